This design comes from an exercise in tuning for small area, a short achievable clock period and few clock cycles per item on the open sky130 flow, not from production work. Where RTL was checked, it was by simulation tests only, not by an equivalence proof against the original. Runs are listed by start time; runs that overlapped did not see each other's results, and the first one shown may already differ from the original design. The series may have gaps, and a smaller design here may also do less where the tests do not look. Only the layout flow was run in runs 2 to 4; the RTL was not checked for function there.

**flow/run.sh**
```bash
#!/bin/bash
# synth_recipe.tcl (not shown) runs the flow's synth.tcl, then flattens the netlist and writes it again
# the make line also repeats each setting of config.mk as NAME=value (left out here)
make -C /OpenROAD-flow-scripts/flow DESIGN_CONFIG=/design/flow/config.mk WORK_HOME=/design/flow/orfs CLKGATE_MAP_FILE= SYNTH_SCRIPT=/design/flow/synth_recipe.tcl finish
```
**flow/config.mk**
```make
export PLATFORM = sky130hd
export DESIGN_NAME = complex_mult_pipe
export DESIGN_NICKNAME = complex_mult_pipe
export VERILOG_FILES = /design/flow/design.v
export SDC_FILE = /design/flow/constraint.sdc
export NUM_CORES = 4
export LEC_CHECK = 0
export CAP_MARGIN = 20
export CORE_MARGIN = 2
export CORE_UTILIZATION = 40
export SLEW_MARGIN = 20
```
**flow/constraint.sdc**
```tcl
create_clock -name core_clock -period 6.5 [get_ports {CLK}]
set_input_delay 1.3000 -clock core_clock [delete_from_list [all_inputs] [get_ports {CLK}]]
set_output_delay 1.3000 -clock core_clock [all_outputs]
set_load 0.01 [all_outputs]
```
**flow/design.v**
```verilog
module cmul_scale #(
  parameter int P     = 29,
  parameter int OUT_W = 16,
  parameter int SH    = 10,
  parameter int ROUND = 1
) (
  input  logic signed [P-1:0]     sum,
  output logic signed [OUT_W-1:0] res
  , output logic                  sat
);
  localparam int RSH = (SH > 0) ? SH - 1 : 0;
  localparam logic signed [P-1:0] RND = (ROUND != 0 && SH > 0) ? (P'(1) << RSH) : '0;
  logic signed [P-1:0] biased;
  assign biased = sum + RND;
  localparam logic signed [P-1:0] MAXV = {{(P-OUT_W+1){1'b0}}, {(OUT_W-1){1'b1}}};
  localparam logic signed [P-1:0] MINV = {{(P-OUT_W+1){1'b1}}, {(OUT_W-1){1'b0}}};
  logic signed [P-1:0] shifted;
  assign shifted = biased >>> SH;
  always_comb begin
    sat = 1'b0;
    res = shifted[OUT_W-1:0];
    if (shifted > MAXV) begin
      sat = 1'b1;
      res = MAXV[OUT_W-1:0];
    end else if (shifted < MINV) begin
      sat = 1'b1;
      res = MINV[OUT_W-1:0];
    end
  end
endmodule
module complex_mult_pipe #(
  parameter int IN0_W    = 16,
  parameter int IN0_FRAC = 8,
  parameter int IN1_W    = 12,
  parameter int IN1_FRAC = 10,
  parameter int OUT_W    = 16,
  parameter int OUT_FRAC = 8,
  parameter int ROUND    = 1
) (
  input  logic             CLK,
  input  logic             RST_N,
  input  logic             IN_VALID,
  output logic             IN_READY,
  input  logic             CONJ,
  input  logic [IN0_W-1:0] IN0_Real,
  input  logic [IN0_W-1:0] IN0_Img,
  input  logic [IN1_W-1:0] IN1_Real,
  input  logic [IN1_W-1:0] IN1_Img,
  output logic             OUT_VALID,
  input  logic             OUT_READY,
  output logic [OUT_W-1:0] OUT_Real,
  output logic [OUT_W-1:0] OUT_Img,
  output logic             OVF
);
  localparam int STAGES = 3;
  localparam int PW     = IN0_W + IN1_W;           
  localparam int P      = PW + 1;                  
  localparam int SH     = IN0_FRAC + IN1_FRAC - OUT_FRAC;
  if (OUT_FRAC > IN0_FRAC + IN1_FRAC) begin : g_frac_chk
    $error("complex_mult_pipe: OUT_FRAC must not exceed IN0_FRAC + IN1_FRAC");
  end
  typedef struct packed {
    logic             conj;
    logic [IN0_W-1:0] ar;
    logic [IN0_W-1:0] ai;
    logic [IN1_W-1:0] br;
    logic [IN1_W-1:0] bi;
  } s1_t;
  typedef struct packed {
    logic          conj;
    logic [PW-1:0] rr;    
    logic [PW-1:0] ii;    
    logic [PW-1:0] ri;    
    logic [PW-1:0] ir;    
  } s2_t;
  logic [STAGES:1] vld_q;
  logic [STAGES:0] vld_pipe;
  logic            stall;
  s1_t             s1;
  s2_t             s2;
  logic [1:0][OUT_W-1:0] out_q;
  assign stall     = vld_pipe[STAGES] & ~OUT_READY;
  assign IN_READY  = ~stall;
  assign vld_pipe  = {vld_q, IN_VALID & ~stall};
  assign OUT_VALID = vld_pipe[STAGES];
  assign OUT_Real  = out_q[0];
  assign OUT_Img   = out_q[1];
  always_ff @(posedge CLK or negedge RST_N) begin
    if (!RST_N)      vld_q <= '0;
    else if (!stall) vld_q <= vld_pipe[STAGES-1:0];
  end
  always_ff @(posedge CLK or negedge RST_N) begin
    if (!RST_N)      s1 <= '0;
    else if (!stall) s1 <= {CONJ, IN0_Real, IN0_Img,
                             IN1_Real, IN1_Img};
  end
  logic signed [PW-1:0] ar_x, ai_x, br_x, bi_x;
  assign ar_x = {{IN1_W{s1.ar[IN0_W-1]}}, s1.ar};
  assign ai_x = {{IN1_W{s1.ai[IN0_W-1]}}, s1.ai};
  assign br_x = {{IN0_W{s1.br[IN1_W-1]}}, s1.br};
  assign bi_x = {{IN0_W{s1.bi[IN1_W-1]}}, s1.bi};
  always_ff @(posedge CLK or negedge RST_N) begin
    if (!RST_N)      s2 <= '0;
    else if (!stall) s2 <= {s1.conj, PW'(ar_x * br_x), PW'(ai_x * bi_x),
                             PW'(ar_x * bi_x), PW'(ai_x * br_x)};
  end
  logic signed [P-1:0] rr, ii, ri, ir;
  assign rr = {s2.rr[PW-1], s2.rr};
  assign ii = {s2.ii[PW-1], s2.ii};
  assign ri = {s2.ri[PW-1], s2.ri};
  assign ir = {s2.ir[PW-1], s2.ir};
  logic [1:0][P-1:0] sum;
  always_comb begin
    sum = '0;
    if (s2.conj) begin
      sum[0] = rr + ii;
      sum[1] = ir - ri;
    end else begin
      sum[0] = rr - ii;
      sum[1] = ri + ir;
    end
  end
  logic [1:0][OUT_W-1:0] res;
  logic [1:0] sat;
  for (genvar g = 0; g < 2; g++) begin : g_scale
    cmul_scale #(.P(P), .OUT_W(OUT_W), .SH(SH), .ROUND(ROUND)) u_scale (
      .sum (sum[g]),
      .res (res[g])
      , .sat (sat[g])
    );
  end
  always_ff @(posedge CLK or negedge RST_N) begin
    if (!RST_N)      out_q <= '0;
    else if (!stall) out_q <= res;
  end
  logic ovf_q;
  assign OVF = ovf_q;
  always_ff @(posedge CLK or negedge RST_N) begin
    if (!RST_N)                                 ovf_q <= 1'b0;
    else if (vld_pipe[2] && !stall && (|sat))   ovf_q <= 1'b1;
  end
endmodule
```
==> summary.md, run 1 <==
| Metric | Value |
|---|---|
| CP Data Required Time | 6.95 ns |
| Post-synth EDFFs | 0 |
| Per-cell routed wire length | ~18 µm |
| Setup crit start kind | flop |
| Fin nets | between 5000 and 6000 |
| Element type at the critical path end | flop |
| Chip height | approximately 320 µm |
| Post-Syn Area | roughly 40000 µm² |
| Top sig layer | met5 |
| First-pass GRT wire length | 174 mm |
| # DRC | 0 |
| RSZ-0062 raised after global routing | no |
| HPWL after detailed placement | between 80 and 90 mm |
| Met3 Wirelength | roughly 7 mm |
| Adder-Cell Fraction of Synth Area | 0.453 |
| Num CTS Buffers | 30 |
| Detailed Route Iter0 Violations | about 2100 |
| Critical-path top delay cell | dfrtp_1 |
| Initial antenna violation count | 8 |
| Crit path buf inv count | 1 |
| CTS tree | built |
| Fraction of registers with async set/reset | 1.00 |
| Total grt overflow | 0 |
| Total track usage | 0.219 |
| CP Data Arrival Time | around 6.6 ns |
| XOR/XNOR Fraction of Synth Area | 0.0482 |
| Met2 routed WL | 47.9 mm |
| Worst slew pin tran | roughly 0.95 ns |
| GPL Wtd Cong | about 0.93 |
| Relative slew slack | 0.367 |
| Vias | 29900 |
| Wl on met1 | slightly above 50 mm |
| Post-synthesis simple-gate area fraction | 0.182 |
| Routed Wire Length | 109 mm |
| Crit-path max FO | 15 |
| Period utilization | 0.948 |
| CTS Hold Bufs | 0 |
| CTS Buffer Depth | 3 |
| Yosys warns | 2 |
| Final setup vio count | 0 |
| Crit path top cell by count | fa_1 |
| Worst-path cell chain | nand2_1 > fa_1 > fa_1 > fa_1 > fa_1 > inv_1 > fa_1 > ha_1 > a21o_1 > a21o_1 > a21oi_1 > nand2_1 > o211ai_1 > o21ai_0 > or4_1 > a31oi_1 > xor2_1 > o21ai_0 |
| Fillers | 9641 |
| Die Width | roughly 320 µm |
| IO Pins | 96 |
| Type of the tightest min-delay check | flop to flop |
| Core Rows | ~120 |
| Core Area | roughly 98000 µm² |
| Initial core utilization | 0.403 |
| Worst slack, placed | 0.242 ns |
| Clk Latency, worst-skew pair | about 0.63 ns |
| Final worst setup slack | about 0.34 ns |
| Mean Syn Cell Area | between 8 and 9 µm² |
| Worst-path clk slew | ~0.06 ns |
| Post-synth cell types | 96 |
| Router iterations before antenna repair | 7 |
| Vias in the first global route | 30500 |
| Top_reg_cell synth | dfrtp_1 |
| Mux share of post-synthesis cell area | 0.00237 |
| Synth Register Bits | approximately 210 |
| Final Skew | roughly 0.030 ns |
| # clock sinks | about 200 |
| Slowest cell delay on critical path | 0.80 ns |
| Sequential fraction of the synthesis area | 0.130 |
| Largest net degree at the start of global routing | 170 |
| Max Clk Rate | 162 MHz |
| CP top delay family | adder cells |
| Max Cap Viol | 0 |
| I/O Buffers | 95 |
| Largest family of logic cells by synthesized area | adder cells |
| Final Critical Period | between 6 and 7 ns |
| Layout area overhead | 10.9% |
| Layout cell share with drive strength beyond 1 | 0.0657 |
| CTS HTree Levels | 1 |
| Clock Tree Root | clkbuf_16 |
| Net count after synthesis | 5584 |
| Synthesized instance count | around 4500 |
| Fin. max-slew vios | 0 |
| Compound-Gate Fraction of Synth Area | 0.0863 |
| Final hold viol count | 0 |
| DR vias/cell | about 5.1 |
| Status | finished clean |
| Crit Path Class | flop to flop |
| Antenna viol nets, final | 0 |
| Setup total negative slack | 0 ns |
| DIE AREA | around 100000 µm² |
## synth_stat cells (7+ instances only)
master	number	share of area
nand2b_1	79	0.012
nand2_1	809	0.077
inv_1	804	0.076
a211o_1	7	0.0015
nand3_1	37	0.0047
xnor2_1	142	0.031
dfrtp_1	206	0.13
clkbuf_1	183	0.017
o2111ai_1	7	0.0015
fa_1	712	0.36
nor2_1	179	0.017
nor2b_1	15	0.0024
and2_1	255	0.040
nor4_1	13	0.0021
o21ai_1	8	0.0010
ha_1	295	0.093
a21oi_2	22	0.0049
o21a_1	30	0.0057
nor3_1	48	0.0061
a21oi_1	180	0.023
and4_1	7	0.0015
a21boi_0	8	0.0015
xor2_1	76	0.017
a211oi_1	15	0.0028
or2_2	7	0.0011
a31oi_1	19	0.0030
o21ai_0	97	0.012
o211ai_1	18	0.0034
o31ai_1	23	0.0044
or3_1	12	0.0019
and3_1	18	0.0028
o21bai_1	14	0.0027
buf_2	7	0.00088
a21o_1	37	0.0070
nand4_1	10	0.0016
## cells by family after synthesis
kind of cell / Yosys count
buf+inv: 1011
xor+xnor: 218
flops: 206
mux: 9
fa+ha+maj: 1007
simple gates: 1535
compound gates: 530
## through the flow
step / utilization / hold slack, ns / instances / area (µm²)
after floorplan: - / 0.430 / 4516 / 39600
after global placement: 0.435 / 0.452 / 5858 / 42800
after detailed placement: 0.435 / 0.461 / 5858 / 42800
after CTS: 0.446 / 0.475 / 5914 / 43900
after global routing: 0.447 / 0.480 / 5914 / 43900
final: 0.447 / 0.467 / 5915 / 43900
## cell type report
cell class | instances | area, µm² | area share
Inverter | 805 | 3030 | 0.0690
Clock inverter | 16 | 234 | 0.00533
Timing Repair Buffer | 261 | 2440 | 0.0555
Tap cell | 1287 | 1610 | 0.0367
Antenna cell | 1 | 2.50 | 0.0000570
Clock buffer | 40 | 848 | 0.0193
Multi-Input combinational cell | 3299 | 30600 | 0.696
Sequential cell | 206 | 5170 | 0.118
## worst paths after layout
kind	startpoint	slack, ns	end	depth (start not counted)
worst min register to register	ovf_q	0.47	ovf_q	1
worst max-delay path	s1[51]	0.34	s2[110]	18
max in group asynchronous	RST_N	4.61	s1[26]	2
worst min-delay path	ovf_q	0.47	ovf_q	1
min in group asynchronous	RST_N	0.70	out_q[30]	1
worst max register to register	s1[51]	0.34	s2[110]	18
## sequential cells by signal (all words and copies together) (netlist names)
name,count
out_q,32
ovf_q,1
s1,57
s2,113
vld_q,3
## cell usage in the layout, fill, tap and decap left out, types with 13 or more instances in the layout
cell             count
nand2_1            809
inv_1              804
fa_1               712
ha_1               295
and2_1             255
dfrtp_1            196
a21oi_1            180
nor2_1             179
buf_4              145
xnor2_1            142
o21ai_0             96
clkdlybuf4s50_1     94
nand2b_1            79
xor2_1              76
nor3_1              47
a21o_1              37
nand3_1             37
o21a_1              30
clkbuf_16           30
o31ai_1             23
a21oi_2             22
a31oi_1             18
and3_1              18
o211ai_1            18
buf_12              18
a211oi_1            15
o21bai_1            14
nor2b_1             14
nor4_1              13
## what timing repair did
action                                  CTS  global route
resized for setup                         0            17
hold endpoints to repair                  0             0
setup buffers                             0             0
endpoints found under the setup margin    0             9
## metal layers
metal | GRT usage | vias up
li1 | - | 14100
met3 | 0.0403 | 120
met4 | 0.0591 | 4
met2 | 0.338 | 765
met1 | 0.315 | 14900
met5 | 0 | -
Testbench counts, summed over its fixed seeds: cycles 16,024, items 16,000.
Power of run 1 is not shown: default switching activity piles up to over one toggle a cycle in this logic, so the estimate is an artifact.
==> run 2: too many edits to list; what changed since run 1 <==
flow/design.v: 142 -> 1053 lines; modules unchanged: 0
  complex_mult_pipe: edited, 112 -> 1053 lines, shown in part
  removed: cmul_scale
==> module complex_mult_pipe, changes in run 2, first 53 of 1110 lines <==
@@ -22,91 +22,1032 @@
   output logic [OUT_W-1:0] OUT_Img,
   output logic             OVF
 );
-  localparam int STAGES = 3;
-  localparam int PW     = IN0_W + IN1_W;           
-  localparam int P      = PW + 1;                  
-  localparam int SH     = IN0_FRAC + IN1_FRAC - OUT_FRAC;
-  if (OUT_FRAC > IN0_FRAC + IN1_FRAC) begin : g_frac_chk
-    $error("complex_mult_pipe: OUT_FRAC must not exceed IN0_FRAC + IN1_FRAC");
-  end
-  typedef struct packed {
-    logic             conj;
-    logic [IN0_W-1:0] ar;
-    logic [IN0_W-1:0] ai;
-    logic [IN1_W-1:0] br;
-    logic [IN1_W-1:0] bi;
-  } s1_t;
-  typedef struct packed {
-    logic          conj;
-    logic [PW-1:0] rr;    
-    logic [PW-1:0] ii;    
-    logic [PW-1:0] ri;    
-    logic [PW-1:0] ir;    
-  } s2_t;
-  logic [STAGES:1] vld_q;
-  logic [STAGES:0] vld_pipe;
-  logic            stall;
-  s1_t             s1;
-  s2_t             s2;
-  logic [1:0][OUT_W-1:0] out_q;
-  assign stall     = vld_pipe[STAGES] & ~OUT_READY;
+  logic [2:1] vld_q;
+  logic stall;
+  assign stall     = vld_q[2] & ~OUT_READY;
   assign IN_READY  = ~stall;
-  assign vld_pipe  = {vld_q, IN_VALID & ~stall};
-  assign OUT_VALID = vld_pipe[STAGES];
-  assign OUT_Real  = out_q[0];
-  assign OUT_Img   = out_q[1];
+  assign OUT_VALID = vld_q[2];
   always_ff @(posedge CLK or negedge RST_N) begin
     if (!RST_N)      vld_q <= '0;
-    else if (!stall) vld_q <= vld_pipe[STAGES-1:0];
+    else if (!stall) vld_q <= {vld_q[1], IN_VALID};
   end
-  always_ff @(posedge CLK or negedge RST_N) begin
-    if (!RST_N)      s1 <= '0;
-    else if (!stall) s1 <= {CONJ, IN0_Real, IN0_Img,
-                             IN1_Real, IN1_Img};
-  end
-  logic signed [PW-1:0] ar_x, ai_x, br_x, bi_x;
-  assign ar_x = {{IN1_W{s1.ar[IN0_W-1]}}, s1.ar};
==> summary.md, run 2 <==
| Metric | Value |
|---|---|
| DIE AREA | about 60000 µm² |
| Most common cell in the netlist | inv_1 |
| Biggest regs | ia_q (19), ra_q (19) |
| Num CTS Buffers | 17 |
| Hold path cells | 1 |
| Vias in the first global route | roughly 19000 |
| Crit Path Class | flop to output port |
| Worst reg2reg path depth | 12 |
| CTS Buffer Depth | 2 |
| Core Rows | 89 |
| Post CTS Setup Buffer Count | 0 |
| Final worst setup slack | 0.460 ns |
| Top post-synthesis cells by count | 288 x inv_1, 242 x xnor2_1, 224 x a221oi_1, 224 x a22o_1, 216 x fa_1 |
| Post-synth EDFFs | ~180 |
| # DRC | 0 |
| Routed Wire Length | 74.4 mm |
| Worst slew pin tran | 1.17 ns |
| Top_reg_cell synth | edfxtp_1 |
| GPL Wtd Cong | slightly below 1 |
| Net count after synthesis | between 2000 and 3000 |
| Crit-path max FO | 17 |
| Setup total negative slack | 0 ns |
| CTS HTree Levels | 4 |
| HPWL after detailed placement | 53.6 mm |
| Core Area | just under 60000 µm² |
| Layout cell share with drive strength beyond 1 | 0.0608 |
| CTS Hold Bufs | 0 |
| Final Critical Period | 6.04 ns |
| Detailed Route Iter0 Violations | approximately 2400 |
| Worst-path clk slew | approximately 0.070 ns |
| Fin. max-slew vios | 0 |
| Slowest cell delay on critical path | roughly 0.61 ns |
| Final setup vio count | 0 |
| Router iterations before antenna repair | 7 |
| Relative slew slack | 0.217 |
| Setup crit start kind | flop |
| Post-Syn Area | between 20000 and 25000 µm² |
| Per-cell routed wire length | 24.2 µm |
| Post-synth cell types | 73 |
| Max Clk Rate | between 150 and 200 MHz |
| Main area contributors after synthesis | edfxtp_1 23%, fa_1 18%, xnor2_1 8.9% |
| Max Cap Viol | 0 |
| Sequential fraction of the synthesis area | 0.236 |
| RSZ-0062 raised after global routing | no |
| Final hold viol count | 0 |
| CTS tree | built |
| Cell count along the critical path | 14 |
| DR vias/cell | roughly 6 |
| Final Skew | around 0.024 ns |
| Total track usage | 0.248 |
| Total grt overflow | 0 |
| Element type at the critical path end | output port |
| Initial core utilization | 0.403 |
| Synth area leader | edfxtp_1 |
| Commonest non-fill, non-tap cells in the layout | 288 x inv_1, 242 x xnor2_1, 224 x a22o_1, 224 x a221oi_1, 216 x fa_1 |
| Yosys warns | 1 |
| Worst slack, placed | 0.976 ns |
| Antenna viol nets, final | 0 |
| Critical-path top delay cell | mux2i_4 |
| Crit path buf inv count | 3 |
| Design area | between 20000 and 30000 µm² |
| Fraction of registers with async set/reset | 0.0160 |
| Synthesized instance count | around 2400 |
| CP Data Required Time | between 5 and 6 ns |
| Initial antenna violation count | 0 |
| Fin nets | 2706 |
| Post-cts repair resize count | 0 |
| First-pass GRT wire length | 115 mm |
| # clock sinks | approximately 190 |
| Clk Latency, worst-skew pair | approximately 0.50 ns |
| Status | finished clean |
| Period utilization | 0.929 |
| Vias | roughly 19000 |
| Synth top area share | 0.233 |
| Mean Syn Cell Area | 10.1 µm² |
| Area after DPL | approximately 25000 µm² |
| Type of the tightest min-delay check | flop to flop |
| I/O Buffers | between 90 and 100 |
| Largest net degree at the start of global routing | 75 |
| Antenna cells | 0 |
| Fillers | 5556 |
| IO Pins | 96 |
| Chip height | about 250 µm |
| Commonest non-fill, non-tap cell in the layout | inv_1 |
| Synth Register Bits | between 150 and 200 |
| Worst-path cell chain | inv_1 > fa_1 > inv_1 > fa_1 > a211oi_1 > o21bai_1 > a2111o_1 > o211ai_2 > o31ai_4 > xnor2_4 > mux2i_4 > nor2_2 > a31o_2 > clkdlybuf4s50_1 |
| CP top delay family | compound AO/OA/AOI/OAI gates |
| Clock Tree Root | clkbuf_16 |
| Die Width | 248 µm |
| CP Data Arrival Time | approximately 4.7 ns |
| Layout area overhead | 8.67% |
-- run 2: area by class of cell --
| type | instances | area, µm² | area share |
|---|---|---|---|
| Inverter | 291 | 1090 | 0.0423 |
| Timing Repair Buffer | 165 | 1480 | 0.0572 |
| Sequential cell | 187 | 5600 | 0.217 |
| Multi-Input combinational cell | 1629 | 16100 | 0.624 |
| Clock buffer | 17 | 425 | 0.0165 |
| Clock inverter | 15 | 150 | 0.00582 |
| Tap cell | 773 | 967 | 0.0375 |
-- run 2: through the flow --
stage          hold slack (ns)   util  cells
2_1_floorplan            0.430      -   2362
3_3_place_gp             0.444  0.428   3045
3_5_place_dp             0.451  0.428   3045
4_1_cts                  0.467  0.438   3077
5_1_grt                  0.494  0.438   3077
6_report                 0.461  0.438   3077
-- run 2: final timing paths --
| check | start | end | slack, ns |
|---|---|---|---|
| setup reg to reg | br_s2[0] | ib_q[9] | 1.76 |
| hold / removal | ovf_q | ovf_q | 0.46 |
| setup / recovery | ra_q[0] | OUT_Real[3] | 0.46 |
| min in group asynchronous | RST_N | vld_q[1] | 0.98 |
| hold reg to reg | ovf_q | ovf_q | 0.46 |
| max in group asynchronous | RST_N | ovf_q | 5.38 |
-- run 2: metal layers --
metal	routed length (µm)	GRT usage
met5	0	0
met4	3620	0.130
met3	7340	0.0564
met2	33400	0.391
met1	30100	0.318
-- run 2: kinds of logic after synthesis --
kind of cell / after synthesis / synth area share
buffers and inverters: 546 / 0.0868
xor gates and xnor gates: 363 / 0.135
DFF: 187 / 0.236
and+or+nand+nor: 225 / 0.0505
adders and majority gates: 354 / 0.255
AOI/OAI and AO/OA: 678 / 0.232
muxes: 9 / 0.00437
Power of run 2 is not shown: the default activity estimate is doubtful for this run.
==> run 3: changes to the inputs <==
--- a/flow/config.mk
+++ b/flow/config.mk
@@ -8,4 +8,5 @@
 export CAP_MARGIN = 20
 export CORE_MARGIN = 2
 export CORE_UTILIZATION = 40
+export SETUP_SLACK_MARGIN = 3.0
 export SLEW_MARGIN = 20
==> summary.md, run 3 <==
| Metric | Value |
|---|---|
| CP Data Arrival Time | 3.75 ns |
| Fin nets | 2969 |
| Setup crit start kind | flop |
| Final setup vio count | 0 |
| Slowest cell delay on critical path | 0.42 ns |
| Clk Latency, worst-skew pair | about 0.5 ns |
| Biggest regs | ia_q (19), ra_q (19) |
| Layout cell share with drive strength beyond 1 | 0.304 |
| Top_reg_cell synth | edfxtp_1 |
| Area after DPL | roughly 26000 µm² |
| Per-cell routed wire length | approximately 26 µm |
| Routed Wire Length | between 80 and 90 mm |
| Vias in the first global route | ~21000 |
| Antenna viol nets, final | 0 |
| Main area contributors after synthesis | edfxtp_1 23%, fa_1 18%, xnor2_1 8.9% |
| Yosys warns | 1 |
| Fin. max-slew vios | 0 |
| Max Clk Rate | between 150 and 200 MHz |
| Worst slew pin tran | around 0.8 ns |
| First-pass GRT wire length | ~130 mm |
| Total grt overflow | 0 |
| CTS Buffer Depth | 2 |
| Crit path buf inv count | 5 |
| Num CTS Buffers | 17 |
| Total track usage | 0.284 |
| Final hold viol count | 0 |
| Die Width | 248 µm |
| Core Rows | roughly 90 |
| CTS tree | built |
| Vias | approximately 21000 |
| GPL Wtd Cong | between 0.9 and 1 |
| CP top delay family | compound AO/OA/AOI/OAI gates |
| CP Data Required Time | between 5 and 6 ns |
| Detailed Route Iter0 Violations | between 2000 and 3000 |
| Worst-path clk slew | ~0.070 ns |
| # DRC | 0 |
| Max Cap Viol | 0 |
| Post-synthesis simple-gate area fraction | 0.0505 |
| Crit Path Class | flop to output port |
| Commonest non-fill, non-tap cell in the layout | xnor2_1 |
| Synthesized instance count | approximately 2400 |
| CTS HTree Levels | 4 |
| Initial antenna violation count | 0 |
| Adder-Cell Fraction of Synth Area | 0.255 |
| Fraction of registers with async set/reset | 0.0160 |
| Status | finished clean |
| Sequential fraction of the synthesis area | 0.236 |
| DIE AREA | approximately 61000 µm² |
| DR vias/cell | between 6 and 7 |
| RSZ-0062 raised after global routing | yes |
| Crit-path max FO | 4 |
| # clock sinks | about 190 |
| Post-synth cell types | 73 |
| Final core utilization | 0.512 |
| Chip height | ~250 µm |
| Initial core utilization | 0.403 |
| I/O Buffers | 95 |
| Core Area | 58900 µm² |
| Period utilization | 0.776 |
| Post-synth EDFFs | 184 |
| Final Skew | around 0.015 ns |
| HPWL after detailed placement | between 50 and 60 mm |
| Type of the tightest min-delay check | flop to flop |
| Layout area overhead | 26.9% |
| Setup total negative slack | 0 ns |
| Worst-path cell chain | inv_2 > fa_2 > inv_2 > fa_2 > a211oi_2 > o21bai_1 > a2111o_1 > o211ai_4 > o31ai_4 > xnor2_4 > mux2i_4 > buf_6 > buf_12 > o21ai_2 > or2_1 > buf_2 |
| Element type at the critical path end | output port |
| CTS Hold Bufs | 0 |
| Relative slew slack | 0.472 |
| Router iterations before antenna repair | 10 |
| Post-Syn Area | approximately 24000 µm² |
| Synth Register Bits | 187 |
| Mean Syn Cell Area | just over 10 µm² |
| Commonest non-fill, non-tap cells in the layout | 225 x xnor2_1, 223 x a22o_1, 217 x inv_1 |
| IO Pins | between 90 and 100 |
| Synth top area share | 0.233 |
| Antenna cells | 0 |
| Final Critical Period | 5.05 ns |
| Clock Tree Root | clkbuf_16 |
| Mux share of post-synthesis cell area | 0.00437 |
| Largest net degree at the start of global routing | 66 |
| Design area | around 30000 µm² |
| Largest family of logic cells by synthesized area | adder cells |
| XOR/XNOR Fraction of Synth Area | 0.135 |
| Critical-path top delay cell | a2111o_1 |
| Top post-synthesis cells by count | 288 x inv_1, 242 x xnor2_1, 224 x a221oi_1, 224 x a22o_1, 216 x fa_1 |
| Compound-Gate Fraction of Synth Area | 0.232 |
| Most common cell in the netlist | inv_1 |
| Synth area leader | edfxtp_1 |
| Net count after synthesis | ~2800 |
[run 3: cell types whose count changed in the layout (fill, tap and decap cells not counted), sizes merged, moves of 2 or more]
| cell | change |
|---|---|
| buf | +292 |
| clkdlybuf4s50 | -41 |
| clkbuf | +3 |
| bufinv | +2 |
| dlygate4sd2 | +4 |
| dlymetal6s2s | +2 |
| bufbuf | +3 |
| clkinv | -2 |
[run 3: path summary, 6_finish.rpt]
check / from / endpoint / slack [ns] / cells past startpoint
worst max-delay path: ra_q[0] / OVF / 1.45 / 16
worst min-delay path: vld_q[1] / vld_q[2] / 0.47 / 1
max in group asynchronous: RST_N / ovf_q / 5.35 / 1
worst min register to register: vld_q[1] / vld_q[2] / 0.47 / 1
worst max register to register: br_s4[0] / rb_q[3] / 2.53 / 12
min in group asynchronous: RST_N / vld_q[2] / 0.99 / 1
[run 3: final cells by class]
type                       instances  area [µm²]
tap                              773         967
fill                            5198       28800
sequential                       187        5600
inverter                         291        1090
multi-input combinational       1630       17600
clock inverter                    14         176
timing repair buffer             427        4230
clock buffer                      18         429
[run 3: through the flow]
| step | hold slack, ns | cells | setup WS [ns] |
|---|---|---|---|
| 3_5_place_dp | 0.447 | 3041 | 1.14 |
| 6_report | 0.467 | 3340 | 1.45 |
| 5_1_grt | 0.489 | 3340 | 1.29 |
| 3_3_place_gp | 0.444 | 3041 | 1.22 |
| 4_1_cts | 0.463 | 3311 | 1.24 |
| 2_1_floorplan | 0.430 | 2362 | 2.18 |
[run 3: cells by family after synthesis]
| kind of cell | count (synthesis) |
|---|---|
| AOI/OAI and AO/OA | 678 |
| xor gates and xnor gates | 363 |
| adders and majority gates | 354 |
| buffers and inverters | 546 |
| DFF | 187 |
| muxes | 9 |
| and+or+nand+nor | 225 |
[run 3: per-layer routing]
layer | vias up | global-route usage | part of all wire
met1 | 10200 | 0.350 | 0.38
met5 | - | 0 | 0
li1 | 8915 | - | -
met4 | 0 | 0.182 | 0.071
met2 | 1391 | 0.434 | 0.43
met3 | 411 | 0.0849 | 0.12
[run 3: timing repair]
item,CTS,global route
gates resized for setup,447,147
setup endpoints to repair,106,103
hold endpoints to repair,0,0
gates cloned,12,1
setup buffers,226,28
pin swaps,158,132
[run 3: worst reg2reg max path, stage by stage (launching register included)]
cell and delay [ns]:
edfxtp_1 0.48, buf_4 0.18, buf_6 0.12, buf_12 0.14, buf_12 0.13, a22o_1 0.20
a221oi_2 0.20, xor2_1 0.25, fa_2 0.50, fa_2 0.54, inv_2 0.04, fa_2 0.53
fa_2 0.42
Power of run 3 is not shown: the default activity estimate is doubtful for this run.
==> run 4: changes to the inputs <==
--- a/flow/design.v
+++ b/flow/design.v
@@ -22,14 +22,14 @@
   output logic [OUT_W-1:0] OUT_Img,
   output logic             OVF
 );
-  logic [2:1] vld_q;
+  logic [3:1] vld_q;
   logic stall;
-  assign stall     = vld_q[2] & ~OUT_READY;
+  assign stall     = vld_q[3] & ~OUT_READY;
   assign IN_READY  = ~stall;
-  assign OUT_VALID = vld_q[2];
+  assign OUT_VALID = vld_q[3];
   always_ff @(posedge CLK or negedge RST_N) begin
     if (!RST_N)      vld_q <= '0;
-    else if (!stall) vld_q <= {vld_q[1], IN_VALID};
+    else if (!stall) vld_q <= {vld_q[2:1], IN_VALID};
   end
   logic [15:0] ar, ai;
   logic [17:0] ar3, ai3;
@@ -147,7 +147,20 @@
   logic im_s829, im_c830, im_s831, im_c832, im_s833, im_c834, im_s835, im_c836, im_s837, im_c838, im_s839, im_c840;
   logic im_s841, im_c842, im_s843, im_c844, im_s845, im_c846, im_s847, im_c848, im_s849, im_c850, im_s851, im_c852;
   logic im_s853, im_c854, im_s855, im_c856, im_s857, im_c858, im_s859, im_c860, im_s861, im_c862, im_s863, im_c864;
-  logic im_s865, im_c866, im_s867, im_c868, im_s869, im_c870, im_s871, im_c872;
+  logic im_s865, im_c866, im_s867, im_c868, im_s869, im_c870, im_s871, im_c872, t_q875, t_q876, t_q877, t_q878;
+  logic t_q879, t_q880, t_q881, t_q882, t_q883, t_q884, t_q885, t_q886, t_q887, t_q888, t_q889, t_q890;
+  logic t_q891, t_q892, t_q893, t_q894, t_q895, t_q896, t_q897, t_q898, t_q899, t_q900, t_q901, t_q902;
+  logic t_q903, t_q904, t_q905, t_q906, t_q907, t_q908, t_q909, t_q910, t_q911, t_q912, t_q913, t_q914;
+  logic t_q915, t_q916, t_q917, t_q918, t_q919, t_q920, t_q921, t_q922, t_q923, t_q924, t_q925, t_q926;
+  logic t_q927, t_q928, t_q929, t_q930, t_q931, t_q932, t_q933, t_q934, t_q935, t_q936, t_q937, t_q938;
+  logic t_q939, t_q940, t_q941, t_q942, t_q943, t_q944, t_q945, t_q946, t_q947, t_q948, t_q949, t_q950;
+  logic t_q951, t_q952, re_s953, re_c954, re_s955, re_c956, re_s957, re_c958, re_s959, re_c960, re_s961, re_c962;
+  logic re_s963, re_c964, re_s965, re_c966, re_s967, re_c968, re_s969, re_c970, re_s971, re_c972, re_s973, re_c974;
+  logic re_s975, re_c976, re_s977, re_c978, re_s979, re_c980, re_s981, re_c982, re_s983, re_c984, re_s985, re_c986;
+  logic re_s987, re_c988, re_s989, re_c990, im_s991, im_c992, im_s993, im_c994, im_s995, im_c996, im_s997, im_c998;
+  logic im_s999, im_c1000, im_s1001, im_c1002, im_s1003, im_c1004, im_s1005, im_c1006, im_s1007, im_c1008, im_s1009, im_c1010;
+  logic im_s1011, im_c1012, im_s1013, im_c1014, im_s1015, im_c1016, im_s1017, im_c1018, im_s1019, im_c1020, im_s1021, im_c1022;
+  logic im_s1023, im_c1024, im_s1025, im_c1026, im_s1027, im_c1028;
   assign re_pp1 = ((br_s1[0] & ar[0]) | (br_s3[0] & ar3[0])) ^ br_neg[0];
   assign re_pp2 = ((br_s1[0] & ar[1]) | (br_s2[0] & ar[0]) | (br_s3[0] & ar3[1])) ^ br_neg[0];
   assign re_pp3 = ((br_s1[0] & ar[2]) | (br_s2[0] & ar[1]) | (br_s3[0] & ar3[2]) | (br_s4[0] & ar[0])) ^ br_neg[0];
@@ -1020,34 +1033,194 @@
   assign im_c870 = (im_ni320 & im_c754) | (im_ni320 & im_s755) | (im_c754 & im_s755);
   assign im_s871 = im_pp236 ^ im_c756;
   assign im_c872 = im_pp236 & im_c756;
-  logic [28:0] re_a, re_b, im_a, im_b;
-  assign re_a = {re_c812, re_c810, re_c808, re_c806, re_c804, re_c802, re_c800, re_c798, re_c796, re_c794, re_c792, re_c790, re_c788, re_c786, re_c784, re_c782, re_c780, re_c778, re_c776, re_c774, re_c772, re_c770, re_c768, re_c766, re_c764, re_c762, re_c760, re_c758, re_s757};
-  assign re_b = {re_s813, re_s811, re_s809, re_s807, re_s805, re_s803, re_s801, re_s799, re_s797, re_s795, re_s793, re_s791, re_s789, re_s787, re_s785, re_s783, re_s781, re_s779, re_s777, re_s775, re_s773, re_s771, re_s769, re_s767, re_s765, re_s763, re_s761, re_s759, re_s653};
-  assign im_a = {im_c870, im_c868, im_c866, im_c864, im_c862, im_c860, im_c858, im_c856, im_c854, im_c852, im_c850, im_c848, im_c846, im_c844, im_c842, im_c840, im_c838, im_c836, im_c834, im_c832, im_c830, im_c828, im_c826, im_c824, im_c822, im_c820, im_c818, im_c816, im_s815};
-  assign im_b = {im_s871, im_s869, im_s867, im_s865, im_s863, im_s861, im_s859, im_s857, im_s855, im_s853, im_s851, im_s849, im_s847, im_s845, im_s843, im_s841, im_s839, im_s837, im_s835, im_s833, im_s831, im_s829, im_s827, im_s825, im_s823, im_s821, im_s819, im_s817, im_s705};
-  logic [10:0] re_lo, im_lo;
-  assign re_lo = {1'b0, re_a[9:0]} + {1'b0, re_b[9:0]};
-  assign im_lo = {1'b0, im_a[9:0]} + {1'b0, im_b[9:0]};
-  logic [18:0] ra_q, rb_q, ia_q, ib_q;
-  logic        rc_q, ic_q;
+  logic [10:0] re_lo873;
+  assign re_lo873 = {1'b0, re_c774, re_c772, re_c770, re_c768, re_c766, re_c764, re_c762, re_s761, re_c758, re_s653} + {1'b0, re_s775, re_s773, re_s771, re_s769, re_s767, re_s765, re_s763, re_c760, re_s759, re_s757};
+  logic [10:0] im_lo874;
+  assign im_lo874 = {1'b0, im_c832, im_c830, im_c828, im_c826, im_c824, im_c822, im_c820, im_s819, im_c816, im_s705} + {1'b0, im_s833, im_s831, im_s829, im_s827, im_s825, im_s823, im_s821, im_c818, im_s817, im_s815};
   always_ff @(posedge CLK) begin
     if (!stall) begin
-      ra_q <= re_a[28:10]; rb_q <= re_b[28:10]; rc_q <= re_lo[10];
-      ia_q <= im_a[28:10]; ib_q <= im_b[28:10]; ic_q <= im_lo[10];
+      t_q875 <= re_c776;
+      t_q876 <= re_s777;
+      t_q877 <= re_lo873[10];
+      t_q878 <= re_c778;
+      t_q879 <= re_s779;
+      t_q880 <= re_c780;
+      t_q881 <= re_s781;
+      t_q882 <= re_c782;
+      t_q883 <= re_s783;
+      t_q884 <= re_c784;
+      t_q885 <= re_s785;
+      t_q886 <= re_c786;
+      t_q887 <= re_s787;
+      t_q888 <= re_c788;
+      t_q889 <= re_s789;
+      t_q890 <= re_c790;
+      t_q891 <= re_s791;
+      t_q892 <= re_c792;
+      t_q893 <= re_s793;
+      t_q894 <= re_c794;
+      t_q895 <= re_s795;
+      t_q896 <= re_c796;
+      t_q897 <= re_s797;
+      t_q898 <= re_c798;
+      t_q899 <= re_s799;
+      t_q900 <= re_c800;
+      t_q901 <= re_s801;
+      t_q902 <= re_c802;
+      t_q903 <= re_s803;
+      t_q904 <= re_c804;
+      t_q905 <= re_s805;
+      t_q906 <= re_c806;
+      t_q907 <= re_s807;
+      t_q908 <= re_c808;
+      t_q909 <= re_s809;
+      t_q910 <= re_c810;
+      t_q911 <= re_s811;
+      t_q912 <= re_c812;
+      t_q913 <= re_s813;
+      t_q914 <= im_c834;
+      t_q915 <= im_s835;
+      t_q916 <= im_lo874[10];
+      t_q917 <= im_c836;
+      t_q918 <= im_s837;
+      t_q919 <= im_c838;
+      t_q920 <= im_s839;
+      t_q921 <= im_c840;
+      t_q922 <= im_s841;
+      t_q923 <= im_c842;
+      t_q924 <= im_s843;
+      t_q925 <= im_c844;
+      t_q926 <= im_s845;
+      t_q927 <= im_c846;
+      t_q928 <= im_s847;
+      t_q929 <= im_c848;
+      t_q930 <= im_s849;
+      t_q931 <= im_c850;
+      t_q932 <= im_s851;
+      t_q933 <= im_c852;
+      t_q934 <= im_s853;
+      t_q935 <= im_c854;
+      t_q936 <= im_s855;
+      t_q937 <= im_c856;
+      t_q938 <= im_s857;
+      t_q939 <= im_c858;
+      t_q940 <= im_s859;
+      t_q941 <= im_c860;
+      t_q942 <= im_s861;
+      t_q943 <= im_c862;
+      t_q944 <= im_s863;
+      t_q945 <= im_c864;
+      t_q946 <= im_s865;
+      t_q947 <= im_c866;
+      t_q948 <= im_s867;
+      t_q949 <= im_c868;
+      t_q950 <= im_s869;
+      t_q951 <= im_c870;
+      t_q952 <= im_s871;
     end
   end
-  logic [18:0] yr_q, yi_q;
-  assign yr_q = ra_q + rb_q + {18'b0, rc_q};
-  assign yi_q = ia_q + ib_q + {18'b0, ic_q};
+  assign re_s953 = t_q875 ^ t_q876;
+  assign re_c954 = t_q875 & t_q876;
+  assign re_s955 = t_q878 ^ t_q879;
+  assign re_c956 = t_q878 & t_q879;
+  assign re_s957 = t_q880 ^ t_q881;
+  assign re_c958 = t_q880 & t_q881;
+  assign re_s959 = t_q882 ^ t_q883;
+  assign re_c960 = t_q882 & t_q883;
+  assign re_s961 = t_q884 ^ t_q885;
+  assign re_c962 = t_q884 & t_q885;
+  assign re_s963 = t_q886 ^ t_q887;
+  assign re_c964 = t_q886 & t_q887;
+  assign re_s965 = t_q888 ^ t_q889;
+  assign re_c966 = t_q888 & t_q889;
+  assign re_s967 = t_q890 ^ t_q891;
+  assign re_c968 = t_q890 & t_q891;
+  assign re_s969 = t_q892 ^ t_q893;
+  assign re_c970 = t_q892 & t_q893;
+  assign re_s971 = t_q894 ^ t_q895;
+  assign re_c972 = t_q894 & t_q895;
+  assign re_s973 = t_q896 ^ t_q897;
+  assign re_c974 = t_q896 & t_q897;
+  assign re_s975 = t_q898 ^ t_q899;
+  assign re_c976 = t_q898 & t_q899;
+  assign re_s977 = t_q900 ^ t_q901;
+  assign re_c978 = t_q900 & t_q901;
+  assign re_s979 = t_q902 ^ t_q903;
+  assign re_c980 = t_q902 & t_q903;
+  assign re_s981 = t_q904 ^ t_q905;
+  assign re_c982 = t_q904 & t_q905;
+  assign re_s983 = t_q906 ^ t_q907;
+  assign re_c984 = t_q906 & t_q907;
+  assign re_s985 = t_q908 ^ t_q909;
+  assign re_c986 = t_q908 & t_q909;
+  assign re_s987 = t_q910 ^ t_q911;
+  assign re_c988 = t_q910 & t_q911;
+  assign re_s989 = t_q912 ^ t_q913;
+  assign re_c990 = t_q912 & t_q913;
+  assign im_s991 = t_q914 ^ t_q915;
+  assign im_c992 = t_q914 & t_q915;
+  assign im_s993 = t_q917 ^ t_q918;
+  assign im_c994 = t_q917 & t_q918;
+  assign im_s995 = t_q919 ^ t_q920;
+  assign im_c996 = t_q919 & t_q920;
+  assign im_s997 = t_q921 ^ t_q922;
+  assign im_c998 = t_q921 & t_q922;
+  assign im_s999 = t_q923 ^ t_q924;
+  assign im_c1000 = t_q923 & t_q924;
+  assign im_s1001 = t_q925 ^ t_q926;
+  assign im_c1002 = t_q925 & t_q926;
+  assign im_s1003 = t_q927 ^ t_q928;
+  assign im_c1004 = t_q927 & t_q928;
+  assign im_s1005 = t_q929 ^ t_q930;
+  assign im_c1006 = t_q929 & t_q930;
+  assign im_s1007 = t_q931 ^ t_q932;
+  assign im_c1008 = t_q931 & t_q932;
+  assign im_s1009 = t_q933 ^ t_q934;
+  assign im_c1010 = t_q933 & t_q934;
+  assign im_s1011 = t_q935 ^ t_q936;
+  assign im_c1012 = t_q935 & t_q936;
+  assign im_s1013 = t_q937 ^ t_q938;
+  assign im_c1014 = t_q937 & t_q938;
+  assign im_s1015 = t_q939 ^ t_q940;
+  assign im_c1016 = t_q939 & t_q940;
+  assign im_s1017 = t_q941 ^ t_q942;
+  assign im_c1018 = t_q941 & t_q942;
+  assign im_s1019 = t_q943 ^ t_q944;
+  assign im_c1020 = t_q943 & t_q944;
+  assign im_s1021 = t_q945 ^ t_q946;
+  assign im_c1022 = t_q945 & t_q946;
+  assign im_s1023 = t_q947 ^ t_q948;
+  assign im_c1024 = t_q947 & t_q948;
+  assign im_s1025 = t_q949 ^ t_q950;
+  assign im_c1026 = t_q949 & t_q950;
+  assign im_s1027 = t_q951 ^ t_q952;
+  assign im_c1028 = t_q951 & t_q952;
+  logic [28:0] re_a, re_b, im_a, im_b, re_s, im_s;
+  assign re_a = {re_c988, re_c986, re_c984, re_c982, re_c980, re_c978, re_c976, re_c974, re_c972, re_c970, re_c968, re_c966, re_c964, re_c962, re_c960, re_c958, re_c956, re_c954, re_s953, 1'b0, 1'b0, 1'b0, 1'b0, 1'b0, 1'b0, 1'b0, 1'b0, 1'b0, 1'b0};
+  assign re_b = {re_s989, re_s987, re_s985, re_s983, re_s981, re_s979, re_s977, re_s975, re_s973, re_s971, re_s969, re_s967, re_s965, re_s963, re_s961, re_s959, re_s957, re_s955, t_q877, 1'b0, 1'b0, 1'b0, 1'b0, 1'b0, 1'b0, 1'b0, 1'b0, 1'b0, 1'b0};
+  assign im_a = {im_c1026, im_c1024, im_c1022, im_c1020, im_c1018, im_c1016, im_c1014, im_c1012, im_c1010, im_c1008, im_c1006, im_c1004, im_c1002, im_c1000, im_c998, im_c996, im_c994, im_c992, im_s991, 1'b0, 1'b0, 1'b0, 1'b0, 1'b0, 1'b0, 1'b0, 1'b0, 1'b0, 1'b0};
+  assign im_b = {im_s1027, im_s1025, im_s1023, im_s1021, im_s1019, im_s1017, im_s1015, im_s1013, im_s1011, im_s1009, im_s1007, im_s1005, im_s1003, im_s1001, im_s999, im_s997, im_s995, im_s993, t_q916, 1'b0, 1'b0, 1'b0, 1'b0, 1'b0, 1'b0, 1'b0, 1'b0, 1'b0, 1'b0};
+  assign re_s = re_a + re_b;
+  assign im_s = im_a + im_b;
   logic sat_r, sat_i;
-  assign sat_r = ~((&yr_q[18:15]) | ~(|yr_q[18:15]));
-  assign sat_i = ~((&yi_q[18:15]) | ~(|yi_q[18:15]));
-  assign OUT_Real = sat_r ? {yr_q[18], {15{~yr_q[18]}}} : yr_q[15:0];
-  assign OUT_Img  = sat_i ? {yi_q[18], {15{~yi_q[18]}}} : yi_q[15:0];
+  logic [15:0] res_r, res_i;
+  assign sat_r = ~((&re_s[28:25]) | ~(|re_s[28:25]));
+  assign sat_i = ~((&im_s[28:25]) | ~(|im_s[28:25]));
+  assign res_r = sat_r ? {re_s[28], {15{~re_s[28]}}} : re_s[25:10];
+  assign res_i = sat_i ? {im_s[28], {15{~im_s[28]}}} : im_s[25:10];
+  logic [15:0] or_q, oi_q;
+  logic        sat_q;
+  always_ff @(posedge CLK) begin
+    if (!stall) begin
+      or_q <= res_r; oi_q <= res_i; sat_q <= sat_r | sat_i;
+    end
+  end
+  assign OUT_Real = or_q;
+  assign OUT_Img  = oi_q;
   logic ovf_q;
   always_ff @(posedge CLK or negedge RST_N) begin
     if (!RST_N) ovf_q <= 1'b0;
-    else if (OUT_VALID && OUT_READY && (sat_r || sat_i)) ovf_q <= 1'b1;
+    else if (OUT_VALID && OUT_READY && sat_q) ovf_q <= 1'b1;
   end
-  assign OVF = ovf_q | sat_r | sat_i;
+  assign OVF = ovf_q | sat_q;
 endmodule
==> summary.md, run 4 <==
| Metric | Value |
|---|---|
| Status | finished clean |
| Commonest non-fill, non-tap cells in the layout | 240 x xnor2_1, 235 x inv_1, 223 x a22o_1 |
| IO Pins | between 90 and 100 |
| Net count after synthesis | 2883 |
| GPL Wtd Cong | 1.01 |
| Router iterations before antenna repair | 9 |
| Element type at the critical path end | flop |
| Post-synth cell types | 77 |
| Met2 usage | 0.411 |
| DR vias/cell | 6.32 |
| Worst slack, placed | roughly 1.9 ns |
| Crit path buf inv count | 3 |
| Period utilization | 0.606 |
| Met1 GRT Util | 0.340 |
| Core Rows | slightly above 90 |
| Final Skew | 0.0204 ns |
| Biggest regs | ai3 (18), ar3 (18) |
| Clock Tree Root | clkbuf_16 |
| Sequential fraction of the synthesis area | 0.261 |
| Fin. max-slew vios | 0 |
| Compound-Gate Fraction of Synth Area | 0.226 |
| HPWL after detailed placement | around 54 mm |
| Layout cell share with drive strength beyond 1 | 0.300 |
| CP top delay family | adder cells |
| Global route hottest layer | met2 |
| Met3 Use GR | 0.0988 |
| First-pass GRT wire length | around 140 mm |
| Detailed Route Iter0 Violations | around 3300 |
| Post-synth EDFFs | around 220 |
| Cell Count, Final, Fillers Out | between 3000 and 4000 |
| Final hold viol count | 0 |
| CTS Hold Bufs | 0 |
| CTS Buffer Depth | 3 |
| CTS HTree Levels | 1 |
| Initial antenna violation count | 3 |
| Synthesized instance count | 2432 |
| Main area contributors after synthesis | edfxtp_1 26%, fa_1 17%, xnor2_1 9.1% |
| Fillers | 5449 |
| Fraction of registers with async set/reset | 0.0181 |
| Vias in the first global route | about 23000 |
| Top_reg_cell synth | edfxtp_1 |
| Total grt overflow | 0 |
| Total track usage | 0.275 |
| Mux share of post-synthesis cell area | 0.00173 |
| Largest net degree at the start of global routing | 86 |
| Layout area overhead | 30.7% |
| Final setup vio count | 0 |
| Core Area | between 60000 and 70000 µm² |
| CP Data Arrival Time | approximately 4.3 ns |
| Setup total negative slack | 0 ns |
| RSZ-0062 raised after global routing | yes |
| Clk Latency, worst-skew pair | approximately 0.60 ns |
| Per-cell routed wire length | around 27 µm |
| Crit Path Class | flop to flop |
| Post-Syn Area | 25400 µm² |
| Final Critical Period | 3.94 ns |
| Final core utilization | 0.527 |
| Relative slew slack | 0.347 |
| Final worst setup slack | roughly 2.6 ns |
| Worst-path cell chain | buf_12 > or2_2 > a222oi_1 > xnor2_1 > fa_1 > inv_1 > fa_2 > fa_1 > inv_2 > fa_2 |
| Antenna viol nets, final | 0 |
| Synth Register Bits | 221 |
| Max Clk Rate | 254 MHz |
| Initial core utilization | 0.404 |
| Commonest non-fill, non-tap cell in the layout | xnor2_1 |
| Synth top area share | 0.257 |
| CP Data Required Time | 6.83 ns |
| Worst-path clk slew | roughly 0.060 ns |
| Routed Wire Length | around 95 mm |
| Critical-path top delay cell | fa_1 |
| Slowest cell delay on critical path | between 0.5 and 0.6 ns |
| Yosys warns | 1 |
| Crit-path max FO | 5 |
| CTS tree | built |
| Post-synthesis simple-gate area fraction | 0.0496 |
| Vias | about 22000 |
| Fin nets | 3114 |
| # clock sinks | roughly 220 |
| Mean Syn Cell Area | about 10 µm² |
| XOR/XNOR Fraction of Synth Area | 0.124 |
| Most common cell in the netlist | inv_1 |
| Die Width | approximately 260 µm |
| Top post-synthesis cells by count | 290 x inv_1, 264 x xnor2_1, 225 x a221oi_1, 225 x a22o_1, 222 x clkbuf_1 |
| Setup crit start kind | flop |
| # DRC | 0 |
| I/O Buffers | 95 |
| Cells after DPL | about 3200 |
| Max Cap Viol | 0 |
| Chip height | approximately 260 µm |
| Largest family of logic cells by synthesized area | adder cells |
| Adder-Cell Fraction of Synth Area | 0.256 |
| Type of the tightest min-delay check | flop to flop |
| Worst slew pin tran | approximately 0.98 ns |
| Num CTS Buffers | 28 |
| DIE AREA | roughly 65000 µm² |
| Synth area leader | edfxtp_1 |
[run 4: changes by cell type after synthesis, moves of 17 or more]
cell      delta
ha_1        +38
edfxtp_1    +33
xor2_1      -25
xnor2_1     +22
a21oi_2     +20
o21ai_0     -17
[run 4: what timing repair did]
item,CTS,global route
endpoints found under the setup margin,101,95
gates resized for setup,276,202
gates cloned,17,7
pin swaps,151,122
setup buffers,212,57
[run 4: metal layers]
metal | routed length, µm | share of wire | vias up
met5 | 50 | 0.00053 | -
met4 | 7600 | 0.080 | 2
met2 | 39500 | 0.42 | 1744
met3 | 12900 | 0.14 | 562
li1 | - | - | 9341
met1 | 35000 | 0.37 | 10700
[run 4: path summary, 6_finish.rpt]
| path | start | to | slack [ns] | depth (start not counted) |
|---|---|---|---|---|
| max | br_s1[0] | t_q930 | 2.56 | 10 |
| min | vld_q[2] | vld_q[3] | 0.46 | 1 |
| max reg2reg | br_s1[0] | t_q930 | 2.56 | 10 |
| min reg2reg | vld_q[2] | vld_q[3] | 0.46 | 1 |
| max in group asynchronous | RST_N | vld_q[2] | 5.44 | 1 |
| min in group asynchronous | RST_N | vld_q[3] | 0.90 | 1 |
[run 4: final cells by class]
type / count / area (µm²) / share of cell area
sequential: 221 / 6620 / 0.200
multi-input combinational: 1669 / 18400 / 0.557
timing repair buffer: 448 / 4930 / 0.149
clock inverter: 18 / 253 / 0.00763
clock buffer: 33 / 719 / 0.0217
inverter: 295 / 1110 / 0.0336
antenna: 2 / 5.00 / 0.000151
tap: 846 / 1060 / 0.0319
[run 4: logic make-up (layout without fill, tap and decap cells)]
group	after synthesis	in the layout
fa+ha+maj	390	390
simple gates	229	231
flops	221	221
buf+inv	544	794
xor+xnor	359	359
other cells	0	2
mux	4	4
compound gates	685	685
[run 4: stage by stage]
step / hold slack [ns] / area [µm²]
2_1_floorplan: 0.430 / 25800
3_3_place_gp: 0.444 / 27100
3_5_place_dp: 0.452 / 27100
4_1_cts: 0.466 / 31600
5_1_grt: 0.496 / 33100
6_report: 0.461 / 33100
Power of run 4 is not shown: the default activity estimate is doubtful for this run.
==> run 5: changes to the inputs <==
--- a/flow/design.v
+++ b/flow/design.v
@@ -139,28 +139,34 @@
   logic im_s733, im_c734, im_s735, im_c736, im_s737, im_c738, im_s739, im_c740, im_s741, im_c742, im_s743, im_c744;
   logic im_s745, im_c746, im_s747, im_c748, im_s749, im_c750, im_s751, im_c752, im_s753, im_c754, im_s755, im_c756;
   logic re_s757, re_c758, re_s759, re_c760, re_s761, re_c762, re_s763, re_c764, re_s765, re_c766, re_s767, re_c768;
-  logic re_s769, re_c770, re_s771, re_c772, re_s773, re_c774, re_s775, re_c776, re_s777, re_c778, re_s779, re_c780;
-  logic re_s781, re_c782, re_s783, re_c784, re_s785, re_c786, re_s787, re_c788, re_s789, re_c790, re_s791, re_c792;
-  logic re_s793, re_c794, re_s795, re_c796, re_s797, re_c798, re_s799, re_c800, re_s801, re_c802, re_s803, re_c804;
-  logic re_s805, re_c806, re_s807, re_c808, re_s809, re_c810, re_s811, re_c812, re_s813, re_c814, im_s815, im_c816;
-  logic im_s817, im_c818, im_s819, im_c820, im_s821, im_c822, im_s823, im_c824, im_s825, im_c826, im_s827, im_c828;
-  logic im_s829, im_c830, im_s831, im_c832, im_s833, im_c834, im_s835, im_c836, im_s837, im_c838, im_s839, im_c840;
-  logic im_s841, im_c842, im_s843, im_c844, im_s845, im_c846, im_s847, im_c848, im_s849, im_c850, im_s851, im_c852;
-  logic im_s853, im_c854, im_s855, im_c856, im_s857, im_c858, im_s859, im_c860, im_s861, im_c862, im_s863, im_c864;
-  logic im_s865, im_c866, im_s867, im_c868, im_s869, im_c870, im_s871, im_c872, t_q875, t_q876, t_q877, t_q878;
+  logic im_s770, im_c771, im_s772, im_c773, im_s774, im_c775, im_s776, im_c777, im_s778, im_c779, im_s780, im_c781;
+  logic t_q783, t_q784, t_q785, t_q786, t_q787, t_q788, t_q789, t_q790, t_q791, t_q792, t_q793, t_q794;
+  logic t_q795, t_q796, t_q797, t_q798, t_q799, t_q800, t_q801, t_q802, t_q803, t_q804, t_q805, t_q806;
+  logic t_q807, t_q808, t_q809, t_q810, t_q811, t_q812, t_q813, t_q814, t_q815, t_q816, t_q817, t_q818;
+  logic t_q819, t_q820, t_q821, t_q822, t_q823, t_q824, t_q825, t_q826, t_q827, t_q828, t_q829, t_q830;
+  logic t_q831, t_q832, t_q833, t_q834, t_q835, t_q836, t_q837, t_q838, t_q839, t_q840, t_q841, t_q842;
+  logic t_q843, t_q844, t_q845, t_q846, t_q847, t_q848, t_q849, t_q850, t_q851, t_q852, t_q853, t_q854;
+  logic t_q855, t_q856, t_q857, t_q858, t_q859, t_q860, t_q861, t_q862, t_q863, t_q864, t_q865, t_q866;
+  logic t_q867, t_q868, t_q869, t_q870, t_q871, t_q872, t_q873, t_q874, t_q875, t_q876, t_q877, t_q878;
   logic t_q879, t_q880, t_q881, t_q882, t_q883, t_q884, t_q885, t_q886, t_q887, t_q888, t_q889, t_q890;
   logic t_q891, t_q892, t_q893, t_q894, t_q895, t_q896, t_q897, t_q898, t_q899, t_q900, t_q901, t_q902;
   logic t_q903, t_q904, t_q905, t_q906, t_q907, t_q908, t_q909, t_q910, t_q911, t_q912, t_q913, t_q914;
-  logic t_q915, t_q916, t_q917, t_q918, t_q919, t_q920, t_q921, t_q922, t_q923, t_q924, t_q925, t_q926;
-  logic t_q927, t_q928, t_q929, t_q930, t_q931, t_q932, t_q933, t_q934, t_q935, t_q936, t_q937, t_q938;
-  logic t_q939, t_q940, t_q941, t_q942, t_q943, t_q944, t_q945, t_q946, t_q947, t_q948, t_q949, t_q950;
-  logic t_q951, t_q952, re_s953, re_c954, re_s955, re_c956, re_s957, re_c958, re_s959, re_c960, re_s961, re_c962;
-  logic re_s963, re_c964, re_s965, re_c966, re_s967, re_c968, re_s969, re_c970, re_s971, re_c972, re_s973, re_c974;
-  logic re_s975, re_c976, re_s977, re_c978, re_s979, re_c980, re_s981, re_c982, re_s983, re_c984, re_s985, re_c986;
-  logic re_s987, re_c988, re_s989, re_c990, im_s991, im_c992, im_s993, im_c994, im_s995, im_c996, im_s997, im_c998;
+  logic t_q915, t_q916, t_q917, t_q918, t_q919, t_q920, t_q921, t_q922, re_s923, re_c924, re_s925, re_c926;
+  logic re_s927, re_c928, re_s929, re_c930, re_s931, re_c932, re_s933, re_c934, re_s935, re_c936, re_s937, re_c938;
+  logic re_s939, re_c940, re_s941, re_c942, re_s943, re_c944, re_s945, re_c946, re_s947, re_c948, re_s949, re_c950;
+  logic re_s951, re_c952, re_s953, re_c954, re_s955, re_c956, re_s957, re_c958, re_s959, re_c960, re_s961, re_c962;
+  logic re_s963, re_c964, re_s965, re_c966, re_s967, re_c968, re_s969, re_c970, im_s971, im_c972, im_s973, im_c974;
+  logic im_s975, im_c976, im_s977, im_c978, im_s979, im_c980, im_s981, im_c982, im_s983, im_c984, im_s985, im_c986;
+  logic im_s987, im_c988, im_s989, im_c990, im_s991, im_c992, im_s993, im_c994, im_s995, im_c996, im_s997, im_c998;
   logic im_s999, im_c1000, im_s1001, im_c1002, im_s1003, im_c1004, im_s1005, im_c1006, im_s1007, im_c1008, im_s1009, im_c1010;
-  logic im_s1011, im_c1012, im_s1013, im_c1014, im_s1015, im_c1016, im_s1017, im_c1018, im_s1019, im_c1020, im_s1021, im_c1022;
-  logic im_s1023, im_c1024, im_s1025, im_c1026, im_s1027, im_c1028;
+  logic im_s1011, im_c1012, im_s1013, im_c1014, im_s1015, im_c1016, im_s1017, im_c1018, re_s1019, re_c1020, re_s1021, re_c1022;
+  logic re_s1023, re_c1024, re_s1025, re_c1026, re_s1027, re_c1028, re_s1029, re_c1030, re_s1031, re_c1032, re_s1033, re_c1034;
+  logic re_s1035, re_c1036, re_s1037, re_c1038, re_s1039, re_c1040, re_s1041, re_c1042, re_s1043, re_c1044, re_s1045, re_c1046;
+  logic re_s1047, re_c1048, re_s1049, re_c1050, re_s1051, re_c1052, re_s1053, re_c1054, re_s1055, re_c1056, re_s1057, re_c1058;
+  logic re_s1059, re_c1060, re_s1061, re_c1062, im_s1063, im_c1064, im_s1065, im_c1066, im_s1067, im_c1068, im_s1069, im_c1070;
+  logic im_s1071, im_c1072, im_s1073, im_c1074, im_s1075, im_c1076, im_s1077, im_c1078, im_s1079, im_c1080, im_s1081, im_c1082;
+  logic im_s1083, im_c1084, im_s1085, im_c1086, im_s1087, im_c1088, im_s1089, im_c1090, im_s1091, im_c1092, im_s1093, im_c1094;
+  logic im_s1095, im_c1096, im_s1097, im_c1098, im_s1099, im_c1100, im_s1101, im_c1102, im_s1103, im_c1104, im_s1105, im_c1106;
   assign re_pp1 = ((br_s1[0] & ar[0]) | (br_s3[0] & ar3[0])) ^ br_neg[0];
   assign re_pp2 = ((br_s1[0] & ar[1]) | (br_s2[0] & ar[0]) | (br_s3[0] & ar3[1])) ^ br_neg[0];
   assign re_pp3 = ((br_s1[0] & ar[2]) | (br_s2[0] & ar[1]) | (br_s3[0] & ar3[2]) | (br_s4[0] & ar[0])) ^ br_neg[0];
@@ -929,294 +935,369 @@
   assign re_c766 = (re_c656 & re_c486) | (re_c656 & re_s657) | (re_c486 & re_s657);
   assign re_s767 = re_s489 ^ re_s659 ^ re_c658;
   assign re_c768 = (re_s489 & re_s659) | (re_s489 & re_c658) | (re_s659 & re_c658);
-  assign re_s769 = re_s329 ^ re_c660 ^ re_s661;
-  assign re_c770 = (re_s329 & re_c660) | (re_s329 & re_s661) | (re_c660 & re_s661);
-  assign re_s771 = re_c662 ^ re_s497 ^ re_s663;
-  assign re_c772 = (re_c662 & re_s497) | (re_c662 & re_s663) | (re_s497 & re_s663);
-  assign re_s773 = re_c498 ^ re_c664 ^ re_s665;
-  assign re_c774 = (re_c498 & re_c664) | (re_c498 & re_s665) | (re_c664 & re_s665);
-  assign re_s775 = re_s505 ^ re_c666 ^ re_s667;
-  assign re_c776 = (re_s505 & re_c666) | (re_s505 & re_s667) | (re_c666 & re_s667);
-  assign re_s777 = re_s509 ^ re_c668 ^ re_s669;
-  assign re_c778 = (re_s509 & re_c668) | (re_s509 & re_s669) | (re_c668 & re_s669);
-  assign re_s779 = re_s513 ^ re_c670 ^ re_s671;
-  assign re_c780 = (re_s513 & re_c670) | (re_s513 & re_s671) | (re_c670 & re_s671);
-  assign re_s781 = re_s517 ^ re_c672 ^ re_s673;
-  assign re_c782 = (re_s517 & re_c672) | (re_s517 & re_s673) | (re_c672 & re_s673);
-  assign re_s783 = re_c518 ^ re_s675 ^ re_c674;
-  assign re_c784 = (re_c518 & re_s675) | (re_c518 & re_c674) | (re_s675 & re_c674);
-  assign re_s785 = re_s525 ^ re_c676 ^ re_s677;
-  assign re_c786 = (re_s525 & re_c676) | (re_s525 & re_s677) | (re_c676 & re_s677);
-  assign re_s787 = re_s529 ^ re_c678 ^ re_s679;
-  assign re_c788 = (re_s529 & re_c678) | (re_s529 & re_s679) | (re_c678 & re_s679);
-  assign re_s789 = re_s533 ^ re_c680 ^ re_s681;
-  assign re_c790 = (re_s533 & re_c680) | (re_s533 & re_s681) | (re_c680 & re_s681);
-  assign re_s791 = re_s537 ^ re_c682 ^ re_s683;
-  assign re_c792 = (re_s537 & re_c682) | (re_s537 & re_s683) | (re_c682 & re_s683);
-  assign re_s793 = re_s541 ^ re_c684 ^ re_s685;
-  assign re_c794 = (re_s541 & re_c684) | (re_s541 & re_s685) | (re_c684 & re_s685);
-  assign re_s795 = re_s545 ^ re_c686 ^ re_s687;
-  assign re_c796 = (re_s545 & re_c686) | (re_s545 & re_s687) | (re_c686 & re_s687);
-  assign re_s797 = re_s549 ^ re_c688 ^ re_s689;
-  assign re_c798 = (re_s549 & re_c688) | (re_s549 & re_s689) | (re_c688 & re_s689);
-  assign re_s799 = re_s553 ^ re_c690 ^ re_s691;
-  assign re_c800 = (re_s553 & re_c690) | (re_s553 & re_s691) | (re_c690 & re_s691);
-  assign re_s801 = re_s557 ^ re_c692 ^ re_s693;
-  assign re_c802 = (re_s557 & re_c692) | (re_s557 & re_s693) | (re_c692 & re_s693);
-  assign re_s803 = re_c558 ^ re_s695 ^ re_c694;
-  assign re_c804 = (re_c558 & re_s695) | (re_c558 & re_c694) | (re_s695 & re_c694);
-  assign re_s805 = re_s563 ^ re_c696 ^ re_s697;
-  assign re_c806 = (re_s563 & re_c696) | (re_s563 & re_s697) | (re_c696 & re_s697);
-  assign re_s807 = re_c564 ^ re_s699 ^ re_c698;
-  assign re_c808 = (re_c564 & re_s699) | (re_c564 & re_c698) | (re_s699 & re_c698);
-  assign re_s809 = re_c568 ^ re_s701 ^ re_c700;
-  assign re_c810 = (re_c568 & re_s701) | (re_c568 & re_c700) | (re_s701 & re_c700);
-  assign re_s811 = re_ni160 ^ re_c702 ^ re_s703;
-  assign re_c812 = (re_ni160 & re_c702) | (re_ni160 & re_s703) | (re_c702 & re_s703);
-  assign re_s813 = re_pp76 ^ re_c704;
-  assign re_c814 = re_pp76 & re_c704;
-  assign im_s815 = im_pp161 ^ im_pp237;
-  assign im_c816 = im_pp161 & im_pp237;
-  assign im_s817 = im_c706 ^ im_pp162 ^ im_pp238;
-  assign im_c818 = (im_c706 & im_pp162) | (im_c706 & im_pp238) | (im_pp162 & im_pp238);
-  assign im_s819 = im_pp163 ^ im_pp239;
-  assign im_c820 = im_pp163 & im_pp239;
-  assign im_s821 = im_pp256 ^ im_s707 ^ im_s569;
-  assign im_c822 = (im_pp256 & im_s707) | (im_pp256 & im_s569) | (im_s707 & im_s569);
-  assign im_s823 = im_c708 ^ im_c570 ^ im_s709;
-  assign im_c824 = (im_c708 & im_c570) | (im_c708 & im_s709) | (im_c570 & im_s709);
-  assign im_s825 = im_s573 ^ im_s711 ^ im_c710;
-  assign im_c826 = (im_s573 & im_s711) | (im_s573 & im_c710) | (im_s711 & im_c710);
-  assign im_s827 = im_s407 ^ im_c712 ^ im_s713;
-  assign im_c828 = (im_s407 & im_c712) | (im_s407 & im_s713) | (im_c712 & im_s713);
-  assign im_s829 = im_c714 ^ im_s581 ^ im_s715;
-  assign im_c830 = (im_c714 & im_s581) | (im_c714 & im_s715) | (im_s581 & im_s715);
-  assign im_s831 = im_c582 ^ im_c716 ^ im_s717;
-  assign im_c832 = (im_c582 & im_c716) | (im_c582 & im_s717) | (im_c716 & im_s717);
-  assign im_s833 = im_s589 ^ im_c718 ^ im_s719;
-  assign im_c834 = (im_s589 & im_c718) | (im_s589 & im_s719) | (im_c718 & im_s719);
-  assign im_s835 = im_s593 ^ im_c720 ^ im_s721;
-  assign im_c836 = (im_s593 & im_c720) | (im_s593 & im_s721) | (im_c720 & im_s721);
-  assign im_s837 = im_s597 ^ im_c722 ^ im_s723;
-  assign im_c838 = (im_s597 & im_c722) | (im_s597 & im_s723) | (im_c722 & im_s723);
-  assign im_s839 = im_s601 ^ im_c724 ^ im_s725;
-  assign im_c840 = (im_s601 & im_c724) | (im_s601 & im_s725) | (im_c724 & im_s725);
-  assign im_s841 = im_c602 ^ im_s727 ^ im_c726;
-  assign im_c842 = (im_c602 & im_s727) | (im_c602 & im_c726) | (im_s727 & im_c726);
-  assign im_s843 = im_s609 ^ im_c728 ^ im_s729;
-  assign im_c844 = (im_s609 & im_c728) | (im_s609 & im_s729) | (im_c728 & im_s729);
-  assign im_s845 = im_s613 ^ im_c730 ^ im_s731;
-  assign im_c846 = (im_s613 & im_c730) | (im_s613 & im_s731) | (im_c730 & im_s731);
-  assign im_s847 = im_s617 ^ im_c732 ^ im_s733;
-  assign im_c848 = (im_s617 & im_c732) | (im_s617 & im_s733) | (im_c732 & im_s733);
-  assign im_s849 = im_s621 ^ im_c734 ^ im_s735;
-  assign im_c850 = (im_s621 & im_c734) | (im_s621 & im_s735) | (im_c734 & im_s735);
-  assign im_s851 = im_s625 ^ im_c736 ^ im_s737;
-  assign im_c852 = (im_s625 & im_c736) | (im_s625 & im_s737) | (im_c736 & im_s737);
-  assign im_s853 = im_s629 ^ im_c738 ^ im_s739;
-  assign im_c854 = (im_s629 & im_c738) | (im_s629 & im_s739) | (im_c738 & im_s739);
-  assign im_s855 = im_s633 ^ im_c740 ^ im_s741;
-  assign im_c856 = (im_s633 & im_c740) | (im_s633 & im_s741) | (im_c740 & im_s741);
-  assign im_s857 = im_s637 ^ im_c742 ^ im_s743;
-  assign im_c858 = (im_s637 & im_c742) | (im_s637 & im_s743) | (im_c742 & im_s743);
-  assign im_s859 = im_s641 ^ im_c744 ^ im_s745;
-  assign im_c860 = (im_s641 & im_c744) | (im_s641 & im_s745) | (im_c744 & im_s745);
-  assign im_s861 = im_c642 ^ im_s747 ^ im_c746;
-  assign im_c862 = (im_c642 & im_s747) | (im_c642 & im_c746) | (im_s747 & im_c746);
-  assign im_s863 = im_s647 ^ im_c748 ^ im_s749;
-  assign im_c864 = (im_s647 & im_c748) | (im_s647 & im_s749) | (im_c748 & im_s749);
-  assign im_s865 = im_c648 ^ im_s751 ^ im_c750;
-  assign im_c866 = (im_c648 & im_s751) | (im_c648 & im_c750) | (im_s751 & im_c750);
-  assign im_s867 = im_c652 ^ im_s753 ^ im_c752;
-  assign im_c868 = (im_c652 & im_s753) | (im_c652 & im_c752) | (im_s753 & im_c752);
-  assign im_s869 = im_ni320 ^ im_c754 ^ im_s755;
-  assign im_c870 = (im_ni320 & im_c754) | (im_ni320 & im_s755) | (im_c754 & im_s755);
-  assign im_s871 = im_pp236 ^ im_c756;
-  assign im_c872 = im_pp236 & im_c756;
-  logic [10:0] re_lo873;
-  assign re_lo873 = {1'b0, re_c774, re_c772, re_c770, re_c768, re_c766, re_c764, re_c762, re_s761, re_c758, re_s653} + {1'b0, re_s775, re_s773, re_s771, re_s769, re_s767, re_s765, re_s763, re_c760, re_s759, re_s757};
-  logic [10:0] im_lo874;
-  assign im_lo874 = {1'b0, im_c832, im_c830, im_c828, im_c826, im_c824, im_c822, im_c820, im_s819, im_c816, im_s705} + {1'b0, im_s833, im_s831, im_s829, im_s827, im_s825, im_s823, im_s821, im_c818, im_s817, im_s815};
+  logic [6:0] re_lo769;
+  assign re_lo769 = {1'b0, re_c766, re_c764, re_c762, re_s761, re_c758, re_s653} + {1'b0, re_s767, re_s765, re_s763, re_c760, re_s759, re_s757};
+  assign im_s770 = im_pp161 ^ im_pp237;
+  assign im_c771 = im_pp161 & im_pp237;
+  assign im_s772 = im_c706 ^ im_pp162 ^ im_pp238;
+  assign im_c773 = (im_c706 & im_pp162) | (im_c706 & im_pp238) | (im_pp162 & im_pp238);
+  assign im_s774 = im_pp163 ^ im_pp239;
+  assign im_c775 = im_pp163 & im_pp239;
+  assign im_s776 = im_pp256 ^ im_s707 ^ im_s569;
+  assign im_c777 = (im_pp256 & im_s707) | (im_pp256 & im_s569) | (im_s707 & im_s569);
+  assign im_s778 = im_c708 ^ im_c570 ^ im_s709;
+  assign im_c779 = (im_c708 & im_c570) | (im_c708 & im_s709) | (im_c570 & im_s709);
+  assign im_s780 = im_s573 ^ im_s711 ^ im_c710;
+  assign im_c781 = (im_s573 & im_s711) | (im_s573 & im_c710) | (im_s711 & im_c710);
+  logic [6:0] im_lo782;
+  assign im_lo782 = {1'b0, im_c779, im_c777, im_c775, im_s774, im_c771, im_s705} + {1'b0, im_s780, im_s778, im_s776, im_c773, im_s772, im_s770};
   always_ff @(posedge CLK) begin
     if (!stall) begin
-      t_q875 <= re_c776;
-      t_q876 <= re_s777;
-      t_q877 <= re_lo873[10];
-      t_q878 <= re_c778;
-      t_q879 <= re_s779;
-      t_q880 <= re_c780;
-      t_q881 <= re_s781;
-      t_q882 <= re_c782;
-      t_q883 <= re_s783;
-      t_q884 <= re_c784;
-      t_q885 <= re_s785;
-      t_q886 <= re_c786;
-      t_q887 <= re_s787;
-      t_q888 <= re_c788;
-      t_q889 <= re_s789;
-      t_q890 <= re_c790;
-      t_q891 <= re_s791;
-      t_q892 <= re_c792;
-      t_q893 <= re_s793;
-      t_q894 <= re_c794;
-      t_q895 <= re_s795;
-      t_q896 <= re_c796;
-      t_q897 <= re_s797;
-      t_q898 <= re_c798;
-      t_q899 <= re_s799;
-      t_q900 <= re_c800;
-      t_q901 <= re_s801;
-      t_q902 <= re_c802;
-      t_q903 <= re_s803;
-      t_q904 <= re_c804;
-      t_q905 <= re_s805;
-      t_q906 <= re_c806;
-      t_q907 <= re_s807;
-      t_q908 <= re_c808;
-      t_q909 <= re_s809;
-      t_q910 <= re_c810;
-      t_q911 <= re_s811;
-      t_q912 <= re_c812;
-      t_q913 <= re_s813;
-      t_q914 <= im_c834;
-      t_q915 <= im_s835;
-      t_q916 <= im_lo874[10];
-      t_q917 <= im_c836;
-      t_q918 <= im_s837;
-      t_q919 <= im_c838;
-      t_q920 <= im_s839;
-      t_q921 <= im_c840;
-      t_q922 <= im_s841;
-      t_q923 <= im_c842;
-      t_q924 <= im_s843;
-      t_q925 <= im_c844;
-      t_q926 <= im_s845;
-      t_q927 <= im_c846;
-      t_q928 <= im_s847;
-      t_q929 <= im_c848;
-      t_q930 <= im_s849;
-      t_q931 <= im_c850;
-      t_q932 <= im_s851;
-      t_q933 <= im_c852;
-      t_q934 <= im_s853;
-      t_q935 <= im_c854;
-      t_q936 <= im_s855;
-      t_q937 <= im_c856;
-      t_q938 <= im_s857;
-      t_q939 <= im_c858;
-      t_q940 <= im_s859;
-      t_q941 <= im_c860;
-      t_q942 <= im_s861;
-      t_q943 <= im_c862;
-      t_q944 <= im_s863;
-      t_q945 <= im_c864;
-      t_q946 <= im_s865;
-      t_q947 <= im_c866;
-      t_q948 <= im_s867;
-      t_q949 <= im_c868;
-      t_q950 <= im_s869;
-      t_q951 <= im_c870;
-      t_q952 <= im_s871;
+      t_q783 <= re_c660;
+      t_q784 <= re_s661;
+      t_q785 <= re_s329;
+      t_q786 <= re_c768;
+      t_q787 <= re_lo769[6];
+      t_q788 <= re_c662;
+      t_q789 <= re_s663;
+      t_q790 <= re_s497;
+      t_q791 <= re_c664;
+      t_q792 <= re_s665;
+      t_q793 <= re_c498;
+      t_q794 <= re_c666;
+      t_q795 <= re_s667;
+      t_q796 <= re_s505;
+      t_q797 <= re_c668;
+      t_q798 <= re_s669;
+      t_q799 <= re_s509;
+      t_q800 <= re_c670;
+      t_q801 <= re_s671;
+      t_q802 <= re_s513;
+      t_q803 <= re_c672;
+      t_q804 <= re_s673;
+      t_q805 <= re_s517;
+      t_q806 <= re_c674;
+      t_q807 <= re_s675;
+      t_q808 <= re_c518;
+      t_q809 <= re_c676;
+      t_q810 <= re_s677;
+      t_q811 <= re_s525;
+      t_q812 <= re_c678;
+      t_q813 <= re_s679;
+      t_q814 <= re_s529;
+      t_q815 <= re_c680;
+      t_q816 <= re_s681;
+      t_q817 <= re_s533;
+      t_q818 <= re_c682;
+      t_q819 <= re_s683;
+      t_q820 <= re_s537;
+      t_q821 <= re_c684;
+      t_q822 <= re_s685;
+      t_q823 <= re_s541;
+      t_q824 <= re_c686;
+      t_q825 <= re_s687;
+      t_q826 <= re_s545;
+      t_q827 <= re_c688;
+      t_q828 <= re_s689;
+      t_q829 <= re_s549;
+      t_q830 <= re_c690;
+      t_q831 <= re_s691;
+      t_q832 <= re_s553;
+      t_q833 <= re_c692;
+      t_q834 <= re_s693;
+      t_q835 <= re_s557;
+      t_q836 <= re_c694;
+      t_q837 <= re_s695;
+      t_q838 <= re_c558;
+      t_q839 <= re_c696;
+      t_q840 <= re_s697;
+      t_q841 <= re_s563;
+      t_q842 <= re_c698;
+      t_q843 <= re_s699;
+      t_q844 <= re_c564;
+      t_q845 <= re_c700;
+      t_q846 <= re_s701;
+      t_q847 <= re_c568;
+      t_q848 <= re_c702;
+      t_q849 <= re_s703;
+      t_q850 <= re_ni160;
+      t_q851 <= re_c704;
+      t_q852 <= re_pp76;
+      t_q853 <= im_c712;
+      t_q854 <= im_s713;
+      t_q855 <= im_s407;
+      t_q856 <= im_c781;
+      t_q857 <= im_lo782[6];
+      t_q858 <= im_c714;
+      t_q859 <= im_s715;
+      t_q860 <= im_s581;
+      t_q861 <= im_c716;
+      t_q862 <= im_s717;
+      t_q863 <= im_c582;
+      t_q864 <= im_c718;
+      t_q865 <= im_s719;
+      t_q866 <= im_s589;
+      t_q867 <= im_c720;
+      t_q868 <= im_s721;
+      t_q869 <= im_s593;
+      t_q870 <= im_c722;
+      t_q871 <= im_s723;
+      t_q872 <= im_s597;
+      t_q873 <= im_c724;
+      t_q874 <= im_s725;
+      t_q875 <= im_s601;
+      t_q876 <= im_c726;
+      t_q877 <= im_s727;
+      t_q878 <= im_c602;
+      t_q879 <= im_c728;
+      t_q880 <= im_s729;
+      t_q881 <= im_s609;
+      t_q882 <= im_c730;
+      t_q883 <= im_s731;
+      t_q884 <= im_s613;
+      t_q885 <= im_c732;
+      t_q886 <= im_s733;
+      t_q887 <= im_s617;
+      t_q888 <= im_c734;
+      t_q889 <= im_s735;
+      t_q890 <= im_s621;
+      t_q891 <= im_c736;
+      t_q892 <= im_s737;
+      t_q893 <= im_s625;
+      t_q894 <= im_c738;
+      t_q895 <= im_s739;
+      t_q896 <= im_s629;
+      t_q897 <= im_c740;
+      t_q898 <= im_s741;
+      t_q899 <= im_s633;
+      t_q900 <= im_c742;
+      t_q901 <= im_s743;
+      t_q902 <= im_s637;
+      t_q903 <= im_c744;
+      t_q904 <= im_s745;
+      t_q905 <= im_s641;
+      t_q906 <= im_c746;
+      t_q907 <= im_s747;
+      t_q908 <= im_c642;
+      t_q909 <= im_c748;
+      t_q910 <= im_s749;
+      t_q911 <= im_s647;
+      t_q912 <= im_c750;
+      t_q913 <= im_s751;
+      t_q914 <= im_c648;
+      t_q915 <= im_c752;
+      t_q916 <= im_s753;
+      t_q917 <= im_c652;
+      t_q918 <= im_c754;
+      t_q919 <= im_s755;
+      t_q920 <= im_ni320;
+      t_q921 <= im_c756;
+      t_q922 <= im_pp236;
     end
   end
-  assign re_s953 = t_q875 ^ t_q876;
-  assign re_c954 = t_q875 & t_q876;
-  assign re_s955 = t_q878 ^ t_q879;
-  assign re_c956 = t_q878 & t_q879;
-  assign re_s957 = t_q880 ^ t_q881;
-  assign re_c958 = t_q880 & t_q881;
-  assign re_s959 = t_q882 ^ t_q883;
-  assign re_c960 = t_q882 & t_q883;
-  assign re_s961 = t_q884 ^ t_q885;
-  assign re_c962 = t_q884 & t_q885;
-  assign re_s963 = t_q886 ^ t_q887;
-  assign re_c964 = t_q886 & t_q887;
-  assign re_s965 = t_q888 ^ t_q889;
-  assign re_c966 = t_q888 & t_q889;
-  assign re_s967 = t_q890 ^ t_q891;
-  assign re_c968 = t_q890 & t_q891;
-  assign re_s969 = t_q892 ^ t_q893;
-  assign re_c970 = t_q892 & t_q893;
-  assign re_s971 = t_q894 ^ t_q895;
-  assign re_c972 = t_q894 & t_q895;
-  assign re_s973 = t_q896 ^ t_q897;
-  assign re_c974 = t_q896 & t_q897;
-  assign re_s975 = t_q898 ^ t_q899;
-  assign re_c976 = t_q898 & t_q899;
-  assign re_s977 = t_q900 ^ t_q901;
-  assign re_c978 = t_q900 & t_q901;
-  assign re_s979 = t_q902 ^ t_q903;
-  assign re_c980 = t_q902 & t_q903;
-  assign re_s981 = t_q904 ^ t_q905;
-  assign re_c982 = t_q904 & t_q905;
-  assign re_s983 = t_q906 ^ t_q907;
-  assign re_c984 = t_q906 & t_q907;
-  assign re_s985 = t_q908 ^ t_q909;
-  assign re_c986 = t_q908 & t_q909;
-  assign re_s987 = t_q910 ^ t_q911;
-  assign re_c988 = t_q910 & t_q911;
-  assign re_s989 = t_q912 ^ t_q913;
-  assign re_c990 = t_q912 & t_q913;
-  assign im_s991 = t_q914 ^ t_q915;
-  assign im_c992 = t_q914 & t_q915;
-  assign im_s993 = t_q917 ^ t_q918;
-  assign im_c994 = t_q917 & t_q918;
-  assign im_s995 = t_q919 ^ t_q920;
-  assign im_c996 = t_q919 & t_q920;
-  assign im_s997 = t_q921 ^ t_q922;
-  assign im_c998 = t_q921 & t_q922;
-  assign im_s999 = t_q923 ^ t_q924;
-  assign im_c1000 = t_q923 & t_q924;
-  assign im_s1001 = t_q925 ^ t_q926;
-  assign im_c1002 = t_q925 & t_q926;
-  assign im_s1003 = t_q927 ^ t_q928;
-  assign im_c1004 = t_q927 & t_q928;
-  assign im_s1005 = t_q929 ^ t_q930;
-  assign im_c1006 = t_q929 & t_q930;
-  assign im_s1007 = t_q931 ^ t_q932;
-  assign im_c1008 = t_q931 & t_q932;
-  assign im_s1009 = t_q933 ^ t_q934;
-  assign im_c1010 = t_q933 & t_q934;
-  assign im_s1011 = t_q935 ^ t_q936;
-  assign im_c1012 = t_q935 & t_q936;
-  assign im_s1013 = t_q937 ^ t_q938;
-  assign im_c1014 = t_q937 & t_q938;
-  assign im_s1015 = t_q939 ^ t_q940;
-  assign im_c1016 = t_q939 & t_q940;
-  assign im_s1017 = t_q941 ^ t_q942;
-  assign im_c1018 = t_q941 & t_q942;
-  assign im_s1019 = t_q943 ^ t_q944;
-  assign im_c1020 = t_q943 & t_q944;
-  assign im_s1021 = t_q945 ^ t_q946;
-  assign im_c1022 = t_q945 & t_q946;
-  assign im_s1023 = t_q947 ^ t_q948;
-  assign im_c1024 = t_q947 & t_q948;
-  assign im_s1025 = t_q949 ^ t_q950;
-  assign im_c1026 = t_q949 & t_q950;
-  assign im_s1027 = t_q951 ^ t_q952;
-  assign im_c1028 = t_q951 & t_q952;
+  assign re_s923 = t_q783 ^ t_q784 ^ t_q785;
+  assign re_c924 = (t_q783 & t_q784) | (t_q783 & t_q785) | (t_q784 & t_q785);
+  assign re_s925 = t_q786 ^ t_q787;
+  assign re_c926 = t_q786 & t_q787;
+  assign re_s927 = t_q788 ^ t_q789 ^ t_q790;
+  assign re_c928 = (t_q788 & t_q789) | (t_q788 & t_q790) | (t_q789 & t_q790);
+  assign re_s929 = t_q791 ^ t_q792 ^ t_q793;
+  assign re_c930 = (t_q791 & t_q792) | (t_q791 & t_q793) | (t_q792 & t_q793);
+  assign re_s931 = t_q794 ^ t_q795 ^ t_q796;
+  assign re_c932 = (t_q794 & t_q795) | (t_q794 & t_q796) | (t_q795 & t_q796);
+  assign re_s933 = t_q797 ^ t_q798 ^ t_q799;
+  assign re_c934 = (t_q797 & t_q798) | (t_q797 & t_q799) | (t_q798 & t_q799);
+  assign re_s935 = t_q800 ^ t_q801 ^ t_q802;
+  assign re_c936 = (t_q800 & t_q801) | (t_q800 & t_q802) | (t_q801 & t_q802);
+  assign re_s937 = t_q803 ^ t_q804 ^ t_q805;
+  assign re_c938 = (t_q803 & t_q804) | (t_q803 & t_q805) | (t_q804 & t_q805);
+  assign re_s939 = t_q806 ^ t_q807 ^ t_q808;
+  assign re_c940 = (t_q806 & t_q807) | (t_q806 & t_q808) | (t_q807 & t_q808);
+  assign re_s941 = t_q809 ^ t_q810 ^ t_q811;
+  assign re_c942 = (t_q809 & t_q810) | (t_q809 & t_q811) | (t_q810 & t_q811);
+  assign re_s943 = t_q812 ^ t_q813 ^ t_q814;
+  assign re_c944 = (t_q812 & t_q813) | (t_q812 & t_q814) | (t_q813 & t_q814);
+  assign re_s945 = t_q815 ^ t_q816 ^ t_q817;
+  assign re_c946 = (t_q815 & t_q816) | (t_q815 & t_q817) | (t_q816 & t_q817);
+  assign re_s947 = t_q818 ^ t_q819 ^ t_q820;
+  assign re_c948 = (t_q818 & t_q819) | (t_q818 & t_q820) | (t_q819 & t_q820);
+  assign re_s949 = t_q821 ^ t_q822 ^ t_q823;
+  assign re_c950 = (t_q821 & t_q822) | (t_q821 & t_q823) | (t_q822 & t_q823);
+  assign re_s951 = t_q824 ^ t_q825 ^ t_q826;
+  assign re_c952 = (t_q824 & t_q825) | (t_q824 & t_q826) | (t_q825 & t_q826);
+  assign re_s953 = t_q827 ^ t_q828 ^ t_q829;
+  assign re_c954 = (t_q827 & t_q828) | (t_q827 & t_q829) | (t_q828 & t_q829);
+  assign re_s955 = t_q830 ^ t_q831 ^ t_q832;
+  assign re_c956 = (t_q830 & t_q831) | (t_q830 & t_q832) | (t_q831 & t_q832);
+  assign re_s957 = t_q833 ^ t_q834 ^ t_q835;
+  assign re_c958 = (t_q833 & t_q834) | (t_q833 & t_q835) | (t_q834 & t_q835);
+  assign re_s959 = t_q836 ^ t_q837 ^ t_q838;
+  assign re_c960 = (t_q836 & t_q837) | (t_q836 & t_q838) | (t_q837 & t_q838);
+  assign re_s961 = t_q839 ^ t_q840 ^ t_q841;
+  assign re_c962 = (t_q839 & t_q840) | (t_q839 & t_q841) | (t_q840 & t_q841);
+  assign re_s963 = t_q842 ^ t_q843 ^ t_q844;
+  assign re_c964 = (t_q842 & t_q843) | (t_q842 & t_q844) | (t_q843 & t_q844);
+  assign re_s965 = t_q845 ^ t_q846 ^ t_q847;
+  assign re_c966 = (t_q845 & t_q846) | (t_q845 & t_q847) | (t_q846 & t_q847);
+  assign re_s967 = t_q848 ^ t_q849 ^ t_q850;
+  assign re_c968 = (t_q848 & t_q849) | (t_q848 & t_q850) | (t_q849 & t_q850);
+  assign re_s969 = t_q851 ^ t_q852;
+  assign re_c970 = t_q851 & t_q852;
+  assign im_s971 = t_q853 ^ t_q854 ^ t_q855;
+  assign im_c972 = (t_q853 & t_q854) | (t_q853 & t_q855) | (t_q854 & t_q855);
+  assign im_s973 = t_q856 ^ t_q857;
+  assign im_c974 = t_q856 & t_q857;
+  assign im_s975 = t_q858 ^ t_q859 ^ t_q860;
+  assign im_c976 = (t_q858 & t_q859) | (t_q858 & t_q860) | (t_q859 & t_q860);
+  assign im_s977 = t_q861 ^ t_q862 ^ t_q863;
+  assign im_c978 = (t_q861 & t_q862) | (t_q861 & t_q863) | (t_q862 & t_q863);
+  assign im_s979 = t_q864 ^ t_q865 ^ t_q866;
+  assign im_c980 = (t_q864 & t_q865) | (t_q864 & t_q866) | (t_q865 & t_q866);
+  assign im_s981 = t_q867 ^ t_q868 ^ t_q869;
+  assign im_c982 = (t_q867 & t_q868) | (t_q867 & t_q869) | (t_q868 & t_q869);
+  assign im_s983 = t_q870 ^ t_q871 ^ t_q872;
+  assign im_c984 = (t_q870 & t_q871) | (t_q870 & t_q872) | (t_q871 & t_q872);
+  assign im_s985 = t_q873 ^ t_q874 ^ t_q875;
+  assign im_c986 = (t_q873 & t_q874) | (t_q873 & t_q875) | (t_q874 & t_q875);
+  assign im_s987 = t_q876 ^ t_q877 ^ t_q878;
+  assign im_c988 = (t_q876 & t_q877) | (t_q876 & t_q878) | (t_q877 & t_q878);
+  assign im_s989 = t_q879 ^ t_q880 ^ t_q881;
+  assign im_c990 = (t_q879 & t_q880) | (t_q879 & t_q881) | (t_q880 & t_q881);
+  assign im_s991 = t_q882 ^ t_q883 ^ t_q884;
+  assign im_c992 = (t_q882 & t_q883) | (t_q882 & t_q884) | (t_q883 & t_q884);
+  assign im_s993 = t_q885 ^ t_q886 ^ t_q887;
+  assign im_c994 = (t_q885 & t_q886) | (t_q885 & t_q887) | (t_q886 & t_q887);
+  assign im_s995 = t_q888 ^ t_q889 ^ t_q890;
+  assign im_c996 = (t_q888 & t_q889) | (t_q888 & t_q890) | (t_q889 & t_q890);
+  assign im_s997 = t_q891 ^ t_q892 ^ t_q893;
+  assign im_c998 = (t_q891 & t_q892) | (t_q891 & t_q893) | (t_q892 & t_q893);
+  assign im_s999 = t_q894 ^ t_q895 ^ t_q896;
+  assign im_c1000 = (t_q894 & t_q895) | (t_q894 & t_q896) | (t_q895 & t_q896);
+  assign im_s1001 = t_q897 ^ t_q898 ^ t_q899;
+  assign im_c1002 = (t_q897 & t_q898) | (t_q897 & t_q899) | (t_q898 & t_q899);
+  assign im_s1003 = t_q900 ^ t_q901 ^ t_q902;
+  assign im_c1004 = (t_q900 & t_q901) | (t_q900 & t_q902) | (t_q901 & t_q902);
+  assign im_s1005 = t_q903 ^ t_q904 ^ t_q905;
+  assign im_c1006 = (t_q903 & t_q904) | (t_q903 & t_q905) | (t_q904 & t_q905);
+  assign im_s1007 = t_q906 ^ t_q907 ^ t_q908;
+  assign im_c1008 = (t_q906 & t_q907) | (t_q906 & t_q908) | (t_q907 & t_q908);
+  assign im_s1009 = t_q909 ^ t_q910 ^ t_q911;
+  assign im_c1010 = (t_q909 & t_q910) | (t_q909 & t_q911) | (t_q910 & t_q911);
+  assign im_s1011 = t_q912 ^ t_q913 ^ t_q914;
+  assign im_c1012 = (t_q912 & t_q913) | (t_q912 & t_q914) | (t_q913 & t_q914);
+  assign im_s1013 = t_q915 ^ t_q916 ^ t_q917;
+  assign im_c1014 = (t_q915 & t_q916) | (t_q915 & t_q917) | (t_q916 & t_q917);
+  assign im_s1015 = t_q918 ^ t_q919 ^ t_q920;
+  assign im_c1016 = (t_q918 & t_q919) | (t_q918 & t_q920) | (t_q919 & t_q920);
+  assign im_s1017 = t_q921 ^ t_q922;
+  assign im_c1018 = t_q921 & t_q922;
+  assign re_s1019 = re_c926 ^ re_c924;
+  assign re_c1020 = re_c926 & re_c924;
+  assign re_s1021 = re_c928 ^ re_s929;
+  assign re_c1022 = re_c928 & re_s929;
+  assign re_s1023 = re_c930 ^ re_s931;
+  assign re_c1024 = re_c930 & re_s931;
+  assign re_s1025 = re_c932 ^ re_s933;
+  assign re_c1026 = re_c932 & re_s933;
+  assign re_s1027 = re_c934 ^ re_s935;
+  assign re_c1028 = re_c934 & re_s935;
+  assign re_s1029 = re_c936 ^ re_s937;
+  assign re_c1030 = re_c936 & re_s937;
+  assign re_s1031 = re_c938 ^ re_s939;
+  assign re_c1032 = re_c938 & re_s939;
+  assign re_s1033 = re_c940 ^ re_s941;
+  assign re_c1034 = re_c940 & re_s941;
+  assign re_s1035 = re_c942 ^ re_s943;
+  assign re_c1036 = re_c942 & re_s943;
+  assign re_s1037 = re_c944 ^ re_s945;
+  assign re_c1038 = re_c944 & re_s945;
+  assign re_s1039 = re_c946 ^ re_s947;
+  assign re_c1040 = re_c946 & re_s947;
+  assign re_s1041 = re_c948 ^ re_s949;
+  assign re_c1042 = re_c948 & re_s949;
+  assign re_s1043 = re_c950 ^ re_s951;
+  assign re_c1044 = re_c950 & re_s951;
+  assign re_s1045 = re_c952 ^ re_s953;
+  assign re_c1046 = re_c952 & re_s953;
+  assign re_s1047 = re_c954 ^ re_s955;
+  assign re_c1048 = re_c954 & re_s955;
+  assign re_s1049 = re_c956 ^ re_s957;
+  assign re_c1050 = re_c956 & re_s957;
+  assign re_s1051 = re_c958 ^ re_s959;
+  assign re_c1052 = re_c958 & re_s959;
+  assign re_s1053 = re_c960 ^ re_s961;
+  assign re_c1054 = re_c960 & re_s961;
+  assign re_s1055 = re_c962 ^ re_s963;
+  assign re_c1056 = re_c962 & re_s963;
+  assign re_s1057 = re_c964 ^ re_s965;
+  assign re_c1058 = re_c964 & re_s965;
+  assign re_s1059 = re_c966 ^ re_s967;
+  assign re_c1060 = re_c966 & re_s967;
+  assign re_s1061 = re_s969 ^ re_c968;
+  assign re_c1062 = re_s969 & re_c968;
+  assign im_s1063 = im_c974 ^ im_c972;
+  assign im_c1064 = im_c974 & im_c972;
+  assign im_s1065 = im_c976 ^ im_s977;
+  assign im_c1066 = im_c976 & im_s977;
+  assign im_s1067 = im_c978 ^ im_s979;
+  assign im_c1068 = im_c978 & im_s979;
+  assign im_s1069 = im_c980 ^ im_s981;
+  assign im_c1070 = im_c980 & im_s981;
+  assign im_s1071 = im_c982 ^ im_s983;
+  assign im_c1072 = im_c982 & im_s983;
+  assign im_s1073 = im_c984 ^ im_s985;
+  assign im_c1074 = im_c984 & im_s985;
+  assign im_s1075 = im_c986 ^ im_s987;
+  assign im_c1076 = im_c986 & im_s987;
+  assign im_s1077 = im_c988 ^ im_s989;
+  assign im_c1078 = im_c988 & im_s989;
+  assign im_s1079 = im_c990 ^ im_s991;
+  assign im_c1080 = im_c990 & im_s991;
+  assign im_s1081 = im_c992 ^ im_s993;
+  assign im_c1082 = im_c992 & im_s993;
+  assign im_s1083 = im_c994 ^ im_s995;
+  assign im_c1084 = im_c994 & im_s995;
+  assign im_s1085 = im_c996 ^ im_s997;
+  assign im_c1086 = im_c996 & im_s997;
+  assign im_s1087 = im_c998 ^ im_s999;
+  assign im_c1088 = im_c998 & im_s999;
+  assign im_s1089 = im_c1000 ^ im_s1001;
+  assign im_c1090 = im_c1000 & im_s1001;
+  assign im_s1091 = im_c1002 ^ im_s1003;
+  assign im_c1092 = im_c1002 & im_s1003;
+  assign im_s1093 = im_c1004 ^ im_s1005;
+  assign im_c1094 = im_c1004 & im_s1005;
+  assign im_s1095 = im_c1006 ^ im_s1007;
+  assign im_c1096 = im_c1006 & im_s1007;
+  assign im_s1097 = im_c1008 ^ im_s1009;
+  assign im_c1098 = im_c1008 & im_s1009;
+  assign im_s1099 = im_c1010 ^ im_s1011;
+  assign im_c1100 = im_c1010 & im_s1011;
+  assign im_s1101 = im_c1012 ^ im_s1013;
+  assign im_c1102 = im_c1012 & im_s1013;
+  assign im_s1103 = im_c1014 ^ im_s1015;
+  assign im_c1104 = im_c1014 & im_s1015;
+  assign im_s1105 = im_s1017 ^ im_c1016;
+  assign im_c1106 = im_s1017 & im_c1016;
   logic [28:0] re_a, re_b, im_a, im_b, re_s, im_s;
-  assign re_a = {re_c988, re_c986, re_c984, re_c982, re_c980, re_c978, re_c976, re_c974, re_c972, re_c970, re_c968, re_c966, re_c964, re_c962, re_c960, re_c958, re_c956, re_c954, re_s953, 1'b0, 1'b0, 1'b0, 1'b0, 1'b0, 1'b0, 1'b0, 1'b0, 1'b0, 1'b0};
-  assign re_b = {re_s989, re_s987, re_s985, re_s983, re_s981, re_s979, re_s977, re_s975, re_s973, re_s971, re_s969, re_s967, re_s965, re_s963, re_s961, re_s959, re_s957, re_s955, t_q877, 1'b0, 1'b0, 1'b0, 1'b0, 1'b0, 1'b0, 1'b0, 1'b0, 1'b0, 1'b0};
-  assign im_a = {im_c1026, im_c1024, im_c1022, im_c1020, im_c1018, im_c1016, im_c1014, im_c1012, im_c1010, im_c1008, im_c1006, im_c1004, im_c1002, im_c1000, im_c998, im_c996, im_c994, im_c992, im_s991, 1'b0, 1'b0, 1'b0, 1'b0, 1'b0, 1'b0, 1'b0, 1'b0, 1'b0, 1'b0};
-  assign im_b = {im_s1027, im_s1025, im_s1023, im_s1021, im_s1019, im_s1017, im_s1015, im_s1013, im_s1011, im_s1009, im_s1007, im_s1005, im_s1003, im_s1001, im_s999, im_s997, im_s995, im_s993, t_q916, 1'b0, 1'b0, 1'b0, 1'b0, 1'b0, 1'b0, 1'b0, 1'b0, 1'b0, 1'b0};
+  assign re_a = {re_c1060, re_c1058, re_c1056, re_c1054, re_c1052, re_c1050, re_c1048, re_c1046, re_c1044, re_c1042, re_c1040, re_c1038, re_c1036, re_c1034, re_c1032, re_c1030, re_c1028, re_c1026, re_c1024, re_c1022, re_c1020, re_s1019, re_s925, 1'b0, 1'b0, 1'b0, 1'b0, 1'b0, 1'b0};
+  assign re_b = {re_s1061, re_s1059, re_s1057, re_s1055, re_s1053, re_s1051, re_s1049, re_s1047, re_s1045, re_s1043, re_s1041, re_s1039, re_s1037, re_s1035, re_s1033, re_s1031, re_s1029, re_s1027, re_s1025, re_s1023, re_s1021, re_s927, re_s923, 1'b0, 1'b0, 1'b0, 1'b0, 1'b0, 1'b0};
+  assign im_a = {im_c1104, im_c1102, im_c1100, im_c1098, im_c1096, im_c1094, im_c1092, im_c1090, im_c1088, im_c1086, im_c1084, im_c1082, im_c1080, im_c1078, im_c1076, im_c1074, im_c1072, im_c1070, im_c1068, im_c1066, im_c1064, im_s1063, im_s973, 1'b0, 1'b0, 1'b0, 1'b0, 1'b0, 1'b0};
+  assign im_b = {im_s1105, im_s1103, im_s1101, im_s1099, im_s1097, im_s1095, im_s1093, im_s1091, im_s1089, im_s1087, im_s1085, im_s1083, im_s1081, im_s1079, im_s1077, im_s1075, im_s1073, im_s1071, im_s1069, im_s1067, im_s1065, im_s975, im_s971, 1'b0, 1'b0, 1'b0, 1'b0, 1'b0, 1'b0};
   assign re_s = re_a + re_b;
   assign im_s = im_a + im_b;
-  logic sat_r, sat_i;
-  logic [15:0] res_r, res_i;
-  assign sat_r = ~((&re_s[28:25]) | ~(|re_s[28:25]));
-  assign sat_i = ~((&im_s[28:25]) | ~(|im_s[28:25]));
-  assign res_r = sat_r ? {re_s[28], {15{~re_s[28]}}} : re_s[25:10];
-  assign res_i = sat_i ? {im_s[28], {15{~im_s[28]}}} : im_s[25:10];
-  logic [15:0] or_q, oi_q;
-  logic        sat_q;
+  logic [18:0] yr_q, yi_q;
   always_ff @(posedge CLK) begin
     if (!stall) begin
-      or_q <= res_r; oi_q <= res_i; sat_q <= sat_r | sat_i;
+      yr_q <= re_s[28:10]; yi_q <= im_s[28:10];
     end
   end
-  assign OUT_Real = or_q;
-  assign OUT_Img  = oi_q;
+  logic sat_r, sat_i, sat_q;
+  assign sat_r = ~((&yr_q[18:15]) | ~(|yr_q[18:15]));
+  assign sat_i = ~((&yi_q[18:15]) | ~(|yi_q[18:15]));
+  assign sat_q = sat_r | sat_i;
+  assign OUT_Real = sat_r ? {yr_q[18], {15{~yr_q[18]}}} : yr_q[15:0];
+  assign OUT_Img  = sat_i ? {yi_q[18], {15{~yi_q[18]}}} : yi_q[15:0];
   logic ovf_q;
   always_ff @(posedge CLK or negedge RST_N) begin
     if (!RST_N) ovf_q <= 1'b0;
--- a/flow/config.mk
+++ b/flow/config.mk
@@ -8,5 +8,6 @@
 export CAP_MARGIN = 20
 export CORE_MARGIN = 2
 export CORE_UTILIZATION = 40
-export SETUP_SLACK_MARGIN = 3.0
+export PLACE_DENSITY = 0.5
+export SETUP_SLACK_MARGIN = 2.5
 export SLEW_MARGIN = 20
==> summary.md, run 5 <==
| Metric | Value |
|---|---|
| Fin nets | around 3000 |
| CP Data Arrival Time | ~4.1 ns |
| Total track usage | 0.253 |
| Die Width | about 270 µm |
| Commonest non-fill, non-tap cell in the layout | inv_1 |
| Post-Syn Area | ~28000 µm² |
| Cells after DPL | between 3000 and 4000 |
| Period utilization | 0.592 |
| Commonest non-fill, non-tap cells in the layout | 408 x inv_1, 289 x xnor2_1, 284 x edfxtp_1 |
| Worst R2R Start | bi_s2[0] |
| HPWL after detailed placement | about 60 mm |
| Net count after synthesis | 3040 |
| Per-cell routed wire length | between 20 and 30 µm |
| Biggest regs | yi_q (19), yr_q (19) |
| Core Area | 68300 µm² |
| Reg2Reg Setup Slack | ~2.7 ns |
| Most common cell in the netlist | inv_1 |
| Mean Syn Cell Area | 10.7 µm² |
| Synth top area share | 0.310 |
| Total grt overflow | 0 |
| Final hold viol count | 0 |
| Layout area overhead | 10.9% |
| Router iterations before antenna repair | 8 |
| Hold WS | 0.453 ns |
| Cell Count, Final, Fillers Out | ~3500 |
| Crit path top cell by count | fa_1 |
| Worst-path cell chain | buf_4 > or2_2 > or3_1 > nand2_1 > xor2_1 > fa_1 > fa_1 > inv_1 > fa_1 |
| Clk Latency, worst-skew pair | about 0.56 ns |
| Vias in the first global route | approximately 21000 |
| Synth Register Bits | around 290 |
| Slowest cell delay on critical path | 0.64 ns |
| Detailed Route Iter0 Violations | 2154 |
| Initial core utilization | 0.403 |
| Crit-path max FO | 17 |
| CTS tree | built |
| Type of the tightest min-delay check | flop to flop |
| Layout cell share with drive strength beyond 1 | 0.0675 |
| Routed Wire Length | about 90 mm |
| Worst-path clk slew | around 0.06 ns |
| First-pass GRT wire length | between 100 and 150 mm |
| Final core utilization | 0.447 |
| Status | finished clean |
| Hold path cells | 1 |
| CTS HTree Levels | 2 |
| Antenna viol nets, final | 0 |
| Hold Crit Start | vld_q[2] |
| Final Critical Period | ~3.8 ns |
| Max Clk Rate | 260 MHz |
| CP Data Required Time | 6.79 ns |
| Relative slew slack | 0.213 |
| GPL Wtd Cong | just over 0.9 |
| Top post-synthesis cells by count | 409 x inv_1, 289 x xnor2_1, 284 x edfxtp_1 |
| Final Skew | 0.0249 ns |
| Chip height | around 270 µm |
| Initial antenna violation count | 1 |
| Fraction of registers with async set/reset | 0.0139 |
| RSZ-0062 raised after global routing | yes |
| # clock sinks | approximately 290 |
| IO Pins | 96 |
| # DRC | 0 |
| Num CTS Buffers | 37 |
| Max Cap Viol | 0 |
| Largest net degree at the start of global routing | between 100 and 150 |
| Final setup vio count | 0 |
| Synthesized instance count | 2583 |
| Yosys warns | 1 |
| Fillers | 6463 |
| Setup total negative slack | 0 ns |
| Post-synth cell types | 60 |
| Post-synth EDFFs | about 280 |
| Worst reg2reg path depth | 9 |
| CTS Buffer Depth | 3 |
| Element type at the critical path end | flop |
| Vias | ~21000 |
| Clock Tree Root | clkbuf_16 |
| DR vias/cell | around 6.0 |
| Main area contributors after synthesis | edfxtp_1 31%, fa_1 16%, xnor2_1 9.2% |
| Setup crit start kind | flop |
| Crit Path Class | flop to flop |
| DIE AREA | around 70000 µm² |
| Critical-path top delay cell | edfxtp_1 |
| Worst slew pin tran | between 1 and 1.5 ns |
| Top_reg_cell synth | edfxtp_1 |
| Sequential fraction of the synthesis area | 0.313 |
| I/O Buffers | 95 |
| Synth area leader | edfxtp_1 |
| Fin. max-slew vios | 0 |
| FF-to-FF End | t_q892 |
| Core Rows | 96 |
| Hold Path End | vld_q[3] |
-- run 5: cell types whose count changed in the layout (fill, tap and decap cells not counted), sizes merged, moves of 10 or more --
cell    delta
a21o      +37
a21oi     -26
buf      -260
edfxtp    +67
inv      +116
nand2     -10
nand3     -11
xnor2     +25
xor2      -23
-- run 5: layout make-up --
type / instances / area [µm²] / area share
Sequential cell: 288 / 8630 / 0.282
Antenna cell: 1 / 2.50 / 0.0000819
Inverter: 412 / 1550 / 0.0507
Clock inverter: 20 / 183 / 0.00598
Tap cell: 882 / 1100 / 0.0361
Multi-Input combinational cell: 1633 / 16400 / 0.538
Clock buffer: 47 / 1010 / 0.0329
Timing Repair Buffer: 177 / 1630 / 0.0532
-- run 5: through the flow --
| stage | setup slack (ns) | area (µm²) |
|---|---|---|
| after floorplan | 1.88 | 27500 |
| after global placement | 2.48 | 29200 |
| after detailed placement | 2.43 | 29200 |
| after CTS | 2.55 | 30500 |
| after global routing | 2.49 | 30500 |
| final | 2.65 | 30500 |
-- run 5: worst max-delay path: cells and delay by family (launching register included) --
family	cells	cell delay, ns
adders and majority gates	3	1.32
and+or+nand+nor	3	0.79
DFF	1	0.64
xor gates and xnor gates	1	0.42
buffers and inverters	2	0.40
-- run 5: cell families (layout without fill, tap and decap cells) --
family	Yosys count	count (layout)	share of synthesized area
xor gates and xnor gates	361	361	0.115
DFF	288	288	0.313
adders and majority gates	396	396	0.238
buffers and inverters	662	656	0.0903
AOI/OAI and AO/OA	673	673	0.202
and+or+nand+nor	201	201	0.0404
other	0	1	0
muxes	2	2	0.000818
-- run 5: worst max path at each step --
stage / startpoint / to / slack (ns)
after floorplan: OUT_READY / IN_READY / 1.88
after global placement: IN0_Img[1] / ai3[15] / 2.48
after detailed placement: IN0_Real[1] / ar3[13] / 2.43
after CTS: br_neg[1] / t_q787 / 2.55
after global routing: br_s4[0] / t_q787 / 2.49
final: bi_s2[0] / t_q892 / 2.65
-- run 5: per-layer routing --
metal	up-vias	GRT usage	wire, µm
li1	9128	-	-
met1	10300	0.329	36700
met2	1093	0.396	39700
met3	300	0.0569	8060
met4	0	0.125	4620
met5	-	0	0
-- run 5: what timing repair did --
action | 4_1_cts | 5_1_grt
setup endpoints to repair | 31 | 28
setup buffers | 2 | 6
hold buffers | 0 | 0
resized for setup | 5 | 1
pin swaps | 2 | 0
Testbench counts for the RTL of run 5, summed over its fixed seeds: cycles 16,024, items 16,000.
Power of run 5 is not shown: the default activity estimate is doubtful for this run.
## Run 6: large edit since run 5, in outline
flow/design.v: 1307 -> 1195 lines; modules unchanged: 0
  complex_mult_pipe: edited, 1307 -> 1195 lines, shown in part
==> module complex_mult_pipe as of run 6, first 52 of 1195 lines <==
module complex_mult_pipe #(
  parameter int IN0_W    = 16,
  parameter int IN0_FRAC = 8,
  parameter int IN1_W    = 12,
  parameter int IN1_FRAC = 10,
  parameter int OUT_W    = 16,
  parameter int OUT_FRAC = 8,
  parameter int ROUND    = 1
) (
  input  logic             CLK,
  input  logic             RST_N,
  input  logic             IN_VALID,
  output logic             IN_READY,
  input  logic             CONJ,
  input  logic [IN0_W-1:0] IN0_Real,
  input  logic [IN0_W-1:0] IN0_Img,
  input  logic [IN1_W-1:0] IN1_Real,
  input  logic [IN1_W-1:0] IN1_Img,
  output logic             OUT_VALID,
  input  logic             OUT_READY,
  output logic [OUT_W-1:0] OUT_Real,
  output logic [OUT_W-1:0] OUT_Img,
  output logic             OVF
);
  logic [3:1] vld_q;
  logic stall;
  assign stall     = vld_q[3] & ~OUT_READY;
  assign IN_READY  = ~stall;
  assign OUT_VALID = vld_q[3];
  always_ff @(posedge CLK or negedge RST_N) begin
    if (!RST_N)      vld_q <= '0;
    else if (!stall) vld_q <= {vld_q[2:1], IN_VALID};
  end
  logic [15:0] ar, ai;
  logic [17:0] ar3, ai3;
  logic [3:0] br_s1, br_s2, br_s3, br_s4, br_neg, bi_s1, bi_s2, bi_s3, bi_s4, nr_neg, ni_neg;
  logic [3:0] br_s1_d, br_s2_d, br_s3_d, br_s4_d, br_neg_d;
  logic [12:0] br_x;
  assign br_x = {IN1_Real, 1'b0};
  for (genvar k = 0; k < 4; k++) begin : g_enc_br
    logic c1, c0, cm;
    assign c1 = br_x[3*k+2] ^ br_x[3*k+3];
    assign c0 = br_x[3*k+1] ^ br_x[3*k+3];
    assign cm = br_x[3*k]   ^ br_x[3*k+3];
    assign br_s1_d[k] = ~c1 & (c0 ^ cm);
    assign br_s2_d[k] = (c1 & ~c0 & ~cm) | (~c1 & c0 & cm);
    assign br_s3_d[k] = c1 & (c0 ^ cm);
    assign br_s4_d[k] = c1 & c0 & cm;
    assign br_neg_d[k] = br_x[3*k+3];
  end
  logic [3:0] bi_s1_d, bi_s2_d, bi_s3_d, bi_s4_d, bi_neg_d;
  logic [12:0] bi_x;
==> summary.md, run 6 <==
| Metric | Value |
|---|---|
| Crit path top cell by count | fa_1 |
| CTS HTree Levels | 2 |
| Most common cell in the netlist | inv_1 |
| Worst R2R Start | br_s2[2] |
| Synth Register Bits | roughly 280 |
| FF-to-FF End | t_q838 |
| Fraction of registers with async set/reset | 0.0142 |
| Commonest non-fill, non-tap cells in the layout | 341 x inv_1, 278 x edfxtp_1, 221 x a221oi_1 |
| IO Pins | between 90 and 100 |
| Period utilization | 0.593 |
| Net count after synthesis | between 2000 and 3000 |
| Hold path cells | 1 |
| Critical-path top delay cell | edfxtp_1 |
| Crit Path Class | flop to flop |
| Router iterations before antenna repair | 7 |
| Core Area | approximately 67000 µm² |
| Sequential fraction of the synthesis area | 0.314 |
| Relative slew slack | 0.213 |
| Clk Latency, worst-skew pair | about 0.57 ns |
| Layout area overhead | 10.7% |
| Fillers | roughly 6300 |
| Antenna viol nets, final | 0 |
| Initial core utilization | 0.402 |
| Yosys warns | 1 |
| Top_reg_cell synth | edfxtp_1 |
| Largest net degree at the start of global routing | around 150 |
| Detailed Route Iter0 Violations | around 2300 |
| Setup crit start kind | flop |
| Top post-synthesis cells by count | 341 x inv_1, 278 x edfxtp_1, 221 x a221oi_1 |
| Fin nets | between 2000 and 3000 |
| I/O Buffers | 95 |
| Per-cell routed wire length | approximately 27 µm |
| Synth area leader | edfxtp_1 |
| CP Data Required Time | approximately 7 ns |
| Chip height | approximately 260 µm |
| DR vias/cell | about 6.1 |
| Num CTS Buffers | 36 |
| Core Rows | between 90 and 100 |
| Commonest non-fill, non-tap cell in the layout | inv_1 |
| Crit-path max FO | 16 |
| Die Width | 263 µm |
| CTS Hold Bufs | 0 |
| # clock sinks | 282 |
| Worst reg2reg path depth | 10 |
| Final hold viol count | 0 |
| Max Clk Rate | approximately 260 MHz |
| Final setup vio count | 0 |
| Synth top area share | 0.310 |
| DIE AREA | ~69000 µm² |
| Vias in the first global route | around 21000 |
| Layout cell share with drive strength beyond 1 | 0.0633 |
| Clock Tree Root | clkbuf_16 |
| Element type at the critical path end | flop |
| Hold Crit Start | vld_q[2] |
| CTS Buffer Depth | 3 |
| CTS tree | built |
| Post-synth cell types | 64 |
| HPWL after detailed placement | roughly 60 mm |
| Synthesized instance count | 2546 |
| Hold Path End | vld_q[3] |
| Vias | approximately 21000 |
| Worst slew pin tran | 1.18 ns |
| Post-Syn Area | between 20000 and 30000 µm² |
| Slowest cell delay on critical path | 0.76 ns |
| Initial antenna violation count | 1 |
| Main area contributors after synthesis | edfxtp_1 31%, fa_1 16%, a221oi_1 7.2% |
| CP Data Arrival Time | around 4.2 ns |
| Total track usage | 0.260 |
| Final Skew | between 0.03 and 0.04 ns |
| Fin. max-slew vios | 0 |
| First-pass GRT wire length | approximately 140 mm |
| Post-synth EDFFs | ~280 |
| Antenna cells | 0 |
| Routed Wire Length | just over 90 mm |
| Type of the tightest min-delay check | flop to flop |
| GPL Wtd Cong | 0.899 |
| Worst-path cell chain | buf_4 > or2_2 > or3_1 > nand2_1 > xnor2_1 > inv_1 > fa_1 > fa_1 > inv_1 > fa_1 |
| Worst-path clk slew | ~0.06 ns |
| Biggest regs | yi_q (19), yr_q (19) |
| Setup total negative slack | 0 ns |
| # DRC | 0 |
| Total grt overflow | 0 |
| Final Critical Period | 3.85 ns |
| RSZ-0062 raised after global routing | no |
| Reg2Reg Setup Slack | 2.65 ns |
| Status | finished clean |
| Mean Syn Cell Area | 10.6 µm² |
| Max Cap Viol | 0 |
-- run 6: cell count changes in the layout (fill, tap and decap cells not counted), moves of 15 or more --
cell     previous run  this run
o21ai_0            42        57
ha_1              182       136
xnor2_1           289       199
inv_1             408       341
nand2_1            37        55
xor2_1             72       174
-- run 6: area by class of cell --
| cell class | count | area, µm² | area share |
|---|---|---|---|
| clock buffer | 49 | 1000 | 0.0335 |
| clock inverter | 15 | 145 | 0.00487 |
| inverter | 343 | 1290 | 0.0432 |
| multi-input combinational | 1668 | 16300 | 0.546 |
| sequential | 282 | 8450 | 0.283 |
| tap | 873 | 1090 | 0.0366 |
| timing repair buffer | 169 | 1560 | 0.0523 |
-- run 6: metal layers --
layer  global-route usage  wire, µm  share of wire  vias to the layer above
met5                    0        10        0.00011                        -
li1                     -         -              -                     9068
met2                0.400     40400           0.44                     1200
met4                0.103      3510          0.038                        2
met1                0.349     38300           0.42                    10300
met3               0.0685      9510           0.10                      249
-- run 6: through the flow --
| step | utilization | setup slack (ns) | hold WS [ns] | cells | instance area, µm² |
|---|---|---|---|---|---|
| 5_1_grt | 0.445 | 2.53 | 0.487 | 3399 | 29800 |
| 3_5_place_dp | 0.426 | 2.08 | 0.451 | 3327 | 28500 |
| 3_3_place_gp | 0.426 | 2.09 | 0.440 | 3327 | 28500 |
| 2_1_floorplan | - | 1.92 | 0.430 | 2546 | 26900 |
| 4_1_cts | 0.445 | 2.53 | 0.464 | 3395 | 29700 |
| 6_report | 0.445 | 2.65 | 0.462 | 3399 | 29800 |
-- run 6: worst max-delay path: cells and delay by family (launching register included) --
family                   cells  cell delay [ns]
flip-flops                   1             0.76
adder cells (fa/ha/maj)      3             1.29
buffers and inverters        3             0.56
AND/OR/NAND/NOR              3             0.74
XOR/XNOR                     1             0.19
-- run 6: cell families after synthesis --
family / after synthesis / synth area share
compound gates: 720 / 0.215
xor+xnor: 373 / 0.121
fa+ha+maj: 348 / 0.221
buf+inv: 598 / 0.0835
flops: 282 / 0.314
mux: 4 / 0.00158
simple gates: 221 / 0.0440
-- run 6: how the worst max path moves through the flow --
stage                 from     endpoint  slack (ns)  cells after the start
5_1_grt        IN0_Real[1]      ar3[13]        2.53                     11
2_1_floorplan    OUT_READY     IN_READY        1.92                      1
3_5_place_dp     OUT_READY     IN_READY        2.08                      3
3_3_place_gp     OUT_READY     IN_READY        2.09                      3
6_report          br_s2[2]       t_q838        2.65                     10
4_1_cts           yr_q[18]  OUT_Real[1]        2.53                      5
-- run 6: timing repair --
action                     CTS  global route
hold endpoints to repair     0             0
pin swaps                    1             1
gates cloned                 2             0
setup buffers                2             2
gates resized for setup      6             0
setup endpoints to repair   32            19
Testbench counts for the RTL of run 6, summed over its fixed seeds: cycles 16,024, items 16,000.
Power of run 6 is not shown: the default activity estimate is doubtful for this run.
==> run 7: changes to the inputs <==
--- a/flow/config.mk
+++ b/flow/config.mk
@@ -9,5 +9,5 @@
 export CORE_MARGIN = 2
 export CORE_UTILIZATION = 40
 export PLACE_DENSITY = 0.5
-export SETUP_SLACK_MARGIN = 2.5
+export SETUP_SLACK_MARGIN = 3.0
 export SLEW_MARGIN = 20
==> summary.md, run 7 <==
| Metric | Value |
|---|---|
| Per-cell routed wire length | around 27 µm |
| Fraction of registers with async set/reset | 0.0142 |
| Crit-path max FO | 3 |
| Total track usage | 0.264 |
| Max Cap Viol | 0 |
| Synth area leader | edfxtp_1 |
| Vias in the first global route | around 21000 |
| # DRC | 0 |
| Clock Tree Root | clkbuf_16 |
| CTS tree | built |
| Setup crit start kind | flop |
| Final hold viol count | 0 |
| Vias | between 20000 and 25000 |
| Type of the tightest min-delay check | flop to flop |
| Antenna viol nets, final | 0 |
| Initial core utilization | 0.402 |
| RSZ-0062 raised after global routing | yes |
| Core Area | 66900 µm² |
| Fillers | roughly 6300 |
| Layout area overhead | 13.2% |
| DIE AREA | between 60000 and 70000 µm² |
| DR vias/cell | around 6 |
| Synth Register Bits | about 280 |
| Top_reg_cell synth | edfxtp_1 |
| Worst-path clk slew | 0.05 ns |
| Die Width | 263 µm |
| Router iterations before antenna repair | 10 |
| Commonest non-fill, non-tap cells in the layout | 341 x inv_1, 278 x edfxtp_1, 221 x a221oi_1 |
| Yosys warns | 1 |
| Post-synth EDFFs | 278 |
| Layout cell share with drive strength beyond 1 | 0.107 |
| Worst slew pin tran | approximately 1.1 ns |
| Total grt overflow | 0 |
| Element type at the critical path end | output port |
| Period utilization | 0.540 |
| Fin nets | between 2000 and 3000 |
| Synth top area share | 0.310 |
| Num CTS Buffers | 36 |
| Fin. max-slew vios | 0 |
| Final setup vio count | 0 |
| GPL Wtd Cong | 0.899 |
| Initial antenna violation count | 1 |
| Setup total negative slack | 0 ns |
| CTS Buffer Depth | 3 |
| Most common cell in the netlist | inv_1 |
| Largest net degree at the start of global routing | 152 |
| Status | finished clean |
| CTS Hold Bufs | 0 |
| CP Data Arrival Time | ~2.2 ns |
| Antenna cells | 0 |
| Relative slew slack | 0.291 |
| Commonest non-fill, non-tap cell in the layout | inv_1 |
| IO Pins | 96 |
| Sequential fraction of the synthesis area | 0.314 |
| Mean Syn Cell Area | around 11 µm² |
| Post-Syn Area | ~27000 µm² |
| Routed Wire Length | approximately 94 mm |
| Biggest regs | yi_q (19), yr_q (19) |
| Max Clk Rate | about 290 MHz |
| Chip height | between 200 and 300 µm |
| CTS HTree Levels | 2 |
| Final Critical Period | 3.51 ns |
| Final Skew | slightly below 0.04 ns |
| Main area contributors after synthesis | edfxtp_1 31%, fa_1 16%, a221oi_1 7.2% |
| CP Data Required Time | ~5.2 ns |
| Detailed Route Iter0 Violations | approximately 2500 |
| Clk Latency, worst-skew pair | 0.57 ns |
| Net count after synthesis | 2955 |
| Top post-synthesis cells by count | 341 x inv_1, 278 x edfxtp_1, 221 x a221oi_1 |
| Post-synth cell types | 64 |
| First-pass GRT wire length | between 100 and 150 mm |
| Synthesized instance count | about 2500 |
| Core Rows | 95 |
| # clock sinks | between 200 and 300 |
| I/O Buffers | 95 |
| HPWL after detailed placement | 59.7 mm |
| Crit Path Class | flop to output port |
[run 7: worst paths after layout]
kind                       cells after the start      from  endpoint  slack (ns)
max in group asynchronous                      1     RST_N  vld_q[2]        5.39
hold / removal                                 1  vld_q[2]  vld_q[3]        0.46
min in group asynchronous                      1     RST_N  vld_q[1]        0.94
hold reg to reg                                1  vld_q[2]  vld_q[3]        0.46
setup reg to reg                              10  br_s3[0]    t_q756        3.03
setup / recovery                               7  yr_q[18]       OVF        2.99
[run 7: kinds of logic (layout without fill, tap and decap cells)]
logic type,Yosys count,after routing,synth area share
AO/OA/AOI/OAI,720,720,0.215
flip-flops,282,282,0.314
XOR/XNOR,373,373,0.121
AND/OR/NAND/NOR,221,223,0.0440
multiplexers,4,4,0.00158
adder cells (fa/ha/maj),348,348,0.221
buffers and inverters,598,638,0.0835
[run 7: per-layer routing]
metal,track usage,vias to the layer above,part of all wire
met5,0,-,0.00011
met4,0.108,2,0.047
met3,0.0693,313,0.10
met2,0.404,1261,0.44
met1,0.355,10500,0.41
li1,-,9196,-
[run 7: layout make-up]
type	instances	area [µm²]	area share
Clock inverter	15	145	0.00476
Timing Repair Buffer	231	2060	0.0677
Sequential cell	282	8450	0.277
Multi-Input combinational cell	1668	16400	0.539
Clock buffer	49	1000	0.0328
Tap cell	873	1090	0.0358
Inverter	343	1290	0.0422
[run 7: per-stage QoR]
step | cells | area [µm²] | hold slack, ns | util | worst slack, ns
2_1_floorplan | 2546 | 26900 | 0.430 | - | 1.92
3_3_place_gp | 3327 | 28500 | 0.440 | 0.426 | 2.09
3_5_place_dp | 3327 | 28500 | 0.451 | 0.426 | 2.08
4_1_cts | 3419 | 30000 | 0.464 | 0.448 | 2.87
5_1_grt | 3461 | 30500 | 0.487 | 0.455 | 2.91
6_report | 3461 | 30500 | 0.462 | 0.455 | 2.99
[run 7: repair_timing]
item                                    in CTS  in global routing
endpoints found under the setup margin      77                 79
gates cloned                                 2                  0
setup buffers                               26                 41
resized for setup                           61                 99
pin swaps                                    4                 11
hold endpoints to repair                     0                  0
[run 7: worst max-delay path, cell delays in order (launching register included)]
cell      delay, ns
edfxtp_1       0.39
or4_4          0.59
nand2_8        0.10
buf_6          0.10
buf_6          0.08
nand2_2        0.05
or2_4          0.22
buf_6          0.12
Power of run 7 is not shown: the default activity estimate is doubtful for this run.
==> run 8: changes to the inputs <==
--- a/flow/config.mk
+++ b/flow/config.mk
@@ -9,5 +9,5 @@
 export CORE_MARGIN = 2
 export CORE_UTILIZATION = 40
 export PLACE_DENSITY = 0.5
-export SETUP_SLACK_MARGIN = 3.0
+export SETUP_SLACK_MARGIN = 2.0
 export SLEW_MARGIN = 20
==> summary.md, run 8 <==
| Metric | Value |
|---|---|
| Clock Tree Root | clkbuf_16 |
| Worst-path clk slew | about 0.050 ns |
| Core Area | 66900 µm² |
| Mean Syn Cell Area | approximately 11 µm² |
| IO Pins | 96 |
| Fin nets | between 2000 and 3000 |
| Hold path cells | 1 |
| Post-Syn Area | roughly 27000 µm² |
| Layout area overhead | 10.4% |
| Yosys warns | 1 |
| Most common cell in the netlist | inv_1 |
| # DRC | 0 |
| CP top delay family | buffers and inverters |
| Final hold viol count | 0 |
| Worst R2R Start | bi_s2[0] |
| Reg2Reg Setup Slack | between 2 and 3 ns |
| Vias in the first global route | between 20000 and 25000 |
| Fin. max-slew vios | 0 |
| CTS Hold Bufs | 0 |
| Period utilization | 0.646 |
| Hold Crit Start | vld_q[2] |
| Synth Register Bits | approximately 280 |
| Slowest cell delay on critical path | approximately 0.63 ns |
| Vias | about 21000 |
| Worst-path cell chain | clkdlybuf4s50_1 > nand2b_4 > clkdlybuf4s50_1 |
| CTS tree | built |
| Synthesized instance count | roughly 2500 |
| Router iterations before antenna repair | 6 |
| Synth top area share | 0.310 |
| Initial antenna violation count | 1 |
| Top post-synthesis cells by count | 341 x inv_1, 278 x edfxtp_1, 221 x a221oi_1 |
| Net count after synthesis | ~3000 |
| Commonest non-fill, non-tap cell in the layout | inv_1 |
| Max Cap Viol | 0 |
| Type of the tightest min-delay check | flop to flop |
| Core Rows | 95 |
| Area occupied by registers | ~8400 µm² |
| Crit Path Class | input pin to output port |
| HPWL after detailed placement | around 60 mm |
| RSZ-0062 raised after global routing | no |
| Crit path top cell by count | clkdlybuf4s50_1 |
| Die Width | ~260 µm |
| Largest net degree at the start of global routing | roughly 150 |
| Num CTS Buffers | 36 |
| Final Skew | about 0.038 ns |
| Layout cell share with drive strength beyond 1 | 0.0607 |
| Post-synth cell types | 64 |
| CTS Buffer Depth | 3 |
| Post-synth EDFFs | 278 |
| I/O Buffers | 95 |
| Setup crit start kind | input pin |
| CTS HTree Levels | 2 |
| Antenna viol nets, final | 0 |
| Fraction of registers with async set/reset | 0.0142 |
| Cell Count, Final, Fillers Out | 3394 |
| Commonest non-fill, non-tap cells in the layout | 341 x inv_1, 278 x edfxtp_1, 221 x a221oi_1 |
| Total track usage | 0.259 |
| Relative slew slack | 0.219 |
| Total grt overflow | 0 |
| DR vias/cell | around 6.1 |
| Top_reg_cell synth | edfxtp_1 |
| CP Data Arrival Time | between 2 and 3 ns |
| Detailed Route Iter0 Violations | about 2400 |
| FF-to-FF End | t_q822 |
| Cells after DPL | between 3000 and 4000 |
| Combined area of the multi-input logic cells | 16200 µm² |
| Per-cell routed wire length | 26.9 µm |
| Main area contributors after synthesis | edfxtp_1 31%, fa_1 16%, a221oi_1 7.2% |
| Sequential fraction of the synthesis area | 0.314 |
| Critical-path top delay cell | clkdlybuf4s50_1 |
| Biggest regs | yi_q (19), yr_q (19) |
| Worst slew pin tran | 1.17 ns |
| Final setup vio count | 0 |
| Clk Latency, worst-skew pair | between 0.5 and 0.6 ns |
| # clock sinks | approximately 280 |
| CP Data Required Time | 5.20 ns |
| Max Clk Rate | 238 MHz |
| DIE AREA | 69400 µm² |
| First-pass GRT wire length | approximately 140 mm |
| Chip height | 263 µm |
| Status | finished clean |
| Final Critical Period | about 4.2 ns |
| Synth area leader | edfxtp_1 |
| Antenna cells | 0 |
| Worst reg2reg path depth | 11 |
| Element type at the critical path end | output port |
| GPL Wtd Cong | 0.899 |
| Crit-path max FO | 28 |
| Initial core utilization | 0.402 |
| Fillers | around 6300 |
| Setup total negative slack | 0 ns |
| Routed Wire Length | slightly above 90 mm |
| Hold Path End | vld_q[3] |
| Crit path buf inv count | 2 |
==> run 8: cell counts after synthesis <==
No cell type changed its count.
==> run 8: final cells by class <==
cell class / instances / area share
tap: 873 / 0.0367
multi-input combinational: 1667 / 0.547
clock buffer: 49 / 0.0336
timing repair buffer: 165 / 0.0506
sequential: 282 / 0.284
inverter: 343 / 0.0433
clock inverter: 15 / 0.00488
==> run 8: cells by family after synthesis <==
group                    share of synthesized area
AND/OR/NAND/NOR                             0.0440
flip-flops                                   0.314
XOR/XNOR                                     0.121
multiplexers                               0.00158
adder cells (fa/ha/maj)                      0.221
AO/OA/AOI/OAI                                0.215
buffers and inverters                       0.0835
==> run 8: per-layer routing <==
metal,part of all wire,global-route usage,up-vias
met5,0.00011,0,-
met4,0.036,0.103,2
met3,0.10,0.0685,225
met2,0.44,0.396,1146
met1,0.42,0.348,10300
li1,-,-,9058
==> run 8: repair_timing <==
| action | 4_1_cts | 5_1_grt |
|---|---|---|
| resized for setup | 1 | 1 |
| setup buffers | 0 | 0 |
| setup endpoints to repair | 2 | 15 |
| cloned | 0 | 1 |
==> run 8: worst max path at each step <==
stage | start | endpoint | slack (ns) | depth (start not counted)
finish | OUT_READY | IN_READY | 2.30 | 3
global route | yi_q[18] | OUT_Img[0] | 2.14 | 5
floorplan | OUT_READY | IN_READY | 1.92 | 1
CTS | OUT_READY | IN_READY | 2.08 | 3
global placement | OUT_READY | IN_READY | 2.09 | 3
detailed placement | OUT_READY | IN_READY | 2.08 | 3
==> run 8: metrics by stage <==
stage | setup WS [ns] | hold WS [ns] | util | cell area, µm²
2_1_floorplan | 1.92 | 0.430 | - | 26900
3_3_place_gp | 2.09 | 0.440 | 0.426 | 28500
3_5_place_dp | 2.08 | 0.451 | 0.426 | 28500
4_1_cts | 2.08 | 0.464 | 0.444 | 29700
5_1_grt | 2.14 | 0.487 | 0.444 | 29700
6_report | 2.30 | 0.462 | 0.444 | 29700
Power of run 8 is not shown: the default activity estimate is doubtful for this run.
==> run 9: changes to the inputs <==
==> flow/flow/run.sh (new file) <==
#!/bin/bash
set -o pipefail
cp standard.sh standard_sh.log
export BUFFER_PORTS_ARGS="-buffer_cell sky130_fd_sc_hd__buf_2"
bash standard.sh > standard.log 2>&1
==> flow/standard.sh (new file) <==
#!/bin/bash
# synth_recipe.tcl (not shown) runs the flow's synth.tcl, then flattens the netlist and writes it again
# the make line also repeats each setting of config.mk as NAME=value (left out here)
make -C /OpenROAD-flow-scripts/flow DESIGN_CONFIG=/design/flow/config.mk WORK_HOME=/design/flow/orfs CLKGATE_MAP_FILE= SYNTH_SCRIPT=/design/flow/synth_recipe.tcl "${@:-finish}"
--- a/flow/config.mk
+++ b/flow/config.mk
@@ -9,5 +9,5 @@
 export CORE_MARGIN = 2
 export CORE_UTILIZATION = 40
 export PLACE_DENSITY = 0.5
-export SETUP_SLACK_MARGIN = 2.0
+export SETUP_SLACK_MARGIN = 3.0
 export SLEW_MARGIN = 20
removed: flow/run.sh
==> summary.md, run 9 <==
| Metric | Value |
|---|---|
| Status | finished clean |
| HPWL after detailed placement | approximately 61 mm |
| Hold WS | between 0.4 and 0.5 ns |
| Final Skew | between 0.03 and 0.04 ns |
| Worst reg2reg path depth | 8 |
| Num CTS Buffers | 35 |
| Vias in the first global route | roughly 22000 |
| GPL Wtd Cong | around 0.89 |
| Most common cell in the netlist | inv_1 |
| Main area contributors after synthesis | edfxtp_1 31%, fa_1 16%, a221oi_1 7.2% |
| Reg2Reg Setup Slack | 3.00 ns |
| Design area | ~30000 µm² |
| Net count after synthesis | ~3000 |
| Max Clk Rate | around 290 MHz |
| Layout area overhead | 10.6% |
| Layout cell share with drive strength beyond 1 | 0.121 |
| Synthesized instance count | roughly 2500 |
| Synth area leader | edfxtp_1 |
| Largest net degree at the start of global routing | roughly 160 |
| Post-synth EDFFs | ~280 |
| CTS HTree Levels | 2 |
| Post-Syn Area | about 27000 µm² |
| Area after DPL | approximately 28000 µm² |
| CTS tree | built |
| Element type at the critical path end | flop |
| Top_reg_cell synth | edfxtp_1 |
| # clock sinks | between 200 and 300 |
| Final hold viol count | 0 |
| Met1 GRT Util | 0.358 |
| Type of the tightest min-delay check | flop to flop |
| Core Rows | 95 |
| CTS Hold Bufs | 0 |
| Synth Register Bits | between 200 and 300 |
| Die Width | roughly 260 µm |
| Chip height | around 260 µm |
| Synth top area share | 0.310 |
| Total grt overflow | 0 |
| IO Pins | 96 |
| Fin nets | ~2900 |
| Yosys warns | 1 |
| Biggest regs | yi_q (19), yr_q (19) |
| DR vias/cell | ~6.2 |
| Max Cap Viol | 0 |
| Worst R2R Start | ar[6] |
| Hold path cells | 1 |
| Final core utilization | 0.445 |
| Clock Tree Root | clkbuf_16 |
| Setup crit start kind | flop |
| RSZ-0062 raised after global routing | yes |
| FF-to-FF End | t_q753 |
| Fraction of registers with async set/reset | 0.0142 |
| # DRC | 0 |
| I/O Buffers | 95 |
| Vias | ~21000 |
| Per-cell routed wire length | 27.5 µm |
| Met3 Use GR | 0.0735 |
| Global route hottest layer | met2 |
| Final Critical Period | 3.50 ns |
| Crit-path max FO | 13 |
| Total track usage | 0.263 |
| Commonest non-fill, non-tap cells in the layout | 341 x inv_1, 278 x edfxtp_1, 220 x a22o_1 |
| Mean Syn Cell Area | 10.6 µm² |
| DIE AREA | 69400 µm² |
| Router iterations before antenna repair | 9 |
| Worst-path clk slew | 0.07 ns |
| Sequential fraction of the synthesis area | 0.314 |
| Top post-synthesis cells by count | 341 x inv_1, 278 x edfxtp_1, 221 x a221oi_1 |
| CTS Buffer Depth | 3 |
| CP Data Arrival Time | 3.81 ns |
| Clk Latency, worst-skew pair | 0.57 ns |
| Crit Path Class | flop to flop |
| Initial antenna violation count | 0 |
| Routed Wire Length | 94.1 mm |
| Post-synth cell types | 64 |
| Initial core utilization | 0.402 |
| Setup total negative slack | 0 ns |
| Met2 usage | 0.390 |
| Commonest non-fill, non-tap cell in the layout | inv_1 |
| Fin. max-slew vios | 0 |
| Core Area | 66900 µm² |
| Hold Crit Start | ovf_q |
| CP Data Required Time | 6.81 ns |
| Worst slew pin tran | 1.06 ns |
| Antenna viol nets, final | 0 |
| First-pass GRT wire length | around 140 mm |
| Hold Path End | ovf_q |
| Final setup vio count | 0 |
| Period utilization | 0.538 |
| Detailed Route Iter0 Violations | roughly 2500 |
| Relative slew slack | 0.296 |
[run 9: how the worst max path moves through the flow]
| stage | to | start | cells after the start |
|---|---|---|---|
| 2_1_floorplan | IN_READY | OUT_READY | 1 |
| 3_3_place_gp | ar3[13] | IN0_Real[1] | 11 |
| 3_5_place_dp | ar3[13] | IN0_Real[1] | 11 |
| 4_1_cts | t_q759 | br_s3[0] | 8 |
| 5_1_grt | t_q756 | bi_s2[0] | 11 |
| 6_report | t_q753 | ar[6] | 8 |
[run 9: timing repair]
action / CTS / global route
cloned: 1 / 0
gates resized for setup: 20 / 39
pin swaps: 4 / 8
endpoints found under the setup margin: 61 / 68
setup buffers: 10 / 18
[run 9: per-stage QoR]
step	instances	setup slack (ns)
after global placement	3323	2.66
after detailed placement	3323	2.64
after floorplan	2546	1.92
final	3416	3.00
after global routing	3415	2.96
after CTS	3397	3.01
[run 9: cell type report]
class	count	area, µm²
Fill cell	6362	37100
Inverter	343	1290
Clock buffer	40	916
Clock inverter	23	273
Timing Repair Buffer	187	1330
Multi-Input combinational cell	1667	16400
Tap cell	873	1090
Sequential cell	282	8450
Antenna cell	1	2.50
[run 9: logic make-up after synthesis]
logic type	count (synthesis)	synth area share
multiplexers	4	0.00158
buffers and inverters	598	0.0835
flip-flops	282	0.314
XOR/XNOR	373	0.121
AO/OA/AOI/OAI	720	0.215
AND/OR/NAND/NOR	221	0.0440
adder cells (fa/ha/maj)	348	0.221
[run 9: worst max-delay path, stage by stage, from the launching register on]
cell and delay [ns]:
edfxtp_1 0.68, buf_6 0.30, a221oi_1 0.53, xnor2_1 0.15
fa_1 0.49, inv_1 0.07, fa_1 0.43, inv_1 0.09
fa_1 0.48
[run 9: layer usage]
layer  vias to the layer above  share of wire  wire length [µm]
met4                         0          0.043              4070
li1                       9111              -                 -
met3                       312           0.11             10500
met5                         -              0                 0
met2                      1278           0.43             40200
met1                     10500           0.42             39300
Power of run 9 is not shown: the default activity estimate is doubtful for this run.
==> run 10: changes to the inputs <==
==> flow/flow/run.sh (replaced) <==
#!/bin/bash
set -euo pipefail
cp standard.sh standard_sh.log
export BUFFER_PORTS_ARGS="-buffer_cell sky130_fd_sc_hd__buf_2"
bash standard.sh synth > synth.log 2>&1
NET=orfs/results/sky130hd/complex_mult_pipe/base/1_2_yosys.v
cp "$NET" yosys_before_invpush.v.log
python3 flow/invpush.py "$NET" > invpush.log 2>&1
bash standard.sh > standard.log 2>&1
==> flow/flow/invpush.py (new file) <==
#!/usr/bin/env python3
"""Remove inverters around full-adder cells of a mapped sky130 netlist.

A full adder is self-dual: FA(~a, ~b, ~c) = (~sum, ~cout). Yosys's adder
extraction leaves many full adders whose inputs come through inverters or
whose outputs feed inverters. For each full adder, this script counts the
inverters that complementing it (taking its inputs from the inverters'
inputs, and driving the inverters' outputs directly) would remove and add,
and complements it when that removes more than it adds; it repeats until
no complement helps. The logic function of the netlist is unchanged.

usage: invpush.py NETLIST.v   (rewritten in place)
"""
import re
import sys

path = sys.argv[1]
text = open(path).read()

m = re.search(r'^module\s+(\S+)\s*\((.*?)\);', text, re.S | re.M)
body_start = m.end()
end = text.rindex('endmodule')

cell_re = re.compile(r'^\s*(sky130_fd_sc_hd__\w+)\s+(\S+)\s*\((.*?)\);\s*$', re.S | re.M)
pin_re = re.compile(r'\.(\w+)\(\s*(.*?)\s*\)\s*(?:,|$)', re.S)

cells = {}
order = []
decl_lines = []
pos = body_start
for cm in cell_re.finditer(text, body_start, end):
    decl_lines.append(text[pos:cm.start()])
    pos = cm.end()
    ty, name, pins = cm.group(1), cm.group(2), cm.group(3)
    pl = [(p, n.strip()) for p, n in pin_re.findall(pins)]
    cells[name] = {'type': ty, 'pins': pl}
    order.append(name)
tail = text[pos:end]
head = text[:body_start] + ''.join(decl_lines)

ports = set()
for dm in re.finditer(r'^\s*(input|output|inout)\s+(?:\[[^\]]*\]\s*)?(.*?);', head, re.M):
    for n in dm.group(2).split(','):
        ports.add(n.strip())


def is_inv(c):
    return re.match(r'sky130_fd_sc_hd__(clk)?inv_\d+$', c['type']) is not None


def is_fa(c):
    return re.match(r'sky130_fd_sc_hd__fa_\d+$', c['type']) is not None


OUT_PINS = {'X', 'Y', 'Q', 'Q_N', 'SUM', 'COUT', 'HI', 'LO'}


def base(n):
    # port bits like OUT_Real[3] count as ports
    return re.sub(r'\s*\[\d+\]\s*$', '', n).strip()


def is_port(n):
    return n in ports or base(n) in ports


drv = {}
loads = {}


def rebuild():
    drv.clear(); loads.clear()
    for name, c in cells.items():
        for p, n in c['pins']:
            if p in OUT_PINS:
                drv[n] = (name, p)
            else:
                loads.setdefault(n, []).append((name, p))


def pin(c, p):
    for q, n in c['pins']:
        if q == p:
            return n
    raise KeyError(p)


def setpin(c, p, net):
    c['pins'] = [(q, net if q == p else n) for q, n in c['pins']]


newcnt = [0]
new_wires = []


def new_net():
    newcnt[0] += 1
    n = f'_invpush_{newcnt[0]}_'
    new_wires.append(n)
    return n


def add_inv(a, y):
    newcnt[0] += 1
    name = f'_invpush_cell_{newcnt[0]}_'
    cells[name] = {'type': 'sky130_fd_sc_hd__inv_1', 'pins': [('A', a), ('Y', y)]}
    order.append(name)


def inv_loads(n):
    return [l for l in loads.get(n, []) if is_inv(cells[l[0]]) and l[1] == 'A']


def gain(fname):
    c = cells[fname]
    g = 0
    used = {}
    for p in ('A', 'B', 'CIN'):
        n = pin(c, p)
        used[n] = used.get(n, 0) + 1
    for n, k in used.items():
        d = drv.get(n)
        if d and is_inv(cells[d[0]]):
            # input comes through an inverter: use its input instead
            if len(loads.get(n, [])) == k and not is_port(n):
                g += 1
        elif inv_loads(n):
            pass            # complement already exists
        else:
            g -= 1
    for p in ('SUM', 'COUT'):
        n = pin(c, p)
        il = inv_loads(n)
        others = len(loads.get(n, [])) - len(il)
        if il:
            g += len(il) - 1 if not any(is_port(cells[i]['pins'][1][1]) for i, _ in il) else 0
            # one inverter output becomes the adder's output net
            if all(not is_port(pin(cells[i], 'Y')) for i, _ in il):
                g += 1
            else:
                g += 0
            if others or is_port(n):
                g -= 1
        else:
            g -= 1
    return g


def flip(fname):
    c = cells[fname]
    # inputs
    newin = {}
    for p in ('A', 'B', 'CIN'):
        n = pin(c, p)
        if n in newin:
            setpin(c, p, newin[n]); continue
        d = drv.get(n)
        if d and is_inv(cells[d[0]]):
            comp = pin(cells[d[0]], 'A')
        else:
            il = inv_loads(n)
            if il:
                comp = pin(cells[il[0][0]], 'Y')
            else:
                comp = new_net()
                add_inv(n, comp)
        newin[n] = comp
        setpin(c, p, comp)
    # outputs
    for p in ('SUM', 'COUT'):
        n = pin(c, p)
        il = [i for i, _ in inv_loads(n)]
        il_np = [i for i in il if not is_port(pin(cells[i], 'Y'))]
        others = [l for l in loads.get(n, []) if l[0] not in il]
        if il_np:
            keep = pin(cells[il_np[0]], 'Y')     # becomes the adder output
            for i in il_np:
                y = pin(cells[i], 'Y')
                if y != keep:
                    for (lc, lp) in loads.get(y, []):
                        setpin(cells[lc], lp, keep)
                del cells[i]
            setpin(c, p, keep)
            if others or is_port(n) or any(i not in il_np for i in il):
                add_inv(keep, n)
        else:
            nn = new_net()
            setpin(c, p, nn)
            add_inv(nn, n)
    # inverters left without loads
    rebuild()
    for name in list(cells):
        cc = cells[name]
        if is_inv(cc):
            y = pin(cc, 'Y')
            if not loads.get(y) and not is_port(y):
                del cells[name]
    rebuild()


rebuild()
n0 = sum(1 for c in cells.values() if is_inv(c))
changed = True
nflip = 0
while changed:
    changed = False
    for name in list(cells):
        if name in cells and is_fa(cells[name]) and gain(name) > 0:
            before = sum(1 for c in cells.values() if is_inv(c))
            snapshot = {k: {'type': v['type'], 'pins': list(v['pins'])} for k, v in cells.items()}
            flip(name)
            after = sum(1 for c in cells.values() if is_inv(c))
            if after >= before:          # estimate was wrong: undo
                cells.clear(); cells.update(snapshot); rebuild()
                continue
            nflip += 1
            changed = True
n1 = sum(1 for c in cells.values() if is_inv(c))
sys.stderr.write(f'invpush: {nflip} adders complemented, inverters {n0} -> {n1}\n')

out = [head]
if new_wires:
    out.append(''.join(f'  wire {w};\n' for w in new_wires))
for name in order:
    if name not in cells:
        continue
    c = cells[name]
    pins = ',\n'.join(f'    .{p}({n}{" " if n.startswith(chr(92)) else ""})'
                       for p, n in c['pins'])
    out.append(f'  {c["type"]} {name} (\n{pins}\n  );\n')
out.append(tail)
out.append(text[end:])
open(path, 'w').write(''.join(out))
==> summary.md, run 10 <==
| Metric | Value |
|---|---|
| Mean Syn Cell Area | 11.2 µm² |
| Crit Path Class | flop to flop |
| Total grt overflow | 0 |
| Final Skew | 0.0413 ns |
| First-pass GRT wire length | 136 mm |
| Detailed Route Iter0 Violations | roughly 2800 |
| Element type at the critical path end | flop |
| Chip height | roughly 260 µm |
| Layout cell share with drive strength beyond 1 | 0.137 |
| Vias in the first global route | between 20000 and 25000 |
| HPWL after detailed placement | roughly 60 mm |
| CP top delay family | adder cells |
| Period utilization | 0.544 |
| IO Pins | 96 |
| CP Data Required Time | 6.76 ns |
| Type of the tightest min-delay check | flop to flop |
| Num CTS Buffers | 35 |
| Per-cell routed wire length | around 29 µm |
| Setup total negative slack | 0 ns |
| Post-Syn Area | 26200 µm² |
| Initial core utilization | 0.405 |
| Status | finished clean |
| Final setup vio count | 0 |
| Router iterations before antenna repair | 8 |
| Area occupied by registers | ~8400 µm² |
| Fin. max-slew vios | 0 |
| Yosys warns | 1 |
| Vias | 20700 |
| Worst-path clk slew | 0.06 ns |
| Initial antenna violation count | 2 |
| Relative slew slack | 0.315 |
| Largest net degree at the start of global routing | between 150 and 200 |
| Final hold viol count | 0 |
| Crit path buf inv count | 1 |
| Worst reg2reg path depth | 7 |
| CTS tree | built |
| Slowest cell delay on critical path | between 0.5 and 0.6 ns |
| Worst-path cell chain | buf_4 > a22o_1 > a221oi_1 > xnor2_1 > fa_1 > fa_1 > fa_1 |
| DIE AREA | 67500 µm² |
| Worst slew pin tran | 1.03 ns |
| Cell count along the critical path | 7 |
| Core Area | roughly 65000 µm² |
| Commonest non-fill, non-tap cell in the layout | edfxtp_1 |
| # clock sinks | roughly 280 |
| Net count after synthesis | ~2800 |
| Routed Wire Length | 92.9 mm |
| Total track usage | 0.270 |
| Synthesized instance count | approximately 2300 |
| Commonest non-fill, non-tap cells in the layout | 278 x edfxtp_1, 220 x a22o_1, 218 x a221oi_1 |
| DR vias/cell | 6.43 |
| Crit path top cell by count | fa_1 |
| Biggest regs | yi_q (19), yr_q (19) |
| CTS Buffer Depth | 3 |
| RSZ-0062 raised after global routing | yes |
| Core Rows | just over 90 |
| Crit-path max FO | 35 |
| Antenna viol nets, final | 0 |
| Setup crit start kind | flop |
| Layout area overhead | 11.7% |
| Clock Tree Root | clkbuf_16 |
| Max Clk Rate | ~280 MHz |
| Hold path cells | 1 |
| CP Data Arrival Time | between 3 and 4 ns |
| Fillers | between 6000 and 7000 |
| CTS HTree Levels | 2 |
| Final Critical Period | roughly 3.5 ns |
| Die Width | between 200 and 300 µm |
| Antenna cells | 0 |
| Max Cap Viol | 0 |
| Fin nets | ~2800 |
| GPL Wtd Cong | approximately 0.88 |
| I/O Buffers | 95 |
| # DRC | 0 |
| Combined area of the multi-input logic cells | ~16000 µm² |
| Clk Latency, worst-skew pair | between 0.5 and 0.6 ns |
| Critical-path top delay cell | fa_1 |
## run 10: changes by cell type in the layout (fill, tap and decap cells not counted), moves of 6 or more
cell / change
inv_1: -202
buf_4: +21
buf_8: +6
ha_1: +7
ha_2: -7
## run 10: cell type report
class                   count  share of cell area
clock buffers              41              0.0311
repair buffers            217              0.0555
well taps                 855              0.0366
inverters                 141              0.0181
clock inverters            21             0.00877
multi-input cells        1667               0.561
flip-flops and latches    282               0.289
## run 10: path summary, 6_finish.rpt
| kind | startpoint | endpoint | slack (ns) |
|---|---|---|---|
| max in group asynchronous | RST_N | vld_q[3] | 5.85 |
| worst max register to register | br_s3[3] | t_q747 | 2.97 |
| worst max-delay path | br_s3[3] | t_q747 | 2.97 |
| worst min register to register | ovf_q | ovf_q | 0.46 |
| worst min-delay path | ovf_q | ovf_q | 0.46 |
| min in group asynchronous | RST_N | ovf_q | 0.54 |
## run 10: metrics by stage
step	hold WS (ns)	worst slack, ns	cell area (µm²)	utilization	cells
after floorplan	0.430	1.92	26200	-	2344
after global placement	0.446	2.57	27200	0.421	3096
after detailed placement	0.450	2.56	27200	0.421	3097
after CTS	0.463	3.00	28800	0.445	3194
after global routing	0.488	2.96	29200	0.453	3224
final	0.458	2.97	29200	0.453	3224
## run 10: worst register-to-register path, stage by stage (launching register included)
cell and delay, ns:
edfxtp_1 0.38, buf_4 0.28, a22o_1 0.33, a221oi_1 0.52
xnor2_1 0.22, fa_1 0.48, fa_1 0.49, fa_1 0.55
## run 10: timing repair
action                                  in CTS  in global routing
setup buffers                               34                 27
pin swaps                                    2                  1
gates cloned                                 1                  1
hold buffers                                 0                  0
endpoints found under the setup margin      94                 54
endpoints found under the hold margin        0                  0
gates resized for setup                     12                 35
## run 10: routing by layer
metal  vias up  global-route usage  share of wire
met1     10400               0.362           0.41
met2      1310               0.410           0.43
met3       315              0.0827           0.12
li1       8751                   -              -
met4         0               0.101          0.045
met5         -                   0              0
Power of run 10 is not shown: the default activity estimate is doubtful for this run.
==> run 11: changes to the inputs <==
--- a/flow/design.v
+++ b/flow/design.v
@@ -1174,18 +1174,21 @@
   assign im_b = {im_s1001, im_s999, im_s997, im_s995, im_s993, im_s991, im_s989, im_s987, im_s985, im_s983, im_s981, im_s979, im_s977, im_s975, im_s973, im_s971, im_s969, im_s967, im_s965, im_s963, im_s961, im_s959, im_s957, im_s955, im_s875, 1'b0, 1'b0, 1'b0, 1'b0};
   assign re_s = re_a + re_b;
   assign im_s = im_a + im_b;
-  logic [18:0] yr_q, yi_q;
+  logic sat_r_d, sat_i_d;
+  assign sat_r_d = ~((&re_s[28:25]) | ~(|re_s[28:25]));
+  assign sat_i_d = ~((&im_s[28:25]) | ~(|im_s[28:25]));
+  logic [15:0] yr_q, yi_q;
+  logic        sr_q, si_q, sat_r, sat_i, sat_q;
   always_ff @(posedge CLK) begin
     if (!stall) begin
-      yr_q <= re_s[28:10]; yi_q <= im_s[28:10];
+      yr_q <= re_s[25:10]; yi_q <= im_s[25:10];
+      sr_q <= re_s[28]; si_q <= im_s[28];
+      sat_r <= sat_r_d; sat_i <= sat_i_d;
     end
   end
-  logic sat_r, sat_i, sat_q;
-  assign sat_r = ~((&yr_q[18:15]) | ~(|yr_q[18:15]));
-  assign sat_i = ~((&yi_q[18:15]) | ~(|yi_q[18:15]));
   assign sat_q = sat_r | sat_i;
-  assign OUT_Real = sat_r ? {yr_q[18], {15{~yr_q[18]}}} : yr_q[15:0];
-  assign OUT_Img  = sat_i ? {yi_q[18], {15{~yi_q[18]}}} : yi_q[15:0];
+  assign OUT_Real = sat_r ? {sr_q, {15{~sr_q}}} : yr_q;
+  assign OUT_Img  = sat_i ? {si_q, {15{~si_q}}} : yi_q;
   logic ovf_q;
   always_ff @(posedge CLK or negedge RST_N) begin
     if (!RST_N) ovf_q <= 1'b0;
==> summary.md, run 11 <==
| Metric | Value |
|---|---|
| Area after DPL | about 27000 µm² |
| Detailed Route Iter0 Violations | around 2500 |
| Worst slew pin tran | about 1.1 ns |
| Router iterations before antenna repair | 10 |
| CTS Buffer Depth | 3 |
| Total grt overflow | 0 |
| Clk Latency, worst-skew pair | 0.61 ns |
| Slowest cell delay on critical path | between 0.6 and 0.7 ns |
| # DRC | 0 |
| Worst-path cell chain | ha_1 > fa_2 > ha_4 > o21ai_0 > o21ai_2 > a31oi_4 > a21oi_4 > a21o_1 > a21o_1 > or4_1 > a21oi_1 > nor3_1 |
| CP Data Arrival Time | around 3.9 ns |
| Max Clk Rate | between 200 and 300 MHz |
| Commonest non-fill, non-tap cell in the layout | edfxtp_1 |
| First-pass GRT wire length | about 130 mm |
| Net count after synthesis | around 2700 |
| Final hold viol count | 0 |
| CTS HTree Levels | 1 |
| Initial antenna violation count | 0 |
| # clock sinks | 280 |
| HPWL after detailed placement | 56.2 mm |
| CTS tree | built |
| Period utilization | 0.544 |
| Largest net degree at the start of global routing | 155 |
| I/O Buffers | 95 |
| Final Critical Period | ~3.5 ns |
| Mean Syn Cell Area | 11.2 µm² |
| Biggest regs | ai3 (18), ar3 (18) |
| Layout area overhead | 12.1% |
| CTS Hold Bufs | 0 |
| Crit path top cell by count | a21o_1 |
| Final Skew | slightly below 0.04 ns |
| DR vias/cell | about 6.3 |
| Fin. max-slew vios | 0 |
| Worst-path clk slew | roughly 0.06 ns |
| Chip height | around 260 µm |
| Antenna viol nets, final | 0 |
| Reg2Reg Setup Slack | ~3.0 ns |
| Setup crit start kind | flop |
| Cells after DPL | slightly above 3000 |
| CP Data Required Time | about 6.8 ns |
| Crit Path Class | flop to flop |
| Fillers | between 5000 and 6000 |
| DIE AREA | between 60000 and 70000 µm² |
| Per-cell routed wire length | ~28 µm |
| Yosys warns | 1 |
| Synthesized instance count | between 2000 and 2500 |
| Design area | 28900 µm² |
| Layout cell share with drive strength beyond 1 | 0.157 |
| GPL Wtd Cong | 0.910 |
| Critical-path top delay cell | fa_2 |
| Initial core utilization | 0.403 |
| Antenna cells | 0 |
| Vias in the first global route | slightly above 20000 |
| Routed Wire Length | 89.7 mm |
| Die Width | between 200 and 300 µm |
| Num CTS Buffers | 31 |
| Post-Syn Area | ~26000 µm² |
| Status | finished clean |
| Vias | 20200 |
| Element type at the critical path end | flop |
| Clock Tree Root | clkbuf_16 |
| Type of the tightest min-delay check | flop to flop |
| Relative slew slack | 0.277 |
| Core Rows | 93 |
| RSZ-0062 raised after global routing | yes |
| Core Area | roughly 64000 µm² |
| Cell Count, Final, Fillers Out | 3192 |
| Max Cap Viol | 0 |
| Total track usage | 0.260 |
| Commonest non-fill, non-tap cells in the layout | 276 x edfxtp_1, 257 x xnor2_1, 224 x a22o_1 |
| Final setup vio count | 0 |
| Fin nets | roughly 2700 |
| Crit-path max FO | 4 |
| Setup total negative slack | 0 ns |
| Final core utilization | 0.451 |
| IO Pins | 96 |
## run 11: layer usage
metal / GRT usage / wire [µm] / vias to the layer above
met1: 0.341 / 35400 / 9953
li1: - / - / 8586
met3: 0.0647 / 10100 / 342
met5: 0 / 76 / -
met4: 0.120 / 4690 / 2
met2: 0.406 / 39500 / 1315
## run 11: area by class of cell
class | instances | area (µm²) | share of cell area
well taps | 855 | 1070 | 0.0370
inverters | 159 | 607 | 0.0210
clock inverters | 23 | 190 | 0.00657
multi-input cells | 1617 | 16200 | 0.561
flip-flops and latches | 280 | 8390 | 0.290
clock buffers | 32 | 779 | 0.0269
repair buffers | 226 | 1670 | 0.0577
## run 11: per-stage QoR
step	hold WS [ns]	setup WS, ns
after floorplan	0.425	1.93
after global placement	0.448	2.32
after detailed placement	0.450	2.31
after CTS	0.468	2.95
after global routing	0.487	2.85
final	0.467	2.96
## run 11: path summary, 6_finish.rpt
path                              from  endpoint  cells after the start
worst max-delay path            t_q733     sat_r                     12
worst min-delay path             ovf_q     ovf_q                      1
worst max register to register  t_q733     sat_r                     12
worst min register to register   ovf_q     ovf_q                      1
max in group asynchronous        RST_N  vld_q[3]                      1
min in group asynchronous        RST_N  vld_q[2]                      1
## run 11: what timing repair did
| item | in CTS | in global routing |
|---|---|---|
| setup buffers | 33 | 42 |
| gates cloned | 0 | 1 |
| gates resized for setup | 21 | 45 |
| pin swaps | 10 | 24 |
| setup endpoints to repair | 68 | 81 |
## run 11: worst max-delay path, delay by kind of cell (launching register included)
kind	cells	cell delay, ns
flip-flops	1	0.37
AND/OR/NAND/NOR	2	0.47
AO/OA/AOI/OAI	7	1.24
adder cells (fa/ha/maj)	3	1.19
Testbench counts for the RTL of run 11, summed over its fixed seeds: cycles 16,024, items 16,000.
Power of run 11 is not shown: the default activity estimate is doubtful for this run.
==> run 12: changes to the inputs <==
--- a/flow/design.v
+++ b/flow/design.v
@@ -1174,21 +1174,18 @@
   assign im_b = {im_s1001, im_s999, im_s997, im_s995, im_s993, im_s991, im_s989, im_s987, im_s985, im_s983, im_s981, im_s979, im_s977, im_s975, im_s973, im_s971, im_s969, im_s967, im_s965, im_s963, im_s961, im_s959, im_s957, im_s955, im_s875, 1'b0, 1'b0, 1'b0, 1'b0};
   assign re_s = re_a + re_b;
   assign im_s = im_a + im_b;
-  logic sat_r_d, sat_i_d;
-  assign sat_r_d = ~((&re_s[28:25]) | ~(|re_s[28:25]));
-  assign sat_i_d = ~((&im_s[28:25]) | ~(|im_s[28:25]));
-  logic [15:0] yr_q, yi_q;
-  logic        sr_q, si_q, sat_r, sat_i, sat_q;
+  logic [18:0] yr_q, yi_q;
   always_ff @(posedge CLK) begin
     if (!stall) begin
-      yr_q <= re_s[25:10]; yi_q <= im_s[25:10];
-      sr_q <= re_s[28]; si_q <= im_s[28];
-      sat_r <= sat_r_d; sat_i <= sat_i_d;
+      yr_q <= re_s[28:10]; yi_q <= im_s[28:10];
     end
   end
+  logic sat_r, sat_i, sat_q;
+  assign sat_r = ~((&yr_q[18:15]) | ~(|yr_q[18:15]));
+  assign sat_i = ~((&yi_q[18:15]) | ~(|yi_q[18:15]));
   assign sat_q = sat_r | sat_i;
-  assign OUT_Real = sat_r ? {sr_q, {15{~sr_q}}} : yr_q;
-  assign OUT_Img  = sat_i ? {si_q, {15{~si_q}}} : yi_q;
+  assign OUT_Real = sat_r ? {yr_q[18], {15{~yr_q[18]}}} : yr_q[15:0];
+  assign OUT_Img  = sat_i ? {yi_q[18], {15{~yi_q[18]}}} : yi_q[15:0];
   logic ovf_q;
   always_ff @(posedge CLK or negedge RST_N) begin
     if (!RST_N) ovf_q <= 1'b0;
--- a/flow/config.mk
+++ b/flow/config.mk
@@ -8,6 +8,6 @@
 export CAP_MARGIN = 20
 export CORE_MARGIN = 2
 export CORE_UTILIZATION = 40
-export PLACE_DENSITY = 0.5
+export PLACE_DENSITY = 0.6
 export SETUP_SLACK_MARGIN = 3.0
 export SLEW_MARGIN = 20
==> summary.md, run 12 <==
| Metric | Value |
|---|---|
| Status | finished clean |
| Critical-path top delay cell | edfxtp_1 |
| Final setup vio count | 0 |
| Crit path buf inv count | 0 |
| DR vias/cell | approximately 6.5 |
| Chip height | between 200 and 300 µm |
| CTS tree | built |
| Cells after DPL | 3100 |
| Clk Latency, worst-skew pair | ~0.58 ns |
| Worst-path clk slew | roughly 0.06 ns |
| # clock sinks | approximately 280 |
| Vias in the first global route | between 20000 and 25000 |
| Die Width | roughly 260 µm |
| Setup crit start kind | flop |
| Commonest non-fill, non-tap cells in the layout | 278 x edfxtp_1, 220 x a22o_1, 219 x a221oi_1 |
| Element type at the critical path end | flop |
| Synthesized instance count | 2344 |
| Mean Syn Cell Area | between 10 and 15 µm² |
| Hold WS | between 0.4 and 0.5 ns |
| IO Pins | 96 |
| Layout cell share with drive strength beyond 1 | 0.127 |
| First-pass GRT wire length | 134 mm |
| Final hold viol count | 0 |
| Final Critical Period | ~3.5 ns |
| CP Data Arrival Time | 3.82 ns |
| Router iterations before antenna repair | 9 |
| Worst-path cell chain | a22o_1 > a221oi_1 > xnor2_1 > fa_1 > fa_1 > fa_1 |
| Crit Path Class | flop to flop |
| Final Skew | between 0.02 and 0.03 ns |
| Type of the tightest min-delay check | flop to flop |
| Initial core utilization | 0.405 |
| CTS Buffer Depth | 3 |
| CP top delay family | adder cells |
| Core Area | between 60000 and 70000 µm² |
| Setup total negative slack | 0 ns |
| Vias | 20900 |
| Initial antenna violation count | 0 |
| Cell Count, Final, Fillers Out | about 3200 |
| Detailed Route Iter0 Violations | 2917 |
| CP Data Required Time | slightly below 7 ns |
| Period utilization | 0.539 |
| Biggest regs | yi_q (19), yr_q (19) |
| Fin. max-slew vios | 0 |
| Largest net degree at the start of global routing | 147 |
| Final worst setup slack | approximately 3.0 ns |
| Total grt overflow | 0 |
| Routed Wire Length | roughly 92 mm |
| Crit-path max FO | 13 |
| Core Rows | 93 |
| Worst slack, placed | about 2.6 ns |
| Clock Tree Root | clkbuf_16 |
| Layout area overhead | 10.7% |
| Max Clk Rate | roughly 290 MHz |
| HPWL after detailed placement | roughly 57 mm |
| Net count after synthesis | approximately 2800 |
| Yosys warns | 1 |
| Slowest cell delay on critical path | 0.68 ns |
| Relative slew slack | 0.351 |
| RSZ-0062 raised after global routing | yes |
| Num CTS Buffers | 36 |
| Fillers | 5970 |
| GPL Wtd Cong | 0.899 |
| Commonest non-fill, non-tap cell in the layout | edfxtp_1 |
| Post-Syn Area | 26200 µm² |
| Max Cap Viol | 0 |
| Per-cell routed wire length | 28.7 µm |
| # DRC | 0 |
| CTS HTree Levels | 2 |
| I/O Buffers | 95 |
| Fin nets | 2726 |
| Worst slew pin tran | around 1 ns |
| Antenna cells | 0 |
| DIE AREA | slightly below 70000 µm² |
| Total track usage | 0.263 |
| Antenna viol nets, final | 0 |
| Crit path top cell by count | fa_1 |
## run 12: path summary, 6_finish.rpt
path	slack [ns]	end	cells past startpoint	start
setup / recovery	3.00	t_q750	6	ar[4]
hold / removal	0.46	vld_q[3]	1	vld_q[2]
setup reg to reg	3.00	t_q750	6	ar[4]
hold reg to reg	0.46	vld_q[3]	1	vld_q[2]
max in group asynchronous	5.85	vld_q[3]	1	RST_N
min in group asynchronous	0.53	vld_q[1]	1	RST_N
## run 12: timing repair
item,in CTS,in global routing
resized for setup,12,43
cloned,2,1
setup buffers,13,17
pin swaps,2,4
setup endpoints to repair,64,55
hold buffers,0,0
## run 12: layer usage
metal | global-route usage | routed length (µm) | vias to the layer above
li1 | - | - | 8697
met1 | 0.350 | 36000 | 10200
met2 | 0.380 | 38500 | 1642
met3 | 0.0891 | 12200 | 359
met4 | 0.129 | 4800 | 2
met5 | 0.00641 | 64 | -
## run 12: layout make-up
cell class                      instances  area [µm²]  area share
Timing Repair Buffer                  188        1400      0.0483
Clock inverter                         19         139     0.00480
Sequential cell                       282        8450       0.292
Multi-Input combinational cell       1668       16400       0.567
Clock buffer                           43         948      0.0328
Inverter                              141         532      0.0184
Tap cell                              855        1070      0.0369
## run 12: per-stage QoR
step / util / cell area [µm²]
global route: 0.448 / 29000
floorplan: - / 26200
CTS: 0.442 / 28500
detailed placement: 0.422 / 27200
finish: 0.448 / 29000
global placement: 0.421 / 27200
## run 12: worst reg2reg max path, cell delays in order (launching register included)
cell and delay, ns:
edfxtp_1 0.68, a22o_1 0.30, a221oi_1 0.63, xnor2_1 0.22, fa_1 0.47, fa_1 0.48
fa_1 0.47
Testbench counts for the RTL of run 12, summed over its fixed seeds: cycles 16,024, items 16,000.
Power of run 12 is not shown: the default activity estimate is doubtful for this run.
==> run 13: changes to the inputs <==
--- a/flow/design.v
+++ b/flow/design.v
@@ -1174,18 +1174,21 @@
   assign im_b = {im_s1001, im_s999, im_s997, im_s995, im_s993, im_s991, im_s989, im_s987, im_s985, im_s983, im_s981, im_s979, im_s977, im_s975, im_s973, im_s971, im_s969, im_s967, im_s965, im_s963, im_s961, im_s959, im_s957, im_s955, im_s875, 1'b0, 1'b0, 1'b0, 1'b0};
   assign re_s = re_a + re_b;
   assign im_s = im_a + im_b;
-  logic [18:0] yr_q, yi_q;
+  logic sat_r_d, sat_i_d;
+  assign sat_r_d = ~((&re_s[28:25]) | ~(|re_s[28:25]));
+  assign sat_i_d = ~((&im_s[28:25]) | ~(|im_s[28:25]));
+  logic [15:0] yr_q, yi_q;
+  logic        sr_q, si_q, sat_r, sat_i, sat_q;
   always_ff @(posedge CLK) begin
     if (!stall) begin
-      yr_q <= re_s[28:10]; yi_q <= im_s[28:10];
+      yr_q <= re_s[25:10]; yi_q <= im_s[25:10];
+      sr_q <= re_s[28]; si_q <= im_s[28];
+      sat_r <= sat_r_d; sat_i <= sat_i_d;
     end
   end
-  logic sat_r, sat_i, sat_q;
-  assign sat_r = ~((&yr_q[18:15]) | ~(|yr_q[18:15]));
-  assign sat_i = ~((&yi_q[18:15]) | ~(|yi_q[18:15]));
   assign sat_q = sat_r | sat_i;
-  assign OUT_Real = sat_r ? {yr_q[18], {15{~yr_q[18]}}} : yr_q[15:0];
-  assign OUT_Img  = sat_i ? {yi_q[18], {15{~yi_q[18]}}} : yi_q[15:0];
+  assign OUT_Real = sat_r ? {sr_q, {15{~sr_q}}} : yr_q;
+  assign OUT_Img  = sat_i ? {si_q, {15{~si_q}}} : yi_q;
   logic ovf_q;
   always_ff @(posedge CLK or negedge RST_N) begin
     if (!RST_N) ovf_q <= 1'b0;
--- a/flow/config.mk
+++ b/flow/config.mk
@@ -7,7 +7,7 @@
 export LEC_CHECK = 0
 export CAP_MARGIN = 20
 export CORE_MARGIN = 2
-export CORE_UTILIZATION = 40
-export PLACE_DENSITY = 0.6
+export CORE_UTILIZATION = 60
+export PLACE_DENSITY = 0.65
 export SETUP_SLACK_MARGIN = 3.0
 export SLEW_MARGIN = 20
==> summary.md, run 13 <==
| Metric | Value |
|---|---|
| Status | finished clean |
| Per-cell routed wire length | 29.7 µm |
| Fin. max-slew vios | 0 |
| Routed Wire Length | between 80 and 90 mm |
| Core Rows | 75 |
| HPWL after detailed placement | 52.8 mm |
| Hold Crit Start | vld_q[2] |
| Crit path top cell by count | a21o_1 |
| Setup crit start kind | flop |
| Core Area | 42200 µm² |
| Post-Syn Area | roughly 26000 µm² |
| Max Clk Rate | approximately 280 MHz |
| Die Width | 211 µm |
| Element type at the critical path end | flop |
| Worst slew pin tran | 1.14 ns |
| CTS HTree Levels | 1 |
| Chip height | around 210 µm |
| CP Data Required Time | 6.83 ns |
| Final Skew | 0.0267 ns |
| CTS Hold Bufs | 0 |
| RSZ-0062 raised after global routing | yes |
| Yosys warns | 1 |
| Antenna cells | 0 |
| Initial core utilization | 0.611 |
| Final hold viol count | 0 |
| Final core utilization | 0.678 |
| Layout area overhead | 11.0% |
| Worst-path cell chain | ha_2 > fa_1 > ha_1 > a31o_4 > a21o_1 > a21o_1 > a21oi_4 > o21ai_4 > a221o_2 > a31oi_4 > xnor2_2 > nor4b_4 > mux2i_1 |
| Detailed Route Iter0 Violations | 2943 |
| Biggest regs | ai3 (18), ar3 (18) |
| Final Critical Period | between 3 and 4 ns |
| Critical-path top delay cell | fa_1 |
| Largest net degree at the start of global routing | approximately 150 |
| Worst R2R Start | t_q781 |
| Final setup vio count | 0 |
| IO Pins | 96 |
| Fin nets | around 2700 |
| Hold WS | between 0.4 and 0.5 ns |
| Initial antenna violation count | 1 |
| Clock Tree Root | clkbuf_16 |
| First-pass GRT wire length | between 100 and 150 mm |
| Antenna viol nets, final | 0 |
| Max Cap Viol | 0 |
| Type of the tightest min-delay check | flop to flop |
| Clk Latency, worst-skew pair | 0.60 ns |
| Crit path from | t_q781 |
| Mean Syn Cell Area | around 11 µm² |
| I/O Buffers | 95 |
| Net count after synthesis | roughly 2700 |
| Vias in the first global route | just over 20000 |
| CP Data Arrival Time | approximately 3.9 ns |
| Commonest non-fill, non-tap cells in the layout | 276 x edfxtp_1, 256 x xnor2_1, 224 x a22o_1 |
| Crit Path Class | flop to flop |
| DIE AREA | roughly 45000 µm² |
| Num CTS Buffers | 31 |
| DR vias/cell | slightly above 7 |
| Relative slew slack | 0.238 |
| Crit-path max FO | 3 |
| # DRC | 0 |
| Worst-path clk slew | roughly 0.080 ns |
| Total grt overflow | 0 |
| Synthesized instance count | ~2300 |
| Total track usage | 0.375 |
| Layout cell share with drive strength beyond 1 | 0.165 |
| Setup total negative slack | 0 ns |
| Vias | 20600 |
| Commonest non-fill, non-tap cell in the layout | edfxtp_1 |
| CTS tree | built |
| Slowest cell delay on critical path | around 0.44 ns |
| # clock sinks | 280 |
| CTS Buffer Depth | 3 |
| Period utilization | 0.553 |
| Router iterations before antenna repair | 10 |
| GPL Wtd Cong | about 0.93 |
run 13: timing repair:
item / 4_1_cts / 5_1_grt
setup endpoints to repair: 40 / 61
resized for setup: 18 / 76
pin swaps: 7 / 29
setup buffers: 25 / 40
cloned: 0 / 1
run 13: final timing paths:
kind / slack [ns] / endpoint / cells after the start
setup / recovery: 2.91 / sat_i / 13
hold / removal: 0.47 / vld_q[3] / 1
setup reg to reg: 2.91 / sat_i / 13
hold reg to reg: 0.47 / vld_q[3] / 1
max in group asynchronous: 5.88 / vld_q[1] / 1
min in group asynchronous: 0.51 / vld_q[3] / 1
run 13: per-layer routing:
layer | vias to the layer above | wire length (µm) | track usage
li1 | 8565 | - | -
met1 | 10100 | 31300 | 0.492
met2 | 1573 | 36500 | 0.558
met3 | 411 | 11900 | 0.115
met4 | 2 | 5310 | 0.207
met5 | - | 18 | 0
run 13: cell type report:
type	count	area (µm²)
repair buffers	217	1530
flip-flops and latches	280	8390
clock buffers	35	791
multi-input cells	1618	16400
fillers	3231	13600
inverters	159	607
clock inverters	22	283
well taps	539	674
run 13: worst max-delay path: cells and delay by family, from the launching register on:
| family | cells | cell delay (ns) |
|---|---|---|
| simple gates | 1 | 0.20 |
| mux | 1 | 0.10 |
| xor+xnor | 1 | 0.14 |
| compound gates | 7 | 1.52 |
| fa+ha+maj | 3 | 0.93 |
| flops | 1 | 0.41 |
run 13: metrics by stage:
step	instances	setup WS [ns]	cell area (µm²)
2_1_floorplan	2303	1.93	25800
3_3_place_gp	2746	2.22	26500
3_5_place_dp	2746	2.22	26500
4_1_cts	2828	2.90	27900
5_1_grt	2870	2.84	28600
6_report	2870	2.91	28600
Testbench counts for the RTL of run 13, summed over its fixed seeds: cycles 16,024, items 16,000.
Power of run 13 is not shown: the default activity estimate is doubtful for this run.
==> run 14: changes to the inputs <==
--- a/flow/config.mk
+++ b/flow/config.mk
@@ -7,7 +7,8 @@
 export LEC_CHECK = 0
 export CAP_MARGIN = 20
 export CORE_MARGIN = 2
-export CORE_UTILIZATION = 60
-export PLACE_DENSITY = 0.65
+export CORE_UTILIZATION = 40
+export CTS_BUF_LIST = sky130_fd_sc_hd__clkbuf_4 sky130_fd_sc_hd__clkbuf_8
+export PLACE_DENSITY = 0.5
 export SETUP_SLACK_MARGIN = 3.0
 export SLEW_MARGIN = 20
==> summary.md, run 14 <==
| Metric | Value |
|---|---|
| Antenna viol nets, final | 0 |
| HPWL after detailed placement | ~56 mm |
| Fin. max-slew vios | 0 |
| Period utilization | 0.538 |
| Net count after synthesis | approximately 2700 |
| Crit-path max FO | 4 |
| Total track usage | 0.263 |
| Clk Latency, worst-skew pair | slightly below 0.7 ns |
| Worst slack, placed | between 2 and 2.5 ns |
| Vias in the first global route | roughly 21000 |
| Relative slew slack | 0.290 |
| Yosys warns | 1 |
| Commonest non-fill, non-tap cell in the layout | edfxtp_1 |
| Status | finished clean |
| Largest net degree at the start of global routing | roughly 160 |
| Die Width | around 260 µm |
| CTS HTree Levels | 2 |
| Worst-path clk slew | around 0.060 ns |
| Router iterations before antenna repair | 14 |
| Final setup vio count | 0 |
| CTS Buffer Depth | 3 |
| CTS tree | built |
| Core Area | 64100 µm² |
| Type of the tightest min-delay check | input pin to asynchronous set/reset pin |
| Max Clk Rate | ~290 MHz |
| Cells after DPL | roughly 3100 |
| CP Data Arrival Time | a little under 4 ns |
| Element type at the critical path end | flop |
| Num CTS Buffers | 50 |
| Synthesized instance count | roughly 2300 |
| Core Rows | 93 |
| RSZ-0062 raised after global routing | yes |
| First-pass GRT wire length | approximately 130 mm |
| Clock Tree Root | clkbuf_8 |
| Fin nets | roughly 2700 |
| # DRC | 0 |
| Commonest non-fill, non-tap cells in the layout | 276 x edfxtp_1, 257 x xnor2_1, 224 x a22o_1 |
| Initial antenna violation count | 1 |
| Total grt overflow | 0 |
| Biggest regs | ai3 (18), ar3 (18) |
| GPL Wtd Cong | 0.910 |
| Layout cell share with drive strength beyond 1 | 0.162 |
| # clock sinks | 280 |
| Layout area overhead | 12.6% |
| Final Skew | around 0.053 ns |
| Vias | about 20000 |
| Detailed Route Iter0 Violations | about 2500 |
| Final Critical Period | between 3 and 4 ns |
| Cell Count, Final, Fillers Out | about 3200 |
| Crit Path Class | flop to flop |
| CP Data Required Time | 6.89 ns |
| DR vias/cell | 6.24 |
| Initial core utilization | 0.403 |
| I/O Buffers | 95 |
| Setup crit start kind | flop |
| IO Pins | 96 |
| Per-cell routed wire length | 27.9 µm |
| DIE AREA | 66600 µm² |
| Setup total negative slack | 0 ns |
| Final worst setup slack | 3.00 ns |
| Chip height | around 260 µm |
| Post-Syn Area | ~26000 µm² |
| Max Cap Viol | 0 |
| Final hold viol count | 0 |
| Routed Wire Length | roughly 90 mm |
| Mean Syn Cell Area | roughly 11 µm² |
| Worst slew pin tran | about 1.1 ns |
## run 14: cell types whose count changed in the layout (fill, tap and decap cells not counted), moves of 5 or more
cell | before | now
clkbuf_8 | 0 | 50
clkbuf_16 | 31 | 2
clkinv_1 | 1 | 16
ha_1 | 111 | 119
clkbuf_4 | 1 | 8
ha_4 | 13 | 6
a21oi_2 | 8 | 3
## run 14: area by class of cell
cell class / instances / area [µm²]
fillers: 5975 / 35100
multi-input cells: 1617 / 16200
flip-flops and latches: 280 / 8390
repair buffers: 226 / 1690
well taps: 855 / 1070
clock buffers: 58 / 748
inverters: 159 / 607
clock inverters: 35 / 379
diodes: 1 / 2.50
## run 14: critical path, stage by stage (launching register included)
cell      delay (ns)
edfxtp_1        0.40
ha_1            0.31
fa_2            0.60
ha_4            0.23
o21ai_1         0.12
nand2b_1        0.12
a31oi_2         0.25
a21oi_2         0.13
a21o_1          0.22
a21o_1          0.23
or4_1           0.41
a21oi_1         0.15
nor3_1          0.06
## run 14: what timing repair did
action	CTS	global route
pin swaps	9	15
setup buffers	39	36
endpoints found under the hold margin	0	0
hold buffers	0	0
setup endpoints to repair	75	60
cloned	0	1
resized for setup	24	33
## run 14: final timing paths
path | from | endpoint | slack, ns | cells past startpoint
setup / recovery | t_q740 | sat_r | 3.00 | 12
hold / removal | RST_N | vld_q[2] | 0.46 | 1
setup reg to reg | t_q740 | sat_r | 3.00 | 12
hold reg to reg | ovf_q | ovf_q | 0.47 | 1
max in group asynchronous | RST_N | ovf_q | 5.92 | 1
min in group core_clock | ovf_q | ovf_q | 0.47 | 1
## run 14: metal layers
layer  track usage  part of all wire  up-vias
li1              -                 -     8627
met1         0.342              0.39     9881
met2         0.402              0.43     1292
met3        0.0741              0.11      365
met4         0.134             0.057        2
met5             0           0.00094        -
## run 14: stage by stage
stage | util | hold slack, ns | cell area [µm²]
floorplan | - | 0.425 | 25800
global placement | 0.419 | 0.448 | 26900
detailed placement | 0.419 | 0.450 | 26900
CTS | 0.444 | 0.415 | 28500
global route | 0.453 | 0.432 | 29100
finish | 0.453 | 0.461 | 29100
Power of run 14 is not shown: the default activity estimate is doubtful for this run.
==> run 15: changes to the inputs <==
--- a/flow/config.mk
+++ b/flow/config.mk
@@ -8,7 +8,6 @@
 export CAP_MARGIN = 20
 export CORE_MARGIN = 2
 export CORE_UTILIZATION = 40
-export CTS_BUF_LIST = sky130_fd_sc_hd__clkbuf_4 sky130_fd_sc_hd__clkbuf_8
-export PLACE_DENSITY = 0.5
+export PLACE_DENSITY = 0.6
 export SETUP_SLACK_MARGIN = 3.0
 export SLEW_MARGIN = 20
==> summary.md, run 15 <==
| Metric | Value |
|---|---|
| CP Data Arrival Time | ~3.8 ns |
| Layout cell share with drive strength beyond 1 | 0.160 |
| # DRC | 0 |
| Router iterations before antenna repair | 9 |
| GPL Wtd Cong | 0.923 |
| Worst slew pin tran | around 1.0 ns |
| Biggest regs | ai3 (18), ar3 (18) |
| Vias | 20500 |
| CTS HTree Levels | 2 |
| Hold path cells | 1 |
| Clk Latency, worst-skew pair | between 0.5 and 0.6 ns |
| Net count after synthesis | around 2700 |
| Yosys warns | 1 |
| IO Pins | 96 |
| Design area | about 29000 µm² |
| Final hold viol count | 0 |
| Fin nets | between 2000 and 3000 |
| Max Clk Rate | 286 MHz |
| Reg2Reg Setup Slack | about 3 ns |
| First-pass GRT wire length | approximately 130 mm |
| HPWL after detailed placement | around 55 mm |
| RSZ-0062 raised after global routing | yes |
| Routed Wire Length | roughly 90 mm |
| Antenna viol nets, final | 0 |
| Initial antenna violation count | 0 |
| Largest net degree at the start of global routing | approximately 150 |
| Setup crit start kind | flop |
| Setup total negative slack | 0 ns |
| Period utilization | 0.538 |
| Per-cell routed wire length | ~28 µm |
| Status | finished clean |
| Commonest non-fill, non-tap cell in the layout | edfxtp_1 |
| FF-to-FF End | t_q753 |
| Vias in the first global route | about 21000 |
| Final core utilization | 0.455 |
| Element type at the critical path end | flop |
| Total grt overflow | 0 |
| Hold Crit Start | vld_q[2] |
| DIE AREA | around 67000 µm² |
| Fillers | between 5000 and 6000 |
| Core Rows | a little over 90 |
| Synthesized instance count | around 2300 |
| Core Area | 64100 µm² |
| Relative slew slack | 0.330 |
| Type of the tightest min-delay check | flop to flop |
| Area after DPL | about 27000 µm² |
| Max Cap Viol | 0 |
| # clock sinks | 280 |
| CTS Hold Bufs | 0 |
| Final setup vio count | 0 |
| Area occupied by registers | ~8400 µm² |
| Chip height | between 200 and 300 µm |
| Crit path from | ar[7] |
| Crit Path Class | flop to flop |
| Mean Syn Cell Area | ~11 µm² |
| Fin. max-slew vios | 0 |
| Detailed Route Iter0 Violations | 2747 |
| DR vias/cell | 6.40 |
| Total track usage | 0.259 |
| Final Critical Period | between 3 and 4 ns |
| Initial core utilization | 0.403 |
| CP Data Required Time | approximately 6.8 ns |
| Crit-path max FO | 13 |
| Layout area overhead | 13.1% |
| Worst reg2reg path depth | 7 |
| Worst R2R Start | ar[7] |
| CTS Buffer Depth | 3 |
| Die Width | between 200 and 300 µm |
| Clock Tree Root | clkbuf_16 |
| CTS tree | built |
| Commonest non-fill, non-tap cells in the layout | 276 x edfxtp_1, 257 x xnor2_1, 224 x a22o_1, 224 x a221oi_1, 209 x fa_1 |
| Worst-path clk slew | ~0.060 ns |
| Final Skew | approximately 0.039 ns |
| Combined area of the multi-input logic cells | about 16000 µm² |
| Hold WS | between 0.4 and 0.5 ns |
| Num CTS Buffers | 36 |
| Post-Syn Area | around 26000 µm² |
| I/O Buffers | 95 |
| Hold Path End | vld_q[3] |
[run 15: cell type report]
cell class,count,share of cell area
multi-input combinational,1618,0.560
sequential,280,0.287
timing repair buffer,221,0.0552
tap,855,0.0366
clock buffer,44,0.0326
inverter,159,0.0208
clock inverter,20,0.00746
antenna,1,0.0000857
[run 15: through the flow]
step	std cells	worst slack, ns
2_1_floorplan	2303	1.93
3_3_place_gp	3057	2.40
3_5_place_dp	3057	2.36
4_1_cts	3165	2.98
5_1_grt	3197	2.92
6_report	3198	3.00
[run 15: timing repair]
item | CTS | global route
endpoints found under the hold margin | 0 | 0
setup buffers | 43 | 29
gates resized for setup | 17 | 74
endpoints found under the setup margin | 58 | 56
pin swaps | 11 | 25
gates cloned | 1 | 2
[run 15: worst max-delay path, cell delays in order (launching register included)]
cell      delay, ns
edfxtp_1       0.74
buf_6          0.33
a221oi_1       0.49
xnor2_1        0.15
fa_1           0.54
inv_1          0.07
fa_1           0.45
fa_1           0.45
[run 15: how the worst max path moves through the flow]
stage	endpoint	slack [ns]	depth (start not counted)
after floorplan	IN_READY	1.93	1
after global placement	ai3[15]	2.40	14
after detailed placement	ai3[15]	2.36	14
after CTS	yr_q[13]	2.98	14
after global routing	sat_i	2.92	13
final	t_q753	3.00	7
[run 15: layer usage]
layer  part of all wire  vias to the layer above  GRT usage  wire length, µm
li1                   -                     8582          -                -
met1               0.38                    10100      0.323            33900
met2               0.44                     1434      0.402            39200
met3               0.12                      391     0.0852            10700
met4              0.057                        0      0.130             5060
met5                  0                        -          0                0
Power of run 15 is not shown: the default activity estimate is doubtful for this run.

==> re-timing with driven ports <==
The results above use ideal ports. As a check the final layouts listed here were re-extracted and re-timed, cells and wires unchanged.
Step 1 sets driving cells, clkbuf_16 on the clock port and buf_2 on the other inputs (assumed; they add their load-dependent delay and slew).
Step 2, shift: input delay + t, output delay - t, t = (earliest + latest rising clock arrival at the registers) / 2. This alone moves slack from input paths to output paths.
Three values: ideal, step 1, step 2; two values: the first two.
run | t (ns) | slack for setup (ns) | latest minus earliest clock arrival (ns) | worst data-port slew with drivers (ns) | pins driven straight from the clock port
run 1 | 0.686 | 0.340 / 0.340 / 0.340 | 0.030 / 0.030 | 0.06 | 1
run 2 | 0.548 | 0.460 / 0.399 / 0.948 | 0.024 / 0.025 | 0.05 | 1
run 3 | 0.546 | 1.453 / 1.396 / 1.941 | 0.015 / 0.015 | 0.04 | 1
run 4 | 0.651 | 2.560 / 2.560 / 2.457 | 0.021 / 0.021 | 0.08 | 1
run 5 | 0.613 | 2.654 / 2.595 / 2.326 | 0.025 / 0.025 | 0.05 | 1
run 6 | 0.617 | 2.647 / 2.587 / 2.204 | 0.038 / 0.037 | 0.04 | 1
run 7 | 0.613 | 2.992 / 2.930 / 2.537 | 0.039 / 0.039 | 0.04 | 1
run 8 | 0.617 | 2.302 / 2.275 / 2.169 | 0.037 / 0.037 | 0.04 | 1
run 9 | 0.629 | 3.001 / 3.001 / 2.612 | 0.041 / 0.041 | 0.05 | 1
run 10 | 0.625 | 2.965 / 2.965 / 2.691 | 0.043 / 0.043 | 0.05 | 1
run 11 | 0.653 | 2.964 / 2.964 / 2.485 | 0.041 / 0.041 | 0.06 | 1
run 12 | 0.627 | 2.996 / 2.996 / 2.759 | 0.029 / 0.029 | 0.05 | 1
run 13 | 0.644 | 2.908 / 2.908 / 2.535 | 0.027 / 0.028 | 0.05 | 1
run 14 | 0.712 | 3.002 / 3.002 / 2.466 | 0.054 / 0.055 | 0.06 | 1
run 15 | 0.623 | 3.005 / 3.005 / 2.592 | 0.039 / 0.039 | 0.07 | 1
After both steps every run listed still meets setup and hold. The setup slack of run 14, which loses most, moves by 0.000 ns with the drivers and by -0.536 ns with both steps.
